What follows belongs to an exercise in optimizing a design on an open flow for small area; a production flow would make more cautious choices.
At most, simulation tests tie the RTL to the original design; equivalence was not proved.
Runs are listed by start time; runs that overlapped did not see each other's results, and the first one shown may already differ from the original design.
The series may have gaps, and a smaller design here may also do less where the tests do not look.
Function not checked in run 10: the RTL went through the layout flow alone.

$ cat design/flow/config.mk
export PLATFORM = sky130hd
export DESIGN_NAME = cov_stall_monitor
export DESIGN_NICKNAME = cov_stall_monitor
export VERILOG_FILES = /design/flow/design.v
export SDC_FILE = /design/flow/constraint.sdc
export NUM_CORES = 4
export LEC_CHECK = 0
export CAP_MARGIN = 20
export CORE_MARGIN = 2
export CORE_UTILIZATION = 40
export SLEW_MARGIN = 20
$ cat design/flow/constraint.sdc
create_clock -name core_clock -period 8.5 [get_ports {clock}]
set_input_delay 1.7000 -clock core_clock [delete_from_list [all_inputs] [get_ports {clock}]]
set_output_delay 1.7000 -clock core_clock [all_outputs]
set_load 0.01 [all_outputs]
$ cat design/flow/design.v
package cov_mon_pkg;
  typedef enum logic [1:0] {
    IDLE  = 2'd0,
    FIRED = 2'd1,
    DRAIN = 2'd2
  } mon_state_e;
  function automatic int wdog_bit(input int num_ch);
    wdog_bit = num_ch;
  endfunction
  function automatic logic [63:0] sat_add(input logic [63:0] a,
                                          input logic [63:0] b,
                                          input logic [63:0] max_v);
    logic [64:0] sum;
    sum = {1'b0, a} + {1'b0, b};
    if (sum > {1'b0, max_v}) sat_add = max_v;
    else sat_add = sum[63:0];
  endfunction
  function automatic logic [63:0] sat_mul(input logic [63:0] a,
                                          input logic [63:0] b,
                                          input logic [63:0] max_v);
    logic [127:0] prod;
    prod = {64'd0, a} * {64'd0, b};
    if (prod > {64'd0, max_v}) sat_mul = max_v;
    else sat_mul = prod[63:0];
  endfunction
endpackage
module cov_stall_channel
#(
  parameter int COV_W       = 30,
  parameter int CNT_W       = 32,
  parameter int BASE_WAIT   = 1000,
  parameter int SCALE_SHIFT = 19
) (
  input  logic             clock,
  input  logic             reset,
  input  logic             en,
  input  logic             clr,
  input  logic [COV_W-1:0] cov_i,
  input  logic             mask_i,
  output logic             stall_i,
  output logic [CNT_W-1:0] cnt_i
);
  localparam logic [63:0] CNT_MAX = {{(64-CNT_W){1'b0}}, {CNT_W{1'b1}}};
  logic [COV_W-1:0] snap_q, snap_d;
  logic [CNT_W-1:0] cnt_q, cnt_d;
  logic [CNT_W-1:0] thr;
  always_comb begin
    thr = CNT_W'(cov_mon_pkg::sat_mul(64'(BASE_WAIT), 64'(cov_i >> SCALE_SHIFT) + 64'd1, CNT_MAX));
  end
  always_comb begin
    snap_d = snap_q;
    cnt_d  = cnt_q;
    if (clr) begin
      snap_d = cov_i;
      cnt_d  = '0;
    end else if (en) begin
      if (cov_i != snap_q) begin
        snap_d = cov_i;
        cnt_d  = '0;
      end else begin
        cnt_d = CNT_W'(cov_mon_pkg::sat_add(64'(cnt_q), 64'd1, CNT_MAX));
      end
    end
  end
  always_ff @(posedge clock) begin
    if (!reset) begin
      snap_q <= '0;
      cnt_q  <= '0;
    end else begin
      snap_q <= snap_d;
      cnt_q  <= cnt_d;
    end
  end
  assign stall_i = mask_i & (cnt_q >= thr);
  assign cnt_i   = cnt_q;
endmodule
module cov_stall_monitor
#(
  parameter int NUM_CH      = 4,
  parameter int COV_W       = 30,
  parameter int CNT_W       = 32,
  parameter int BASE_WAIT   = 1000,
  parameter int SCALE_SHIFT = 19,
  parameter int WDOG_W      = 32,
  parameter int WDOG_LIMIT  = 50000,
  parameter int HOLDOFF     = 16
) (
  input  logic                    clock,
  input  logic                    reset,
  input  logic                    en,
  input  logic [NUM_CH*COV_W-1:0] cov,
  input  logic [NUM_CH-1:0]       ch_mask,
  input  logic                    done,
  input  logic                    irq_ack,
  output logic                    irq,
  output logic [NUM_CH:0]         irq_cause,
  output logic [CNT_W-1:0]        stall_cnt_max
);
  localparam int          WB       = cov_mon_pkg::wdog_bit(NUM_CH);
  localparam int          HW       = (HOLDOFF > 1) ? $clog2(HOLDOFF) : 1;
  localparam logic [63:0] WDOG_MAX = {{(64-WDOG_W){1'b0}}, {WDOG_W{1'b1}}};
  cov_mon_pkg::mon_state_e        state_q, state_d;
  logic              irq_q, irq_d;
  logic [NUM_CH:0]   cause_q, cause_d;
  logic [HW-1:0]     hold_q, hold_d;
  logic [WDOG_W-1:0] wdog_q, wdog_d;
  logic [CNT_W-1:0]  max_q, max_d;
  logic [NUM_CH-1:0] stall;
  logic [CNT_W-1:0]  cnt [NUM_CH];
  logic              ack_ok;
  logic              clr;
  logic              wd_hit;
  assign ack_ok = en & (state_q == cov_mon_pkg::FIRED) & irq_ack;
  assign clr    = done | ack_ok;
  assign wd_hit = wdog_q >= WDOG_W'(WDOG_LIMIT);
  for (genvar i = 0; i < NUM_CH; i++) begin : g_ch
    cov_stall_channel #(
      .COV_W       (COV_W),
      .CNT_W       (CNT_W),
      .BASE_WAIT   (BASE_WAIT),
      .SCALE_SHIFT (SCALE_SHIFT)
    ) u_ch (
      .clock   (clock),
      .reset   (reset),
      .en      (en),
      .clr     (clr),
      .cov_i   (cov[i*COV_W +: COV_W]),
      .mask_i  (ch_mask[i]),
      .stall_i (stall[i]),
      .cnt_i   (cnt[i])
    );
  end
  always_comb begin
    wdog_d = wdog_q;
    if (clr) begin
      wdog_d = '0;
    end else if (en) begin
      if (state_q == cov_mon_pkg::DRAIN) wdog_d = '0;
      else wdog_d = WDOG_W'(cov_mon_pkg::sat_add(64'(wdog_q), 64'd1, WDOG_MAX));
    end
  end
  always_comb begin
    state_d = state_q;
    irq_d   = irq_q;
    cause_d = cause_q;
    hold_d  = hold_q;
    if (done) begin
      state_d = cov_mon_pkg::IDLE;
      irq_d   = 1'b0;
      cause_d = '0;
      hold_d  = '0;
    end else if (en) begin
      case (state_q)
        cov_mon_pkg::IDLE: begin
          if ((|stall) || wd_hit) begin
            state_d                 = cov_mon_pkg::FIRED;
            irq_d                   = 1'b1;
            cause_d[WB]             = wd_hit;
            cause_d[NUM_CH-1:0]     = stall;
          end
        end
        cov_mon_pkg::FIRED: begin
          if (irq_ack) begin
            irq_d = 1'b0;
            if (HOLDOFF == 0) begin
              state_d = cov_mon_pkg::IDLE;
            end else begin
              state_d = cov_mon_pkg::DRAIN;
              hold_d  = HW'(HOLDOFF - 1);
            end
          end
        end
        cov_mon_pkg::DRAIN: begin
          if (hold_q == '0) state_d = cov_mon_pkg::IDLE;
          else hold_d = hold_q - 1'b1;
        end
        default: state_d = cov_mon_pkg::IDLE;
      endcase
    end
  end
  always_comb begin
    max_d = '0;
    for (int i = 0; i < NUM_CH; i++) begin
      if (cnt[i] > max_d) max_d = cnt[i];
    end
  end
  always_ff @(posedge clock) begin
    if (!reset) begin
      state_q <= cov_mon_pkg::IDLE;
      irq_q   <= 1'b0;
      cause_q <= '0;
      hold_q  <= '0;
      wdog_q  <= '0;
      max_q   <= '0;
    end else begin
      state_q <= state_d;
      irq_q   <= irq_d;
      cause_q <= cause_d;
      hold_q  <= hold_d;
      wdog_q  <= wdog_d;
      max_q   <= max_d;
    end
  end
  assign irq           = irq_q;
  assign irq_cause     = cause_q;
  assign stall_cnt_max = max_q;
endmodule
$ cat design/flow/run.sh
#!/bin/bash
# synth_recipe.tcl (not shown) runs the flow's synth.tcl, then flattens the netlist and writes it again
# the make line also repeats each setting of config.mk as NAME=value (left out here)
make -C /OpenROAD-flow-scripts/flow DESIGN_CONFIG=/design/flow/config.mk WORK_HOME=/design/flow/orfs CLKGATE_MAP_FILE= SYNTH_SCRIPT=/design/flow/synth_recipe.tcl finish
==> flow_summary.toml, run 1 <==
[yosys]
synth_warnings = 3
synth.distinct_cells = 78
yosysTopAreaCell = "dfxtp_1"
yosysMostFrequentCell = "ha_1"
ys.flop_type = "dfxtp_1"
post_synth.cell_area_avg_um2 = 8.40
yosysTopAreaCellShare = 0.206
ys_seq_elements = 324
synth.cell_area_um2 = 31500
synth_common_cells = "ha_1 (363), dfxtp_1 (324), inv_1 (306)"
async_reset_ff_frac = 0
syn_inst = 3746
synth_nets = 4386
synth_edf_count = 0
yosysSeqAreaShare = 0.206
yosys-top-cells-area = "dfxtp_1 (21%), ha_1 (14%), fa_1 (9.4%)"

[sta]
hold_violations = 0
min_period_ns = 8.22
slew_headroom = 0.262
fin_crit_sh = 0.968
drv_slew = 0
whs_ns = 0.457
worstMarginPinSlew_ns = 1.10
max_freq_mhz = 122
skew_ns = 0.0388
setup_viol = 0

[worst_setup_path]
path_depth = 31
worst_ep_required_time_ns = 9.01
critical_path.max_stage_delay_ns = 0.54
critPathMostFrequentCell = "fa_1"
arrival_ns = 8.74
cpLargestDelayFamily = "adder cells"
crit_fanout = 3
path_buf_inv = 8
crit_path_start_kind = "primary input"
critPathCaptureType = "flip-flop"
reg2regPathDepth = 35
path_class = "primary input to flip-flop"
critPathSlowestCell = "fa_1"

[route]
drt_iter0_drc = 2427
avgRoutedWirePerCell_um = 18.2
final_antenna_net_count = 0
drcViolationCount = 0
dr_total_vias = 28900
via_per_inst = 5.60
dr.pass1.iters = 5
wl_mm = 94.0

[clock_network]
clockBufferDepth = 3
cts-buffers-inserted = 42
clkLatencyLatePin_ns = 0.61
clkSinkCount = 324
htree_levels = 2
cts_root_buf = "clkbuf_16"
ctsHoldBuffers = 0
cts_tree = "done"
cts.clk_slew.worst_paths_ns = 0.06

[floorplanning]
pin_count = 167
die-area_um2 = 80900
die_x_um = 284
dieHeight_um = 284
rows = 102
fp.coreArea_um2 = 77600
start_util = 0.405

[global_route]
grt_pass1_wl_mm = 151
grt_max_degree = 123
gr-usage-met3 = 0.0310
grt_pass1_vias = 27400
track_usage = 0.228
use_met1 = 0.313
grt_overflow_total = 0
antenna_found_initial = 0
met2_usage = 0.371
grt-busiest-layer = "met2"

[status]
status = "no timing/DRC/antenna violations"

[finish]
insertedDiodeCount = 0
postLayoutCoreUtil = 0.490
fill_cells = 7614
drive_above_1_share = 0.122
synthToLayoutAreaGrowth_pct = 20.9
nNetsFinal = 4733
fin_cells = 5164

[min_path]
min_delay_path_depth = 2
hold_class = "flip-flop to flip-flop"

[placed_design]
dp_hpwl_mm = 72.1
gp_congestion = 0.948
post-place-cells = 5087
numPortBuffers = 166

[run]
drv_cap = 0
per-layer routing:
| metal | vias to the layer above | wire (µm) |
|---|---|---|
| met4 | 0 | 2830 |
| met2 | 907 | 42800 |
| met1 | 13600 | 42400 |
| met5 | - | 0 |
| li1 | 14300 | - |
| met3 | 148 | 5990 |
sequential cells by signal, summed over array words and instances, names as in the netlist:
register / flops
g_ch.u_ch.snap_q: 120
max_q: 32
irq_q: 1
state_q: 2
hold_q: 4
cause_q: 5
wdog_q: 32
g_ch.u_ch.cnt_q: 128
placed cells by master (no fill, tap or decap), types with 15 or more instances in the layout:
| cell | instances |
|---|---|
| nor4_1 | 58 |
| clkbuf_16 | 43 |
| nor2b_1 | 26 |
| nand3_1 | 146 |
| a211oi_1 | 49 |
| xnor2_1 | 139 |
| a21o_1 | 50 |
| nand4_1 | 105 |
| a31oi_1 | 35 |
| o311ai_0 | 15 |
| nor2_1 | 297 |
| and4_1 | 29 |
| xor2_1 | 119 |
| o31ai_1 | 15 |
| buf_4 | 336 |
| o22ai_1 | 22 |
| nand2_1 | 227 |
| clkdlybuf4s50_1 | 163 |
| and2_1 | 30 |
| mux2i_1 | 180 |
| a21oi_1 | 137 |
| inv_1 | 301 |
| o21ai_0 | 144 |
| o211ai_1 | 21 |
| or3_1 | 15 |
| and3_1 | 64 |
| nor3_1 | 91 |
| nand2b_1 | 22 |
| a311o_1 | 30 |
| a2111oi_0 | 31 |
| nor4b_1 | 33 |
| dfxtp_1 | 324 |
| o21a_1 | 18 |
| fa_1 | 148 |
| ha_1 | 360 |
| a311oi_1 | 17 |
tightest hold or removal path, cell delays in order, from the launching register on:
cell      delay [ns]
dfxtp_1         0.31
nand2_1         0.05
o21bai_1        0.05
layout make-up:
cell class,instances,area [µm²],area share
clock buffer,55,1190,0.0313
clock inverter,20,287,0.00754
inverter,307,1150,0.0304
multi-input combinational,2911,23300,0.614
sequential,324,6490,0.171
tap,1040,1300,0.0342
timing repair buffer,507,4270,0.112
final timing paths:
| kind | endpoint | from | slack [ns] |
|---|---|---|---|
| worst max-delay path | cause_q[0] | cov[20] | 0.28 |
| worst min-delay path | cause_q[3] | cause_q[3] | 0.46 |
| worst max register to register | max_q[22] | g_ch[0].u_ch.cnt_q[21] | 0.46 |
| worst min register to register | cause_q[3] | cause_q[3] | 0.46 |
through the flow:
| stage | instance area (µm²) | worst slack (ns) | setup TNS, ns |
|---|---|---|---|
| floorplan | 31500 | 0.0122 | 0 |
| global placement | 36300 | -0.613 | -4.08 |
| detailed placement | 36300 | -0.770 | -5.13 |
| CTS | 37800 | 0.0378 | 0 |
| global route | 38000 | -0.0460 | -0.120 |
| finish | 38000 | 0.275 | 0 |
logic make-up (layout without fill, tap and decap cells):
family | after synthesis | count (layout) | synth area share
buf+inv | 511 | 889 | 0.0619
mux | 191 | 191 | 0.0612
compound gates | 722 | 722 | 0.158
fa+ha+maj | 511 | 511 | 0.239
xor+xnor | 265 | 265 | 0.0738
simple gates | 1222 | 1222 | 0.200
flops | 324 | 324 | 0.206
what timing repair did:
action / 4_1_cts / 5_1_grt
setup endpoints to repair: 7 / 39
pin swaps: 1 / 13
hold endpoints to repair: 0 / 0
gates resized for setup: 4 / 49
setup buffers: 0 / 2
Power of run 1 is not shown: the default activity estimate is doubtful for this run.
==> run 2: changes to the inputs <==
==> design/flow/design.v (replaced) <==
package cov_mon_pkg;
  localparam int Q_W = 23;                      
  localparam int R_W = 10;
  localparam logic [Q_W-1:0] Q_SAT = 23'd4294967;
  localparam logic [R_W-1:0] R_SAT = 10'd295;
  localparam logic [R_W-1:0] R_TOP = 10'd999;
  localparam logic [15:0] WDOG_LIMIT = 16'd50000;
endpackage
module cov_stall_channel (
  input  logic        clock,
  input  logic        reset,
  input  logic        en,
  input  logic        clr,
  input  logic [29:0] cov_i,
  input  logic        mask_i,
  output logic        stall_i,
  output logic        zero_o,      
  output logic [22:0] q_o,
  output logic [9:0]  r_o
);
  logic [29:0] snap_q;
  logic [22:0] q_q;
  logic [9:0]  r_q;
  logic        chg, zero, sat, wrap, inc;
  assign chg  = cov_i != snap_q;
  assign zero = clr | (en & chg);
  assign sat  = ((q_q & cov_mon_pkg::Q_SAT) == cov_mon_pkg::Q_SAT) &&
                ((r_q & cov_mon_pkg::R_SAT) == cov_mon_pkg::R_SAT);
  assign wrap = (r_q & cov_mon_pkg::R_TOP) == cov_mon_pkg::R_TOP;
  assign inc  = en & ~sat;
  always_ff @(posedge clock) begin
    if (!reset) begin
      snap_q <= '0;
      q_q    <= '0;
      r_q    <= '0;
    end else begin
      if (clr | en) snap_q <= cov_i;
      if (zero) begin
        q_q <= '0;
        r_q <= '0;
      end else if (inc) begin
        if (wrap) begin
          r_q <= '0;
          q_q <= q_q + 1'b1;
        end else begin
          r_q <= r_q + 1'b1;
        end
      end
    end
  end
  assign stall_i = mask_i & ((|q_q[22:11]) | (q_q[10:0] > cov_i[29:19]));
  assign zero_o  = zero;
  assign q_o     = q_q;
  assign r_o     = r_q;
endmodule
module cov_stall_monitor (
  input  logic         clock,
  input  logic         reset,
  input  logic         en,
  input  logic [119:0] cov,
  input  logic [3:0]   ch_mask,
  input  logic         done,
  input  logic         irq_ack,
  output logic         irq,
  output logic [4:0]   irq_cause,
  output logic [31:0]  stall_cnt_max
);
  logic        fired_q, drain_q;
  logic [4:0]  cause_q;
  logic [15:0] wdog_q;
  logic [31:0] max_q;
  logic [5:0]  ge_q;
  logic [3:0]  stall, zero;
  logic [22:0] q [4];
  logic [9:0]  r [4];
  logic        ack_ok, clr, wd_hit, idle, hold_end;
  assign idle   = ~fired_q & ~drain_q;
  assign ack_ok = en & fired_q & irq_ack;
  assign clr    = done | ack_ok;
  assign wd_hit = (wdog_q & cov_mon_pkg::WDOG_LIMIT) == cov_mon_pkg::WDOG_LIMIT;
  assign hold_end = &wdog_q[3:0];
  for (genvar i = 0; i < 4; i++) begin : g_ch
    cov_stall_channel u_ch (
      .clock   (clock),
      .reset   (reset),
      .en      (en),
      .clr     (clr),
      .cov_i   (cov[i*30 +: 30]),
      .mask_i  (ch_mask[i]),
      .stall_i (stall[i]),
      .zero_o  (zero[i]),
      .q_o     (q[i]),
      .r_o     (r[i])
    );
  end
  logic [3:0] top;
  assign top[0] =  ge_q[0] &  ge_q[1] &  ge_q[2];
  assign top[1] = ~ge_q[0] &  ge_q[3] &  ge_q[4];
  assign top[2] = ~ge_q[1] & ~ge_q[3] &  ge_q[5];
  assign top[3] = ~ge_q[2] & ~ge_q[4] & ~ge_q[5];
  logic [22:0] q_m;
  logic [9:0]  r_m;
  always_comb begin
    q_m = '0;
    r_m = '0;
    for (int i = 0; i < 4; i++) begin
      q_m = q_m | ({23{top[i]}} & q[i]);
      r_m = r_m | ({10{top[i]}} & r[i]);
    end
  end
  logic [28:0] hi;
  assign hi = 29'({q_m, r_m[9:3]}) - 29'({q_m, 1'b0}) - 29'(q_m);
  logic [5:0] ge_d;
  assign ge_d[0] = zero[1] | (~zero[0] & ge_q[0]);
  assign ge_d[1] = zero[2] | (~zero[0] & ge_q[1]);
  assign ge_d[2] = zero[3] | (~zero[0] & ge_q[2]);
  assign ge_d[3] = zero[2] | (~zero[1] & ge_q[3]);
  assign ge_d[4] = zero[3] | (~zero[1] & ge_q[4]);
  assign ge_d[5] = zero[3] | (~zero[2] & ge_q[5]);
  always_ff @(posedge clock) begin
    if (!reset) begin
      fired_q <= 1'b0;
      drain_q <= 1'b0;
      cause_q <= '0;
      wdog_q  <= '0;
      max_q   <= '0;
      ge_q    <= '1;
    end else begin
      max_q <= {hi, r_m[2:0]};
      ge_q  <= ge_d;
      if (clr) wdog_q <= '0;
      else if (en) begin
        if (drain_q) wdog_q <= hold_end ? 16'd0 : wdog_q + 1'b1;
        else if (!wd_hit) wdog_q <= wdog_q + 1'b1;
      end
      if (done) begin
        fired_q <= 1'b0;
        drain_q <= 1'b0;
        cause_q <= '0;
      end else if (en) begin
        if (idle) begin
          if ((|stall) || wd_hit) begin
            fired_q <= 1'b1;
            cause_q <= {wd_hit, stall};
          end
        end else if (fired_q) begin
          if (irq_ack) begin
            fired_q <= 1'b0;
            drain_q <= 1'b1;
          end
        end else begin
          if (hold_end) drain_q <= 1'b0;
        end
      end
    end
  end
  assign irq           = fired_q;
  assign irq_cause     = cause_q;
  assign stall_cnt_max = max_q;
endmodule
==> run 2 against run 1 <==
Effect of this change: still clean on timing, DRC and antenna; maximum frequency increased by 70%; first-iteration DRC count decreased by 60%; area after synthesis decreased by 44%; final area decreased by 45%; cell count decreased by 44%; utilization decreased by 0.97 points; critical path type is now flip-flop to flip-flop; highest routed layer is now met5.
==> flow_summary.toml, run 2 <==
[global_route]
grt_overflow_total = 0
grt_pass1_vias = 14900
grt_pass1_wl_mm = 79.7
antenna_found_initial = 1
track_usage = 0.212
grt_max_degree = 92

[placed_design]
dp_hpwl_mm = 36.8
gp_congestion = 0.944
numPortBuffers = 166

[finish]
layout_commonest_cell = "nand2_1"
nNetsFinal = 2495
regMostFlops = "g_ch.u_ch.snap_q"
top_regs = "g_ch.u_ch.snap_q x120, g_ch.u_ch.q_q x92, g_ch.u_ch.r_q x40"
final_cell_mix = "nand2_1 (358), dfxtp_1 (313), clkdlybuf4s50_1 (165)"
insertedDiodeCount = 0
largest_reg_flops = 120
drive_above_1_share = 0.0438
synthToLayoutAreaGrowth_pct = 19.4

[yosys]
ys_seq_elements = 313
synth.distinct_cells = 80
synth-simple-area-share = 0.235
yosys-top-cells-area = "dfxtp_1 (35%), nand2_1 (7.6%), xor2_1 (6.8%)"
synthXorXnorAreaFrac = 0.123
synth_warnings = 4
yosysTopAreaCell = "dfxtp_1"
async_reset_ff_frac = 0
synth.mux.area_fraction = 0.00736
synthAdderAreaFrac = 0.0839
synth_comb_area_leader = "simple AND/OR/NAND/NOR gates"
synth_common_cells = "nand2_1 (360), dfxtp_1 (313), nor2_1 (164)"
post_synth.cell_area_avg_um2 = 8.30
synth.cell_area_um2 = 17700
synth_nets = 2366
synth_compound_area_frac = 0.155
yosysSeqAreaShare = 0.354
synth_edf_count = 0
syn_inst = 2131
yosysTopAreaCellShare = 0.354
ys.flop_type = "dfxtp_1"
yosysMostFrequentCell = "nand2_1"

[clock_network]
ctsResizeCount = 0
clockBufferDepth = 3
cts-buffers-inserted = 38
htree_levels = 2
cts.clk_slew.worst_paths_ns = 0.06
cts_tree = "done"
post_cts_buffers = 0
clkLatencyLatePin_ns = 0.57
clkSinkCount = 313
cts_root_buf = "clkbuf_16"
ctsHoldBuffers = 0

[route]
via_per_inst = 5.35
drt_iter0_drc = 977
final_antenna_net_count = 0
dr.pass1.iters = 5
drcViolationCount = 0
drt-met1-wl_mm = 22.3
avgRoutedWirePerCell_um = 17.1
wl_met2_mm = 22.8
routed-wl-met3_mm = 2.85
wl_mm = 49.3
dr_total_vias = 15400
top_layer_used = "met5"

[sta]
slew_headroom = 0.297
skew_ns = 0.0275
drv_slew = 0
fin_crit_sh = 0.568
max_freq_mhz = 207
min_period_ns = 4.83
rsz0062_at_grt = "no"
worstMarginPinSlew_ns = 1.05
hold_violations = 0
setup_viol = 0
finalSetupTns_ns = 0

[worst_setup_path]
crit_path_start_kind = "flip-flop"
critPathCaptureType = "flip-flop"
path_class = "flip-flop to flip-flop"
arrival_ns = 5.26
crit_fanout = 32
worst_ep_required_time_ns = 8.93

[status]
status = "no timing/DRC/antenna violations"

[floorplanning]
rows = 77
pin_count = 167
start_util = 0.402
die_x_um = 214
fp.coreArea_um2 = 43900
dieHeight_um = 214
die-area_um2 = 45900

[min_path]
hold_class = "flip-flop to flip-flop"

[run]
drv_cap = 0
-- run 2: cell types whose count changed after synthesis, sizes merged, moves of 98 or more --
cell	delta
inv	-205
fa	-127
ha	-278
nand2	+130
clkbuf	-98
nor2	-134
mux2i	-168
a21boi	+116
-- run 2: per-layer routing --
layer  vias to the layer above  global-route usage
met5                         -                   0
met4                         2              0.0683
met3                        95              0.0431
met2                       388               0.352
met1                      7272               0.277
li1                       7623                   -
-- run 2: cells by family after synthesis --
| kind of cell | count (synthesis) |
|---|---|
| AO/OA/AOI/OAI | 385 |
| XOR/XNOR | 248 |
| adder cells (fa/ha/maj) | 106 |
| buffers and inverters | 192 |
| flip-flops | 313 |
| multiplexers | 13 |
| AND/OR/NAND/NOR | 874 |
-- run 2: worst paths after layout --
check                                from  cells past startpoint  slack [ns]                 endpoint
setup / recovery                  ge_q[2]                     13        3.67                max_q[29]
hold / removal    g_ch[0].u_ch.snap_q[28]                      2        0.47  g_ch[0].u_ch.snap_q[28]
setup reg to reg                  ge_q[2]                     13        3.67                max_q[29]
hold reg to reg   g_ch[0].u_ch.snap_q[28]                      2        0.47  g_ch[0].u_ch.snap_q[28]
-- run 2: area by class of cell --
cell class	count	area, µm²
Clock buffer	56	1130
Clock inverter	8	113
Fill cell	4296	22800
Inverter	101	379
Multi-Input combinational cell	1626	10700
Sequential cell	313	6270
Tap cell	592	741
Timing Repair Buffer	180	1760
-- run 2: critical path: stages, from the launching register on --
cell and delay [ns]:
dfxtp_1 0.35, and3_1 0.18, buf_4 0.24, a22o_1 0.32, a221oi_1 0.82, fa_1 0.57, ha_1 0.40, o211ai_1 0.14
a21oi_2 0.13, o2111ai_1 0.25, a2111o_1 0.59, a2111oi_4 0.43, o31a_1 0.22, nor3b_2 0.04
-- run 2: stage by stage --
step | cells | util | hold WS [ns] | instance area, µm² | worst slack, ns
6_report | 2876 | 0.480 | 0.472 | 21100 | 3.67
2_1_floorplan | 2131 | - | 0.451 | 17700 | 4.28
4_1_cts | 2876 | 0.480 | 0.475 | 21100 | 3.71
3_3_place_gp | 2812 | 0.452 | 0.461 | 19900 | 3.30
5_1_grt | 2876 | 0.480 | 0.494 | 21100 | 3.36
3_5_place_dp | 2812 | 0.452 | 0.468 | 19900 | 3.16
Power of run 2 is not shown: the default activity estimate is doubtful for this run.
==> run 3: changes to the inputs <==
--- a/design/flow/design.v
+++ b/design/flow/design.v
@@ -13,2 +13,4 @@
   input  logic        clr,
+  input  logic        step_q,      
+  input  logic        snz_q,       
   input  logic [29:0] cov_i,
@@ -17,3 +19,3 @@
   output logic        zero_o,      
-  output logic [22:0] q_o,
+  output logic [22:0] q_o,         
   output logic [9:0]  r_o
@@ -21,28 +23,23 @@
   logic [29:0] snap_q;
-  logic [22:0] q_q;
-  logic [9:0]  r_q;
-  logic        chg, zero, sat, wrap, inc;
-  assign chg  = cov_i != snap_q;
-  assign zero = clr | (en & chg);
-  assign sat  = ((q_q & cov_mon_pkg::Q_SAT) == cov_mon_pkg::Q_SAT) &&
-                ((r_q & cov_mon_pkg::R_SAT) == cov_mon_pkg::R_SAT);
-  assign wrap = (r_q & cov_mon_pkg::R_TOP) == cov_mon_pkg::R_TOP;
-  assign inc  = en & ~sat;
-  always_ff @(posedge clock) begin
-    if (!reset) begin
-      snap_q <= '0;
-      q_q    <= '0;
-      r_q    <= '0;
-    end else begin
-      if (clr | en) snap_q <= cov_i;
-      if (zero) begin
-        q_q <= '0;
-        r_q <= '0;
-      end else if (inc) begin
-        if (wrap) begin
-          r_q <= '0;
-          q_q <= q_q + 1'b1;
-        end else begin
-          r_q <= r_q + 1'b1;
-        end
+  logic [22:0] pq_q, cq;
+  logic [9:0]  pr_q, cr;
+  logic        zero_q;
+  logic        chg, sat, wrap, inc;
+  logic [11:0] cmp;
+  assign sat  = ((pq_q & cov_mon_pkg::Q_SAT) == cov_mon_pkg::Q_SAT) &&
+                ((pr_q & cov_mon_pkg::R_SAT) == cov_mon_pkg::R_SAT);
+  assign wrap = (pr_q & cov_mon_pkg::R_TOP) == cov_mon_pkg::R_TOP;
+  assign inc  = step_q & ~sat;
+  always_comb begin
+    cq = pq_q;
+    cr = pr_q;
+    if (zero_q) begin
+      cq = '0;
+      cr = '0;
+    end else if (inc) begin
+      if (wrap) begin
+        cr = '0;
+        cq = pq_q + 1'b1;
+      end else begin
+        cr = pr_q + 1'b1;
       end
@@ -50,6 +47,22 @@
   end
-  assign stall_i = mask_i & ((|q_q[22:11]) | (q_q[10:0] > cov_i[29:19]));
-  assign zero_o  = zero;
-  assign q_o     = q_q;
-  assign r_o     = r_q;
+  assign chg = snz_q ? (|cov_i) : (cov_i != snap_q);
+  always_ff @(posedge clock) begin
+    if (clr | en) snap_q <= cov_i;
+  end
+  always_ff @(posedge clock) begin
+    if (!reset) begin
+      pq_q   <= '0;
+      pr_q   <= '0;
+      zero_q <= 1'b1;
+    end else begin
+      pq_q   <= cq;
+      pr_q   <= cr;
+      zero_q <= clr | (en & chg);
+    end
+  end
+  assign cmp     = {1'b0, pq_q[10:0]} + {1'b0, ~cov_i[29:19]} + {11'd0, inc & wrap};
+  assign stall_i = mask_i & ~zero_q & ((|pq_q[22:11]) | cmp[11]);
+  assign zero_o  = zero_q;
+  assign q_o     = pq_q;
+  assign r_o     = pr_q;
 endmodule
@@ -70,3 +83,4 @@
   logic [15:0] wdog_q;
-  logic [31:0] max_q;
+  logic        step_q;
+  logic        snz_q;    
   logic [5:0]  ge_q;
@@ -87,2 +101,4 @@
       .clr     (clr),
+      .step_q  (step_q),
+      .snz_q   (snz_q),
       .cov_i   (cov[i*30 +: 30]),
@@ -125,7 +141,9 @@
       wdog_q  <= '0;
-      max_q   <= '0;
+      step_q  <= 1'b0;
+      snz_q   <= 1'b1;
       ge_q    <= '1;
     end else begin
-      max_q <= {hi, r_m[2:0]};
-      ge_q  <= ge_d;
+      step_q <= en;
+      if (clr | en) snz_q <= 1'b0;
+      ge_q   <= ge_d;
       if (clr) wdog_q <= '0;
@@ -158,3 +176,3 @@
   assign irq_cause     = cause_q;
-  assign stall_cnt_max = max_q;
+  assign stall_cnt_max = {hi, r_m[2:0]};
 endmodule
==> run 3 against run 2 <==
Effect of this change: cell count down 18%; first-iteration DRC count down 6.4%; synthesized cell count down 23%; register-to-register slack better by 1.6 ns; final area down 8.2%; utilization up 0.85 points; worst hold slack worse by 0.0081 ns; largest cell class unchanged; setup slack worse by 2.6 ns; clock-buffer cell count down 15; critical path depth up 1.
==> flow_summary.toml, run 3 <==
[status]
status = "no timing/DRC/antenna violations"

[yosys]
syn_inst = 1645
yosysMostFrequentCell = "nor2_1"
ys.flop_type = "dfxtp_1"
ys_seq_elements = 287
yosys-top-cells-area = "edfxtp_1 (22%), dfxtp_1 (21%), xor2_1 (9.2%)"
synth_edf_count = 120
synth_comb_area_leader = "simple AND/OR/NAND/NOR gates"
synth.cell_area_um2 = 16100
synth_warnings = 4
yosysTopAreaCellShare = 0.224
yosysTopAreaCell = "edfxtp_1"
synthAdderAreaFrac = 0.0924
synth_nets = 1880
yosysSeqAreaShare = 0.433
synth_compound_area_frac = 0.100
synth.mux.area_fraction = 0.00499
post_synth.cell_area_avg_um2 = 9.76
synth-simple-area-share = 0.189
async_reset_ff_frac = 0
synthXorXnorAreaFrac = 0.148
synth.distinct_cells = 72
synth_common_cells = "nor2_1 (186), xor2_1 (169), dfxtp_1 (167)"

[placed_design]
gp_congestion = 0.892
numPortBuffers = 166
dp_hpwl_mm = 35.1

[finish]
drive_above_1_share = 0.0450
top_regs = "g_ch.u_ch.snap_q x120, g_ch.u_ch.pq_q x92, g_ch.u_ch.pr_q x40"
regMostFlops = "g_ch.u_ch.snap_q"
layout_commonest_cell = "nor2_1"
largest_reg_flops = 120
nNetsFinal = 2053
final_cell_mix = "nor2_1 (186), xor2_1 (169), dfxtp_1 (167)"
insertedDiodeCount = 0
synthToLayoutAreaGrowth_pct = 20.7

[worst_setup_path]
worstReg2RegEnd = "g_ch[2].u_ch.pq_q[18]"
reg2regPathDepth = 9
worst_ep_required_time_ns = 6.80
critPathCaptureType = "primary output"
crit_start = "ge_q[2]"
path_class = "flip-flop to primary output"
regToRegSetupSlack_ns = 5.31
crit_fanout = 32
crit_path_start_kind = "flip-flop"
endpoint = "stall_cnt_max[31]"
reg2reg_from = "g_ch[2].u_ch.pr_q[0]"
arrival_ns = 5.70

[clock_network]
ctsResizeCount = 0
clkSinkCount = 287
htree_levels = 2
cts.clk_slew.worst_paths_ns = 0.07
cts_tree = "done"
clkLatencyLatePin_ns = 0.52
cts_root_buf = "clkbuf_16"
cts-buffers-inserted = 34
ctsHoldBuffers = 0
clockBufferDepth = 3
post_cts_buffers = 0

[route]
avgRoutedWirePerCell_um = 19.1
final_antenna_net_count = 0
drt_iter0_drc = 914
wl_mm = 45.3
drcViolationCount = 0
dr_total_vias = 13000
via_per_inst = 5.49
dr.pass1.iters = 7

[floorplanning]
rows = 73
pin_count = 167
start_util = 0.405
fp.coreArea_um2 = 39600
dieHeight_um = 204
die_x_um = 204
die-area_um2 = 41800

[sta]
skew_ns = 0.0194
hold_violations = 0
min_period_ns = 7.40
rsz0062_at_grt = "no"
setup_viol = 0
fin_crit_sh = 0.870
drv_slew = 0
max_freq_mhz = 135
slew_headroom = 0.255
worstMarginPinSlew_ns = 1.12
finalSetupTns_ns = 0

[global_route]
track_usage = 0.217
grt_pass1_wl_mm = 71.2
grt_max_degree = 65
grt_pass1_vias = 13000
grt_overflow_total = 0
antenna_found_initial = 0

[run]
drv_cap = 0

[min_path]
hold_class = "flip-flop to flip-flop"
## run 3: cell types whose count changed after synthesis, moves of 32 or more
| cell | change |
|---|---|
| nand2_1 | -260 |
| edfxtp_1 | +120 |
| a21boi_0 | -123 |
| clkbuf_1 | -51 |
| dfxtp_1 | -146 |
| xor2_1 | +32 |
## run 3: area by class of cell
class | instances | area (µm²)
clock inverters | 21 | 161
clock buffers | 41 | 907
well taps | 525 | 657
inverters | 101 | 379
flip-flops and latches | 287 | 6950
multi-input cells | 1221 | 8610
repair buffers | 173 | 1710
fillers | 3748 | 20300
## run 3: stage by stage
step                cells   util  hold WS, ns  area, µm²  worst slack, ns
floorplan            1645      -        0.454      16100             2.77
global placement     2307  0.462        0.451      18300             1.81
detailed placement   2307  0.462        0.453      18300             1.67
CTS                  2369  0.489        0.463      19400             1.10
global route         2369  0.489        0.498      19400            0.655
finish               2369  0.489        0.464      19400             1.10
## run 3: cell families after synthesis
group           after synthesis
simple gates                609
flops                       287
xor+xnor                    271
compound gates              227
buf+inv                     137
fa+ha+maj                   106
mux                           8
## run 3: routing by layer
| metal | part of all wire | track usage | wire length [µm] | vias to the layer above |
|---|---|---|---|---|
| li1 | - | - | - | 6257 |
| met1 | 0.44 | 0.276 | 19900 | 6291 |
| met2 | 0.47 | 0.368 | 21200 | 359 |
| met3 | 0.059 | 0.0419 | 2660 | 90 |
| met4 | 0.034 | 0.0748 | 1540 | 0 |
| met5 | 0 | 0 | 0 | - |
## run 3: worst min-delay path by stage
stage                     depth (start not counted)  startpoint  slack, ns          to
after floorplan                                   2   wdog_q[1]       0.45   wdog_q[1]
after global placement                            2  cause_q[0]       0.45  cause_q[0]
after detailed placement                          2  cause_q[2]       0.45  cause_q[2]
after CTS                                         2  cause_q[2]       0.46  cause_q[2]
after global routing                              2  cause_q[2]       0.50  cause_q[2]
final                                             2  cause_q[2]       0.46  cause_q[2]
## run 3: critical path, cell delays in order, from the launching register on
cell and delay, ns:
dfxtp_1 0.35, and3_1 0.56, a22o_1 0.39, a221oi_1 0.53, fa_1 0.55, ha_1 0.39
o21ai_0 0.12, o21bai_1 0.15, a21oi_1 0.14, o31ai_1 0.52, a41o_2 0.36, a211oi_1 0.10
o31ai_1 0.30, xnor2_1 0.15, clkdlybuf4s50_1 0.55
Power of run 3 is not shown: the default activity estimate is doubtful for this run.
==> run 4: changes to the inputs <==
--- a/design/flow/config.mk
+++ b/design/flow/config.mk
@@ -10,2 +10,3 @@
 export CORE_UTILIZATION = 40
+export CTS_BUF_LIST = sky130_fd_sc_hd__clkbuf_2 sky130_fd_sc_hd__clkbuf_4 sky130_fd_sc_hd__clkbuf_8
 export SLEW_MARGIN = 20
==> run 4 against run 3 <==
Effect of this change: non-clock buffer count did not move; critical path type unchanged; register-to-register slack improved by 0.07 ns; sequential share of layout area barely moved; still clean; clock-buffer cell count rose by 29.
==> flow_summary.toml, run 4 <==
[floorplanning]
die-area_um2 = 41800
dieHeight_um = 204
fp.coreArea_um2 = 39600
pin_count = 167
die_x_um = 204
start_util = 0.405
rows = 73

[worst_setup_path]
crit_path_start_kind = "flip-flop"
critPathCaptureType = "primary output"
crit_fanout = 32
reg2regPathDepth = 9
worst_ep_required_time_ns = 6.80
arrival_ns = 5.75
path_class = "flip-flop to primary output"
regToRegSetupSlack_ns = 5.38

[sta]
setup_viol = 0
slew_headroom = 0.235
worstMarginPinSlew_ns = 1.15
hold_violations = 0
fin_crit_sh = 0.877
skew_ns = 0.0144
rsz0062_at_grt = "no"
drv_slew = 0
min_period_ns = 7.45
max_freq_mhz = 134
finalSetupTns_ns = 0

[yosys]
synth_compound_area_frac = 0.100
yosysSeqAreaShare = 0.433
post_synth.cell_area_avg_um2 = 9.76
synth.cell_area_um2 = 16100
yosysTopAreaCell = "edfxtp_1"
synthXorXnorAreaFrac = 0.148
async_reset_ff_frac = 0
synth_warnings = 4
ys.flop_type = "dfxtp_1"
synth_comb_area_leader = "simple AND/OR/NAND/NOR gates"
yosysTopAreaCellShare = 0.224
synth_common_cells = "nor2_1 (186), xor2_1 (169), dfxtp_1 (167)"
synthAdderAreaFrac = 0.0924
yosys-top-cells-area = "edfxtp_1 (22%), dfxtp_1 (21%), xor2_1 (9.2%)"
yosysMostFrequentCell = "nor2_1"
syn_inst = 1645
synth_nets = 1880
synth-simple-area-share = 0.189
synth.distinct_cells = 72
synth_edf_count = 120
ys_seq_elements = 287
synth.mux.area_fraction = 0.00499

[placed_design]
numPortBuffers = 166
dp_hpwl_mm = 35.1
gp_congestion = 0.892

[clock_network]
post_cts_buffers = 0
cts-buffers-inserted = 50
ctsResizeCount = 0
ctsHoldBuffers = 0
cts_root_buf = "clkbuf_8"
cts.clk_slew.worst_paths_ns = 0.06
clockBufferDepth = 3
cts_tree = "done"
clkLatencyLatePin_ns = 0.58
htree_levels = 2
clkSinkCount = 287

[run]
drv_cap = 0

[finish]
regMostFlops = "g_ch.u_ch.snap_q"
insertedDiodeCount = 0
nNetsFinal = 2069
top_regs = "g_ch.u_ch.snap_q x120, g_ch.u_ch.pq_q x92, g_ch.u_ch.pr_q x40"
drive_above_1_share = 0.0603
largest_reg_flops = 120
synthToLayoutAreaGrowth_pct = 20.7
final_cell_mix = "nor2_1 (186), xor2_1 (169), dfxtp_1 (167)"
layout_commonest_cell = "nor2_1"

[status]
status = "no timing/DRC/antenna violations"

[route]
avgRoutedWirePerCell_um = 19.0
dr.pass1.iters = 5
drt_iter0_drc = 927
final_antenna_net_count = 0
drcViolationCount = 0
wl_mm = 45.6
via_per_inst = 5.44
dr_total_vias = 13100

[global_route]
grt_max_degree = 65
grt_overflow_total = 0
track_usage = 0.219
grt_pass1_wl_mm = 71.9
antenna_found_initial = 0
grt_pass1_vias = 13200

[min_path]
hold_class = "flip-flop to flip-flop"
min_delay_path_depth = 2
run 4: cell counts after synthesis:
Identical to the previous run, type by type.
run 4: cell families after synthesis:
kind of cell | count (synthesis)
and+or+nand+nor | 609
AOI/OAI and AO/OA | 227
DFF | 287
adders and majority gates | 106
muxes | 8
xor gates and xnor gates | 271
buffers and inverters | 137
run 4: critical path, stage by stage (launching register included):
cell and delay, ns:
dfxtp_1 0.35, and3_1 0.57, a22o_1 0.40, a221oi_1 0.53, fa_1 0.55, ha_1 0.38
o21ai_0 0.11, o21bai_1 0.14, a21oi_1 0.14, o31ai_1 0.53, a41o_2 0.36, a211oi_1 0.10
o31ai_1 0.29, xnor2_1 0.15, clkdlybuf4s50_1 0.55
run 4: stage by stage:
| stage | setup WS, ns | hold WS, ns | std cells | cell area [µm²] | utilization |
|---|---|---|---|---|---|
| detailed placement | 1.67 | 0.453 | 2307 | 18300 | 0.462 |
| floorplan | 2.77 | 0.454 | 1645 | 16100 | - |
| global route | 0.578 | 0.498 | 2399 | 19400 | 0.489 |
| finish | 1.05 | 0.463 | 2399 | 19400 | 0.489 |
| global placement | 1.81 | 0.451 | 2307 | 18300 | 0.462 |
| CTS | 1.04 | 0.463 | 2399 | 19400 | 0.489 |
run 4: worst paths after layout:
path,from,to
setup reg to reg,g_ch[2].u_ch.pr_q[0],g_ch[2].u_ch.pq_q[18]
hold reg to reg,cause_q[2],cause_q[2]
setup / recovery,ge_q[2],stall_cnt_max[31]
hold / removal,cause_q[2],cause_q[2]
run 4: final cells by class:
cell class / count / area (µm²)
clock buffers: 70 / 895
multi-input cells: 1221 / 8610
repair buffers: 173 / 1710
flip-flops and latches: 287 / 6950
inverters: 101 / 379
fillers: 3771 / 20300
well taps: 525 / 657
clock inverters: 22 / 178
run 4: layer usage:
layer,global-route usage,part of all wire,vias up
met5,0,0,-
met4,0.0807,0.034,0
met3,0.0485,0.067,88
met2,0.366,0.47,407
met1,0.277,0.43,6271
li1,-,-,6291
Power of run 4 is not shown: the default activity estimate is doubtful for this run.
==> run 5: changes to the inputs <==
--- a/design/flow/config.mk
+++ b/design/flow/config.mk
@@ -10,3 +10,5 @@
 export CORE_UTILIZATION = 40
-export CTS_BUF_LIST = sky130_fd_sc_hd__clkbuf_2 sky130_fd_sc_hd__clkbuf_4 sky130_fd_sc_hd__clkbuf_8
+export CTS_BUF_LIST = sky130_fd_sc_hd__clkbuf_4
+export CTS_CLUSTER_DIAMETER = 35
+export CTS_CLUSTER_SIZE = 10
 export SLEW_MARGIN = 20
==> run 5 against run 4 <==
Effect of this change: area after synthesis stayed put; register-to-register slack worse by 0.07 ns; routed wire length about the same; non-clock buffer count unchanged; critical path type unchanged.
==> flow_summary.toml, run 5 <==
[clock_network]
cts.clk_slew.worst_paths_ns = 0.10
clkSinkCount = 287
ctsHoldBuffers = 0
clkLatencyLatePin_ns = 0.79
htree_levels = 2
cts_root_buf = "clkbuf_4"
cts-buffers-inserted = 57
cts_tree = "done"
clockBufferDepth = 3
ctsResizeCount = 0
post_cts_buffers = 0

[yosys]
async_reset_ff_frac = 0
yosysSeqAreaShare = 0.433
syn_inst = 1645
yosysTopAreaCell = "edfxtp_1"
synth_edf_count = 120
synth.cell_area_um2 = 16100
synth.distinct_cells = 72
post_synth.cell_area_avg_um2 = 9.76
synth_nets = 1880
yosysMostFrequentCell = "nor2_1"
yosys-top-cells-area = "edfxtp_1 (22%), dfxtp_1 (21%), xor2_1 (9.2%)"
ys.flop_type = "dfxtp_1"
yosysTopAreaCellShare = 0.224
ys_seq_elements = 287
synth_common_cells = "nor2_1 (186), xor2_1 (169), dfxtp_1 (167)"
synth_warnings = 4

[finish]
regMostFlops = "g_ch.u_ch.snap_q"
layout_commonest_cell = "nor2_1"
synthToLayoutAreaGrowth_pct = 20.4
nNetsFinal = 2076
drive_above_1_share = 0.0688
final_cell_mix = "nor2_1 (186), xor2_1 (169), dfxtp_1 (167)"
largest_reg_flops = 120
top_regs = "g_ch.u_ch.snap_q x120, g_ch.u_ch.pq_q x92, g_ch.u_ch.pr_q x40"

[placed_design]
dp_hpwl_mm = 35.1
numPortBuffers = 166
gp_congestion = 0.892

[sta]
slew_headroom = 0.250
skew_ns = 0.0393
fin_crit_sh = 0.900
hold_violations = 0
setup_viol = 0
min_period_ns = 7.65
rsz0062_at_grt = "no"
whs_ns = 0.467
drv_slew = 0
max_freq_mhz = 131
worstMarginPinSlew_ns = 1.12
finalSetupTns_ns = 0

[worst_setup_path]
worstReg2RegEnd = "g_ch[2].u_ch.pq_q[18]"
arrival_ns = 5.95
crit_fanout = 32
critPathMostFrequentCell = "o31ai_1"
critPathCaptureType = "primary output"
regToRegSetupSlack_ns = 5.31
critical_path.max_stage_delay_ns = 0.57
reg2regPathDepth = 9
worst_ep_required_time_ns = 6.80
reg2reg_from = "g_ch[2].u_ch.pr_q[0]"
path_cells = "and3_1 -> a22o_1 -> a221oi_1 -> fa_1 -> ha_1 -> o21ai_0 -> o21bai_1 -> a21oi_1 -> o31ai_1 -> a41o_2 -> a211oi_1 -> o31ai_1 -> xnor2_1 -> clkdlybuf4s50_1"
crit_start = "ge_q[2]"
crit_path_start_kind = "flip-flop"
path_class = "flip-flop to primary output"
critPathSlowestCell = "and3_1"

[global_route]
grt_max_degree = 65
antenna_found_initial = 1
grt_pass1_wl_mm = 71.9
track_usage = 0.220
grt_overflow_total = 0
grt_pass1_vias = 13300

[min_path]
whs_endpoint = "cause_q[2]"
worstHoldStart = "cause_q[2]"
hold_class = "flip-flop to flip-flop"
min_delay_path_depth = 2

[route]
avgRoutedWirePerCell_um = 18.9
dr.pass1.iters = 5
dr_total_vias = 13100
final_antenna_net_count = 0
drcViolationCount = 0
drt_iter0_drc = 910
wl_mm = 45.6
via_per_inst = 5.43

[floorplanning]
die-area_um2 = 41800
start_util = 0.405
die_x_um = 204
fp.coreArea_um2 = 39600
pin_count = 167
rows = 73
dieHeight_um = 204

[status]
status = "no timing/DRC/antenna violations"

[run]
drv_cap = 0
## run 5: changes by cell type in the layout (fill, tap and decap cells not counted)
cell,before,now
bufinv_16,3,11
clkbuf_4,11,61
clkbuf_8,59,0
clkinv_1,10,8
clkinv_2,7,3
clkinv_4,0,5
clkinvlp_4,2,5
diode_2,0,1
inv_2,0,1
inv_4,0,3
inv_6,0,10
## run 5: metal layers
layer  GRT usage  share of wire  vias to the layer above  wire [µm]
li1            -              -                     6346          -
met1       0.276           0.43                     6278      19700
met2       0.367           0.47                      409      21300
met3      0.0483          0.067                       88       3040
met4      0.0914          0.034                        0       1550
met5           0              0                        -          0
## run 5: critical path: cells and delay by family (launching register included)
family | cells | cell delay (ns)
buffers and inverters | 1 | 0.55
DFF | 1 | 0.36
and+or+nand+nor | 1 | 0.57
xor gates and xnor gates | 1 | 0.15
AOI/OAI and AO/OA | 9 | 2.58
adders and majority gates | 2 | 0.92
## run 5: area by class of cell
type / count / area [µm²]
antenna: 1 / 2.50
clock inverter: 46 / 567
multi-input combinational: 1221 / 8610
fill: 3769 / 20300
clock buffer: 61 / 458
sequential: 287 / 6950
tap: 525 / 657
timing repair buffer: 173 / 1710
inverter: 101 / 379
## run 5: cells by family (layout without fill, tap and decap cells)
| logic type | count (synthesis) | after routing | share of synthesized area |
|---|---|---|---|
| compound gates | 227 | 227 | 0.100 |
| buf+inv | 137 | 381 | 0.0325 |
| other cells | 0 | 1 | 0 |
| xor+xnor | 271 | 271 | 0.148 |
| flops | 287 | 287 | 0.433 |
| simple gates | 609 | 609 | 0.189 |
| fa+ha+maj | 106 | 106 | 0.0924 |
| mux | 8 | 8 | 0.00499 |
## run 5: metrics by stage
stage | instances | cell area (µm²) | utilization | setup WS, ns
after detailed placement | 2307 | 18300 | 0.462 | 1.67
final | 2415 | 19300 | 0.488 | 0.848
after floorplan | 1645 | 16100 | - | 2.77
after global routing | 2415 | 19300 | 0.488 | 0.351
after CTS | 2414 | 19300 | 0.488 | 0.770
after global placement | 2307 | 18300 | 0.462 | 1.81
## run 5: worst max-delay path by stage
stage	end	slack (ns)	cells after the start
after floorplan	stall_cnt_max[31]	2.77	15
after global placement	stall_cnt_max[31]	1.81	14
after detailed placement	stall_cnt_max[31]	1.67	14
after CTS	stall_cnt_max[31]	0.77	14
after global routing	stall_cnt_max[31]	0.35	14
final	stall_cnt_max[31]	0.85	14
Power of run 5 is not shown: the default activity estimate is doubtful for this run.
==> run 6: changes to the inputs <==
--- a/design/flow/config.mk
+++ b/design/flow/config.mk
@@ -10,5 +10,5 @@
 export CORE_UTILIZATION = 40
-export CTS_BUF_LIST = sky130_fd_sc_hd__clkbuf_4
-export CTS_CLUSTER_DIAMETER = 35
-export CTS_CLUSTER_SIZE = 10
+export CTS_BUF_LIST = sky130_fd_sc_hd__clkbuf_8
+export CTS_CLUSTER_DIAMETER = 50
+export CTS_CLUSTER_SIZE = 18
 export SLEW_MARGIN = 20
==> run 6 against run 5 <==
Effect of this change: still clean on timing, DRC and antenna; synthesized cell count unchanged; global-route usage decreased by 0.21 points; cell count down 1.8%; via count decreased by 1.4%; sequential share of layout area up 0.52 points; register-to-register slack improved by 0.07 ns; routed wire length decreased by 0.82%; first-iteration DRC count down 11%; worst hold slack got worse by 0.0010 ns; maximum frequency grew 3.1%; critical endpoint unchanged.
==> flow_summary.toml, run 6 <==
[status]
status = "no timing/DRC/antenna violations"

[floorplanning]
dieHeight_um = 204
fp.coreArea_um2 = 39600
die_x_um = 204
rows = 73
start_util = 0.405
die-area_um2 = 41800
pin_count = 167

[sta]
setup_viol = 0
rsz0062_at_grt = "no"
finalSetupTns_ns = 0
fin_ws_ns = 1.07
hold_violations = 0
slew_headroom = 0.258
drv_slew = 0
worstMarginPinSlew_ns = 1.11
min_period_ns = 7.43
fin_crit_sh = 0.874
max_freq_mhz = 135
skew_ns = 0.0334

[global_route]
antenna_found_initial = 0
grt_pass1_wl_mm = 71.3
grt_max_degree = 65
grt_pass1_vias = 13000
track_usage = 0.218
grt_overflow_total = 0

[clock_network]
clkSinkCount = 287
cts.clk_slew.worst_paths_ns = 0.08
cts_tree = "done"
ctsHoldBuffers = 0
clockBufferDepth = 3
cts-buffers-inserted = 36
ctsResizeCount = 0
post_cts_buffers = 0
clkLatencyLatePin_ns = 0.58
cts_root_buf = "clkbuf_8"
htree_levels = 2

[placed_design]
dp_hpwl_mm = 35.1
placed_area_um2 = 18300
numPortBuffers = 166
pre_cts_slack_ns = 1.67
gp_congestion = 0.892

[route]
dr.pass1.iters = 6
wl_mm = 45.2
via_per_inst = 5.46
final_antenna_net_count = 0
drcViolationCount = 0
dr_total_vias = 12900
avgRoutedWirePerCell_um = 19.1
drt_iter0_drc = 809

[worst_setup_path]
critPathCaptureType = "primary output"
worst_ep_required_time_ns = 6.80
critical_path.max_stage_delay_ns = 0.56
path_class = "flip-flop to primary output"
critPathMostFrequentCell = "o31ai_1"
crit_fanout = 32
crit_path_start_kind = "flip-flop"
critPathSlowestCell = "and3_1"
arrival_ns = 5.73
regToRegSetupSlack_ns = 5.38
path_cells = "and3_1 -> a22o_1 -> a221oi_1 -> fa_1 -> ha_1 -> o21ai_0 -> o21bai_1 -> a21oi_1 -> o31ai_1 -> a41o_2 -> a211oi_1 -> o31ai_1 -> xnor2_1 -> clkdlybuf4s50_1"

[run]
drv_cap = 0

[yosys]
syn_inst = 1645
async_reset_ff_frac = 0
synth_warnings = 4
post_synth.cell_area_avg_um2 = 9.76
synth.cell_area_um2 = 16100
ys_seq_elements = 287
yosysTopAreaCell = "edfxtp_1"
synth.distinct_cells = 72
synth_common_cells = "nor2_1 (186), xor2_1 (169), dfxtp_1 (167)"
synth_edf_count = 120
yosys-top-cells-area = "edfxtp_1 (22%), dfxtp_1 (21%), xor2_1 (9.2%)"
ys.flop_type = "dfxtp_1"
yosysTopAreaCellShare = 0.224
yosysMostFrequentCell = "nor2_1"
synth_nets = 1880
yosysSeqAreaShare = 0.433

[finish]
layout_commonest_cell = "nor2_1"
regMostFlops = "g_ch.u_ch.snap_q"
postLayoutCoreUtil = 0.481
final_design_area_no_fill_um2 = 19100
top_regs = "g_ch.u_ch.snap_q x120, g_ch.u_ch.pq_q x92, g_ch.u_ch.pr_q x40"
nNetsFinal = 2055
drive_above_1_share = 0.0488
insertedDiodeCount = 0
final_cell_mix = "nor2_1 (186), xor2_1 (169), dfxtp_1 (167)"
largest_reg_flops = 120
synthToLayoutAreaGrowth_pct = 18.7
fill_cells = 3796

[min_path]
hold_class = "flip-flop to flip-flop"
==> run 6: cell counts after synthesis <==
No cell type changed its count.
==> run 6: per-layer routing <==
layer | vias to the layer above | global-route usage | wire length [µm]
met2 | 390 | 0.366 | 21100
met5 | - | 0 | 0
met4 | 0 | 0.0857 | 1790
met1 | 6187 | 0.276 | 19300
li1 | 6263 | - | -
met3 | 99 | 0.0440 | 3040
==> run 6: logic make-up after synthesis <==
| family | count (synthesis) | share of synthesized area |
|---|---|---|
| AND/OR/NAND/NOR | 609 | 0.189 |
| flip-flops | 287 | 0.433 |
| XOR/XNOR | 271 | 0.148 |
| AO/OA/AOI/OAI | 227 | 0.100 |
| buffers and inverters | 137 | 0.0325 |
| adder cells (fa/ha/maj) | 106 | 0.0924 |
| multiplexers | 8 | 0.00499 |
==> run 6: cell type report <==
class	count	area, µm²	share of cell area
multi-input combinational	1221	8610	0.452
sequential	287	6950	0.364
timing repair buffer	173	1710	0.0899
tap	525	657	0.0345
clock buffer	38	523	0.0274
inverter	101	379	0.0199
clock inverter	26	229	0.0120
==> run 6: path summary, 6_finish.rpt <==
| path | end | cells after the start | from |
|---|---|---|---|
| worst max-delay path | stall_cnt_max[31] | 14 | ge_q[2] |
| worst min-delay path | cause_q[2] | 2 | cause_q[2] |
| worst max register to register | g_ch[2].u_ch.pq_q[18] | 9 | g_ch[2].u_ch.pr_q[0] |
| worst min register to register | cause_q[2] | 2 | cause_q[2] |
==> run 6: per-stage QoR <==
stage,hold slack (ns),cells
after detailed placement,0.453,2307
final,0.466,2371
after floorplan,0.454,1645
after global routing,0.501,2371
after global placement,0.451,2307
after CTS,0.466,2371
==> run 6: worst max-delay path: cells and delay by family (launching register included) <==
family | cells | cell delay [ns]
flops | 1 | 0.36
buf+inv | 1 | 0.55
simple gates | 1 | 0.56
compound gates | 9 | 2.60
fa+ha+maj | 2 | 0.93
xor+xnor | 1 | 0.15
Power of run 6 is not shown: the default activity estimate is doubtful for this run.
==> run 7: changes to the inputs <==
==> design/flow/flow/run.sh (new file) <==
#!/bin/bash
# Standard layout (standard.sh) with these changes:
#  - synthesis maps the logic with an area-oriented ABC script (flow/area.abc) in place of
#    ORFS's speed script; everything else in the synthesis (registers included) is unchanged;
#  - the port buffers are the smallest buffer cell;
#  - clock tree: small clock buffers in small clusters, no dummy loads.
# ORFS writes each step's full log under orfs/logs/; make's own output goes to standard_own.log.
set -euo pipefail
W=$PWD
cp config.mk config_own.mk
cat >> config_own.mk <<'EOC'
export BUFFER_PORTS_ARGS = -buffer_cell sky130_fd_sc_hd__buf_1
export CTS_ARGS = -sink_clustering_enable -repair_clock_nets -dont_use_dummy_load -buf_list sky130_fd_sc_hd__clkbuf_4 -sink_clustering_size 10 -sink_clustering_max_diameter 35
EOC
{
  echo 'proc abc {args} {'
  echo '  set i [lsearch $args -script]'
  echo "  if {\$i >= 0} { set args [lreplace \$args \$i [expr {\$i + 1}] -script $W/flow/area.abc] }"
  echo '  yosys abc {*}$args'
  echo '}'
  cat synth_recipe.tcl
} > synth_own.tcl
sed -e "s#DESIGN_CONFIG=[^ ]*#DESIGN_CONFIG=$W/config_own.mk#" \
    -e "s#SYNTH_SCRIPT=[^ ]*#SYNTH_SCRIPT=$W/synth_own.tcl#" standard.sh > standard_own.sh
grep -q "config_own.mk" standard_own.sh
grep -q "synth_own.tcl" standard_own.sh
bash standard_own.sh > standard_own.log 2>&1
==> design/flow/flow/area.abc (new file) <==
strash
&get -n
&fraig -x
&put
scorr
dc2
strash
&get -n
&dch -f
&nf -a -R 1000
&put
==> design/flow/standard.sh (new file) <==
#!/bin/bash
# synth_recipe.tcl (not shown) runs the flow's synth.tcl, then flattens the netlist and writes it again
# the make line also repeats each setting of config.mk as NAME=value (left out here)
make -C /OpenROAD-flow-scripts/flow DESIGN_CONFIG=/design/flow/config.mk WORK_HOME=/design/flow/orfs CLKGATE_MAP_FILE= SYNTH_SCRIPT=/design/flow/synth_recipe.tcl "${@:-finish}"
--- a/design/flow/config.mk
+++ b/design/flow/config.mk
@@ -10,5 +10,2 @@
 export CORE_UTILIZATION = 40
-export CTS_BUF_LIST = sky130_fd_sc_hd__clkbuf_8
-export CTS_CLUSTER_DIAMETER = 50
-export CTS_CLUSTER_SIZE = 18
 export SLEW_MARGIN = 20
removed: design/flow/run.sh
==> run 7 against run 6 <==
Effect of this change: still clean on timing, DRC and antenna; sequential share of layout area increased by 3.8 points; clock skew up 0.075 ns; register-to-register slack got worse by 0.94 ns; critical path depth increased by 19; first-iteration DRC count grew 35%; routed wire length decreased by 1.6%; worst hold slack gained 0.025 ns; critical endpoint unchanged.
==> flow_summary.toml, run 7 <==
[status]
status = "no timing/DRC/antenna violations"

[yosys]
syn_inst = 1580
synth_nets = 1815
synth_compound_area_frac = 0.161
synth_edf_count = 120
synthXorXnorAreaFrac = 0.0555
yosysTopAreaCellShare = 0.236
synth_common_cells = "dfxtp_1 (167), clkinv_1 (148), a21oi_1 (138)"
ys_seq_elements = 287
synthAdderAreaFrac = 0.0970
synth-simple-area-share = 0.189
synth.mux.area_fraction = 0.00720
yosys-top-cells-area = "edfxtp_1 (24%), dfxtp_1 (22%), ha_1 (7.0%)"
post_synth.cell_area_avg_um2 = 9.68
async_reset_ff_frac = 0
synth_warnings = 4
synth.cell_area_um2 = 15300
synth.distinct_cells = 45
yosysTopAreaCell = "edfxtp_1"
synth_comb_area_leader = "simple AND/OR/NAND/NOR gates"
yosysSeqAreaShare = 0.454
ys.flop_type = "dfxtp_1"
yosysMostFrequentCell = "dfxtp_1"

[run]
drv_cap = 0

[placed_design]
numPortBuffers = 166
gp_congestion = 0.904
dp_hpwl_mm = 34.3
post-place-cells = 2270
placed_area_um2 = 16700

[floorplanning]
die_x_um = 200
pin_count = 167
fp.coreArea_um2 = 37700
start_util = 0.406
rows = 71
dieHeight_um = 200
die-area_um2 = 39800

[route]
wl_mm = 44.5
drt_iter0_drc = 1089
drcViolationCount = 0
avgRoutedWirePerCell_um = 19.0
dr_total_vias = 13200
via_per_inst = 5.66
final_antenna_net_count = 0
dr.pass1.iters = 8

[finish]
layout_commonest_cell = "dfxtp_1"
fin_cells = 2335
drive_above_1_share = 0.0538
largest_reg_flops = 120
final_cell_mix = "dfxtp_1 (167), buf_1 (165), clkinv_1 (145)"
top_regs = "g_ch.u_ch.snap_q x120, g_ch.u_ch.pq_q x92, g_ch.u_ch.pr_q x40"
regMostFlops = "g_ch.u_ch.snap_q"
fill_cells = 3723
postLayoutCoreUtil = 0.458
nNetsFinal = 2059
final_design_area_no_fill_um2 = 17200
synthToLayoutAreaGrowth_pct = 12.7

[clock_network]
cts-buffers-inserted = 55
clkSinkCount = 287
cts_root_buf = "clkbuf_4"
cts.clk_slew.worst_paths_ns = 0.07
cts_tree = "done"
clockBufferDepth = 3
clkLatencyLatePin_ns = 0.81
ctsHoldBuffers = 0
htree_levels = 2

[global_route]
grt_overflow_total = 0
grt_pass1_vias = 12800
grt_pass1_wl_mm = 68.9
antenna_found_initial = 1
track_usage = 0.225
grt_max_degree = 66

[sta]
finalSetupTns_ns = 0
skew_ns = 0.109
slew_headroom = 0.378
setup_viol = 0
rsz0062_at_grt = "no"
drv_slew = 0
fin_crit_sh = 0.938
hold_violations = 0
min_period_ns = 7.98
worstMarginPinSlew_ns = 0.931
max_freq_mhz = 125

[worst_setup_path]
crit_fanout = 9
worst_ep_required_time_ns = 6.80
critPathSlowestCell = "fa_1"
critPathCaptureType = "primary output"
path_class = "flip-flop to primary output"
arrival_ns = 6.28
critical_path.max_stage_delay_ns = 0.44
regToRegSetupSlack_ns = 4.44
crit_path_start_kind = "flip-flop"

[min_path]
hold_class = "flip-flop to flip-flop"
run 7: final timing paths:
check,start,to,cells after the start
worst max-delay path,ge_q[1],stall_cnt_max[31],33
worst max register to register,g_ch[3].u_ch.pr_q[0],g_ch[3].u_ch.pq_q[22],18
worst min register to register,wdog_q[12],wdog_q[12],1
worst min-delay path,wdog_q[12],wdog_q[12],1
run 7: stage by stage:
stage,hold WS (ns),worst slack (ns)
global route,0.516,0.00712
detailed placement,0.479,0.205
floorplan,0.449,0.00602
global placement,0.473,0.306
CTS,0.492,0.00675
finish,0.491,0.523
run 7: worst max-delay path: cells and delay by family, from the launching register on:
kind	cells	cell delay, ns
AOI/OAI and AO/OA	20	3.14
adders and majority gates	2	0.76
buffers and inverters	4	0.55
xor gates and xnor gates	1	0.12
and+or+nand+nor	6	0.56
DFF	1	0.34
run 7: kinds of logic (layout without fill, tap and decap cells):
| kind of cell | Yosys count | count (layout) |
|---|---|---|
| xor gates and xnor gates | 97 | 97 |
| buffers and inverters | 148 | 390 |
| AOI/OAI and AO/OA | 380 | 380 |
| muxes | 11 | 11 |
| adders and majority gates | 106 | 106 |
| other | 0 | 2 |
| and+or+nand+nor | 551 | 551 |
| DFF | 287 | 287 |
run 7: timing repair:
action / CTS / global route
setup endpoints to repair: 4 / 3
pin swaps: 4 / 7
gates resized for setup: 9 / 19
setup buffers: 4 / 4
run 7: layout make-up:
cell class,instances,area (µm²),share of cell area
Multi-Input combinational cell,1145,7890,0.458
Antenna cell,2,5.00,0.000290
Clock buffer,55,413,0.0239
Inverter,148,556,0.0322
Tap cell,511,639,0.0371
Timing Repair Buffer,187,793,0.0460
Sequential cell,287,6950,0.403
run 7: layer usage:
metal / vias up / part of all wire / GRT usage
li1: 6440 / - / -
met5: - / 0 / 0
met4: 0 / 0.022 / 0.0634
met1: 6320 / 0.44 / 0.291
met3: 71 / 0.067 / 0.0506
met2: 379 / 0.47 / 0.377
Power of run 7 is not shown: the default activity estimate is doubtful for this run.
==> run 8: changes to the inputs <==
--- a/design/flow/flow/run.sh
+++ b/design/flow/flow/run.sh
@@ -12,3 +12,3 @@
 export BUFFER_PORTS_ARGS = -buffer_cell sky130_fd_sc_hd__buf_1
-export CTS_ARGS = -sink_clustering_enable -repair_clock_nets -dont_use_dummy_load -buf_list sky130_fd_sc_hd__clkbuf_4 -sink_clustering_size 10 -sink_clustering_max_diameter 35
+export CTS_ARGS = -sink_clustering_enable -repair_clock_nets -dont_use_dummy_load -buf_list sky130_fd_sc_hd__clkbuf_8 -sink_clustering_size 20 -sink_clustering_max_diameter 60
 EOC
==> run 8 against run 7 <==
Effect of this change: critical path depth down 1; clock-buffer cell count shrank 26; flip-flop and latch count stayed put; routed wire length down 1.1%; cell count decreased by 1.4%; highest routed layer unchanged.
==> flow_summary.toml, run 8 <==
[run]
drv_cap = 0

[worst_setup_path]
crit_path_start_kind = "flip-flop"
cpLargestDelayFamily = "compound AO/OA/AOI/OAI gates"
path_class = "flip-flop to primary output"
crit_fanout = 6
reg2regPathDepth = 19
arrival_ns = 6.23
path_depth = 32
crit_start = "ge_q[1]"
path_buf_inv = 3
worst_ep_required_time_ns = 6.80
reg2reg_from = "g_ch[1].u_ch.pq_q[0]"
critPathCaptureType = "primary output"
critPathSlowestCell = "fa_1"
critical_path.max_stage_delay_ns = 0.46

[finish]
fin_cells = 2302
postLayoutCoreUtil = 0.456
final_cell_mix = "dfxtp_1 (167), buf_1 (166), clkinv_1 (148)"
final_design_area_no_fill_um2 = 17200
nNetsFinal = 2027
drive_above_1_share = 0.0335
synthToLayoutAreaGrowth_pct = 12.1
regMostFlops = "g_ch.u_ch.snap_q"
layout_commonest_cell = "dfxtp_1"
largest_reg_flops = 120
fill_cells = 3724
multiInputGateArea_um2 = 7880
regArea_um2 = 6950
top_regs = "g_ch.u_ch.snap_q x120, g_ch.u_ch.pq_q x92, g_ch.u_ch.pr_q x40"

[clock_network]
cts.clk_slew.worst_paths_ns = 0.09
cts_tree = "done"
cts-buffers-inserted = 29
clockBufferDepth = 3
htree_levels = 1
cts_root_buf = "clkbuf_8"
clkLatencyLatePin_ns = 0.63
ctsHoldBuffers = 0
clkSinkCount = 287

[global_route]
grt_pass1_vias = 12600
track_usage = 0.221
grt_pass1_wl_mm = 68.3
antenna_found_initial = 0
grt_overflow_total = 0
grt_max_degree = 66

[yosys]
synth.distinct_cells = 45
ys_seq_elements = 287
synth_warnings = 4
synth.cell_area_um2 = 15300
yosysTopAreaCellShare = 0.236
yosysTopAreaCell = "edfxtp_1"
syn_inst = 1580
yosysSeqAreaShare = 0.454
synth_common_cells = "dfxtp_1 (167), clkinv_1 (148), a21oi_1 (138)"
async_reset_ff_frac = 0
post_synth.cell_area_avg_um2 = 9.68
ys.flop_type = "dfxtp_1"
synth_edf_count = 120
yosysMostFrequentCell = "dfxtp_1"
synth_nets = 1815
yosys-top-cells-area = "edfxtp_1 (24%), dfxtp_1 (22%), ha_1 (7.0%)"

[status]
status = "no timing/DRC/antenna violations"

[sta]
max_freq_mhz = 126
min_period_ns = 7.93
finalSetupTns_ns = 0
skew_ns = 0.0968
drv_slew = 0
fin_crit_sh = 0.932
worstMarginPinSlew_ns = 0.969
hold_violations = 0
setup_viol = 0
rsz0062_at_grt = "no"
slew_headroom = 0.352

[placed_design]
dp_hpwl_mm = 34.3
gp_congestion = 0.904
placed_area_um2 = 16700
post-place-cells = 2270
numPortBuffers = 166

[floorplanning]
rows = 71
dieHeight_um = 200
die_x_um = 200
die-area_um2 = 39800
fp.coreArea_um2 = 37700
start_util = 0.406
pin_count = 167

[route]
final_antenna_net_count = 0
drcViolationCount = 0
wl_mm = 44.0
top_layer_used = "met4"
wl_met2_mm = 20.6
dr_total_vias = 13000
via_per_inst = 5.66
routed-wl-met3_mm = 3.00
drt-met1-wl_mm = 19.4
avgRoutedWirePerCell_um = 19.1
drt_iter0_drc = 1174
dr.pass1.iters = 8

[min_path]
worstHoldStart = "wdog_q[12]"
min_delay_path_depth = 1
hold_class = "flip-flop to flip-flop"
[run 8: cell counts after synthesis]
Identical to the previous run, type by type.
[run 8: layer usage]
metal	GRT usage	vias up
met5	0	-
met4	0.0598	0
met3	0.0361	57
met2	0.374	380
met1	0.292	6216
li1	-	6373
[run 8: path summary, 6_finish.rpt]
kind	to	slack (ns)
max	stall_cnt_max[31]	0.57
min	wdog_q[12]	0.49
max reg2reg	g_ch[1].u_ch.pq_q[21]	4.39
min reg2reg	wdog_q[12]	0.49
[run 8: kinds of logic (layout without fill, tap and decap cells)]
family,Yosys count,after routing,synth area share
flip-flops,287,287,0.454
AND/OR/NAND/NOR,551,551,0.189
AO/OA/AOI/OAI,380,380,0.161
buffers and inverters,148,358,0.0363
multiplexers,11,11,0.00720
XOR/XNOR,97,97,0.0555
other,0,1,0
adder cells (fa/ha/maj),106,106,0.0970
[run 8: final cells by class]
| cell class | count | share of cell area |
|---|---|---|
| Multi-Input combinational cell | 1145 | 0.459 |
| Sequential cell | 287 | 0.405 |
| Timing Repair Buffer | 181 | 0.0431 |
| Tap cell | 511 | 0.0373 |
| Inverter | 148 | 0.0324 |
| Clock buffer | 29 | 0.0233 |
| Antenna cell | 1 | 0.000146 |
[run 8: stage by stage]
step                setup slack (ns)  hold WS [ns]
floorplan                    0.00602         0.449
global placement               0.306         0.473
detailed placement             0.205         0.479
CTS                         0.000578         0.490
global route                  0.0338         0.518
finish                         0.574         0.488
[run 8: repair_timing]
action,4_1_cts,5_1_grt
resized for setup,4,14
pin swaps,3,2
setup endpoints to repair,3,3
setup buffers,1,1
[run 8: worst register-to-register path: cells and delay by family (launching register included)]
kind	cells	cell delay (ns)
and+or+nand+nor	13	2.42
AOI/OAI and AO/OA	3	0.59
DFF	1	0.40
buffers and inverters	2	0.34
adders and majority gates	1	0.29
Power of run 8 is not shown: the default activity estimate is doubtful for this run.
==> run 9: changes to the inputs <==
--- a/design/flow/flow/run.sh
+++ b/design/flow/flow/run.sh
@@ -12,3 +12,3 @@
 export BUFFER_PORTS_ARGS = -buffer_cell sky130_fd_sc_hd__buf_1
-export CTS_ARGS = -sink_clustering_enable -repair_clock_nets -dont_use_dummy_load -buf_list sky130_fd_sc_hd__clkbuf_8 -sink_clustering_size 20 -sink_clustering_max_diameter 60
+export CTS_ARGS = -sink_clustering_enable -repair_clock_nets -dont_use_dummy_load -buf_list sky130_fd_sc_hd__clkbuf_16 -sink_clustering_size 32 -sink_clustering_max_diameter 80
 EOC
==> run 9 against run 8 <==
Effect of this change: clock skew is 0.028 ns lower; via count is 0.24% higher; global-route usage is 0.10 points lower; largest cell class unchanged; highest routed layer unchanged.
==> flow_summary.toml, run 9 <==
[yosys]
synth.distinct_cells = 45
syn_inst = 1580
yosysTopAreaCell = "edfxtp_1"
yosysMostFrequentCell = "dfxtp_1"
synth_nets = 1815
yosysSeqAreaShare = 0.454
async_reset_ff_frac = 0
synth_edf_count = 120
synth_common_cells = "dfxtp_1 (167), clkinv_1 (148), a21oi_1 (138)"
ys_seq_elements = 287
synth_warnings = 4
synth.cell_area_um2 = 15300
ys.flop_type = "dfxtp_1"
post_synth.cell_area_avg_um2 = 9.68
yosys-top-cells-area = "edfxtp_1 (24%), dfxtp_1 (22%), ha_1 (7.0%)"
yosysTopAreaCellShare = 0.236

[worst_setup_path]
cpLargestDelayFamily = "compound AO/OA/AOI/OAI gates"
critical_path.max_stage_delay_ns = 0.41
path_class = "flip-flop to primary output"
crit_path_start_kind = "flip-flop"
critPathMostFrequentCell = "o21bai_1"
path_buf_inv = 4
critPathSlowestCell = "fa_1"
critPathCaptureType = "primary output"
worst_ep_required_time_ns = 6.80
crit_fanout = 9
arrival_ns = 6.30
regToRegSetupSlack_ns = 4.42

[clock_network]
htree_levels = 1
clkSinkCount = 287
cts.clk_slew.worst_paths_ns = 0.09
cts_root_buf = "clkbuf_16"
cts-buffers-inserted = 20
clockBufferDepth = 3
ctsHoldBuffers = 0
cts_tree = "done"
clkLatencyLatePin_ns = 0.54

[route]
dr.pass1.iters = 10
dr_total_vias = 13100
drcViolationCount = 0
wl_mm = 43.8
avgRoutedWirePerCell_um = 19.1
drt_iter0_drc = 1169
final_antenna_net_count = 0
via_per_inst = 5.69

[finish]
layout_commonest_cell = "dfxtp_1"
largest_reg_flops = 120
fin_cells = 2295
postLayoutCoreUtil = 0.459
final_cell_mix = "dfxtp_1 (167), buf_1 (166), clkinv_1 (148)"
drive_above_1_share = 0.0292
synthToLayoutAreaGrowth_pct = 12.9
fill_cells = 3699
nNetsFinal = 2020
regMostFlops = "g_ch.u_ch.snap_q"
top_regs = "g_ch.u_ch.snap_q x120, g_ch.u_ch.pq_q x92, g_ch.u_ch.pr_q x40"

[sta]
hold_violations = 0
setup_viol = 0
min_period_ns = 8.00
skew_ns = 0.0692
slew_headroom = 0.361
fin_crit_sh = 0.941
whs_ns = 0.495
drv_slew = 0
max_freq_mhz = 125
worstMarginPinSlew_ns = 0.956

[global_route]
antenna_found_initial = 0
grt_pass1_vias = 12400
grt_pass1_wl_mm = 68.1
track_usage = 0.220
grt_max_degree = 66
grt_overflow_total = 0

[run]
drv_cap = 0

[floorplanning]
dieHeight_um = 200
pin_count = 167
die_x_um = 200
fp.coreArea_um2 = 37700
rows = 71
die-area_um2 = 39800
start_util = 0.406

[status]
status = "no timing/DRC/antenna violations"

[placed_design]
post-place-cells = 2270
dp_hpwl_mm = 34.3
numPortBuffers = 166
gp_congestion = 0.904

[min_path]
hold_class = "flip-flop to flip-flop"
run 9: routing by layer:
layer / wire [µm] / vias up / GRT usage
met2: 20600 / 383 / 0.376
met5: 0 / - / 0
met1: 19300 / 6243 / 0.293
met3: 2810 / 65 / 0.0317
li1: - / 6366 / -
met4: 1050 / 0 / 0.0513
run 9: final cells by class:
cell class | instances | area (µm²) | share of cell area
inverter | 148 | 556 | 0.0322
sequential | 287 | 6950 | 0.402
tap | 511 | 639 | 0.0370
multi-input combinational | 1145 | 7870 | 0.456
timing repair buffer | 183 | 758 | 0.0439
antenna | 1 | 2.50 | 0.000145
clock buffer | 20 | 500 | 0.0290
run 9: timing repair:
item / CTS / global route
resized for setup: 1 / 16
setup buffers: 1 / 3
endpoints found under the setup margin: 2 / 3
gates cloned: 0 / 0
pin swaps: 1 / 3
run 9: tightest hold or removal path, delay by kind of cell, from the launching register on:
family,cells,cell delay (ns)
flops,1,0.33
buf+inv,1,0.06
compound gates,1,0.06
run 9: worst paths after layout:
path,start,to,cells after the start
hold / removal,g_ch[1].u_ch.pr_q[3],g_ch[1].u_ch.pr_q[3],2
hold reg to reg,g_ch[1].u_ch.pr_q[3],g_ch[1].u_ch.pr_q[3],2
setup reg to reg,g_ch[3].u_ch.pr_q[0],g_ch[3].u_ch.pq_q[22],18
setup / recovery,ge_q[2],stall_cnt_max[31],33
run 9: cell families after synthesis:
kind of cell               synth area share
AOI/OAI and AO/OA                     0.161
buffers and inverters                0.0363
and+or+nand+nor                       0.189
DFF                                   0.454
xor gates and xnor gates             0.0555
muxes                               0.00720
adders and majority gates            0.0970
run 9: through the flow:
step,setup TNS [ns],area (µm²),setup WS (ns)
2_1_floorplan,0,15300,0.00602
3_3_place_gp,0,16700,0.306
3_5_place_dp,0,16700,0.205
4_1_cts,0,17200,0.0132
5_1_grt,-0.00300,17300,-0.00300
6_report,0,17300,0.499
Power of run 9 is not shown: the default activity estimate is doubtful for this run.
==> run 10: changes to the inputs <==
--- a/design/flow/design.v
+++ b/design/flow/design.v
@@ -27,3 +27,2 @@
   logic        chg, sat, wrap, inc;
-  logic [11:0] cmp;
   assign sat  = ((pq_q & cov_mon_pkg::Q_SAT) == cov_mon_pkg::Q_SAT) &&
@@ -62,4 +61,9 @@
   end
-  assign cmp     = {1'b0, pq_q[10:0]} + {1'b0, ~cov_i[29:19]} + {11'd0, inc & wrap};
-  assign stall_i = mask_i & ~zero_q & ((|pq_q[22:11]) | cmp[11]);
+  logic gt;
+  always_comb begin
+    gt = inc & wrap;
+    for (int i = 0; i < 11; i++)
+      gt = (pq_q[i] & ~cov_i[19+i]) | (~(pq_q[i] ^ cov_i[19+i]) & gt);
+  end
+  assign stall_i = mask_i & ~zero_q & ((|pq_q[22:11]) | gt);
   assign zero_o  = zero_q;
--- a/design/flow/flow/run.sh
+++ b/design/flow/flow/run.sh
@@ -4,2 +4,3 @@
 #    ORFS's speed script; everything else in the synthesis (registers included) is unchanged;
+#  - no full/half-adder cell extraction before ABC (ABC maps the arithmetic);
 #  - the port buffers are the smallest buffer cell;
@@ -11,4 +12,5 @@
 cat >> config_own.mk <<'EOC'
+export ADDER_MAP_FILE =
 export BUFFER_PORTS_ARGS = -buffer_cell sky130_fd_sc_hd__buf_1
-export CTS_ARGS = -sink_clustering_enable -repair_clock_nets -dont_use_dummy_load -buf_list sky130_fd_sc_hd__clkbuf_16 -sink_clustering_size 32 -sink_clustering_max_diameter 80
+export CTS_ARGS = -sink_clustering_enable -repair_clock_nets -dont_use_dummy_load -buf_list sky130_fd_sc_hd__clkbuf_8 -sink_clustering_size 20 -sink_clustering_max_diameter 60
 EOC
==> design/flow/flow/area.abc (replaced) <==
strash
&get -n
&fraig -x
&put
scorr
dc2
strash
&get -n
&dch -f
&nf -a -E 1000 -R 1000
&put
==> run 10 against run 9 <==
Effect of this change: the layout now fails its checks (negative setup slack); routed wire length decreased by 3.3%; cell count decreased by 2.1%; clock-buffer cell count increased by 9; register-to-register slack got worse by 2.3 ns; maximum frequency decreased by 7.6%; first-iteration DRC count decreased by 13%; via count decreased by 1.6%; utilization increased by 1.4 points; setup slack got worse by 0.66 ns; critical path depth increased by 1; sequential share of layout area increased by 1.4 points; clock skew decreased by 0.011 ns; critical path type unchanged.
==> flow_summary.toml, run 10 <==
[clock_network]
cts_root_buf = "clkbuf_8"
clkLatencyLatePin_ns = 0.61
cts.clk_slew.worst_paths_ns = 0.11
clkSinkCount = 287
ctsHoldBuffers = 0
clockBufferDepth = 3
cts_tree = "done"
cts-buffers-inserted = 29
htree_levels = 1

[global_route]
grt_overflow_total = 0
grt_max_degree = 63
antenna_found_initial = 0
track_usage = 0.222
grt_pass1_wl_mm = 64.9
grt_pass1_vias = 11900

[sta]
worstMarginPinSlew_ns = 1.16
min_period_ns = 8.66
fin_ws_ns = -0.157
hold_violations = 0
rsz0062_at_grt = "yes"
slew_headroom = 0.224
fin_crit_sh = 1.02
setup_viol = 5
drv_slew = 0
skew_ns = 0.0582
max_freq_mhz = 116

[floorplanning]
start_util = 0.402
pin_count = 167
rows = 69
fp.coreArea_um2 = 35300
die_x_um = 192
die-area_um2 = 37000
dieHeight_um = 192

[route]
drcViolationCount = 0
via_per_inst = 5.72
drt_iter0_drc = 1017
final_antenna_net_count = 0
dr_total_vias = 12800
wl_mm = 42.3
avgRoutedWirePerCell_um = 18.8
dr.pass1.iters = 8

[status]
status = "complete, but fails checks"
check.faults = "negative setup slack"

[finish]
synthToLayoutAreaGrowth_pct = 17.6
top_regs = "g_ch.u_ch.snap_q x120, g_ch.u_ch.pq_q x92, g_ch.u_ch.pr_q x40"
final_cell_mix = "dfxtp_1 (162), buf_1 (160), clkinv_1 (127)"
drive_above_1_share = 0.0919
regMostFlops = "g_ch.u_ch.snap_q"
largest_reg_flops = 120
nNetsFinal = 1916
layout_commonest_cell = "dfxtp_1"
postLayoutCoreUtil = 0.473
fill_cells = 3429
fin_cells = 2247

[yosys]
yosys-top-cells-area = "edfxtp_1 (25%), dfxtp_1 (24%), xor2_1 (3.9%)"
syn_inst = 1507
yosysSeqAreaShare = 0.489
yosysTopAreaCell = "edfxtp_1"
yosysMostFrequentCell = "dfxtp_1"
yosysTopAreaCellShare = 0.254
ys.flop_type = "dfxtp_1"
synth_nets = 1636
synth_warnings = 4
ys_seq_elements = 287
post_synth.cell_area_avg_um2 = 9.43
synth_common_cells = "dfxtp_1 (167), clkinv_1 (134), nor2_1 (130)"
synth.distinct_cells = 52
async_reset_ff_frac = 0
synth_edf_count = 120
synth.cell_area_um2 = 14200

[run]
drv_cap = 0

[placed_design]
numPortBuffers = 166
post-place-cells = 2167
gp_congestion = 0.915
pre_cts_slack_ns = -0.235
dp_hpwl_mm = 31.4

[worst_setup_path]
path_class = "flip-flop to primary output"
worst_ep_required_time_ns = 6.80
arrival_ns = 6.96
critical_path.max_stage_delay_ns = 0.63
crit_fanout = 15
crit_path_start_kind = "flip-flop"
critPathCaptureType = "primary output"
critPathSlowestCell = "a221oi_1"

[min_path]
hold_class = "flip-flop to flip-flop"
## run 10: cell types whose count changed in the layout (fill, tap and decap cells not counted), moves of 21 or more
cell,before,now
clkbuf_8,0,29
buf_4,15,77
nor2_1,87,125
nand2_1,102,55
a21oi_1,132,99
and2_0,21,42
ha_1,85,0
clkinv_1,148,127
fa_1,21,0
## run 10: what timing repair did
item | 4_1_cts | 5_1_grt
setup buffers | 24 | 24
pin swaps | 12 | 30
endpoints found under the setup margin | 8 | 8
cloned | 1 | 0
gates resized for setup | 30 | 35
## run 10: area by class of cell
cell class                 count  area (µm²)  area share
multi-input combinational   1086        6960       0.417
sequential                   287        6960       0.417
timing repair buffer         249        1300      0.0779
tap                          461         577      0.0345
inverter                     134         508      0.0304
clock buffer                  29         399      0.0239
antenna                        1        2.50    0.000150
## run 10: worst paths after layout
| kind | from | end | slack, ns | cells after the start |
|---|---|---|---|---|
| min | cause_q[2] | cause_q[2] | 0.46 | 2 |
| max | ge_q[4] | stall_cnt_max[28] | -0.16 | 34 |
| max reg2reg | g_ch[0].u_ch.pr_q[5] | cause_q[1] | 2.15 | 24 |
| min reg2reg | cause_q[2] | cause_q[2] | 0.46 | 2 |
## run 10: layer usage
| metal | wire (µm) | share of wire | global-route usage | vias to the layer above |
|---|---|---|---|---|
| li1 | - | - | - | 6246 |
| met1 | 19300 | 0.46 | 0.316 | 6057 |
| met2 | 18900 | 0.45 | 0.358 | 481 |
| met3 | 3280 | 0.078 | 0.0298 | 62 |
| met4 | 805 | 0.019 | 0.0526 | 0 |
| met5 | 0 | 0 | 0 | - |
## run 10: cells by family after synthesis
kind of cell	after synthesis	synth area share
AOI/OAI and AO/OA	391	0.184
adders and majority gates	21	0.0148
and+or+nand+nor	554	0.202
DFF	287	0.489
xor gates and xnor gates	120	0.0740
buffers and inverters	134	0.0354
## run 10: stage by stage
step / instance area, µm² / hold slack [ns] / TNS (ns)
floorplan: 14200 / 0.441 / 0
global placement: 15700 / 0.449 / 0
detailed placement: 15700 / 0.452 / -0.451
CTS: 16400 / 0.462 / 0
global route: 16700 / 0.494 / -2.62
finish: 16700 / 0.459 / -0.474
## run 10: critical path, delay by kind of cell, from the launching register on
kind	cells	cell delay (ns)
simple gates	10	1.30
flops	1	0.39
compound gates	18	3.75
buf+inv	5	0.71
xor+xnor	1	0.18
Power of run 10 is not shown: the default activity estimate is doubtful for this run.
==> run 11: changes to the inputs <==
--- a/design/flow/design.v
+++ b/design/flow/design.v
@@ -90,2 +90,3 @@
   logic [5:0]  ge_q;
+  logic [3:0]  top_q;
   logic [3:0]  stall, zero;
@@ -115,7 +116,4 @@
   end
-  logic [3:0] top;
-  assign top[0] =  ge_q[0] &  ge_q[1] &  ge_q[2];
-  assign top[1] = ~ge_q[0] &  ge_q[3] &  ge_q[4];
-  assign top[2] = ~ge_q[1] & ~ge_q[3] &  ge_q[5];
-  assign top[3] = ~ge_q[2] & ~ge_q[4] & ~ge_q[5];
+  logic [3:0] top, top_d;
+  assign top = top_q;
   logic [22:0] q_m;
@@ -139,2 +137,6 @@
   assign ge_d[5] = zero[3] | (~zero[2] & ge_q[5]);
+  assign top_d[0] =  ge_d[0] &  ge_d[1] &  ge_d[2];
+  assign top_d[1] = ~ge_d[0] &  ge_d[3] &  ge_d[4];
+  assign top_d[2] = ~ge_d[1] & ~ge_d[3] &  ge_d[5];
+  assign top_d[3] = ~ge_d[2] & ~ge_d[4] & ~ge_d[5];
   always_ff @(posedge clock) begin
@@ -148,2 +150,3 @@
       ge_q    <= '1;
+      top_q   <= 4'b0001;
     end else begin
@@ -152,2 +155,3 @@
       ge_q   <= ge_d;
+      top_q  <= top_d;
       if (clr) wdog_q <= '0;
==> run 11 against run 10 <==
Effect of this change: clock skew up 0.047 ns; register-to-register slack worse by 0.17 ns; worst hold slack improved by 0.025 ns; sequential share of layout area rose by 0.71 points; the run now finishes clean; largest cell class unchanged; routed wire length is 2.9% lower; area after synthesis up 1.4%; flip-flop and latch count increased by 4; first-iteration DRC count increased by 6.9%.
==> flow_summary.toml, run 11 <==
[sta]
drv_slew = 0
whs_ns = 0.484
max_freq_mhz = 124
skew_ns = 0.105
fin_crit_sh = 0.951
slew_headroom = 0.259
min_period_ns = 8.08
worstMarginPinSlew_ns = 1.11
setup_viol = 0
hold_violations = 0

[clock_network]
cts_root_buf = "clkbuf_8"
clkLatencyLatePin_ns = 0.63
clockBufferDepth = 3
ctsHoldBuffers = 0
cts.clk_slew.worst_paths_ns = 0.10
cts_tree = "done"
cts-buffers-inserted = 29
clkSinkCount = 291
htree_levels = 1

[route]
dr.pass1.iters = 8
dr_total_vias = 12700
avgRoutedWirePerCell_um = 18.5
final_antenna_net_count = 0
wl_mm = 41.1
drcViolationCount = 0
via_per_inst = 5.72
drt_iter0_drc = 1087

[floorplanning]
fp.coreArea_um2 = 35500
pin_count = 167
die-area_um2 = 37500
rows = 69
die_x_um = 194
start_util = 0.406
dieHeight_um = 194

[finish]
postLayoutCoreUtil = 0.468
fin_cells = 2221
regMostFlops = "g_ch.u_ch.snap_q"
top_regs = "g_ch.u_ch.snap_q x120, g_ch.u_ch.pq_q x92, g_ch.u_ch.pr_q x40"
largest_reg_flops = 120
regArea_um2 = 7030
nNetsFinal = 1891
fill_cells = 3431
layout_commonest_cell = "dfxtp_1"
drive_above_1_share = 0.0653
synthToLayoutAreaGrowth_pct = 15.2
multiInputGateArea_um2 = 7070
insertedDiodeCount = 0
final_cell_mix = "dfxtp_1 (171), buf_1 (164), nor2_1 (145)"

[yosys]
ys_seq_elements = 291
synth_edf_count = 120
async_reset_ff_frac = 0
yosysTopAreaCell = "edfxtp_1"
synth_nets = 1642
synth_warnings = 4
synth.cell_area_um2 = 14400
yosys-top-cells-area = "edfxtp_1 (25%), dfxtp_1 (24%), xnor2_1 (4.1%)"
yosysMostFrequentCell = "dfxtp_1"
ys.flop_type = "dfxtp_1"
synth.distinct_cells = 55
yosysTopAreaCellShare = 0.250
yosysSeqAreaShare = 0.488
syn_inst = 1513
synth_common_cells = "dfxtp_1 (171), nor2_1 (146), clkinv_1 (127)"
post_synth.cell_area_avg_um2 = 9.52

[status]
status = "no timing/DRC/antenna violations"

[global_route]
track_usage = 0.211
grt_overflow_total = 0
grt_pass1_wl_mm = 64.5
grt_max_degree = 70
antenna_found_initial = 0
grt_pass1_vias = 12000

[run]
drv_cap = 0

[placed_design]
numPortBuffers = 166
gp_congestion = 0.901
post-place-cells = 2179
dp_hpwl_mm = 31.1

[worst_setup_path]
critical_path.max_stage_delay_ns = 0.40
path_class = "flip-flop to primary output"
critPathSlowestCell = "o41ai_4"
critPathCaptureType = "primary output"
crit_fanout = 15
crit_path_start_kind = "flip-flop"
arrival_ns = 6.38
critPathMostFrequentCell = "nor2_1"
worst_ep_required_time_ns = 6.80

[min_path]
hold_class = "flip-flop to flip-flop"
==> run 11: changes by cell type in the layout (fill, tap and decap cells not counted), sizes merged, moves of 5 or more <==
cell / change
a21oi: -30
a221oi: +5
a222oi: -6
and4: +10
buf: -29
mux2i: +5
nand2: +7
nand3: -6
nand4: +6
nor2: +16
o21ai: -17
o221ai: -5
xnor2: +10
==> run 11: kinds of logic (layout without fill, tap and decap cells) <==
| kind of cell | Yosys count | count (layout) | share of synthesized area |
|---|---|---|---|
| flip-flops | 291 | 291 | 0.488 |
| buffers and inverters | 127 | 374 | 0.0331 |
| XOR/XNOR | 127 | 127 | 0.0773 |
| AO/OA/AOI/OAI | 353 | 353 | 0.170 |
| multiplexers | 5 | 5 | 0.00348 |
| adder cells (fa/ha/maj) | 24 | 24 | 0.0167 |
| AND/OR/NAND/NOR | 586 | 586 | 0.212 |
==> run 11: cell type report <==
| class | count | share of cell area |
|---|---|---|
| Timing Repair Buffer | 218 | 0.0624 |
| Tap cell | 461 | 0.0348 |
| Clock buffer | 29 | 0.0241 |
| Multi-Input combinational cell | 1095 | 0.426 |
| Sequential cell | 291 | 0.424 |
| Inverter | 127 | 0.0287 |
==> run 11: timing repair <==
action,4_1_cts,5_1_grt
pin swaps,2,22
endpoints found under the setup margin,5,7
resized for setup,11,45
setup buffers,0,13
==> run 11: worst paths after layout <==
path,to,startpoint,slack (ns),depth (start not counted)
max,stall_cnt_max[30],top_q[3],0.42,37
min,ge_q[0],ge_q[0],0.48,1
max reg2reg,cause_q[2],g_ch[2].u_ch.pr_q[8],1.98,22
min reg2reg,ge_q[0],ge_q[0],0.48,1
==> run 11: layer usage <==
layer  part of all wire  GRT usage
met1               0.47      0.300
met2               0.45      0.340
met5                  0          0
met4              0.017     0.0472
met3              0.065     0.0297
==> run 11: stage by stage <==
step	TNS, ns	setup WS (ns)	area [µm²]
4_1_cts	0	0.0284	16300
6_report	0	0.418	16600
2_1_floorplan	0	0.166	14400
3_3_place_gp	0	0.0110	15900
5_1_grt	-0.224	-0.0973	16600
3_5_place_dp	-0.504	-0.195	15900
==> run 11: critical path, delay by kind of cell (launching register included) <==
kind,cells,cell delay (ns)
AO/OA/AOI/OAI,13,2.66
XOR/XNOR,1,0.08
adder cells (fa/ha/maj),1,0.20
buffers and inverters,4,0.48
flip-flops,1,0.33
AND/OR/NAND/NOR,18,2.08
Power of run 11 is not shown: the default activity estimate is doubtful for this run.
==> run 12: changes to the inputs <==
==> design/flow/flow/area.abc (replaced) <==
strash
&get -n
&fraig -x
&put
scorr
dc2
strash
&get -n
&dch -f
&nf -a -R 1000
&put
==> run 12 against run 11 <==
Effect of this change: global-route usage grew 1.4 points; clock-buffer cell count shrank 1; register-to-register slack lost 0.08 ns; area after synthesis shrank 0.76%; still clean on timing, DRC and antenna; routed wire length grew 3.8%; utilization shrank 0.40 points; setup slack lost 0.14 ns.
==> flow_summary.toml, run 12 <==
[status]
status = "no timing/DRC/antenna violations"

[finish]
fill_cells = 3462
drive_above_1_share = 0.0613
nNetsFinal = 1892
final_design_area_no_fill_um2 = 16400
multiInputGateArea_um2 = 6990
largest_reg_flops = 120
layout_commonest_cell = "buf_1"
synthToLayoutAreaGrowth_pct = 14.8
postLayoutCoreUtil = 0.464
regArea_um2 = 7050
final_cell_mix = "buf_1 (164), dfxtp_1 (163), nor2_1 (136)"
top_regs = "g_ch.u_ch.snap_q x120, g_ch.u_ch.pq_q x92, g_ch.u_ch.pr_q x40"
regMostFlops = "g_ch.u_ch.snap_q"
insertedDiodeCount = 0

[sta]
setup_viol = 0
hold_violations = 0
min_period_ns = 8.22
max_freq_mhz = 122
slew_headroom = 0.353
drv_slew = 0
finalSetupTns_ns = 0
skew_ns = 0.0418
fin_crit_sh = 0.967
worstMarginPinSlew_ns = 0.971
whs_ns = 0.485

[worst_setup_path]
critPathMostFrequentCell = "nand2_2"
worst_ep_required_time_ns = 6.80
crit_path_start_kind = "flip-flop"
path_class = "flip-flop to primary output"
critPathSlowestCell = "a222oi_1"
critical_path.max_stage_delay_ns = 0.41
crit_fanout = 6
arrival_ns = 6.52
critPathCaptureType = "primary output"

[route]
avgRoutedWirePerCell_um = 19.2
drt_iter0_drc = 1099
drcViolationCount = 0
wl_mm = 42.7
dr.pass1.iters = 9
dr_total_vias = 12600
final_antenna_net_count = 0
via_per_inst = 5.66

[yosys]
synth_common_cells = "dfxtp_1 (171), nor2_1 (136), nand2_1 (127)"
yosysSeqAreaShare = 0.492
synth_edf_count = 120
synth.cell_area_um2 = 14300
synth_nets = 1658
syn_inst = 1529
yosys-top-cells-area = "edfxtp_1 (25%), dfxtp_1 (24%), xor2_1 (4.5%)"
yosysMostFrequentCell = "dfxtp_1"
yosysTopAreaCell = "edfxtp_1"
async_reset_ff_frac = 0
yosysTopAreaCellShare = 0.252
synth_warnings = 4
post_synth.cell_area_avg_um2 = 9.34
ys_seq_elements = 291
synth.distinct_cells = 51
ys.flop_type = "dfxtp_1"

[min_path]
hold_class = "flip-flop to flip-flop"

[clock_network]
clkLatencyLatePin_ns = 0.59
cts_tree = "done"
cts_root_buf = "clkbuf_8"
cts.clk_slew.worst_paths_ns = 0.09
htree_levels = 1
cts-buffers-inserted = 28
clockBufferDepth = 3
clkSinkCount = 291

[placed_design]
numPortBuffers = 166
placed_area_um2 = 15600
gp_congestion = 0.937
dp_hpwl_mm = 32.5

[floorplanning]
die-area_um2 = 37200
pin_count = 167
start_util = 0.404
fp.coreArea_um2 = 35400
die_x_um = 193
dieHeight_um = 193
rows = 69

[global_route]
grt_max_degree = 75
antenna_found_initial = 0
grt_pass1_vias = 11800
grt_overflow_total = 0
track_usage = 0.224
grt_pass1_wl_mm = 65.3

[run]
drv_cap = 0
[run 12: changes by cell type after synthesis, sizes merged, moves of 8 or more]
| cell | delta |
|---|---|
| a211oi | -8 |
| a21oi | +32 |
| a221oi | -20 |
| a222oi | +19 |
| a22o | -14 |
| a22oi | -10 |
| and3 | -11 |
| clkinv | -8 |
| nand2 | +62 |
| nor2 | -10 |
| nor3 | -33 |
| o21ai | +28 |
| xnor2 | -12 |
| xor2 | +13 |
[run 12: worst max-delay path, delay by kind of cell (launching register included)]
| family | cells | cell delay [ns] |
|---|---|---|
| buf+inv | 5 | 0.56 |
| xor+xnor | 3 | 0.51 |
| simple gates | 14 | 1.55 |
| flops | 1 | 0.37 |
| compound gates | 10 | 1.98 |
| fa+ha+maj | 3 | 0.98 |
[run 12: final cells by class]
cell class,count,area share
Clock buffer,28,0.0235
Tap cell,461,0.0352
Inverter,119,0.0272
Timing Repair Buffer,204,0.0587
Multi-Input combinational cell,1119,0.426
Sequential cell,291,0.429
[run 12: repair_timing]
action | in CTS | in global routing
cloned | 0 | 1
setup endpoints to repair | 5 | 7
resized for setup | 15 | 49
pin swaps | 9 | 29
setup buffers | 8 | 12
hold buffers | 0 | 0
[run 12: kinds of logic (layout without fill, tap and decap cells)]
logic type      Yosys count  after routing  share of synthesized area
simple gates            599            599                      0.213
compound gates          359            359                      0.163
flops                   291            291                      0.492
xor+xnor                128            128                     0.0785
buf+inv                 119            351                     0.0313
fa+ha+maj                28             28                     0.0196
mux                       5              5                    0.00350
[run 12: routing by layer]
metal | up-vias | part of all wire | GRT usage | wire length (µm)
met4 | 0 | 0.027 | 0.0583 | 1170
li1 | 6140 | - | - | -
met1 | 5993 | 0.44 | 0.300 | 18600
met2 | 384 | 0.48 | 0.388 | 20300
met5 | - | 0 | 0 | 0
met3 | 69 | 0.060 | 0.0237 | 2580
[run 12: final timing paths]
| check | startpoint | end | slack [ns] | cells after the start |
|---|---|---|---|---|
| setup / recovery | g_ch[3].u_ch.pq_q[1] | stall_cnt_max[29] | 0.28 | 35 |
| hold / removal | g_ch[1].u_ch.pq_q[1] | g_ch[1].u_ch.pq_q[1] | 0.49 | 1 |
| setup reg to reg | g_ch[1].u_ch.pq_q[8] | cause_q[3] | 1.90 | 21 |
| hold reg to reg | g_ch[1].u_ch.pq_q[1] | g_ch[1].u_ch.pq_q[1] | 0.49 | 1 |
[run 12: metrics by stage]
stage	worst slack, ns	cells
4_1_cts	0.00215	2209
3_5_place_dp	0.0227	2173
5_1_grt	-0.166	2222
6_report	0.280	2222
3_3_place_gp	0.275	2173
2_1_floorplan	0.370	1529
Power of run 12 is not shown: the default activity estimate is doubtful for this run.
==> run 13: changes to the inputs <==
--- a/design/flow/flow/run.sh
+++ b/design/flow/flow/run.sh
@@ -14,3 +14,3 @@
 export BUFFER_PORTS_ARGS = -buffer_cell sky130_fd_sc_hd__buf_1
-export CTS_ARGS = -sink_clustering_enable -repair_clock_nets -dont_use_dummy_load -buf_list sky130_fd_sc_hd__clkbuf_8 -sink_clustering_size 20 -sink_clustering_max_diameter 60
+export CTS_ARGS = -sink_clustering_enable -repair_clock_nets -dont_use_dummy_load -buf_list sky130_fd_sc_hd__clkbuf_16 -sink_clustering_size 30 -sink_clustering_max_diameter 90
 EOC
==> run 13 against run 12 <==
Effect of this change: critical path depth unchanged; cell count decreased by 0.77%; highest routed layer unchanged; synthesized cell count unchanged; final area decreased by 0.32%; still clean on timing, DRC and antenna; sequential share of layout area increased by 0.12 points; non-clock buffer count decreased by 4; worst hold slack improved by 0.014 ns; flip-flop and latch count unchanged; die area unchanged.
==> flow_summary.toml, run 13 <==
[yosys]
synthAdderAreaFrac = 0.0196
synthXorXnorAreaFrac = 0.0785
synth_comb_area_leader = "simple AND/OR/NAND/NOR gates"
post_synth.cell_area_avg_um2 = 9.34
async_reset_ff_frac = 0
syn_inst = 1529
ys_seq_elements = 291
synth_edf_count = 120
synth_nets = 1658
yosysTopAreaCellShare = 0.252
synth-simple-area-share = 0.213
yosys-top-cells-area = "edfxtp_1 (25%), dfxtp_1 (24%), xor2_1 (4.5%)"
synth_warnings = 4
synth.distinct_cells = 51
synth.mux.area_fraction = 0.00350
synth_compound_area_frac = 0.163
synth.cell_area_um2 = 14300
yosysTopAreaCell = "edfxtp_1"
yosysSeqAreaShare = 0.492
ys.flop_type = "dfxtp_1"
yosysMostFrequentCell = "dfxtp_1"
synth_common_cells = "dfxtp_1 (171), nor2_1 (136), nand2_1 (127)"

[sta]
min_period_ns = 8.31
fin_crit_sh = 0.977
hold_violations = 0
slew_headroom = 0.356
skew_ns = 0.0321
finalSetupTns_ns = 0
max_freq_mhz = 120
drv_slew = 0
worstMarginPinSlew_ns = 0.966
setup_viol = 0

[clock_network]
htree_levels = 1
cts_root_buf = "clkbuf_16"
ctsHoldBuffers = 0
clkSinkCount = 291
clkLatencyLatePin_ns = 0.51
clockBufferDepth = 3
cts-buffers-inserted = 15
cts_tree = "done"
cts.clk_slew.worst_paths_ns = 0.12

[route]
dr_total_vias = 12500
final_antenna_net_count = 0
dr.pass1.iters = 10
drcViolationCount = 0
avgRoutedWirePerCell_um = 19.3
drt_iter0_drc = 1161
via_per_inst = 5.68
wl_mm = 42.6

[worst_setup_path]
worst_ep_required_time_ns = 6.80
path_buf_inv = 4
worstReg2RegEnd = "cause_q[3]"
crit_path_start_kind = "flip-flop"
reg2reg_from = "g_ch[1].u_ch.pq_q[8]"
cpLargestDelayFamily = "compound AO/OA/AOI/OAI gates"
critPathMostFrequentCell = "nand2_1"
regToRegSetupSlack_ns = 1.93
critPathSlowestCell = "a222oi_1"
path_class = "flip-flop to primary output"
arrival_ns = 6.61
crit_fanout = 6
path_depth = 35
reg2regPathDepth = 21
critical_path.max_stage_delay_ns = 0.42
critPathCaptureType = "primary output"

[global_route]
grt_max_degree = 75
grt_pass1_wl_mm = 65.2
use_met1 = 0.301
track_usage = 0.224
grt-busiest-layer = "met2"
antenna_found_initial = 0
grt_pass1_vias = 11700
gr-usage-met3 = 0.0212
met2_usage = 0.386
grt_overflow_total = 0

[placed_design]
dp_hpwl_mm = 32.5
post-place-cells = 2173
placed_area_um2 = 15600
gp_congestion = 0.937
numPortBuffers = 166

[finish]
final_design_area_no_fill_um2 = 16400
layout_commonest_cell = "buf_1"
postLayoutCoreUtil = 0.462
insertedDiodeCount = 0
fill_cells = 3441
nNetsFinal = 1875
drive_above_1_share = 0.0510
regMostFlops = "g_ch.u_ch.snap_q"
synthToLayoutAreaGrowth_pct = 14.5
final_cell_mix = "buf_1 (164), dfxtp_1 (163), nor2_1 (136)"
largest_reg_flops = 120
fin_cells = 2205
top_regs = "g_ch.u_ch.snap_q x120, g_ch.u_ch.pq_q x92, g_ch.u_ch.pr_q x40"

[floorplanning]
die_x_um = 193
rows = 69
die-area_um2 = 37200
fp.coreArea_um2 = 35400
dieHeight_um = 193
start_util = 0.404
pin_count = 167

[min_path]
hold_class = "flip-flop to flip-flop"
worstHoldStart = "ge_q[4]"
min_delay_path_depth = 2
whs_endpoint = "ge_q[4]"

[status]
status = "no timing/DRC/antenna violations"

[run]
drv_cap = 0
## run 13: cell type report
type                    count  area [µm²]  share of cell area
clock buffers              15         375              0.0230
inverters                 119         447              0.0273
multi-input cells        1119        6980               0.427
flip-flops and latches    291        7040               0.431
well taps                 461         577              0.0353
repair buffers            200         933              0.0571
## run 13: metal layers
layer  vias to the layer above  wire [µm]
li1                       6109          -
met1                      6010      19000
met2                       352      20200
met3                        64       2130
met4                         0       1250
met5                         -          0
## run 13: timing repair
item / 4_1_cts / 5_1_grt
gates resized for setup: 11 / 50
pin swaps: 4 / 28
endpoints found under the hold margin: 0 / 0
gates cloned: 0 / 1
endpoints found under the setup margin: 5 / 7
setup buffers: 5 / 11
## run 13: kinds of logic (layout without fill, tap and decap cells)
| logic type | Yosys count | in the layout |
|---|---|---|
| fa+ha+maj | 28 | 28 |
| compound gates | 359 | 359 |
| simple gates | 599 | 599 |
| flops | 291 | 291 |
| mux | 5 | 5 |
| xor+xnor | 128 | 128 |
| buf+inv | 119 | 334 |
## run 13: stage by stage
step           setup WS, ns  hold WS [ns]
6_report              0.194         0.500
5_1_grt              -0.196         0.536
4_1_cts              0.0175         0.506
3_5_place_dp         0.0227         0.483
3_3_place_gp          0.275         0.470
2_1_floorplan         0.370         0.444
## run 13: worst min-delay path: cells and delay by family, from the launching register on
kind / cells / cell delay, ns
AOI/OAI and AO/OA: 1 / 0.09
and+or+nand+nor: 1 / 0.07
DFF: 1 / 0.32
## run 13: worst max-delay path by stage
stage / start / to / slack [ns]
after global placement: g_ch[1].u_ch.pq_q[1] / stall_cnt_max[30] / 0.27
after floorplan: top_q[1] / stall_cnt_max[31] / 0.37
after detailed placement: g_ch[1].u_ch.pq_q[1] / stall_cnt_max[30] / 0.02
after CTS: g_ch[1].u_ch.pq_q[1] / stall_cnt_max[31] / 0.02
after global routing: top_q[3] / stall_cnt_max[31] / -0.20
final: top_q[1] / stall_cnt_max[31] / 0.19
Power of run 13 is not shown: the default activity estimate is doubtful for this run.
==> run 14: changes to the inputs <==
--- a/design/flow/flow/run.sh
+++ b/design/flow/flow/run.sh
@@ -14,3 +14,3 @@
 export BUFFER_PORTS_ARGS = -buffer_cell sky130_fd_sc_hd__buf_1
-export CTS_ARGS = -sink_clustering_enable -repair_clock_nets -dont_use_dummy_load -buf_list sky130_fd_sc_hd__clkbuf_16 -sink_clustering_size 30 -sink_clustering_max_diameter 90
+export CTS_ARGS = -sink_clustering_enable -repair_clock_nets -dont_use_dummy_load -buf_list sky130_fd_sc_hd__clkbuf_8 -sink_clustering_size 20 -sink_clustering_max_diameter 60
 EOC
--- a/design/flow/config.mk
+++ b/design/flow/config.mk
@@ -7,5 +7,5 @@
 export LEC_CHECK = 0
-export CAP_MARGIN = 20
+export CAP_MARGIN = 5
 export CORE_MARGIN = 2
 export CORE_UTILIZATION = 40
-export SLEW_MARGIN = 20
+export SLEW_MARGIN = 5
==> run 14 against run 13 <==
Effect of this change: global-route usage grew 0.061 points; synthesized cell count is the same; critical path depth is the same; cell count grew 0.77%; die area is the same; routed wire length grew 0.19%; critical path type unchanged.
==> flow_summary.toml, run 14 <==
[run]
drv_cap = 0

[yosys]
yosys-top-cells-area = "edfxtp_1 (25%), dfxtp_1 (24%), xor2_1 (4.5%)"
synth.mux.area_fraction = 0.00350
synth_warnings = 4
synth_common_cells = "dfxtp_1 (171), nor2_1 (136), nand2_1 (127)"
ys.flop_type = "dfxtp_1"
synth_edf_count = 120
yosysTopAreaCellShare = 0.252
async_reset_ff_frac = 0
yosysMostFrequentCell = "dfxtp_1"
synthAdderAreaFrac = 0.0196
synth-simple-area-share = 0.213
yosysTopAreaCell = "edfxtp_1"
post_synth.cell_area_avg_um2 = 9.34
syn_inst = 1529
yosysSeqAreaShare = 0.492
ys_seq_elements = 291
synth_nets = 1658
synth.distinct_cells = 51
synth_comb_area_leader = "simple AND/OR/NAND/NOR gates"
synth_compound_area_frac = 0.163
synth.cell_area_um2 = 14300
synthXorXnorAreaFrac = 0.0785

[worst_setup_path]
path_class = "flip-flop to primary output"
worst_ep_required_time_ns = 6.80
critPathCaptureType = "primary output"
worstReg2RegEnd = "cause_q[3]"
crit_path_start_kind = "flip-flop"
arrival_ns = 6.52
reg2reg_from = "g_ch[1].u_ch.pq_q[8]"
reg2regPathDepth = 21
critPathSlowestCell = "a222oi_1"
critPathMostFrequentCell = "nand2_2"
crit_fanout = 6
regToRegSetupSlack_ns = 1.90
cpLargestDelayFamily = "compound AO/OA/AOI/OAI gates"
critical_path.max_stage_delay_ns = 0.41
path_buf_inv = 5

[placed_design]
placed_area_um2 = 15600
numPortBuffers = 166
gp_congestion = 0.937
dp_hpwl_mm = 32.5

[global_route]
track_usage = 0.224
grt_pass1_vias = 11800
antenna_found_initial = 0
grt_max_degree = 75
grt_overflow_total = 0
grt_pass1_wl_mm = 65.3

[clock_network]
clkLatencyLatePin_ns = 0.59
htree_levels = 1
cts_root_buf = "clkbuf_8"
cts.clk_slew.worst_paths_ns = 0.09
clkSinkCount = 291
cts-buffers-inserted = 28
cts_tree = "done"
clockBufferDepth = 3
ctsHoldBuffers = 0

[status]
status = "no timing/DRC/antenna violations"

[min_path]
hold_class = "flip-flop to flip-flop"
min_delay_path_depth = 1
worstHoldStart = "g_ch[1].u_ch.pq_q[1]"
whs_endpoint = "g_ch[1].u_ch.pq_q[1]"

[floorplanning]
pin_count = 167
die-area_um2 = 37200
fp.coreArea_um2 = 35400
start_util = 0.404
dieHeight_um = 193
rows = 69
die_x_um = 193

[route]
dr_total_vias = 12600
avgRoutedWirePerCell_um = 19.2
wl_mm = 42.7
dr.pass1.iters = 9
final_antenna_net_count = 0
via_per_inst = 5.66
drt_iter0_drc = 1099
drcViolationCount = 0

[sta]
setup_viol = 0
skew_ns = 0.0418
max_freq_mhz = 122
min_period_ns = 8.22
worstMarginPinSlew_ns = 0.971
slew_headroom = 0.353
whs_ns = 0.485
fin_crit_sh = 0.967
hold_violations = 0
drv_slew = 0

[finish]
postLayoutCoreUtil = 0.464
final_cell_mix = "buf_1 (164), dfxtp_1 (163), nor2_1 (136)"
nNetsFinal = 1892
synthToLayoutAreaGrowth_pct = 14.8
layout_commonest_cell = "buf_1"
regMostFlops = "g_ch.u_ch.snap_q"
largest_reg_flops = 120
insertedDiodeCount = 0
drive_above_1_share = 0.0613
top_regs = "g_ch.u_ch.snap_q x120, g_ch.u_ch.pq_q x92, g_ch.u_ch.pr_q x40"
final_design_area_no_fill_um2 = 16400
fill_cells = 3462
## run 14: cell count changes in the layout (fill, tap and decap cells not counted), moves of 2 or more
cell and change:
nand2_1 -2, clkbuf_8 +28, nand2_2 +2, clkbuf_16 -15, buf_4 +4
## run 14: worst max path at each step
stage	start	to	slack, ns	depth (start not counted)
floorplan	top_q[1]	stall_cnt_max[31]	0.37	35
CTS	top_q[3]	stall_cnt_max[30]	0.002	36
global placement	g_ch[1].u_ch.pq_q[1]	stall_cnt_max[30]	0.27	36
finish	g_ch[3].u_ch.pq_q[1]	stall_cnt_max[29]	0.28	35
detailed placement	g_ch[1].u_ch.pq_q[1]	stall_cnt_max[30]	0.02	36
global route	g_ch[1].u_ch.pq_q[1]	stall_cnt_max[29]	-0.17	36
## run 14: timing repair
action	in CTS	in global routing
endpoints found under the setup margin	5	7
gates resized for setup	15	49
setup buffers	8	12
cloned	0	1
pin swaps	9	29
## run 14: cell families (layout without fill, tap and decap cells)
logic type,count (synthesis),after routing
multiplexers,5,5
AND/OR/NAND/NOR,599,599
XOR/XNOR,128,128
adder cells (fa/ha/maj),28,28
AO/OA/AOI/OAI,359,359
flip-flops,291,291
buffers and inverters,119,351
## run 14: final cells by class
cell class                 count  area, µm²  area share
inverter                     119        447      0.0272
timing repair buffer         204        963      0.0587
multi-input combinational   1119       6990       0.426
tap                          461        577      0.0352
clock buffer                  28        385      0.0235
sequential                   291       7050       0.429
## run 14: metal layers
metal	vias up	track usage	wire [µm]
li1	6140	-	-
met1	5993	0.300	18600
met2	384	0.388	20300
met3	69	0.0237	2580
met4	0	0.0583	1170
met5	-	0	0
## run 14: through the flow
stage	setup TNS, ns	setup slack, ns	instances
finish	0	0.280	2222
global route	-0.568	-0.166	2222
CTS	0	0.00215	2209
detailed placement	0	0.0227	2173
global placement	0	0.275	2173
floorplan	0	0.370	1529
Power of run 14 is not shown: the default activity estimate is doubtful for this run.
==> run 15: changes to the inputs <==
==> design/flow/flow/area.abc (replaced) <==
strash
&get -n
&fraig -x
&put
scorr
dc2
strash
&get -n
&dch -f
&nf -R 1000
&put
strash
&get -n
&dch -f
&nf -R 1000
&put
--- a/design/flow/config.mk
+++ b/design/flow/config.mk
@@ -7,5 +7,5 @@
 export LEC_CHECK = 0
-export CAP_MARGIN = 5
+export CAP_MARGIN = 20
 export CORE_MARGIN = 2
 export CORE_UTILIZATION = 40
-export SLEW_MARGIN = 5
+export SLEW_MARGIN = 20
==> run 15 against run 14 <==
Effect of this change: routed wire length fell by 2.1%; critical path depth fell by 2; still clean; highest routed layer unchanged; critical endpoint is now stall_cnt_max[31]; largest cell class unchanged; flip-flop and latch count did not move.
==> flow_summary.toml, run 15 <==
[clock_network]
cts-buffers-inserted = 27
clkLatencyLatePin_ns = 0.62
clockBufferDepth = 3
htree_levels = 1
cts_tree = "done"
cts.clk_slew.worst_paths_ns = 0.10
clkSinkCount = 291
cts_root_buf = "clkbuf_8"

[finish]
top_regs = "g_ch.u_ch.snap_q x120, g_ch.u_ch.pq_q x92, g_ch.u_ch.pr_q x40"
drive_above_1_share = 0.0715
insertedDiodeCount = 0
postLayoutCoreUtil = 0.469
nNetsFinal = 1879
regMostFlops = "g_ch.u_ch.snap_q"
largest_reg_flops = 120
final_cell_mix = "dfxtp_1 (166), buf_1 (162), nand2_1 (125)"
layout_commonest_cell = "dfxtp_1"
synthToLayoutAreaGrowth_pct = 15.3
fin_cells = 2203

[yosys]
synth.cell_area_um2 = 14100
synth_common_cells = "dfxtp_1 (171), nand2_1 (128), nor2_1 (122)"
synth_warnings = 4
post_synth.cell_area_avg_um2 = 9.43
synthXorXnorAreaFrac = 0.0818
ys.flop_type = "dfxtp_1"
synth_edf_count = 120
synth_comb_area_leader = "simple AND/OR/NAND/NOR gates"
synth_compound_area_frac = 0.161
syn_inst = 1500
synth.distinct_cells = 48
synthAdderAreaFrac = 0.0191
synth_nets = 1629
yosysSeqAreaShare = 0.497
async_reset_ff_frac = 0
yosysTopAreaCell = "edfxtp_1"
yosys-top-cells-area = "edfxtp_1 (25%), dfxtp_1 (24%), xor2_1 (4.8%)"
synth-simple-area-share = 0.211
yosysMostFrequentCell = "dfxtp_1"
synth.mux.area_fraction = 0.00212
ys_seq_elements = 291
yosysTopAreaCellShare = 0.255

[global_route]
grt_max_degree = 75
grt_overflow_total = 0
antenna_found_initial = 1
track_usage = 0.222
grt_pass1_vias = 11500
grt_pass1_wl_mm = 63.8

[route]
dr_total_vias = 12500
drt_iter0_drc = 1151
wl_mm = 41.7
via_per_inst = 5.65
dr.pass1.iters = 9
final_antenna_net_count = 0
avgRoutedWirePerCell_um = 18.9
drcViolationCount = 0

[worst_setup_path]
crit_fanout = 7
worst_ep_required_time_ns = 6.80
critPathMostFrequentCell = "maj3_2"
path_buf_inv = 3
crit_path_start_kind = "flip-flop"
path_class = "flip-flop to primary output"
critPathCaptureType = "primary output"
arrival_ns = 6.65
critical_path.max_stage_delay_ns = 0.39
critPathSlowestCell = "a211o_4"
cpLargestDelayFamily = "compound AO/OA/AOI/OAI gates"

[floorplanning]
start_util = 0.407
pin_count = 167
fp.coreArea_um2 = 34700
die_x_um = 192
rows = 68
dieHeight_um = 192
die-area_um2 = 36900

[sta]
fin_crit_sh = 0.983
skew_ns = 0.0940
max_freq_mhz = 120
drv_slew = 0
setup_viol = 0
whs_ns = 0.482
worstMarginPinSlew_ns = 1.09
finalSetupTns_ns = 0
rsz0062_at_grt = "yes"
min_period_ns = 8.35
slew_headroom = 0.264
hold_violations = 0

[status]
status = "no timing/DRC/antenna violations"

[min_path]
hold_class = "flip-flop to flip-flop"

[placed_design]
numPortBuffers = 166
gp_congestion = 0.886
dp_hpwl_mm = 32.0
post-place-cells = 2157

[run]
drv_cap = 0
run 15: logic make-up after synthesis:
group,count (synthesis)
flops,291
buf+inv,106
mux,3
xor+xnor,132
simple gates,590
compound gates,351
fa+ha+maj,27
run 15: per-layer routing:
metal | up-vias | wire length [µm] | GRT usage
met5 | - | 0 | 0
met4 | 0 | 809 | 0.0520
met3 | 59 | 2830 | 0.0287
met2 | 426 | 19400 | 0.371
met1 | 5890 | 18700 | 0.305
li1 | 6079 | - | -
run 15: cell type report:
type / instances / area, µm²
inverters: 106 / 398
clock buffers: 27 / 372
flip-flops and latches: 291 / 7040
multi-input cells: 1103 / 6870
well taps: 455 / 569
fillers: 3410 / 18400
repair buffers: 221 / 1060
run 15: path summary, 6_finish.rpt:
kind | to | from | slack [ns] | cells past startpoint
worst min-delay path | wdog_q[15] | wdog_q[15] | 0.48 | 2
worst max-delay path | stall_cnt_max[31] | top_q[3] | 0.15 | 33
worst max register to register | cause_q[0] | g_ch[3].u_ch.pr_q[8] | 2.21 | 31
worst min register to register | wdog_q[15] | wdog_q[15] | 0.48 | 2
run 15: tightest hold or removal path, stage by stage (launching register included):
cell and delay, ns:
dfxtp_1 0.34, a21oi_1 0.04, nor2_1 0.07
run 15: repair_timing:
action,4_1_cts,5_1_grt
hold buffers,0,0
setup endpoints to repair,8,7
gates cloned,0,0
pin swaps,13,34
gates resized for setup,25,32
setup buffers,7,12
run 15: per-stage QoR:
stage / area, µm² / worst slack [ns]
3_5_place_dp: 15600 / -0.0860
4_1_cts: 16100 / 0.0199
6_report: 16300 / 0.147
2_1_floorplan: 14100 / 0.0602
3_3_place_gp: 15600 / 0.0525
5_1_grt: 16300 / -0.223
Power of run 15 is not shown: the default activity estimate is doubtful for this run.
==> run 16: changes to the inputs <==
--- a/design/flow/flow/run.sh
+++ b/design/flow/flow/run.sh
@@ -14,3 +14,3 @@
 export BUFFER_PORTS_ARGS = -buffer_cell sky130_fd_sc_hd__buf_1
-export CTS_ARGS = -sink_clustering_enable -repair_clock_nets -dont_use_dummy_load -buf_list sky130_fd_sc_hd__clkbuf_8 -sink_clustering_size 20 -sink_clustering_max_diameter 60
+export CTS_ARGS = -sink_clustering_enable -repair_clock_nets -dont_use_dummy_load -buf_list sky130_fd_sc_hd__clkbuf_16 -sink_clustering_size 30 -sink_clustering_max_diameter 90
 EOC
==> design/flow/flow/area.abc (replaced) <==
strash
&get -n
&fraig -x
&put
scorr
dc2
strash
&get -n
&dch -f
&nf -a -R 1000
&put
--- a/design/flow/config.mk
+++ b/design/flow/config.mk
@@ -9,3 +9,4 @@
 export CORE_MARGIN = 2
-export CORE_UTILIZATION = 40
+export CORE_UTILIZATION = 70
+export PLACE_DENSITY = 0.85
 export SLEW_MARGIN = 20
==> run 16 against run 15 <==
Effect of this change: still clean on timing, DRC and antenna; die area down 41%; clock-buffer cell count down 14; via count up 5.0%; utilization up 32 points; non-clock buffer count down 27; maximum frequency up 1.2%; worst hold slack better by 0.026 ns; routed wire length down 4.4%; cell count down 8.9%; critical path depth up 1.
==> flow_summary.toml, run 16 <==
[global_route]
track_usage = 0.359
grt_max_degree = 77
grt_pass1_wl_mm = 62.0
grt_overflow_total = 0
grt_pass1_vias = 12300
antenna_found_initial = 1

[yosys]
yosys-top-cells-area = "edfxtp_1 (25%), dfxtp_1 (24%), xor2_1 (4.5%)"
yosysMostFrequentCell = "dfxtp_1"
yosysTopAreaCellShare = 0.252
yosysSeqAreaShare = 0.492
async_reset_ff_frac = 0
ys_seq_elements = 291
synth_warnings = 4
synth_nets = 1658
ys.flop_type = "dfxtp_1"
synth.distinct_cells = 51
yosysTopAreaCell = "edfxtp_1"
synth_common_cells = "dfxtp_1 (171), nor2_1 (136), nand2_1 (127)"
syn_inst = 1529
post_synth.cell_area_avg_um2 = 9.34
synth.cell_area_um2 = 14300
synth_edf_count = 120

[worst_setup_path]
worst_ep_required_time_ns = 6.80
crit_path_start_kind = "flip-flop"
path_class = "flip-flop to primary output"
arrival_ns = 6.55
critPathMostFrequentCell = "nand2_1"
crit_fanout = 6
critical_path.max_stage_delay_ns = 0.45
critPathCaptureType = "primary output"
critPathSlowestCell = "a222oi_1"

[clock_network]
cts.clk_slew.worst_paths_ns = 0.11
cts-buffers-inserted = 13
htree_levels = 1
cts_tree = "done"
ctsHoldBuffers = 0
clkSinkCount = 291
cts_root_buf = "clkbuf_16"
clockBufferDepth = 3
clkLatencyLatePin_ns = 0.49

[sta]
drv_slew = 0
hold_violations = 0
slew_headroom = 0.291
fin_crit_sh = 0.971
max_freq_mhz = 121
fin_ws_ns = 0.249
setup_viol = 0
skew_ns = 0.0180
min_period_ns = 8.25
worstMarginPinSlew_ns = 1.06

[route]
wl_mm = 39.9
drcViolationCount = 0
dr.pass1.iters = 10
dr_total_vias = 13100
avgRoutedWirePerCell_um = 19.9
drt_iter0_drc = 1924
final_antenna_net_count = 0
via_per_inst = 6.51

[finish]
final_cell_mix = "dfxtp_1 (169), buf_1 (164), nor2_1 (136)"
nNetsFinal = 1867
top_regs = "g_ch.u_ch.snap_q x120, g_ch.u_ch.pq_q x92, g_ch.u_ch.pr_q x40"
multiInputGateArea_um2 = 6950
drive_above_1_share = 0.0403
synthToLayoutAreaGrowth_pct = 11.6
regArea_um2 = 7030
largest_reg_flops = 120
fill_cells = 1362
regMostFlops = "g_ch.u_ch.snap_q"
layout_commonest_cell = "dfxtp_1"

[placed_design]
gp_congestion = 1.03
pre_cts_slack_ns = -0.0359
dp_hpwl_mm = 30.2
numPortBuffers = 166

[status]
status = "no timing/DRC/antenna violations"

[floorplanning]
pin_count = 167
start_util = 0.711
fp.coreArea_um2 = 20100
die-area_um2 = 21600
die_x_um = 147
rows = 52
dieHeight_um = 147

[run]
drv_cap = 0

[min_path]
hold_class = "flip-flop to flip-flop"
-- run 16: repair_timing --
action                                  CTS  global route
endpoints found under the setup margin    5             7
hold endpoints to repair                  0             0
pin swaps                                 7            15
resized for setup                        13            28
setup buffers                             5             8
-- run 16: through the flow --
stage | TNS [ns] | cells | instance area, µm² | utilization | hold slack, ns
after floorplan | 0 | 1529 | 14300 | - | 0.444
after global placement | 0 | 1980 | 15400 | 0.764 | 0.469
after detailed placement | -0.0359 | 1980 | 15400 | 0.764 | 0.483
after CTS | 0 | 1998 | 15800 | 0.785 | 0.508
after global routing | -0.420 | 2006 | 15900 | 0.793 | 0.537
final | 0 | 2007 | 15900 | 0.793 | 0.508
-- run 16: kinds of logic (layout without fill, tap and decap cells) --
group                      Yosys count  count (layout)  synth area share
and+or+nand+nor                    599             599             0.213
muxes                                5               5           0.00350
adders and majority gates           28              28            0.0196
DFF                                291             291             0.492
buffers and inverters              119             326            0.0313
AOI/OAI and AO/OA                  359             359             0.163
xor gates and xnor gates           128             128            0.0785
other                                0               1                 0
-- run 16: final timing paths --
check | startpoint | end | slack, ns | cells after the start
min reg2reg | cause_q[3] | cause_q[3] | 0.51 | 2
max reg2reg | g_ch[2].u_ch.pr_q[2] | cause_q[4] | 1.78 | 23
max | top_q[1] | stall_cnt_max[31] | 0.25 | 34
min | cause_q[3] | cause_q[3] | 0.51 | 2
-- run 16: per-layer routing --
metal  track usage  vias up  wire, µm
met5             0        -         0
met4         0.121        0      1440
met3        0.0655      120      3970
met2         0.615      740     19100
met1         0.463     6107     15400
li1              -     6104         -
-- run 16: cell type report --
type                            count  area share
Tap cell                          270      0.0212
Antenna cell                        1    0.000157
Sequential cell                   291       0.441
Clock buffer                       13      0.0204
Multi-Input combinational cell   1119       0.436
Timing Repair Buffer              194      0.0529
Inverter                          119      0.0280
-- run 16: worst max-delay path, delay by kind of cell, from the launching register on --
kind / cells / cell delay [ns]
compound gates: 10 / 2.07
xor+xnor: 3 / 0.57
flops: 1 / 0.38
simple gates: 15 / 1.76
buf+inv: 3 / 0.31
fa+ha+maj: 3 / 0.99
Power of run 16 is not shown: the default activity estimate is doubtful for this run.
==> run 17: changes to the inputs <==
--- a/design/flow/flow/run.sh
+++ b/design/flow/flow/run.sh
@@ -14,3 +14,3 @@
 export BUFFER_PORTS_ARGS = -buffer_cell sky130_fd_sc_hd__buf_1
-export CTS_ARGS = -sink_clustering_enable -repair_clock_nets -dont_use_dummy_load -buf_list sky130_fd_sc_hd__clkbuf_16 -sink_clustering_size 30 -sink_clustering_max_diameter 90
+export CTS_ARGS = -sink_clustering_enable -repair_clock_nets -dont_use_dummy_load -buf_list sky130_fd_sc_hd__clkbuf_8 -sink_clustering_size 16 -sink_clustering_max_diameter 50
 EOC
--- a/design/flow/config.mk
+++ b/design/flow/config.mk
@@ -9,4 +9,4 @@
 export CORE_MARGIN = 2
-export CORE_UTILIZATION = 70
-export PLACE_DENSITY = 0.85
+export CORE_UTILIZATION = 60
+export PLACE_DENSITY = 0.75
 export SLEW_MARGIN = 20
==> run 17 against run 16 <==
Effect of this change: still clean; clock-buffer cell count up 18; flip-flop and latch count unchanged; worst hold slack worse by 0.013 ns; setup slack better by 0.10 ns; register-to-register slack better by 0.11 ns; critical path depth up 2; final area up 0.96%; sequential share of layout area down 0.41 points; area after synthesis unchanged; non-clock buffer count up 5; utilization down 11 points; critical endpoint is now stall_cnt_max[29].
==> flow_summary.toml, run 17 <==
[worst_setup_path]
reg2reg_from = "g_ch[3].u_ch.pq_q[8]"
worstReg2RegEnd = "cause_q[4]"
cpLargestDelayFamily = "compound AO/OA/AOI/OAI gates"
regToRegSetupSlack_ns = 1.89
path_buf_inv = 6
critPathMostFrequentCell = "nand2_1"
critPathSlowestCell = "dfxtp_4"
critPathCaptureType = "primary output"
crit_path_start_kind = "flip-flop"
reg2regPathDepth = 22
arrival_ns = 6.45
critical_path.max_stage_delay_ns = 0.38
path_class = "flip-flop to primary output"
crit_fanout = 7
worst_ep_required_time_ns = 6.80

[global_route]
grt_max_degree = 79
grt_pass1_vias = 11500
grt_pass1_wl_mm = 59.3
antenna_found_initial = 0
grt_overflow_total = 0
track_usage = 0.301

[route]
drcViolationCount = 0
dr.pass1.iters = 10
via_per_inst = 6.12
avgRoutedWirePerCell_um = 18.7
drt_iter0_drc = 1422
top_layer_used = "met4"
wl_mm = 38.8
drt-met1-wl_mm = 16.4
dr_total_vias = 12700
wl_met2_mm = 18.1
final_antenna_net_count = 0
routed-wl-met3_mm = 3.02

[sta]
min_period_ns = 8.15
slew_headroom = 0.289
max_freq_mhz = 123
skew_ns = 0.103
drv_slew = 0
setup_viol = 0
fin_ws_ns = 0.353
worstMarginPinSlew_ns = 1.06
fin_crit_sh = 0.959
hold_violations = 0

[clock_network]
cts_root_buf = "clkbuf_8"
ctsHoldBuffers = 0
cts_tree = "done"
cts.clk_slew.worst_paths_ns = 0.10
clkLatencyLatePin_ns = 0.61
htree_levels = 1
clockBufferDepth = 3
clkSinkCount = 291
cts-buffers-inserted = 31

[min_path]
hold_class = "flip-flop to flip-flop"
whs_endpoint = "g_ch[1].u_ch.pq_q[1]"
worstHoldStart = "g_ch[1].u_ch.pq_q[1]"
min_delay_path_depth = 1

[floorplanning]
pin_count = 167
die-area_um2 = 25100
dieHeight_um = 158
die_x_um = 158
rows = 56
fp.coreArea_um2 = 23400
start_util = 0.611

[finish]
synthToLayoutAreaGrowth_pct = 12.6
final_cell_mix = "dfxtp_1 (168), buf_1 (164), nor2_1 (136)"
insertedDiodeCount = 0
layout_commonest_cell = "dfxtp_1"
largest_reg_flops = 120
regMostFlops = "g_ch.u_ch.snap_q"
fill_cells = 1944
nNetsFinal = 1890
top_regs = "g_ch.u_ch.snap_q x120, g_ch.u_ch.pq_q x92, g_ch.u_ch.pr_q x40"
drive_above_1_share = 0.0523

[yosys]
synth.distinct_cells = 51
synth_nets = 1658
synth_common_cells = "dfxtp_1 (171), nor2_1 (136), nand2_1 (127)"
yosysSeqAreaShare = 0.492
ys.flop_type = "dfxtp_1"
synth.cell_area_um2 = 14300
yosysTopAreaCell = "edfxtp_1"
post_synth.cell_area_avg_um2 = 9.34
synth_edf_count = 120
async_reset_ff_frac = 0
yosysMostFrequentCell = "dfxtp_1"
synth_warnings = 4
ys_seq_elements = 291
yosys-top-cells-area = "edfxtp_1 (25%), dfxtp_1 (24%), xor2_1 (4.5%)"
yosysTopAreaCellShare = 0.252
syn_inst = 1529

[placed_design]
pre_cts_slack_ns = -0.0971
gp_congestion = 0.963
numPortBuffers = 166
dp_hpwl_mm = 29.4

[status]
status = "no timing/DRC/antenna violations"

[run]
drv_cap = 0
run 17: cell counts after synthesis:
No cell type changed its count.
run 17: logic make-up (layout without fill, tap and decap cells):
family,after synthesis,in the layout,synth area share
compound gates,359,359,0.163
xor+xnor,128,128,0.0785
fa+ha+maj,28,28,0.0196
buf+inv,119,349,0.0313
flops,291,291,0.492
mux,5,5,0.00350
simple gates,599,599,0.213
run 17: worst register-to-register path: cells and delay by family (launching register included):
kind / cells / cell delay [ns]
adder cells (fa/ha/maj): 7 / 2.56
flip-flops: 1 / 0.51
AND/OR/NAND/NOR: 8 / 1.57
multiplexers: 1 / 0.19
AO/OA/AOI/OAI: 6 / 1.61
run 17: cell type report:
cell class | instances | area (µm²) | area share
multi-input combinational | 1119 | 6910 | 0.429
timing repair buffer | 199 | 877 | 0.0545
inverter | 119 | 447 | 0.0278
clock buffer | 31 | 427 | 0.0265
sequential | 291 | 7040 | 0.437
tap | 319 | 399 | 0.0248
run 17: worst max path at each step:
stage,startpoint,end,slack (ns),cells after the start
after floorplan,top_q[1],stall_cnt_max[31],0.37,35
after global placement,top_q[1],stall_cnt_max[30],0.17,36
after detailed placement,top_q[1],stall_cnt_max[30],-0.1,36
after CTS,g_ch[1].u_ch.pq_q[1],stall_cnt_max[30],0.01,37
after global routing,g_ch[1].u_ch.pq_q[2],stall_cnt_max[29],-0.001,34
final,g_ch[1].u_ch.pq_q[1],stall_cnt_max[29],0.35,36
run 17: metrics by stage:
stage	setup TNS, ns	utilization	hold WS, ns	cells	instance area, µm²
2_1_floorplan	0	-	0.444	1529	14300
3_3_place_gp	0	0.659	0.472	2029	15400
3_5_place_dp	-0.176	0.659	0.478	2029	15400
4_1_cts	0	0.682	0.494	2071	16000
5_1_grt	-0.00132	0.688	0.497	2078	16100
6_report	0	0.688	0.495	2078	16100
run 17: timing repair:
item / CTS / global route
hold endpoints to repair: 0 / 0
setup endpoints to repair: 7 / 7
gates resized for setup: 13 / 23
pin swaps: 11 / 20
setup buffers: 11 / 7
run 17: metal layers:
| layer | track usage | vias up |
|---|---|---|
| met1 | 0.400 | 5980 |
| met5 | 0 | - |
| li1 | - | 6130 |
| met4 | 0.101 | 0 |
| met2 | 0.507 | 518 |
| met3 | 0.0460 | 93 |
Power of run 17 is not shown: the default activity estimate is doubtful for this run.
==> run 18: changes to the inputs <==
--- a/design/flow/flow/run.sh
+++ b/design/flow/flow/run.sh
@@ -14,3 +14,3 @@
 export BUFFER_PORTS_ARGS = -buffer_cell sky130_fd_sc_hd__buf_1
-export CTS_ARGS = -sink_clustering_enable -repair_clock_nets -dont_use_dummy_load -buf_list sky130_fd_sc_hd__clkbuf_8 -sink_clustering_size 16 -sink_clustering_max_diameter 50
+export CTS_ARGS = -sink_clustering_enable -repair_clock_nets -dont_use_dummy_load -buf_list sky130_fd_sc_hd__clkbuf_8 -sink_clustering_size 20 -sink_clustering_max_diameter 60
 EOC
==> design/flow/flow/area.abc (replaced) <==
strash
&get -n
&fraig -x
&put
scorr
dc2
strash
&get -n
&dch -f
&nf -R 1000
&put
strash
&get -n
&dch -f
&nf -R 1000
&put
==> run 18 against run 17 <==
Effect of this change: the layout now fails its checks (negative setup slack); synthesized cell count down 1.9%; routed wire length up 3.8%; clock skew down 0.047 ns; sequential share of layout area down 0.083 points; flip-flop and latch count unchanged; utilization up 0.36 points; die area down 1.0%; cell count down 0.53%; worst hold slack worse by 0.0097 ns; critical endpoint is now stall_cnt_max[31]; largest cell class unchanged.
==> flow_summary.toml, run 18 <==
[route]
drt_iter0_drc = 1442
dr.pass1.iters = 8
avgRoutedWirePerCell_um = 19.5
final_antenna_net_count = 0
wl_mm = 40.3
dr_total_vias = 12700
drcViolationCount = 0
via_per_inst = 6.16

[sta]
fin_ws_ns = -0.0554
hold_violations = 0
min_period_ns = 8.56
fin_crit_sh = 1.01
slew_headroom = 0.368
max_freq_mhz = 117
skew_ns = 0.0557
worstMarginPinSlew_ns = 0.941
rsz0062_at_grt = "yes"
setup_viol = 4
finalSetupTns_ns = -0.130
drv_slew = 0

[worst_setup_path]
critPathMostFrequentCell = "maj3_2"
critical_path.max_stage_delay_ns = 0.40
crit_fanout = 7
arrival_ns = 6.86
reg2regPathDepth = 31
worstReg2RegEnd = "cause_q[4]"
reg2reg_from = "g_ch[3].u_ch.pq_q[8]"
regToRegSetupSlack_ns = 2.06
path_class = "flip-flop to primary output"
critPathSlowestCell = "dfxtp_4"
worst_ep_required_time_ns = 6.80
crit_path_start_kind = "flip-flop"
critPathCaptureType = "primary output"

[global_route]
track_usage = 0.317
grt_pass1_vias = 11600
antenna_found_initial = 0
use_met1 = 0.437
gr-usage-met3 = 0.0512
met2_usage = 0.520
grt_pass1_wl_mm = 61.2
grt_overflow_total = 0
grt_max_degree = 91
grt-busiest-layer = "met2"

[min_path]
hold_class = "flip-flop to flip-flop"
worstHoldStart = "wdog_q[14]"
min_delay_path_depth = 1
whs_endpoint = "wdog_q[14]"

[yosys]
synth_warnings = 4
synth.distinct_cells = 48
synth_common_cells = "dfxtp_1 (171), nand2_1 (128), nor2_1 (122)"
post_synth.cell_area_avg_um2 = 9.43
yosys-top-cells-area = "edfxtp_1 (25%), dfxtp_1 (24%), xor2_1 (4.8%)"
synth_nets = 1629
syn_inst = 1500
async_reset_ff_frac = 0
ys_seq_elements = 291
yosysTopAreaCellShare = 0.255
ys.flop_type = "dfxtp_1"
yosysMostFrequentCell = "dfxtp_1"
yosysSeqAreaShare = 0.497
yosysTopAreaCell = "edfxtp_1"
synth.cell_area_um2 = 14100
synth_edf_count = 120

[floorplanning]
rows = 56
die_x_um = 158
start_util = 0.606
dieHeight_um = 158
pin_count = 167
fp.coreArea_um2 = 23300
die-area_um2 = 24800

[placed_design]
gp_congestion = 0.946
dp_hpwl_mm = 30.1
pre_cts_slack_ns = -0.110
numPortBuffers = 166

[status]
check.faults = "negative setup slack"
status = "complete, but fails checks"

[clock_network]
cts_tree = "done"
cts_root_buf = "clkbuf_8"
cts-buffers-inserted = 24
htree_levels = 1
cts.clk_slew.worst_paths_ns = 0.12
clkLatencyLatePin_ns = 0.57
clockBufferDepth = 3
clkSinkCount = 291

[finish]
regMostFlops = "g_ch.u_ch.snap_q"
final_cell_mix = "dfxtp_1 (166), buf_1 (158), nand2_1 (125)"
drive_above_1_share = 0.0727
top_regs = "g_ch.u_ch.snap_q x120, g_ch.u_ch.pq_q x92, g_ch.u_ch.pr_q x40"
largest_reg_flops = 120
insertedDiodeCount = 0
synthToLayoutAreaGrowth_pct = 14.1
nNetsFinal = 1879
layout_commonest_cell = "dfxtp_1"
postLayoutCoreUtil = 0.691

[run]
drv_cap = 0
==> run 18: cell count changes in the layout (fill, tap and decap cells not counted), sizes merged, moves of 6 or more <==
| cell | delta |
|---|---|
| nand4 | -6 |
| buf | +24 |
| a211oi | +9 |
| nor2 | -14 |
| clkbuf | -6 |
| o22ai | -7 |
| and3 | -7 |
| nor3 | +9 |
| and4 | -9 |
| clkinv | -10 |
==> run 18: how the worst max path moves through the flow <==
stage                     cells after the start           endpoint  slack [ns]                 start
after global routing                         34  stall_cnt_max[30]       -0.44              top_q[1]
after floorplan                              33  stall_cnt_max[31]        0.06              top_q[2]
after detailed placement                     34  stall_cnt_max[31]       -0.11              top_q[1]
after CTS                                    34  stall_cnt_max[31]       0.006  g_ch[2].u_ch.pq_q[0]
after global placement                       34  stall_cnt_max[31]        0.05              top_q[1]
final                                        33  stall_cnt_max[31]       -0.06              top_q[1]
==> run 18: stage by stage <==
step / hold slack, ns / instance area (µm²) / instances
CTS: 0.491 / 15900 / 2054
detailed placement: 0.465 / 15400 / 2012
floorplan: 0.437 / 14100 / 1500
global route: 0.522 / 16100 / 2067
global placement: 0.456 / 15400 / 2011
finish: 0.486 / 16100 / 2067
==> run 18: kinds of logic (layout without fill, tap and decap cells) <==
| family | after synthesis | in the layout | share of synthesized area |
|---|---|---|---|
| and+or+nand+nor | 590 | 590 | 0.211 |
| muxes | 3 | 3 | 0.00212 |
| adders and majority gates | 27 | 27 | 0.0191 |
| xor gates and xnor gates | 132 | 132 | 0.0818 |
| AOI/OAI and AO/OA | 351 | 351 | 0.161 |
| DFF | 291 | 291 | 0.497 |
| buffers and inverters | 106 | 354 | 0.0281 |
==> run 18: layout make-up <==
type,count,area (µm²)
fillers,1938,7200
flip-flops and latches,291,7040
multi-input cells,1103,6850
repair buffers,224,1110
well taps,319,399
inverters,106,398
clock buffers,24,330
==> run 18: routing by layer <==
layer  part of all wire  up-vias
met2               0.46      552
met1               0.43     5989
met3              0.085       98
met5                  0        -
met4              0.030        0
li1                   -     6092
==> run 18: what timing repair did <==
action	in CTS	in global routing
resized for setup	24	40
pin swaps	13	34
hold buffers	0	0
setup buffers	18	12
endpoints found under the setup margin	8	8
cloned	0	1
==> run 18: worst max-delay path: cells and delay by family (launching register included) <==
| kind | cells | cell delay [ns] |
|---|---|---|
| AO/OA/AOI/OAI | 14 | 2.35 |
| adder cells (fa/ha/maj) | 5 | 1.51 |
| AND/OR/NAND/NOR | 8 | 1.11 |
| XOR/XNOR | 3 | 0.49 |
| buffers and inverters | 3 | 0.41 |
| flip-flops | 1 | 0.40 |
Power of run 18 is not shown: the default activity estimate is doubtful for this run.
==> run 19: changes to the inputs <==
--- a/design/flow/flow/run.sh
+++ b/design/flow/flow/run.sh
@@ -14,3 +14,3 @@
 export BUFFER_PORTS_ARGS = -buffer_cell sky130_fd_sc_hd__buf_1
-export CTS_ARGS = -sink_clustering_enable -repair_clock_nets -dont_use_dummy_load -buf_list sky130_fd_sc_hd__clkbuf_8 -sink_clustering_size 20 -sink_clustering_max_diameter 60
+export CTS_ARGS = -sink_clustering_enable -repair_clock_nets -dont_use_dummy_load -buf_list sky130_fd_sc_hd__clkbuf_16 -sink_clustering_size 30 -sink_clustering_max_diameter 90
 EOC
==> run 19 against run 18 <==
Effect of this change: clock skew decreased by 0.012 ns; critical path type unchanged; cell count is 0.39% lower; via count down 0.62%; routed wire length is 0.87% lower; register-to-register slack improved by 0.03 ns; now clean on timing, DRC and antenna; critical path depth down 1; critical endpoint unchanged; global-route usage down 0.34 points; die area unchanged.
==> flow_summary.toml, run 19 <==
[status]
status = "no timing/DRC/antenna violations"

[route]
drt_iter0_drc = 1404
dr_total_vias = 12700
via_per_inst = 6.14
drcViolationCount = 0
avgRoutedWirePerCell_um = 19.4
wl_mm = 39.9
final_antenna_net_count = 0
dr.pass1.iters = 9

[sta]
min_period_ns = 8.39
slew_headroom = 0.367
finalSetupTns_ns = 0
hold_violations = 0
max_freq_mhz = 119
skew_ns = 0.0438
fin_crit_sh = 0.987
rsz0062_at_grt = "yes"
setup_viol = 0
drv_slew = 0
worstMarginPinSlew_ns = 0.943

[yosys]
yosys-top-cells-area = "edfxtp_1 (25%), dfxtp_1 (24%), xor2_1 (4.8%)"
ys.flop_type = "dfxtp_1"
yosysSeqAreaShare = 0.497
yosysMostFrequentCell = "dfxtp_1"
synth_common_cells = "dfxtp_1 (171), nand2_1 (128), nor2_1 (122)"
post_synth.cell_area_avg_um2 = 9.43
synth_edf_count = 120
syn_inst = 1500
synth.distinct_cells = 48
yosysTopAreaCellShare = 0.255
synth_nets = 1629
async_reset_ff_frac = 0
synth.cell_area_um2 = 14100
synth_warnings = 4
yosysTopAreaCell = "edfxtp_1"
ys_seq_elements = 291

[finish]
synthToLayoutAreaGrowth_pct = 14.4
final_cell_mix = "dfxtp_1 (167), buf_1 (161), nand2_1 (125)"
insertedDiodeCount = 0
layout_commonest_cell = "dfxtp_1"
top_regs = "g_ch.u_ch.snap_q x120, g_ch.u_ch.pq_q x92, g_ch.u_ch.pr_q x40"
regMostFlops = "g_ch.u_ch.snap_q"
largest_reg_flops = 120
nNetsFinal = 1871
drive_above_1_share = 0.0678

[min_path]
min_delay_path_depth = 1
worstHoldStart = "wdog_q[14]"
whs_endpoint = "wdog_q[14]"
hold_class = "flip-flop to flip-flop"

[clock_network]
ctsHoldBuffers = 0
htree_levels = 1
cts.clk_slew.worst_paths_ns = 0.11
cts_tree = "done"
cts_root_buf = "clkbuf_16"
cts-buffers-inserted = 13
clkLatencyLatePin_ns = 0.50
clkSinkCount = 291
clockBufferDepth = 3

[floorplanning]
fp.coreArea_um2 = 23300
die-area_um2 = 24800
rows = 56
die_x_um = 158
start_util = 0.606
pin_count = 167
dieHeight_um = 158

[worst_setup_path]
reg2regPathDepth = 31
crit_fanout = 7
path_class = "flip-flop to primary output"
worst_ep_required_time_ns = 6.80
critPathCaptureType = "primary output"
critical_path.max_stage_delay_ns = 0.40
critPathSlowestCell = "a222oi_1"
regToRegSetupSlack_ns = 2.09
arrival_ns = 6.69
crit_path_start_kind = "flip-flop"
reg2reg_from = "g_ch[3].u_ch.pr_q[8]"
critPathMostFrequentCell = "maj3_2"
worstReg2RegEnd = "cause_q[4]"

[placed_design]
numPortBuffers = 166
gp_congestion = 0.946
dp_hpwl_mm = 30.1

[global_route]
grt_pass1_vias = 11500
track_usage = 0.314
antenna_found_initial = 1
grt_overflow_total = 0
grt_pass1_wl_mm = 60.8
grt_max_degree = 91

[run]
drv_cap = 0
## run 19: per-layer routing
layer,share of wire,vias to the layer above,global-route usage
met5,0,-,0
met4,0.028,0,0.0861
met3,0.083,72,0.0468
met2,0.46,509,0.518
met1,0.43,5970,0.433
li1,-,6101,-
## run 19: stage by stage
stage | instances | setup WS (ns) | area [µm²] | hold slack, ns | utilization
global placement | 2011 | 0.0483 | 15400 | 0.456 | 0.658
finish | 2059 | 0.107 | 16200 | 0.486 | 0.693
CTS | 2042 | 0.00604 | 15900 | 0.494 | 0.680
global route | 2059 | -0.287 | 16200 | 0.524 | 0.693
floorplan | 1500 | 0.0602 | 14100 | 0.437 | -
detailed placement | 2012 | -0.110 | 15400 | 0.465 | 0.659
## run 19: worst max-delay path by stage
stage	endpoint	slack, ns	start
floorplan	stall_cnt_max[31]	0.06	top_q[2]
global placement	stall_cnt_max[31]	0.05	top_q[1]
detailed placement	stall_cnt_max[31]	-0.11	top_q[1]
CTS	stall_cnt_max[30]	0.006	top_q[1]
global route	stall_cnt_max[30]	-0.29	top_q[1]
finish	stall_cnt_max[31]	0.11	top_q[1]
## run 19: cells by family after synthesis
kind of cell | Yosys count | synth area share
muxes | 3 | 0.00212
DFF | 291 | 0.497
and+or+nand+nor | 590 | 0.211
buffers and inverters | 106 | 0.0281
adders and majority gates | 27 | 0.0191
xor gates and xnor gates | 132 | 0.0818
AOI/OAI and AO/OA | 351 | 0.161
## run 19: what timing repair did
action / in CTS / in global routing
setup endpoints to repair: 7 / 8
hold endpoints to repair: 0 / 0
resized for setup: 20 / 43
pin swaps: 10 / 33
setup buffers: 17 / 17
cloned: 0 / 1
## run 19: area by class of cell
| class | instances | area [µm²] |
|---|---|---|
| timing repair buffer | 227 | 1140 |
| fill | 1929 | 7150 |
| tap | 319 | 399 |
| inverter | 106 | 398 |
| clock buffer | 13 | 325 |
| multi-input combinational | 1103 | 6880 |
| sequential | 291 | 7040 |
## run 19: critical path: cells and delay by family, from the launching register on
kind                     cells  cell delay, ns
adder cells (fa/ha/maj)      5            1.49
AO/OA/AOI/OAI               14            2.32
XOR/XNOR                     3            0.52
flip-flops                   1            0.39
buffers and inverters        2            0.27
AND/OR/NAND/NOR              8            1.19
Power of run 19 is not shown: the default activity estimate is doubtful for this run.
==> run 20: changes to the inputs <==
--- a/design/flow/flow/run.sh
+++ b/design/flow/flow/run.sh
@@ -14,3 +14,3 @@
 export BUFFER_PORTS_ARGS = -buffer_cell sky130_fd_sc_hd__buf_1
-export CTS_ARGS = -sink_clustering_enable -repair_clock_nets -dont_use_dummy_load -buf_list sky130_fd_sc_hd__clkbuf_16 -sink_clustering_size 30 -sink_clustering_max_diameter 90
+export CTS_ARGS = -sink_clustering_enable -repair_clock_nets -dont_use_dummy_load -buf_list sky130_fd_sc_hd__clkbuf_8 -sink_clustering_size 20 -sink_clustering_max_diameter 60
 EOC
==> design/flow/flow/area.abc (replaced) <==
strash
&get -n
&fraig -x
&put
scorr
dc2
strash
&get -n
&dch -f
&nf -a -R 1000
&put
==> run 20 against run 19 <==
Effect of this change: final area shrank 1.4%; critical path depth is 6 higher; routed wire length decreased by 3.6%; register-to-register slack worse by 0.16 ns; largest cell class unchanged; non-clock buffer count is 32 lower; flip-flop and latch count unchanged; die area rose by 1.0%.
==> flow_summary.toml, run 20 <==
[status]
status = "no timing/DRC/antenna violations"

[route]
dr_total_vias = 12600
dr.pass1.iters = 6
drcViolationCount = 0
wl_mm = 38.5
final_antenna_net_count = 0
avgRoutedWirePerCell_um = 18.6
drt_iter0_drc = 1294
via_per_inst = 6.11

[clock_network]
clkLatencyLatePin_ns = 0.58
cts.clk_slew.worst_paths_ns = 0.09
cts_tree = "done"
cts_root_buf = "clkbuf_8"
ctsHoldBuffers = 0
clockBufferDepth = 3
htree_levels = 1
cts-buffers-inserted = 23
clkSinkCount = 291

[finish]
regMostFlops = "g_ch.u_ch.snap_q"
layout_commonest_cell = "dfxtp_1"
insertedDiodeCount = 0
final_cell_mix = "dfxtp_1 (168), buf_1 (164), nor2_1 (136)"
largest_reg_flops = 120
nNetsFinal = 1878
fill_cells = 1962
synthToLayoutAreaGrowth_pct = 11.6
drive_above_1_share = 0.0446
top_regs = "g_ch.u_ch.snap_q x120, g_ch.u_ch.pq_q x92, g_ch.u_ch.pr_q x40"

[worst_setup_path]
critPathCaptureType = "primary output"
worst_ep_required_time_ns = 6.80
path_buf_inv = 6
worstReg2RegEnd = "cause_q[4]"
arrival_ns = 6.47
reg2reg_from = "g_ch[2].u_ch.pq_q[8]"
endpoint = "stall_cnt_max[29]"
crit_path_start_kind = "flip-flop"
regToRegSetupSlack_ns = 1.93
critPathSlowestCell = "dfxtp_1"
crit_fanout = 32
path_class = "flip-flop to primary output"
crit_start = "top_q[2]"
path_depth = 38
cpLargestDelayFamily = "compound AO/OA/AOI/OAI gates"
critPathMostFrequentCell = "nand2_1"
reg2regPathDepth = 21
critical_path.max_stage_delay_ns = 0.35

[global_route]
antenna_found_initial = 1
grt_pass1_wl_mm = 58.6
grt_overflow_total = 0
grt_pass1_vias = 11400
track_usage = 0.299
grt_max_degree = 79

[sta]
max_freq_mhz = 122
setup_viol = 0
min_period_ns = 8.17
skew_ns = 0.0789
worstMarginPinSlew_ns = 1.11
slew_headroom = 0.258
drv_slew = 0
whs_ns = 0.502
hold_violations = 0
fin_crit_sh = 0.961

[yosys]
ys.flop_type = "dfxtp_1"
syn_inst = 1529
synth.cell_area_um2 = 14300
yosysTopAreaCell = "edfxtp_1"
synth_nets = 1658
yosys-top-cells-area = "edfxtp_1 (25%), dfxtp_1 (24%), xor2_1 (4.5%)"
post_synth.cell_area_avg_um2 = 9.34
synth_warnings = 4
synth_edf_count = 120
synth.distinct_cells = 51
yosysMostFrequentCell = "dfxtp_1"
yosysSeqAreaShare = 0.492
synth_common_cells = "dfxtp_1 (171), nor2_1 (136), nand2_1 (127)"
async_reset_ff_frac = 0
yosysTopAreaCellShare = 0.252
ys_seq_elements = 291

[floorplanning]
rows = 56
pin_count = 167
start_util = 0.611
fp.coreArea_um2 = 23400
die_x_um = 158
die-area_um2 = 25100
dieHeight_um = 158

[placed_design]
numPortBuffers = 166
gp_congestion = 0.963
dp_hpwl_mm = 29.4

[run]
drv_cap = 0

[min_path]
min_delay_path_depth = 1
hold_class = "flip-flop to flip-flop"
## run 20: metal layers
metal	GRT usage	routed length, µm
met4	0.0982	1210
met1	0.395	16400
met3	0.0490	2920
met2	0.504	17900
met5	0	0
## run 20: how the worst min path moves through the flow
stage | start | end | slack (ns)
final | g_ch[1].u_ch.pq_q[1] | g_ch[1].u_ch.pq_q[1] | 0.50
after global routing | wdog_q[0] | wdog_q[0] | 0.52
after CTS | g_ch[1].u_ch.pq_q[1] | g_ch[1].u_ch.pq_q[1] | 0.49
after detailed placement | wdog_q[0] | wdog_q[0] | 0.48
after global placement | ge_q[5] | ge_q[5] | 0.47
after floorplan | ge_q[4] | ge_q[4] | 0.44
## run 20: per-stage QoR
step,instances,area (µm²),utilization,setup TNS [ns],setup slack [ns]
after floorplan,1529,14300,-,0,0.370
after global placement,2029,15400,0.659,0,0.173
after detailed placement,2029,15400,0.659,-0.176,-0.0971
after CTS,2062,15900,0.677,0,0.0111
after global routing,2066,15900,0.681,-0.288,-0.0967
final,2066,15900,0.681,0,0.335
## run 20: cell families (layout without fill, tap and decap cells)
kind of cell,count (synthesis),after routing,synth area share
xor gates and xnor gates,128,128,0.0785
DFF,291,291,0.492
and+or+nand+nor,599,599,0.213
buffers and inverters,119,337,0.0313
adders and majority gates,28,28,0.0196
muxes,5,5,0.00350
AOI/OAI and AO/OA,359,359,0.163
## run 20: cell type report
class                      count  area, µm²  share of cell area
inverter                     119        447              0.0280
timing repair buffer         195        847              0.0531
clock buffer                  23        317              0.0199
sequential                   291       7030               0.441
multi-input combinational   1119       6900               0.433
tap                          319        399              0.0250
## run 20: what timing repair did
item,CTS,global route
setup endpoints to repair,6,7
setup buffers,10,4
resized for setup,13,20
pin swaps,12,16
## run 20: worst reg2reg max path, delay by kind of cell, from the launching register on
kind,cells,cell delay [ns]
compound gates,6,1.43
fa+ha+maj,7,2.59
flops,1,0.52
mux,1,0.19
simple gates,7,1.76
Power of run 20 is not shown: the default activity estimate is doubtful for this run.
==> run 21: changes to the inputs <==
==> design/flow/flow/area.abc (replaced) <==
strash
&get -n
&fraig -x
&put
scorr
dc2
strash
&get -n
&dch
&nf -R 1000
&put
==> run 21 against run 20 <==
Effect of this change: register-to-register slack improved by 0.11 ns; flip-flop and latch count did not move; critical path depth fell by 7; via count fell by 0.70%; global-route usage rose by 0.54 points; final area fell by 0.67%; die area fell by 0.83%; worst hold slack got worse by 0.0080 ns; utilization fell by 0.26 points; clock-buffer cell count rose by 1; largest cell class unchanged.
==> flow_summary.toml, run 21 <==
[yosys]
post_synth.cell_area_avg_um2 = 9.41
yosysSeqAreaShare = 0.496
yosysMostFrequentCell = "dfxtp_1"
yosysTopAreaCellShare = 0.254
yosys-top-cells-area = "edfxtp_1 (25%), dfxtp_1 (24%), xor2_1 (4.3%)"
synth_common_cells = "dfxtp_1 (171), nor2_1 (134), edfxtp_1 (120)"
async_reset_ff_frac = 0
ys_seq_elements = 291
syn_inst = 1505
synth_warnings = 4
synth_edf_count = 120
synth.cell_area_um2 = 14200
synth.distinct_cells = 53
ys.flop_type = "dfxtp_1"
synth_nets = 1634
yosysTopAreaCell = "edfxtp_1"

[global_route]
grt-busiest-layer = "met2"
grt_pass1_wl_mm = 59.7
grt_max_degree = 80
track_usage = 0.304
grt_pass1_vias = 11600
antenna_found_initial = 0
use_met1 = 0.416
gr-usage-met3 = 0.0498
met2_usage = 0.504
grt_overflow_total = 0

[placed_design]
placed_area_um2 = 15300
numPortBuffers = 166
gp_congestion = 0.994
post-place-cells = 2007
dp_hpwl_mm = 28.9

[floorplanning]
die-area_um2 = 24900
pin_count = 167
fp.coreArea_um2 = 23300
start_util = 0.607
die_x_um = 158
rows = 56
dieHeight_um = 158

[sta]
hold_violations = 0
skew_ns = 0.0770
setup_viol = 0
fin_crit_sh = 0.962
slew_headroom = 0.272
worstMarginPinSlew_ns = 1.09
max_freq_mhz = 122
min_period_ns = 8.18
drv_slew = 0

[finish]
fin_cells = 2041
insertedDiodeCount = 0
fill_cells = 1970
synthToLayoutAreaGrowth_pct = 11.8
regArea_um2 = 7030
top_regs = "g_ch.u_ch.snap_q x120, g_ch.u_ch.pq_q x92, g_ch.u_ch.pr_q x40"
layout_commonest_cell = "dfxtp_1"
nNetsFinal = 1853
largest_reg_flops = 120
final_design_area_no_fill_um2 = 15800
multiInputGateArea_um2 = 6830
final_cell_mix = "dfxtp_1 (169), buf_1 (165), nor2_1 (130)"
drive_above_1_share = 0.0465
regMostFlops = "g_ch.u_ch.snap_q"

[route]
final_antenna_net_count = 0
wl_mm = 38.1
drt_iter0_drc = 1496
dr.pass1.iters = 13
drcViolationCount = 0
via_per_inst = 6.14
avgRoutedWirePerCell_um = 18.7
dr_total_vias = 12500

[clock_network]
cts_tree = "done"
clkSinkCount = 291
cts_root_buf = "clkbuf_8"
clockBufferDepth = 3
ctsHoldBuffers = 0
cts.clk_slew.worst_paths_ns = 0.12
cts-buffers-inserted = 24
htree_levels = 1
clkLatencyLatePin_ns = 0.59

[worst_setup_path]
critPathSlowestCell = "o31ai_1"
path_class = "flip-flop to primary output"
arrival_ns = 6.48
critPathCaptureType = "primary output"
crit_fanout = 17
critPathMostFrequentCell = "o21ai_2"
critical_path.max_stage_delay_ns = 0.38
worst_ep_required_time_ns = 6.80
crit_path_start_kind = "flip-flop"

[status]
status = "no timing/DRC/antenna violations"

[run]
drv_cap = 0

[min_path]
hold_class = "flip-flop to flip-flop"
==> run 21: area by class of cell <==
class,instances,share of cell area
sequential,291,0.444
multi-input combinational,1102,0.431
timing repair buffer,193,0.0522
inverter,112,0.0265
tap,319,0.0252
clock buffer,24,0.0209
==> run 21: per-stage QoR <==
stage                     setup TNS (ns)  utilization  hold slack (ns)  setup slack (ns)
final                                  0        0.679            0.494             0.322
after global routing              -0.289        0.679            0.516            -0.194
after CTS                              0        0.673            0.496           0.00907
after detailed placement          -0.127        0.656            0.468            -0.116
after global placement                 0        0.656            0.461             0.108
after floorplan                        0            -            0.437             0.357
==> run 21: final timing paths <==
| path | startpoint | to | slack, ns | cells after the start |
|---|---|---|---|---|
| setup / recovery | top_q[2] | stall_cnt_max[31] | 0.32 | 31 |
| hold / removal | ge_q[2] | ge_q[2] | 0.49 | 1 |
| setup reg to reg | g_ch[1].u_ch.pr_q[0] | cause_q[3] | 2.04 | 23 |
| hold reg to reg | ge_q[2] | ge_q[2] | 0.49 | 1 |
==> run 21: critical path: cells and delay by family, from the launching register on <==
| kind | cells | cell delay [ns] |
|---|---|---|
| simple gates | 11 | 1.53 |
| fa+ha+maj | 1 | 0.20 |
| flops | 1 | 0.37 |
| xor+xnor | 3 | 0.57 |
| compound gates | 12 | 2.74 |
| buf+inv | 4 | 0.48 |
==> run 21: kinds of logic (layout without fill, tap and decap cells) <==
kind of cell | count (synthesis) | count (layout) | share of synthesized area
flip-flops | 291 | 291 | 0.496
AO/OA/AOI/OAI | 363 | 363 | 0.167
adder cells (fa/ha/maj) | 30 | 30 | 0.0212
AND/OR/NAND/NOR | 580 | 580 | 0.206
buffers and inverters | 112 | 329 | 0.0297
XOR/XNOR | 129 | 129 | 0.0798
==> run 21: per-layer routing <==
metal,part of all wire,wire length (µm)
met5,0,0
met4,0.027,1040
met3,0.076,2910
met2,0.46,17600
met1,0.44,16600
==> run 21: what timing repair did <==
action	in CTS	in global routing
pin swaps	4	17
gates resized for setup	8	29
setup buffers	4	6
endpoints found under the setup margin	6	7
Power of run 21 is not shown: the default activity estimate is doubtful for this run.
==> run 22: changes to the inputs <==
--- a/design/flow/flow/run.sh
+++ b/design/flow/flow/run.sh
@@ -14,3 +14,3 @@
 export BUFFER_PORTS_ARGS = -buffer_cell sky130_fd_sc_hd__buf_1
-export CTS_ARGS = -sink_clustering_enable -repair_clock_nets -dont_use_dummy_load -buf_list sky130_fd_sc_hd__clkbuf_8 -sink_clustering_size 20 -sink_clustering_max_diameter 60
+export CTS_ARGS = -sink_clustering_enable -repair_clock_nets -dont_use_dummy_load -buf_list sky130_fd_sc_hd__clkbuf_16 -sink_clustering_size 30 -sink_clustering_max_diameter 90
 EOC
==> run 22 against run 21 <==
Effect of this change: die area unchanged; worst hold slack got worse by 0.00082 ns; maximum frequency increased by 0.97%; setup slack better by 0.078 ns; final area decreased by 0.15%; routed wire length decreased by 0.51%; first-iteration DRC count grew 1.5%; synthesized cell count is the same; still clean; cell count shrank 0.64%; global-route usage is 0.070 points lower; area after synthesis unchanged; highest routed layer unchanged.
==> flow_summary.toml, run 22 <==
[finish]
drive_above_1_share = 0.0369
multiInputGateArea_um2 = 6810
nNetsFinal = 1840
regArea_um2 = 7030
synthToLayoutAreaGrowth_pct = 11.7
regMostFlops = "g_ch.u_ch.snap_q"
fill_cells = 1975
final_design_area_no_fill_um2 = 15800
largest_reg_flops = 120
fin_cells = 2028
top_regs = "g_ch.u_ch.snap_q x120, g_ch.u_ch.pq_q x92, g_ch.u_ch.pr_q x40"
insertedDiodeCount = 0
layout_commonest_cell = "dfxtp_1"
final_cell_mix = "dfxtp_1 (169), buf_1 (165), nor2_1 (130)"

[yosys]
ys.flop_type = "dfxtp_1"
yosysTopAreaCell = "edfxtp_1"
synth.cell_area_um2 = 14200
synth_nets = 1634
synth_edf_count = 120
post_synth.cell_area_avg_um2 = 9.41
async_reset_ff_frac = 0
syn_inst = 1505
ys_seq_elements = 291
yosysSeqAreaShare = 0.496
yosysMostFrequentCell = "dfxtp_1"
synth.distinct_cells = 53
synth_common_cells = "dfxtp_1 (171), nor2_1 (134), edfxtp_1 (120)"
yosysTopAreaCellShare = 0.254
yosys-top-cells-area = "edfxtp_1 (25%), dfxtp_1 (24%), xor2_1 (4.3%)"
synth_warnings = 4

[worst_setup_path]
crit_path_start_kind = "flip-flop"
worst_ep_required_time_ns = 6.80
path_class = "flip-flop to primary output"
crit_fanout = 6
critical_path.max_stage_delay_ns = 0.38
critPathCaptureType = "primary output"
critPathSlowestCell = "dfxtp_2"
arrival_ns = 6.40

[route]
avgRoutedWirePerCell_um = 18.7
dr.pass1.iters = 12
final_antenna_net_count = 0
via_per_inst = 6.15
drcViolationCount = 0
dr_total_vias = 12500
drt_iter0_drc = 1519
wl_mm = 37.9

[clock_network]
clkSinkCount = 291
cts-buffers-inserted = 14
cts.clk_slew.worst_paths_ns = 0.11
cts_tree = "done"
clockBufferDepth = 3
ctsHoldBuffers = 0
htree_levels = 1
clkLatencyLatePin_ns = 0.50
cts_root_buf = "clkbuf_16"

[placed_design]
pre_cts_slack_ns = -0.116
gp_congestion = 0.994
post-place-cells = 2007
numPortBuffers = 166
dp_hpwl_mm = 28.9
placed_area_um2 = 15300

[sta]
fin_crit_sh = 0.953
max_freq_mhz = 123
setup_viol = 0
slew_headroom = 0.273
skew_ns = 0.0480
worstMarginPinSlew_ns = 1.09
fin_ws_ns = 0.401
drv_slew = 0
min_period_ns = 8.10
hold_violations = 0
finalSetupTns_ns = 0

[global_route]
track_usage = 0.304
antenna_found_initial = 0
grt_pass1_vias = 11500
grt_pass1_wl_mm = 59.6
grt_max_degree = 80
grt_overflow_total = 0

[floorplanning]
dieHeight_um = 158
die-area_um2 = 24900
die_x_um = 158
fp.coreArea_um2 = 23300
pin_count = 167
rows = 56
start_util = 0.607

[run]
drv_cap = 0

[status]
status = "no timing/DRC/antenna violations"

[min_path]
hold_class = "flip-flop to flip-flop"
[run 22: cell families (layout without fill, tap and decap cells)]
group	after synthesis	count (layout)	synth area share
AOI/OAI and AO/OA	363	363	0.167
DFF	291	291	0.496
buffers and inverters	112	316	0.0297
adders and majority gates	30	30	0.0212
xor gates and xnor gates	129	129	0.0798
and+or+nand+nor	580	580	0.206
[run 22: what timing repair did]
item,CTS,global route
endpoints found under the hold margin,0,0
pin swaps,4,12
resized for setup,8,23
setup buffers,2,5
setup endpoints to repair,5,7
[run 22: metal layers]
metal | track usage | part of all wire | up-vias
li1 | - | - | 6024
met1 | 0.416 | 0.43 | 5898
met2 | 0.512 | 0.47 | 499
met3 | 0.0476 | 0.083 | 48
met4 | 0.0649 | 0.017 | 0
met5 | 0 | 0 | -
[run 22: cell type report]
cell class                      instances  share of cell area
Multi-Input combinational cell       1102               0.431
Sequential cell                       291               0.444
Tap cell                              319              0.0252
Inverter                              112              0.0266
Timing Repair Buffer                  190              0.0509
Clock buffer                           14              0.0222
[run 22: worst max-delay path, delay by kind of cell, from the launching register on]
family | cells | cell delay, ns
compound gates | 13 | 2.78
simple gates | 13 | 1.66
xor+xnor | 3 | 0.61
flops | 1 | 0.38
fa+ha+maj | 1 | 0.20
buf+inv | 3 | 0.27
[run 22: metrics by stage]
stage,hold slack [ns],util
after floorplan,0.437,-
after global placement,0.461,0.656
after detailed placement,0.468,0.656
after CTS,0.497,0.673
after global routing,0.514,0.678
final,0.494,0.678
[run 22: path summary, 6_finish.rpt]
check	from	end	slack, ns	cells past startpoint
worst min register to register	ge_q[2]	ge_q[2]	0.49	1
worst max-delay path	top_q[1]	stall_cnt_max[31]	0.40	33
worst max register to register	g_ch[1].u_ch.pr_q[0]	cause_q[3]	2.04	23
worst min-delay path	ge_q[2]	ge_q[2]	0.49	1
Power of run 22 is not shown: the default activity estimate is doubtful for this run.
==> run 23: changes to the inputs <==
--- a/design/flow/flow/run.sh
+++ b/design/flow/flow/run.sh
@@ -6,3 +6,3 @@
 #  - the port buffers are the smallest buffer cell;
-#  - clock tree: small clock buffers in small clusters, no dummy loads.
+#  - clock tree: one clock buffer size, sinks clustered by 30 within 90 um, no dummy loads.
 # ORFS writes each step's full log under orfs/logs/; make's own output goes to standard_own.log.
--- a/design/flow/config.mk
+++ b/design/flow/config.mk
@@ -10,2 +10,3 @@
 export CORE_UTILIZATION = 60
+export GPL_TIMING_DRIVEN = 0
 export PLACE_DENSITY = 0.75
==> run 23 against run 22 <==
Effect of this change: synthesized cell count is the same; worst hold slack lost 0.014 ns; cell count grew 0.25%; utilization grew 0.76 points; global-route usage shrank 1.1 points; critical path type unchanged; critical path depth grew 1.
==> flow_summary.toml, run 23 <==
[status]
status = "no timing/DRC/antenna violations"

[worst_setup_path]
path_buf_inv = 4
cpLargestDelayFamily = "compound AO/OA/AOI/OAI gates"
crit_path_start_kind = "flip-flop"
critPathCaptureType = "primary output"
regToRegSetupSlack_ns = 2.00
path_class = "flip-flop to primary output"
critical_path.max_stage_delay_ns = 0.40
crit_fanout = 6
critPathMostFrequentCell = "nor2_1"
worst_ep_required_time_ns = 6.80
critPathSlowestCell = "dfxtp_4"
arrival_ns = 6.64

[sta]
drv_slew = 0
whs_ns = 0.480
min_period_ns = 8.34
finalSetupTns_ns = 0
skew_ns = 0.0383
max_freq_mhz = 120
slew_headroom = 0.279
fin_crit_sh = 0.982
setup_viol = 0
hold_violations = 0
fin_ws_ns = 0.155
worstMarginPinSlew_ns = 1.08

[yosys]
yosysSeqAreaShare = 0.496
synth.cell_area_um2 = 14200
yosysMostFrequentCell = "dfxtp_1"
synth_warnings = 4
yosys-top-cells-area = "edfxtp_1 (25%), dfxtp_1 (24%), xor2_1 (4.3%)"
post_synth.cell_area_avg_um2 = 9.41
synth_common_cells = "dfxtp_1 (171), nor2_1 (134), edfxtp_1 (120)"
yosysTopAreaCellShare = 0.254
syn_inst = 1505
ys_seq_elements = 291
synth.distinct_cells = 53
synth_nets = 1634
async_reset_ff_frac = 0
ys.flop_type = "dfxtp_1"
yosysTopAreaCell = "edfxtp_1"
synth_edf_count = 120

[finish]
top_regs = "g_ch.u_ch.snap_q x120, g_ch.u_ch.pq_q x92, g_ch.u_ch.pr_q x40"
final_cell_mix = "buf_1 (165), dfxtp_1 (164), nor2_1 (133)"
largest_reg_flops = 120
drive_above_1_share = 0.0484
insertedDiodeCount = 0
regMostFlops = "g_ch.u_ch.snap_q"
nNetsFinal = 1845
synthToLayoutAreaGrowth_pct = 12.9
layout_commonest_cell = "buf_1"
postLayoutCoreUtil = 0.685

[clock_network]
cts-buffers-inserted = 14
cts_tree = "done"
htree_levels = 1
cts.clk_slew.worst_paths_ns = 0.11
clkSinkCount = 291
clkLatencyLatePin_ns = 0.51
ctsHoldBuffers = 0
clockBufferDepth = 3
cts_root_buf = "clkbuf_16"

[placed_design]
pre_cts_slack_ns = -0.891
dp_hpwl_mm = 27.1
gp_congestion = 0.904
numPortBuffers = 166

[route]
avgRoutedWirePerCell_um = 18.3
dr.pass1.iters = 9
final_antenna_net_count = 0
drt_iter0_drc = 1590
via_per_inst = 6.14
wl_mm = 37.1
dr_total_vias = 12500
drcViolationCount = 0

[global_route]
track_usage = 0.293
antenna_found_initial = 0
grt_max_degree = 55
grt_pass1_vias = 11800
grt_pass1_wl_mm = 58.1
grt_overflow_total = 0

[floorplanning]
die-area_um2 = 24900
die_x_um = 158
dieHeight_um = 158
start_util = 0.607
pin_count = 167
fp.coreArea_um2 = 23300
rows = 56

[run]
drv_cap = 0

[min_path]
hold_class = "flip-flop to flip-flop"
run 23: cell types whose count changed in the layout (fill, tap and decap cells not counted), sizes merged:
cell / before / now
buf: 189 / 195
clkbuf: 15 / 14
run 23: layout make-up:
| class | instances | area [µm²] |
|---|---|---|
| well taps | 319 | 399 |
| inverters | 112 | 420 |
| multi-input cells | 1102 | 6860 |
| fillers | 1925 | 7340 |
| repair buffers | 195 | 920 |
| flip-flops and latches | 291 | 7050 |
| clock buffers | 14 | 350 |
run 23: worst paths after layout:
kind,startpoint,end,cells after the start
hold reg to reg,wdog_q[15],wdog_q[15],2
hold / removal,wdog_q[15],wdog_q[15],2
setup / recovery,top_q[1],stall_cnt_max[31],34
setup reg to reg,g_ch[1].u_ch.pr_q[5],cause_q[1],21
run 23: timing repair:
item	CTS	global route
setup endpoints to repair	8	7
setup buffers	5	22
gates resized for setup	21	24
pin swaps	2	22
gates cloned	0	0
run 23: cell families (layout without fill, tap and decap cells):
family	after synthesis	in the layout	share of synthesized area
buffers and inverters	112	321	0.0297
xor gates and xnor gates	129	129	0.0798
and+or+nand+nor	580	580	0.206
AOI/OAI and AO/OA	363	363	0.167
DFF	291	291	0.496
adders and majority gates	30	30	0.0212
run 23: per-stage QoR:
step | area (µm²) | std cells
floorplan | 14200 | 1505
global placement | 15200 | 1990
detailed placement | 15300 | 1992
CTS | 15700 | 2011
global route | 16000 | 2033
finish | 16000 | 2033
run 23: per-layer routing:
layer  up-vias  global-route usage  wire [µm]
li1       6030                   -          -
met1      5877               0.381      15400
met2       496               0.505      17600
met3        80              0.0430       2860
met4         0              0.0931       1290
met5         -                   0          0
run 23: worst register-to-register path: stages (launching register included):
cell and delay [ns]:
dfxtp_1 0.41, and3_1 0.17, nand3_1 0.14, o41a_1 0.53
and3_1 0.27, and2_0 0.21, o21bai_1 0.16, maj3_1 0.37
maj3_1 0.38, maj3_1 0.36, maj3_1 0.36, maj3_1 0.36
maj3_1 0.36, maj3_1 0.36, maj3_1 0.35, o21ai_0 0.09
o2bb2ai_1 0.22, nand4_1 0.26, nand3b_1 0.20, nand3_1 0.10
o311a_1 0.47, a211oi_1 0.28
Power of run 23 is not shown: the default activity estimate is doubtful for this run.

==> separate check: timing with driven ports <==
The results above use ideal ports. As a check the final layouts listed here were re-extracted and re-timed, cells and wires unchanged.
Step 1: set_driving_cell puts a clkbuf_16 on clock and a buf_2 on each other input, an assumption about the parent block.
Step 2 also shifts input and output timing later by t, the mid clock arrival at the registers, as if the neighbouring blocks saw the same clock.
a / b / c = no drivers / after step 1 / after step 2; a / b = the first two.
run	t, ns	setup WS [ns]	worst hold slack (ns)	worst slew at a driven data input, ns
run 1	0.657	0.275 / 0.316 / -0.341	0.457 / 0.457 / 0.457	0.09
run 2	0.611	3.672 / 3.672 / 3.525	0.472 / 0.472 / 0.472	0.07
run 3	0.566	1.105 / 1.054 / 1.620	0.464 / 0.464 / 0.464	0.07
run 4	0.621	1.046 / 0.999 / 1.621	0.463 / 0.463 / 0.463	0.06
run 5	0.821	0.848 / 0.801 / 1.621	0.467 / 0.467 / 0.467	0.06
run 6	0.615	1.074 / 1.026 / 1.641	0.466 / 0.466 / 0.466	0.07
run 7	0.800	0.523 / 0.475 / 1.275	0.491 / 0.491 / 0.491	0.06
run 8	0.638	0.574 / 0.527 / 1.166	0.488 / 0.488 / 0.488	0.06
run 9	0.561	0.499 / 0.448 / 1.010	0.495 / 0.495 / 0.495	0.06
run 10	0.624	-0.157 / -0.204 / 0.420	0.459 / 0.459 / 0.459	0.05
run 11	0.622	0.418 / 0.374 / 0.996	0.484 / 0.484 / 0.484	0.08
run 12	0.618	0.280 / 0.231 / 0.849	0.485 / 0.485 / 0.485	0.06
run 13	0.542	0.194 / 0.143 / 0.685	0.500 / 0.500 / 0.500	0.06
run 14	0.618	0.280 / 0.231 / 0.849	0.485 / 0.485 / 0.485	0.06
run 15	0.626	0.147 / 0.099 / 0.725	0.482 / 0.482 / 0.482	0.07
run 16	0.534	0.249 / 0.200 / 0.733	0.508 / 0.508 / 0.508	0.04
run 17	0.611	0.353 / 0.306 / 0.917	0.495 / 0.495 / 0.495	0.04
run 18	0.592	-0.055 / -0.100 / 0.492	0.486 / 0.486 / 0.486	0.07
run 19	0.531	0.107 / 0.057 / 0.588	0.486 / 0.486 / 0.486	0.06
run 20	0.591	0.335 / 0.287 / 0.878	0.502 / 0.502 / 0.502	0.04
run 21	0.594	0.322 / 0.276 / 0.870	0.494 / 0.494 / 0.494	0.06
run 22	0.525	0.401 / 0.352 / 0.877	0.494 / 0.494 / 0.494	0.06
run 23	0.537	0.155 / 0.106 / 0.643	0.480 / 0.480 / 0.480	0.06
With both steps, setup timing fails in run 1, where it was met with ideal ports. For run 1, which loses most, drivers alone change the setup slack by +0.041 ns; drivers and shift together by -0.616 ns.
